Context: an optimization exercise on an open-source flow, tuned for small area, a short achievable clock period and few clock cycles per item. The choices shown serve that exercise and are no tape-out recipe.
RTL that was checked went through simulation tests only; none was proved equivalent to the original.
The runs stand in the order in which they began. Some may have run side by side, so a run need not build on the results above it, and the first need not be the original design.
Some runs may be left out. An edit can pass the tests and still lose a function that they never use.
For runs 2 to 6, 14, 15, 18 to 21 and 26 to 28, only the layout was checked, not whether the RTL still works.
No activity file was given, so power comes from the tool's default toggle rates.

[flow/design.v]
`default_nettype none
package kmpss_pkg;
	localparam int unsigned MAX_PATTERN_DEF    = 64;
	localparam int unsigned POSITION_WIDTH_DEF = 32;
	localparam logic [1:0] STAT_BUSY     = 2'd0;
	localparam logic [1:0] STAT_FOUND    = 2'd1;
	localparam logic [1:0] STAT_NOTFOUND = 2'd2;
	localparam logic [1:0] STAT_OVERFLOW = 2'd3;
	localparam logic [1:0] SRCH_FRESH    = 2'd3;
endpackage
`default_nettype wire
`default_nettype none
module kmp_substring_search_core #(
	parameter int unsigned MAX_PATTERN    = kmpss_pkg::MAX_PATTERN_DEF,
	parameter int unsigned POSITION_WIDTH = kmpss_pkg::POSITION_WIDTH_DEF
) (
	input  wire logic        clk,
	input  wire logic        arst_n,
	input  wire logic        s_tvalid,
	output logic             s_tready,
	input  wire logic [7:0]  s_tdata,   
	input  wire logic [1:0]  s_tuser,   
	input  wire logic        s_tlast,
	output logic             m_tvalid,
	input  wire logic        m_tready,
	output logic [39:0]      m_tdata    
);
	localparam int unsigned N  = MAX_PATTERN;
	localparam int unsigned LW = $clog2(N + 1);
	localparam int unsigned PW = POSITION_WIDTH;
	logic          iv_q;
	logic          ifunc_q;
	logic          ifirst_q;
	logic          ilast_q;
	logic [7:0]    ibyte_q;
	logic          rdy_q;
	logic [8*N-1:0] q_q;         
	logic [N-1:1]   a_q;
	logic [LW-1:0]  len_q;
	logic [1:0]     st_q;
	logic [PW-1:0]  d_q;
	logic          ov_q;
	logic [1:0]    ostat_q;
	logic          o2v_q;
	logic [1:0]    o2stat_q;
	logic          rs;
	logic [1:0]    s_eff;
	logic          full;
	logic [N:0]    t;
	logic [N-1:0]  eq;
	logic [N:1]    a_eff;
	logic [N-1:1]  a_nxt;
	logic          found;
	logic [1:0]    res;
	logic          fp;
	logic          en;
	logic          acc;
	logic          pop;
	logic          iv_n;
	logic          ifunc_n;
	logic          ifirst_n;
	logic [1:0]    st_n;
	logic          ov_n;
	logic [1:0]    ostat_n;
	logic          o2v_n;
	logic [1:0]    o2stat_n;
	logic          fp_n;
	logic          en_n;
	always_comb begin
		rs    = ifirst_q || (st_q == kmpss_pkg::SRCH_FRESH);
		s_eff = rs ? kmpss_pkg::STAT_BUSY : st_q;
		full  = !ifirst_q && (len_q == LW'(N));
		for (int k = 0; k <= N; k++) begin
			t[k] = (LW'(k) >= len_q);
		end
		for (int k = 0; k < N; k++) begin
			eq[k] = (ibyte_q == q_q[8*k +: 8]);
		end
		for (int k = 1; k < N; k++) begin
			a_eff[k] = rs ? t[k] : a_q[k];
		end
		a_eff[N] = 1'b1;
		for (int k = 1; k < N; k++) begin
			a_nxt[k] = t[k] || (a_eff[k+1] && eq[k]);
		end
		found = a_eff[1] && eq[0];
		if (!ifunc_q) begin
			res = full ? kmpss_pkg::STAT_OVERFLOW : kmpss_pkg::STAT_BUSY;
			st_n = kmpss_pkg::SRCH_FRESH;
		end else begin
			if (s_eff != kmpss_pkg::STAT_BUSY) begin
				res = s_eff;
			end else if (len_q == '0 || found) begin
				res = kmpss_pkg::STAT_FOUND;
			end else if (ilast_q) begin
				res = kmpss_pkg::STAT_NOTFOUND;
			end else begin
				res = kmpss_pkg::STAT_BUSY;
			end
			st_n = res;
		end
		fp  = (ov_q && ostat_q == kmpss_pkg::STAT_FOUND) ||
		      (o2v_q && o2stat_q == kmpss_pkg::STAT_FOUND);
		en  = iv_q && !o2v_q && !(ifunc_q && rs && fp);
		acc = s_tvalid && rdy_q;
		pop = ov_q && m_tready;
		if (!en) begin
			st_n = st_q;
		end
		ov_n     = ov_q;
		ostat_n  = ostat_q;
		o2v_n    = o2v_q;
		o2stat_n = o2stat_q;
		if (pop || !ov_q) begin
			if (o2v_q) begin
				ov_n    = 1'b1;
				ostat_n = o2stat_q;
				o2v_n   = 1'b0;
			end else begin
				ov_n = en;
				if (en) begin
					ostat_n = res;
				end
			end
		end else if (en) begin
			o2v_n    = 1'b1;
			o2stat_n = res;
		end
		iv_n     = acc || (iv_q && !en);
		ifunc_n  = acc ? s_tuser[0] : ifunc_q;
		ifirst_n = acc ? s_tuser[1] : ifirst_q;
		fp_n = (ov_n && ostat_n == kmpss_pkg::STAT_FOUND) ||
		       (o2v_n && o2stat_n == kmpss_pkg::STAT_FOUND);
		en_n = iv_n && !o2v_n &&
		       !(ifunc_n && (ifirst_n || st_n == kmpss_pkg::SRCH_FRESH) && fp_n);
	end
	always_ff @(posedge clk or negedge arst_n) begin
		if (!arst_n) begin
			iv_q   <= 1'b0;
			rdy_q  <= 1'b0;
			ov_q   <= 1'b0;
			o2v_q  <= 1'b0;
			st_q   <= kmpss_pkg::SRCH_FRESH;
			len_q  <= '0;
		end else begin
			iv_q  <= iv_n;
			rdy_q <= !iv_n || en_n;
			ov_q  <= ov_n;
			o2v_q <= o2v_n;
			st_q  <= st_n;
			if (en && !ifunc_q && !full) begin
				len_q <= ifirst_q ? LW'(1) : len_q + LW'(1);
			end
		end
	end
	always_ff @(posedge clk) begin
		if (acc) begin
			ifunc_q  <= s_tuser[0];
			ifirst_q <= s_tuser[1];
			ilast_q  <= s_tlast;
			ibyte_q  <= s_tdata;
		end
		ostat_q  <= ostat_n;
		o2stat_q <= o2stat_n;
		if (en) begin
			if (!ifunc_q) begin
				if (!full) begin
					q_q <= {q_q[8*N-9:0], ibyte_q};
				end
			end else begin
				a_q <= a_nxt;
				if (s_eff == kmpss_pkg::STAT_BUSY) begin
					if (len_q == '0) begin
						d_q <= '0;
					end else if (rs) begin
						d_q <= PW'(1) - PW'(len_q);
					end else begin
						d_q <= d_q + PW'(1);
					end
				end
			end
		end
	end
	assign s_tready = rdy_q;
	assign m_tvalid = ov_q;
	assign m_tdata  = {6'b0, (ostat_q == kmpss_pkg::STAT_FOUND) ? d_q : 32'b0, ostat_q};
endmodule
`default_nettype wire
[flow/run.sh]
#!/bin/bash
# synth_recipe.tcl (not shown) runs the flow's synth.tcl, then flattens the netlist and writes it again
# the make line also repeats each setting of config.mk as NAME=value (left out here)
make -C /OpenROAD-flow-scripts/flow DESIGN_CONFIG=/design/flow/config.mk WORK_HOME=/design/flow/orfs CLKGATE_MAP_FILE= SYNTH_SCRIPT=/design/flow/synth_recipe.tcl finish
[flow/config.mk]
export PLATFORM = sky130hd
export DESIGN_NAME = kmp_substring_search_core
export DESIGN_NICKNAME = kmp_substring_search_core
export VERILOG_FILES = /design/flow/design.v
export SDC_FILE = /design/flow/constraint.sdc
export NUM_CORES = 4
export LEC_CHECK = 0
export CAP_MARGIN = 20
export CORE_MARGIN = 2
export CORE_UTILIZATION = 40
export SLEW_MARGIN = 20
[flow/constraint.sdc]
create_clock -name core_clock -period 6.0 [get_ports {clk}]
set_input_delay 1.2000 -clock core_clock [delete_from_list [all_inputs] [get_ports {clk}]]
set_output_delay 1.2000 -clock core_clock [all_outputs]
set_load 0.01 [all_outputs]
==> results.sh, run 1 <==
export IMPL_run_status="timing/DRC/antenna clean"
export IMPL_post_synth_instance_area_um2=28400
export IMPL_routed_via_count=16100
export IMPL_reg2reg_to="q_q[91]"
export IMPL_criticalPathCategory="reg2reg"
export IMPL_most_common_layout_cells="edfxtp_1 (616), xnor2_1 (394), xor2_1 (152)"
export IMPL_async_flop_share=0.0205
export IMPL_cp_required_ns=6.20
export IMPL_layout_min_cycle_time_ns=3.59
export IMPL_synth_edf_count=616
export IMPL_grt_pass1_vias=16000
export IMPL_floorplan_initialDensity=0.404
export IMPL_worstSetupStartpoint="len_q[4]"
export IMPL_ys_dominant_reg_cell="edfxtp_1"
export IMPL_min_path_type="reg2reg"
export IMPL_dieArea_um2=73000
export IMPL_cts_repair_resized=0
export IMPL_total_gr_overflow=0
export IMPL_whs_path_depth=0
export IMPL_maxSlewHeadroom=0.369
export IMPL_final_net_count=2051
export IMPL_avgSynthCellArea_um2=14.3
export IMPL_synth_ff_latch_count=635
export IMPL_clkLatencyLatePin_ns=0.60
export IMPL_main_combinational_cell_family_by_area_after_synthesis="XOR/XNOR gates"
export IMPL_finish_utilization=0.456
export IMPL_floorplan_die_width_um=270
export IMPL_grt_setup_unrepaired="no"
export IMPL_synth_yosys_warnings=1
export IMPL_endpoint="q_q[91]"
export IMPL_clock_skew_ns=0.0314
export IMPL_drt_drc_violations_left=0
export IMPL_boundaryPins=57
export IMPL_rows=97
export IMPL_synth_area_leader_cell="edfxtp_1"
export IMPL_final_setup_viol_count=0
export IMPL_vdd_drop_max_uv=277
export IMPL_crit_arrival_ns=3.79
export IMPL_via_per_inst=5.34
export IMPL_ys_types=76
export IMPL_detailedPlacementHpwl_mm=38.8
export IMPL_first_drt_iteration_drcs=1582
export IMPL_power_total_mw=16.3
export IMPL_initial_antenna_violation_count=0
export IMPL_cts_setup_buffers=0
export IMPL_cts_root_buffer_type="clkbuf_16"
export IMPL_synth_top_cells_by_area="edfxtp_1 (65%), xnor2_1 (12%), xor2_1 (4.7%), nand4_1 (2.2%), a21oi_1 (1.1%)"
export IMPL_core_um2=70100
export IMPL_synth_compound_area_frac=0.0544
export IMPL_clock_tree_htree_level_count=3
export IMPL_synthXorXnorAreaFrac=0.169
export IMPL_path_max_fanout=139
export IMPL_seq_area_frac_synth=0.668
export IMPL_grt_start_max_net_pins=142
export IMPL_drive_above_1_share=0.0727
export IMPL_place_gp_congestion=0.885
export IMPL_timing_final_max_slew_violations=0
export IMPL_synth_fa_ha_area_frac=0.00441
export IMPL_detail_route_antenna_nets=0
export IMPL_fp_dieH_um=270
export IMPL_max_cap_viol_count=0
export IMPL_cts_buffers_inserted=70
export IMPL_holdBufCountCts=0
export IMPL_grt_pass1_wl_mm=95.4
export IMPL_final_common_cell="edfxtp_1"
export IMPL_ctsLongestPathBuffers=3
export IMPL_critPathLaunchType="flop"
export IMPL_synthToLayoutAreaGrowth_pct=12.9
export IMPL_ff_to_ff_setup_slack_ns=2.41
export IMPL_static_leakage_power_nw=9.93
export IMPL_global_route_usage_total=0.168
export IMPL_sum_of_routed_wire_length_over_all_layers_mm=62.1
export IMPL_number_of_cells_on_the_worst_reg_to_reg_path=5
export IMPL_worst_setup_path_end_kind="flop"
export IMPL_synth_mux_area_frac=0.00252
export IMPL_post_synth_inst_count=1984
export IMPL_cts_tree="built"
export IMPL_firstDrtPassIters=7
export IMPL_tightest_slew_ns=0.945
export IMPL_yosys_area_share_simple=0.0806
export IMPL_antenna_cells=0
export IMPL_max_clock_freq_mhz=279
export IMPL_r2r_start="len_q[4]"
export IMPL_cts_sink_count=635
export IMPL_power_per_cell_area_nw_per_um2=511
export IMPL_clock_transition_at_the_registers_of_the_reported_paths_ns=0.06
export IMPL_timing_hold_ws_ns=0.443
export IMPL_post_synth_top_area_fraction=0.652
export IMPL_port_buffer_count=50
export IMPL_route_detailed_wl_per_inst_um=20.6
export IMPL_finalHoldViolCount=0
export IMPL_final_period_utilization=0.598
## metal layers
| metal | vias up | GRT usage | part of all wire |
|---|---|---|---|
| met3 | 81 | 0.0356 | 0.067 |
| li1 | 7354 | - | - |
| met4 | 0 | 0.0506 | 0.021 |
| met1 | 8184 | 0.240 | 0.46 |
| met2 | 481 | 0.257 | 0.45 |
| met5 | - | 0 | 0 |
## how the worst min path moves through the flow
stage / start / to / slack, ns
2_1_floorplan: o2stat_q[0] / o2stat_q[0] / 0.42
3_3_place_gp: o2stat_q[0] / o2stat_q[0] / 0.44
3_5_place_dp: o2stat_q[0] / o2stat_q[0] / 0.45
4_1_cts: q_q[395] / q_q[403] / 0.44
5_1_grt: q_q[395] / q_q[403] / 0.45
6_report: q_q[395] / q_q[403] / 0.44
## where the power goes
group / total, mW / internal, mW / switching (mW)
combinational: 4.20 / 1.63 / 2.57
sequential: 8.10 / 7.08 / 1.03
clock: 4.04 / 2.33 / 1.71
total: 16.3 / 11.0 / 5.30
## synthesized netlist by cell type, drive strengths merged (11+ instances only)
| master | n |
|---|---|
| edfxtp | 616 |
| xnor2 | 394 |
| xor2 | 152 |
| nand4 | 101 |
| nor2 | 79 |
| buf | 76 |
| nand2 | 72 |
| a21oi | 66 |
| o21ai | 53 |
| nor4 | 39 |
| clkbuf | 37 |
| and2 | 36 |
| nand3 | 36 |
| nor3 | 19 |
| o31ai | 19 |
| inv | 15 |
| o32ai | 13 |
| dfrtp | 11 |
## stage by stage
stage,instances,TNS (ns),cell area [µm²],setup slack [ns]
2_1_floorplan,1989,-1680.32,28400,-3.27
3_3_place_gp,2894,0,29900,2.53
3_5_place_dp,2894,0,29900,2.35
4_1_cts,3017,0,32000,2.03
5_1_grt,3017,0,32000,2.27
6_report,3017,0,32000,2.41
## logic make-up after synthesis
group                    after synthesis
flip-flops                           635
multiplexers                           7
buffers and inverters                129
AND/OR/NAND/NOR                      426
other                                  1
AO/OA/AOI/OAI                        230
adder cells (fa/ha/maj)               10
XOR/XNOR                             546
## worst max-delay path, stage by stage, from the launching register on
cell        delay, ns
dfrtp_1          0.72
nor4b_1          0.50
a31oi_2          0.26
nand2_4          0.19
clkinvlp_4       0.76
buf_12           0.55
## sequential cells by signal (all words and copies together) (netlist names)
signal    cells
a_q          63
d_q          32
ibyte_q       8
ifirst_q      1
ifunc_q       1
ilast_q       1
iv_q          1
len_q         7
o2stat_q      2
o2v_q         1
ostat_q       2
ov_q          1
q_q         512
rdy_q         1
st_q          2
## layout make-up
class / instances / area, µm²
fill: 6252 / 38100
sequential: 635 / 18900
multi-input combinational: 1225 / 8870
clock buffer: 95 / 1920
tap: 940 / 1180
timing repair buffer: 78 / 823
clock inverter: 28 / 213
inverter: 16 / 63.8
Testbench counts, summed over its fixed seeds: cycles 25,255, items 25,187.
==> run 2: changes to the inputs <==
--- a/flow/design.v
+++ b/flow/design.v
@@ -36,2 +36,5 @@
 	logic          rdy_q;
+	logic          en_q;        
+	logic          qen_q;       
+	logic          ofound_q;    
 	logic [8*N-1:0] q_q;         
@@ -54,3 +57,2 @@
 	logic [1:0]    res;
-	logic          fp;
 	logic          en;
@@ -68,2 +70,4 @@
 	logic          en_n;
+	logic [LW-1:0] len_n;
+	logic          full_n;
 	always_comb begin
@@ -101,5 +105,3 @@
 		end
-		fp  = (ov_q && ostat_q == kmpss_pkg::STAT_FOUND) ||
-		      (o2v_q && o2stat_q == kmpss_pkg::STAT_FOUND);
-		en  = iv_q && !o2v_q && !(ifunc_q && rs && fp);
+		en  = en_q;
 		acc = s_tvalid && rdy_q;
@@ -135,2 +137,7 @@
 		       !(ifunc_n && (ifirst_n || st_n == kmpss_pkg::SRCH_FRESH) && fp_n);
+		len_n = len_q;
+		if (en && !ifunc_q && !full) begin
+			len_n = ifirst_q ? LW'(1) : len_q + LW'(1);
+		end
+		full_n = !ifirst_n && (len_n == LW'(N));
 	end
@@ -144,2 +151,4 @@
 			len_q  <= '0;
+			en_q   <= 1'b0;
+			qen_q  <= 1'b0;
 		end else begin
@@ -150,5 +159,5 @@
 			st_q  <= st_n;
-			if (en && !ifunc_q && !full) begin
-				len_q <= ifirst_q ? LW'(1) : len_q + LW'(1);
-			end
+			len_q <= len_n;
+			en_q  <= en_n;
+			qen_q <= en_n && !ifunc_n && !full_n;
 		end
@@ -163,9 +172,9 @@
 		ostat_q  <= ostat_n;
+		ofound_q <= (ostat_n == kmpss_pkg::STAT_FOUND);
 		o2stat_q <= o2stat_n;
+		if (qen_q) begin
+			q_q <= {q_q[8*N-9:0], ibyte_q};
+		end
 		if (en) begin
-			if (!ifunc_q) begin
-				if (!full) begin
-					q_q <= {q_q[8*N-9:0], ibyte_q};
-				end
-			end else begin
+			if (ifunc_q) begin
 				a_q <= a_nxt;
@@ -185,3 +194,3 @@
 	assign m_tvalid = ov_q;
-	assign m_tdata  = {6'b0, (ostat_q == kmpss_pkg::STAT_FOUND) ? d_q : 32'b0, ostat_q};
+	assign m_tdata  = {6'b0, ofound_q ? d_q : 32'b0, ostat_q};
 endmodule
==> results.sh, run 2 <==
export IMPL_tightest_slew_ns=1.00
export IMPL_detailedPlacementHpwl_mm=39.1
export IMPL_sum_of_routed_wire_length_over_all_layers_mm=61.6
export IMPL_floorplan_die_width_um=270
export IMPL_synth_top_cells_by_area="edfxtp_1 (65%), xnor2_1 (11%), xor2_1 (5.5%), nand4_1 (2.1%), dfrtp_1 (1.1%)"
export IMPL_power_total_mw=15.3
export IMPL_timing_setup_tns_ns=0
export IMPL_final_setup_viol_count=0
export IMPL_largest_reg_flops=512
export IMPL_rows=97
export IMPL_most_common_layout_cells="edfxtp_1 (616), xnor2_1 (367), xor2_1 (179)"
export IMPL_dieArea_um2=73100
export IMPL_via_per_inst=5.29
export IMPL_synth_ff_latch_count=638
export IMPL_crit_arrival_ns=3.72
export IMPL_final_common_cell="edfxtp_1"
export IMPL_synth_common_cells="edfxtp_1 (616), xnor2_1 (367), xor2_1 (179)"
export IMPL_clkLatencyLatePin_ns=0.61
export IMPL_post_synth_instance_area_um2=28400
export IMPL_timing_final_max_slew_violations=0
export IMPL_initial_antenna_violation_count=0
export IMPL_final_period_utilization=0.566
export IMPL_drt_drc_violations_left=0
export IMPL_power_per_cell_area_nw_per_um2=477
export IMPL_worst_path_max_delay_cell="dfrtp_1"
export IMPL_dp_slack_ns=2.72
export IMPL_ctsLongestPathBuffers=3
export IMPL_max_clock_freq_mhz=295
export IMPL_grt_start_max_net_pins=180
export IMPL_floorplan_initialDensity=0.405
export IMPL_total_gr_overflow=0
export IMPL_synth_edf_count=616
export IMPL_multi_input_area_um2=8820
export IMPL_ys_types=73
export IMPL_clock_skew_ns=0.0275
export IMPL_clock_tree_htree_level_count=3
export IMPL_seq_area_frac_synth=0.670
export IMPL_synth_yosys_warnings=1
export IMPL_layout_min_cycle_time_ns=3.39
export IMPL_port_buffer_count=50
export IMPL_cts_setup_buffers=0
export IMPL_boundaryPins=57
export IMPL_grt_pass1_wl_mm=95.6
export IMPL_min_path_type="reg2reg"
export IMPL_number_of_fill_cells=6282
export IMPL_post_synth_top_area_fraction=0.652
export IMPL_finalHoldViolCount=0
export IMPL_static_leakage_power_nw=9.67
export IMPL_grt_pass1_vias=16100
export IMPL_drive_above_1_share=0.0724
export IMPL_critical_path_top_delay_family="simple AND/OR/NAND/NOR gates"
export IMPL_globalRouteMet1Util=0.234
export IMPL_run_status="timing/DRC/antenna clean"
export IMPL_largest_registers="q_q x512, a_q x63, d_q x32"
export IMPL_cts_root_buffer_type="clkbuf_16"
export IMPL_cts_tree="built"
export IMPL_criticalPathCategory="reg2reg"
export IMPL_antenna_cells=0
export IMPL_grt_setup_unrepaired="no"
export IMPL_global_route_usage_total=0.167
export IMPL_global_route_hottest_layer="met2"
export IMPL_grt_util_met3=0.0320
export IMPL_ff_latch_area_um2=19000
export IMPL_route_detailed_wl_per_inst_um=20.4
export IMPL_synth_area_leader_cell="edfxtp_1"
export IMPL_cts_sink_count=638
export IMPL_final_net_count=2045
export IMPL_cts_buffers_inserted=70
export IMPL_clock_transition_at_the_registers_of_the_reported_paths_ns=0.06
export IMPL_async_flop_share=0.0235
export IMPL_cts_repair_resized=0
export IMPL_path_buf_inv=1
export IMPL_largest_register="q_q"
export IMPL_first_drt_iteration_drcs=1263
export IMPL_yosysMostFrequentCell="edfxtp_1"
export IMPL_post_synth_inst_count=1981
export IMPL_avgSynthCellArea_um2=14.3
export IMPL_fin_worst_setup_slack_ns=2.61
export IMPL_vdd_drop_max_uv=300
export IMPL_fp_dieH_um=270
export IMPL_detail_route_antenna_nets=0
export IMPL_maxSlewHeadroom=0.331
export IMPL_cp_required_ns=6.32
export IMPL_max_cap_viol_count=0
export IMPL_critPathLaunchType="flop"
export IMPL_gr_usage_met2=0.262
export IMPL_ys_dominant_reg_cell="edfxtp_1"
export IMPL_path_max_fanout=21
export IMPL_crit_chain="inv_1 > ha_1 > nor2b_1 > nor2_1 > o21a_1 > nor3_1 > a21oi_1 > o32ai_1"
export IMPL_core_um2=70100
export IMPL_routed_via_count=15900
export IMPL_place_gp_congestion=0.856
export IMPL_firstDrtPassIters=7
export IMPL_holdBufCountCts=0
export IMPL_worst_setup_path_end_kind="flop"
export IMPL_critPathMaxStageDelay_ns=0.82
export IMPL_synthToLayoutAreaGrowth_pct=12.9
-- run 2: cell count changes after synthesis, sizes merged, moves of 4 or more --
| cell | before | now |
|---|---|---|
| xnor2 | 394 | 367 |
| xor2 | 152 | 179 |
| nand3 | 36 | 18 |
| nor4 | 39 | 48 |
| nand2 | 72 | 79 |
| a21oi | 66 | 60 |
| o31ai | 19 | 25 |
| a31oi | 8 | 4 |
| mux2i | 6 | 10 |
| nand4 | 101 | 97 |
| o21a | 5 | 9 |
| o21ai | 53 | 57 |
-- run 2: kinds of logic after synthesis --
| kind of cell | Yosys count | synth area share |
|---|---|---|
| AOI/OAI and AO/OA | 234 | 0.0554 |
| xor gates and xnor gates | 546 | 0.169 |
| adders and majority gates | 10 | 0.00441 |
| buffers and inverters | 129 | 0.0201 |
| DFF | 638 | 0.670 |
| muxes | 10 | 0.00353 |
| other | 1 | 0.000132 |
| and+or+nand+nor | 413 | 0.0778 |
-- run 2: layer usage --
metal	wire length (µm)	part of all wire
met1	28100	0.46
met2	28900	0.47
met3	3220	0.052
met4	1390	0.023
met5	0	0
-- run 2: final cells by class --
class | instances | area share
Timing Repair Buffer | 76 | 0.0233
Multi-Input combinational cell | 1219 | 0.275
Clock buffer | 86 | 0.0592
Sequential cell | 638 | 0.594
Inverter | 15 | 0.00176
Tap cell | 940 | 0.0367
Clock inverter | 38 | 0.0100
-- run 2: path summary, 6_finish.rpt --
path                           from       end  slack [ns]  cells past startpoint
max                        len_q[2]   a_q[47]        2.61                      8
min                        q_q[292]  q_q[300]        0.46                      0
max reg2reg                len_q[2]   a_q[47]        2.61                      8
min reg2reg                q_q[292]  q_q[300]        0.46                      0
max in group asynchronous    arst_n     qen_q        4.44                      1
min in group asynchronous    arst_n      iv_q        1.03                      1
-- run 2: through the flow --
step / hold WS, ns / cells / utilization / instance area, µm²
after floorplan: 0.421 / 1986 / - / 28400
after global placement: 0.448 / 2888 / 0.425 / 29800
after detailed placement: 0.455 / 2888 / 0.425 / 29800
after CTS: 0.460 / 3012 / 0.457 / 32000
after global routing: 0.472 / 3012 / 0.457 / 32000
final: 0.461 / 3012 / 0.457 / 32000
-- run 2: where the power goes --
group | leakage (nW) | internal, mW | switching, mW
logic | 3.08 | 1.31 | 2.25
registers | 5.50 | 6.68 | 0.853
clock network | 1.09 | 2.46 | 1.72
==> run 3: changes to the inputs <==
--- a/flow/config.mk
+++ b/flow/config.mk
@@ -9,3 +9,4 @@
 export CORE_MARGIN = 2
-export CORE_UTILIZATION = 40
+export CORE_UTILIZATION = 65
+export PLACE_DENSITY = 0.75
 export SLEW_MARGIN = 20
==> results.sh, run 3 <==
export IMPL_run_status="timing/DRC/antenna clean"
export IMPL_drive_above_1_share=0.0669
export IMPL_whs_path_depth=0
export IMPL_grt_pass1_wl_mm=90.1
export IMPL_worst_setup_path_end_kind="output pin"
export IMPL_cts_repair_resized=0
export IMPL_port_buffer_count=50
export IMPL_post_synth_inst_count=1981
export IMPL_cts_root_buffer_type="clkbuf_16"
export IMPL_post_synth_top_area_fraction=0.652
export IMPL_max_cap_viol_count=0
export IMPL_clkLatencyLatePin_ns=0.61
export IMPL_total_gr_overflow=0
export IMPL_wl_met3_mm=3.45
export IMPL_ff_to_ff_setup_slack_ns=2.74
export IMPL_tightest_slew_ns=1.02
export IMPL_dpl_cell_count=2534
export IMPL_largest_register="q_q"
export IMPL_sum_of_routed_wire_length_over_all_layers_mm=58.6
export IMPL_worst_hold_startpoint="q_q[295]"
export IMPL_dp_slack_ns=2.80
export IMPL_path_max_fanout=32
export IMPL_crit_arrival_ns=2.17
export IMPL_fin_worst_setup_slack_ns=2.63
export IMPL_async_flop_share=0.0235
export IMPL_holdBufCountCts=0
export IMPL_detailedPlacementHpwl_mm=37.6
export IMPL_power_per_cell_area_nw_per_um2=475
export IMPL_synth_yosys_warnings=1
export IMPL_min_path_type="reg2reg"
export IMPL_antenna_cells=0
export IMPL_clock_tree_htree_level_count=3
export IMPL_clock_transition_at_the_registers_of_the_reported_paths_ns=0.06
export IMPL_number_of_cells_on_the_worst_reg_to_reg_path=7
export IMPL_largest_reg_flops=512
export IMPL_route_detailed_wl_per_inst_um=22.1
export IMPL_avgSynthCellArea_um2=14.3
export IMPL_final_common_cell="edfxtp_1"
export IMPL_worst_path_max_delay_cell="dfxtp_1"
export IMPL_rows=76
export IMPL_detail_route_antenna_nets=0
export IMPL_count_of_placed_standard_cells_in_the_final_layout_fillers_left_out=2649
export IMPL_via_per_inst=6.09
export IMPL_cts_buffers_inserted=66
export IMPL_power_total_mw=14.9
export IMPL_multi_input_area_um2=8820
export IMPL_cp_required_ns=4.80
export IMPL_dieArea_um2=45300
export IMPL_cts_tree="built"
export IMPL_floorplan_die_width_um=213
export IMPL_synthToLayoutAreaGrowth_pct=10.5
export IMPL_fp_dieH_um=213
export IMPL_number_of_fill_cells=2742
export IMPL_place_gp_congestion=0.889
export IMPL_synth_ff_latch_count=638
export IMPL_yosysMostFrequentCell="edfxtp_1"
export IMPL_vdd_drop_max_uv=378
export IMPL_synth_area_leader_cell="edfxtp_1"
export IMPL_grt_setup_unrepaired="no"
export IMPL_ys_types=73
export IMPL_drt_drc_violations_left=0
export IMPL_largest_registers="q_q x512, a_q x63, d_q x32"
export IMPL_max_clock_freq_mhz=297
export IMPL_firstDrtPassIters=7
export IMPL_final_setup_viol_count=0
export IMPL_cts_sink_count=638
export IMPL_ctsLongestPathBuffers=3
export IMPL_seq_area_frac_synth=0.670
export IMPL_timing_final_max_slew_violations=0
export IMPL_reg2reg_to="a_q[41]"
export IMPL_initial_antenna_violation_count=0
export IMPL_first_drt_iteration_drcs=1662
export IMPL_boundaryPins=57
export IMPL_criticalPathCategory="reg2out"
export IMPL_most_common_layout_cells="edfxtp_1 (616), xnor2_1 (367), xor2_1 (179)"
export IMPL_core_um2=43100
export IMPL_finalHoldViolCount=0
export IMPL_cts_setup_buffers=0
export IMPL_ys_dominant_reg_cell="edfxtp_1"
export IMPL_worstHoldEndpoint="q_q[303]"
export IMPL_final_period_utilization=0.562
export IMPL_final_net_count=2042
export IMPL_timing_setup_tns_ns=0
export IMPL_grt_pass1_vias=15700
export IMPL_static_leakage_power_nw=9.55
export IMPL_grt_start_max_net_pins=178
export IMPL_r2r_start="len_q[2]"
export IMPL_layout_min_cycle_time_ns=3.37
export IMPL_ff_latch_area_um2=19000
export IMPL_critPathLaunchType="flop"
export IMPL_clock_skew_ns=0.0265
export IMPL_dr_max_layer_used="met4"
export IMPL_met2RoutedLength_mm=27.8
export IMPL_crit_chain="and2_1 > clkdlybuf4s50_1"
export IMPL_post_synth_instance_area_um2=28400
export IMPL_maxSlewHeadroom=0.317
export IMPL_wirelength_met1_mm=26.0
export IMPL_global_route_usage_total=0.264
export IMPL_routed_via_count=16100
export IMPL_floorplan_initialDensity=0.659
export IMPL_synth_top_cells_by_area="edfxtp_1 (65%), xnor2_1 (11%), xor2_1 (5.5%), nand4_1 (2.1%), dfrtp_1 (1.1%)"
export IMPL_critPathMaxStageDelay_ns=0.79
export IMPL_synth_edf_count=616
export IMPL_synth_common_cells="edfxtp_1 (616), xnor2_1 (367), xor2_1 (179)"
==> run 3: through the flow <==
| stage | utilization | area (µm²) | hold slack, ns |
|---|---|---|---|
| finish | 0.728 | 31400 | 0.464 |
| floorplan | - | 28400 | 0.421 |
| CTS | 0.728 | 31400 | 0.465 |
| detailed placement | 0.682 | 29400 | 0.455 |
| global route | 0.728 | 31400 | 0.470 |
| global placement | 0.682 | 29400 | 0.450 |
==> run 3: logic make-up after synthesis <==
family	synth area share
XOR/XNOR	0.169
AND/OR/NAND/NOR	0.0778
flip-flops	0.670
buffers and inverters	0.0201
multiplexers	0.00353
adder cells (fa/ha/maj)	0.00441
other	0.000132
AO/OA/AOI/OAI	0.0554
==> run 3: report_power, final <==
part           total [mW]  internal (mW)  switching [mW]
combinational        3.52           1.31            2.21
sequential           7.54           6.67           0.867
clock                3.84           2.18            1.65
total                14.9           10.2            4.73
==> run 3: critical path, delay by kind of cell (launching register included) <==
family        cells  cell delay (ns)
simple gates      1             0.23
flops             1             0.79
buf+inv           1             0.55
==> run 3: cell type report <==
cell class                      instances  area share
Sequential cell                       638       0.606
Multi-Input combinational cell       1219       0.281
Clock buffer                           89      0.0571
Timing Repair Buffer                   77      0.0236
Tap cell                              585      0.0233
Clock inverter                         26     0.00638
Inverter                               15     0.00180
==> run 3: how the worst max path moves through the flow <==
stage	start	to	depth (start not counted)
2_1_floorplan	qen_q	q_q[0]	0
3_3_place_gp	len_q[2]	a_q[47]	8
3_5_place_dp	len_q[2]	d_q[18]	5
4_1_cts	ofound_q	m_tdata[28]	2
5_1_grt	ofound_q	m_tdata[28]	2
6_report	ofound_q	m_tdata[33]	2
==> run 3: layer usage <==
layer  track usage  up-vias
li1              -     7338
met1         0.389     8172
met2         0.412      529
met3        0.0425       92
met4        0.0738        0
met5             0        -
==> run 4: changes to the inputs <==
--- a/flow/design.v
+++ b/flow/design.v
@@ -38,3 +38,3 @@
 	logic          qen_q;       
-	logic          ofound_q;    
+	logic [PW-1:0] pos_q;       
 	logic [8*N-1:0] q_q;         
@@ -72,2 +72,3 @@
 	logic          full_n;
+	logic [PW-1:0] d_n;
 	always_comb begin
@@ -142,2 +143,12 @@
 		full_n = !ifirst_n && (len_n == LW'(N));
+		d_n = d_q;
+		if (en && ifunc_q && s_eff == kmpss_pkg::STAT_BUSY) begin
+			if (len_q == '0) begin
+				d_n = '0;
+			end else if (rs) begin
+				d_n = PW'(1) - PW'(len_q);
+			end else begin
+				d_n = d_q + PW'(1);
+			end
+		end
 	end
@@ -172,3 +183,4 @@
 		ostat_q  <= ostat_n;
-		ofound_q <= (ostat_n == kmpss_pkg::STAT_FOUND);
+		pos_q    <= (ostat_n == kmpss_pkg::STAT_FOUND) ? d_n : '0;
+		d_q      <= d_n;
 		o2stat_q <= o2stat_n;
@@ -180,11 +192,2 @@
 				a_q <= a_nxt;
-				if (s_eff == kmpss_pkg::STAT_BUSY) begin
-					if (len_q == '0) begin
-						d_q <= '0;
-					end else if (rs) begin
-						d_q <= PW'(1) - PW'(len_q);
-					end else begin
-						d_q <= d_q + PW'(1);
-					end
-				end
 			end
@@ -194,3 +197,3 @@
 	assign m_tvalid = ov_q;
-	assign m_tdata  = {6'b0, ofound_q ? d_q : 32'b0, ostat_q};
+	assign m_tdata  = {6'b0, pos_q, ostat_q};
 endmodule
--- a/flow/config.mk
+++ b/flow/config.mk
@@ -11,2 +11,3 @@
 export PLACE_DENSITY = 0.75
+export SETUP_SLACK_MARGIN = 3.8
 export SLEW_MARGIN = 20
==> results.sh, run 4 <==
export IMPL_worst_hold_startpoint="q_q[470]"
export IMPL_cp_required_ns=6.48
export IMPL_grt_setup_unrepaired="yes"
export IMPL_final_period_utilization=0.413
export IMPL_final_common_cell="edfxtp_1"
export IMPL_total_gr_overflow=0
export IMPL_final_net_count=2297
export IMPL_routed_via_count=19100
export IMPL_rows=77
export IMPL_ys_types=71
export IMPL_min_path_type="reg2reg"
export IMPL_largest_register="q_q"
export IMPL_place_gp_congestion=0.886
export IMPL_timing_hold_ws_ns=0.464
export IMPL_finalHoldViolCount=0
export IMPL_synth_common_cells="edfxtp_1 (584), xnor2_1 (346), xor2_1 (169)"
export IMPL_yosysMostFrequentCell="edfxtp_1"
export IMPL_cts_buffers_inserted=69
export IMPL_grt_util_met3=0.0614
export IMPL_firstDrtPassIters=8
export IMPL_synth_area_leader_cell="edfxtp_1"
export IMPL_fp_dieH_um=215
export IMPL_timing_final_max_slew_violations=0
export IMPL_global_route_hottest_layer="met2"
export IMPL_worstSetupStartpoint="ibyte_q[1]"
export IMPL_worst_setup_path_end_kind="flop"
export IMPL_synthToLayoutAreaGrowth_pct=21.6
export IMPL_floorplan_die_width_um=215
export IMPL_r2r_start="ibyte_q[1]"
export IMPL_tightest_slew_ns=1.02
export IMPL_largest_registers="q_q x512, a_q x63"
export IMPL_critPathLaunchType="flop"
export IMPL_cts_root_buffer_type="clkbuf_16"
export IMPL_synth_yosys_warnings=1
export IMPL_cts_sink_count=669
export IMPL_criticalPathCategory="reg2reg"
export IMPL_globalRouteMet1Util=0.431
export IMPL_path_max_fanout=4
export IMPL_seq_area_frac_synth=0.669
export IMPL_layout_min_cycle_time_ns=2.48
export IMPL_floorplan_initialDensity=0.656
export IMPL_async_flop_share=0.0224
export IMPL_drt_drc_violations_left=0
export IMPL_drive_above_1_share=0.218
export IMPL_vdd_drop_max_uv=358
export IMPL_power_switching_share=0.337
export IMPL_synth_top_cells_by_area="edfxtp_1 (61%), xnor2_1 (10%), xor2_1 (5.1%), dfxtp_1 (4.9%), nand4_1 (2.1%)"
export IMPL_final_setup_viol_count=0
export IMPL_holdBufCountCts=0
export IMPL_grt_pass1_wl_mm=107
export IMPL_largest_reg_flops=512
export IMPL_synth_ff_latch_count=669
export IMPL_grt_pass1_vias=17700
export IMPL_power_per_cell_area_nw_per_um2=505
export IMPL_share_clk_of_total_power=0.232
export IMPL_static_leakage_power_nw=11.7
export IMPL_initial_antenna_violation_count=1
export IMPL_boundaryPins=57
export IMPL_comb_power_share=0.309
export IMPL_detail_route_antenna_nets=0
export IMPL_dp_slack_ns=1.98
export IMPL_max_cap_viol_count=0
export IMPL_ctsLongestPathBuffers=3
export IMPL_p_int_mw=11.8
export IMPL_dieArea_um2=46100
export IMPL_finish_utilization=0.797
export IMPL_post_synth_instance_area_um2=28900
export IMPL_core_um2=44000
export IMPL_clock_transition_at_the_registers_of_the_reported_paths_ns=0.07
export IMPL_most_common_layout_cells="edfxtp_1 (584), xnor2_1 (339), xor2_1 (166)"
export IMPL_first_drt_iteration_drcs=2705
export IMPL_via_per_inst=6.53
export IMPL_post_synth_inst_count=2059
export IMPL_ys_dominant_reg_cell="edfxtp_1"
export IMPL_clkLatencyLatePin_ns=0.62
export IMPL_cts_tree="built"
export IMPL_avgSynthCellArea_um2=14.0
export IMPL_fin_worst_setup_slack_ns=3.52
export IMPL_run_status="timing/DRC/antenna clean"
export IMPL_clock_tree_htree_level_count=3
export IMPL_maxSlewHeadroom=0.317
export IMPL_power_switching_mw=5.97
export IMPL_synth_edf_count=584
export IMPL_route_detailed_wl_per_inst_um=26.7
export IMPL_gr_usage_met2=0.487
export IMPL_post_synth_top_area_fraction=0.608
export IMPL_clock_skew_ns=0.0284
export IMPL_crit_arrival_ns=2.96
export IMPL_global_route_usage_total=0.308
export IMPL_seqPwrFrac=0.459
export IMPL_sum_of_routed_wire_length_over_all_layers_mm=78.0
export IMPL_detailedPlacementHpwl_mm=37.3
export IMPL_max_clock_freq_mhz=404
export IMPL_grt_start_max_net_pins=191
export IMPL_timing_setup_tns_ns=0
export IMPL_port_buffer_count=50
-- run 4: cell types whose count changed after synthesis, moves of 10 or more --
cell,before,now
and2_1,37,4
edfxtp_1,616,584
xor2_1,179,169
nand2_1,79,108
dfxtp_1,7,70
nor2b_1,4,36
o21ai_0,48,75
nor2_1,77,58
nand3_1,18,33
xnor2_1,367,346
a22o_1,0,18
clkbuf_1,36,26
-- run 4: path summary, 6_finish.rpt --
| kind | to | slack [ns] | depth (start not counted) |
|---|---|---|---|
| max in group asynchronous | qen_q | 4.37 | 1 |
| min in group asynchronous | len_q[2] | 1.04 | 1 |
| max reg2reg | rdy_q | 3.52 | 9 |
| max | rdy_q | 3.52 | 9 |
| min reg2reg | q_q[478] | 0.46 | 0 |
| min | q_q[478] | 0.46 | 0 |
-- run 4: worst max-delay path, cell delays in order, from the launching register on --
cell	delay (ns)
edfxtp_1	0.47
buf_12	0.18
xnor2_2	0.13
nand4_1	0.27
a211o_4	0.39
buf_4	0.15
a21oi_1	0.24
o22ai_2	0.16
o32ai_2	0.25
nand3_1	0.10
-- run 4: repair_timing --
item / CTS / global route
gates cloned: 16 / 12
setup buffers: 86 / 63
gates resized for setup: 286 / 172
pin swaps: 30 / 54
setup endpoints to repair: 623 / 136
-- run 4: logic make-up after synthesis --
logic type,Yosys count,share of synthesized area
multiplexers,9,0.00321
AND/OR/NAND/NOR,436,0.0806
flip-flops,669,0.669
buffers and inverters,132,0.0207
adder cells (fa/ha/maj),10,0.00433
XOR/XNOR,515,0.156
other,1,0.000130
AO/OA/AOI/OAI,287,0.0656
-- run 4: layout make-up --
class,instances,area [µm²]
sequential,669,19400
multi-input combinational,1269,9900
fill,2288,8920
timing repair buffer,245,2880
clock buffer,95,1920
tap,592,741
clock inverter,29,203
inverter,18,88.8
antenna,1,2.50
-- run 4: power by group through the flow --
| stage | combinational (mW) | clock, mW | sequential (mW) |
|---|---|---|---|
| after floorplan | 2.51 | 0 | 8.30 |
| after global placement | 3.71 | 0 | 8.10 |
| after detailed placement | 3.81 | 0 | 8.15 |
| after CTS | 4.57 | 4.12 | 8.05 |
| after global routing | 5.77 | 4.31 | 8.26 |
| final | 5.48 | 4.12 | 8.14 |
-- run 4: stage by stage --
| stage | area, µm² | std cells | power [mW] |
|---|---|---|---|
| after floorplan | 29000 | 2064 | 10.8 |
| final | 35100 | 2918 | 17.7 |
| after detailed placement | 29900 | 2616 | 12.0 |
| after CTS | 33600 | 2842 | 16.7 |
| after global routing | 35100 | 2917 | 18.3 |
| after global placement | 29900 | 2616 | 11.8 |
-- run 4: per-layer routing --
metal / up-vias / part of all wire
li1: 8042 / -
met1: 9514 / 0.38
met2: 1221 / 0.46
met3: 275 / 0.11
met4: 2 / 0.046
met5: - / 0.00012
==> run 5: changes to the inputs <==
--- a/flow/config.mk
+++ b/flow/config.mk
@@ -7,2 +7,3 @@
 export LEC_CHECK = 0
+export ABC_AREA = 1
 export CAP_MARGIN = 20
==> results.sh, run 5 <==
export IMPL_run_status="timing/DRC/antenna clean"
export IMPL_crit_cells=1
export IMPL_detailedPlacementHpwl_mm=43.5
export IMPL_most_common_layout_cells="edfxtp_1 (584), xnor2_1 (249), nand2_1 (216)"
export IMPL_firstDrtPassIters=5
export IMPL_final_common_cell="edfxtp_1"
export IMPL_finish_utilization=0.796
export IMPL_ys_types=60
export IMPL_route_detailed_wl_per_inst_um=25.8
export IMPL_core_um2=44400
export IMPL_count_of_placed_standard_cells_in_the_final_layout_fillers_left_out=3129
export IMPL_tightest_slew_ns=0.782
export IMPL_boundaryPins=57
export IMPL_cts_tree="built"
export IMPL_path_max_fanout=2
export IMPL_maxSlewHeadroom=0.477
export IMPL_crit_arrival_ns=1.13
export IMPL_antenna_cells=0
export IMPL_detail_route_antenna_nets=0
export IMPL_post_synth_instance_area_um2=29400
export IMPL_endpoint="s_tready"
export IMPL_vdd_drop_max_uv=430
export IMPL_worst_setup_path_end_kind="output pin"
export IMPL_layout_min_cycle_time_ns=2.33
export IMPL_max_clock_freq_mhz=428
export IMPL_worstSetupStartpoint="rdy_q"
export IMPL_post_synth_inst_count=2290
export IMPL_dp_slack_ns=2.73
export IMPL_final_net_count=2510
export IMPL_static_leakage_power_nw=11.9
export IMPL_largest_reg_flops=512
export IMPL_grt_util_met3=0.0737
export IMPL_finalHoldViolCount=0
export IMPL_reg2reg_to="rdy_q"
export IMPL_seq_area_frac_synth=0.657
export IMPL_power_switching_share=0.347
export IMPL_global_route_usage_total=0.339
export IMPL_cts_root_buffer_type="clkbuf_16"
export IMPL_final_setup_viol_count=0
export IMPL_ys_dominant_reg_cell="edfxtp_1"
export IMPL_synth_area_leader_cell="edfxtp_1"
export IMPL_max_cap_viol_count=0
export IMPL_r2r_start="ibyte_q[6]"
export IMPL_timing_setup_tns_ns=0
export IMPL_ctsLongestPathBuffers=3
export IMPL_criticalPathCategory="reg2out"
export IMPL_power_switching_mw=5.91
export IMPL_drive_above_1_share=0.237
export IMPL_initial_antenna_violation_count=3
export IMPL_synth_edf_count=584
export IMPL_cp_required_ns=4.80
export IMPL_largest_registers="q_q x512, a_q x63"
export IMPL_timing_final_max_slew_violations=0
export IMPL_dpl_cell_count=2862
export IMPL_min_path_type="reg2reg"
export IMPL_grt_start_max_net_pins=105
export IMPL_yosysMostFrequentCell="edfxtp_1"
export IMPL_cts_buffers_inserted=69
export IMPL_async_flop_share=0.0224
export IMPL_via_per_inst=6.22
export IMPL_synthToLayoutAreaGrowth_pct=20.3
export IMPL_share_clk_of_total_power=0.248
export IMPL_grt_setup_unrepaired="yes"
export IMPL_worst_path_max_delay_cell="dfrtp_1"
export IMPL_clock_transition_at_the_registers_of_the_reported_paths_ns=0.06
export IMPL_synth_ff_latch_count=669
export IMPL_power_per_cell_area_nw_per_um2=483
export IMPL_fin_worst_setup_slack_ns=3.67
export IMPL_synth_yosys_warnings=1
export IMPL_p_int_mw=11.2
export IMPL_critPathMaxStageDelay_ns=0.40
export IMPL_path_buf_inv=1
export IMPL_seqPwrFrac=0.440
export IMPL_ff_to_ff_setup_slack_ns=3.71
export IMPL_grt_pass1_vias=19000
export IMPL_crit_chain="buf_6"
export IMPL_place_gp_congestion=0.930
export IMPL_globalRouteMet1Util=0.462
export IMPL_cts_sink_count=669
export IMPL_largest_register="q_q"
export IMPL_floorplan_die_width_um=217
export IMPL_grt_pass1_wl_mm=117
export IMPL_critical_path_top_delay_family="flip-flops"
export IMPL_port_buffer_count=50
export IMPL_avgSynthCellArea_um2=12.8
export IMPL_first_drt_iteration_drcs=2247
export IMPL_post_synth_top_area_fraction=0.596
export IMPL_fp_dieH_um=217
export IMPL_critPathLaunchType="flop"
export IMPL_sum_of_routed_wire_length_over_all_layers_mm=80.6
export IMPL_rows=77
export IMPL_number_of_cells_on_the_worst_reg_to_reg_path=19
export IMPL_floorplan_initialDensity=0.662
export IMPL_comb_power_share=0.311
export IMPL_synth_top_cells_by_area="edfxtp_1 (60%), xnor2_1 (7.5%), xor2_1 (6.0%), dfxtp_1 (4.8%), nand2_1 (3.2%)"
export IMPL_synth_common_cells="edfxtp_1 (584), xnor2_1 (251), nand2_1 (250)"
export IMPL_clock_tree_htree_level_count=3
export IMPL_routed_via_count=19400
export IMPL_clock_skew_ns=0.0218
export IMPL_final_period_utilization=0.389
export IMPL_global_route_hottest_layer="met2"
export IMPL_dieArea_um2=47000
export IMPL_clkLatencyLatePin_ns=0.62
export IMPL_drt_drc_violations_left=0
export IMPL_total_gr_overflow=0
export IMPL_gr_usage_met2=0.544
## run 5: layout make-up
cell class	count	area, µm²
sequential	669	19400
multi-input combinational	1382	9910
fill	2502	9050
timing repair buffer	207	2400
clock buffer	92	1880
tap	592	741
inverter	151	704
clock inverter	31	322
timing repair inverter	5	41.3
## run 5: cell families (layout without fill, tap and decap cells)
logic type	Yosys count	after routing	share of synthesized area
compound gates	249	249	0.0554
xor+xnor	454	454	0.135
fa+ha+maj	10	10	0.00425
buf+inv	248	486	0.0360
flops	669	669	0.657
mux	4	4	0.00136
other cells	1	6	0.000128
simple gates	655	659	0.111
## run 5: how the worst min path moves through the flow
stage | start | to | cells past startpoint
after global routing | q_q[340] | q_q[348] | 0
after global placement | q_q[392] | q_q[400] | 0
after CTS | q_q[405] | q_q[413] | 0
after detailed placement | q_q[356] | q_q[364] | 0
final | q_q[375] | q_q[383] | 0
after floorplan | ibyte_q[0] | q_q[0] | 0
## run 5: what timing repair did
action,CTS,global route
pin swaps,39,51
setup buffers,77,44
resized for setup,327,151
hold buffers,0,0
setup endpoints to repair,577,328
cloned,21,2
## run 5: power by group through the flow
stage                     clock [mW]  combinational, mW  sequential [mW]
after floorplan                    0               2.41             7.77
after global placement             0               3.71             7.51
after detailed placement           0               3.78             7.54
after CTS                       4.25               4.84             7.47
after global routing            4.43               5.64             7.59
final                           4.24               5.31             7.52
## run 5: layer usage
metal  up-vias  share of wire
met2       999           0.48
met5         -        0.00012
met4         2          0.035
met3       187          0.096
li1       8492              -
met1      9768           0.39
## run 5: metrics by stage
stage / instance area, µm² / power (mW) / hold WS [ns]
final: 35400 / 17.1 / 0.464
after detailed placement: 30400 / 11.3 / 0.452
after global placement: 30400 / 11.2 / 0.446
after global routing: 35400 / 17.7 / 0.467
after CTS: 34400 / 16.6 / 0.464
after floorplan: 29400 / 10.2 / 0.421
## run 5: worst register-to-register path, cell delays in order (launching register included)
cell	delay, ns
edfxtp_1	0.47
buf_6	0.19
nand2_1	0.06
nand2_1	0.07
nor2_1	0.13
nand2_2	0.10
nor2_4	0.20
nand2_2	0.10
nand3_2	0.07
nand2_2	0.07
nand2_2	0.06
nand2_2	0.07
nand2_2	0.07
nand2_2	0.06
nand2_4	0.13
nand3_2	0.08
nand2_1	0.07
nand2_1	0.06
nand2_2	0.07
nand2_1	0.05
==> run 6: changes to the inputs <==
--- a/flow/design.v
+++ b/flow/design.v
@@ -39,2 +39,3 @@
 	logic [PW-1:0] pos_q;       
+	logic          oload;       
 	logic [8*N-1:0] q_q;         
@@ -68,3 +69,2 @@
 	logic [1:0]    o2stat_n;
-	logic          fp_n;
 	logic          en_n;
@@ -116,3 +116,4 @@
 		o2stat_n = o2stat_q;
-		if (pop || !ov_q) begin
+		oload = pop || !ov_q;
+		if (oload) begin
 			if (o2v_q) begin
@@ -134,6 +135,3 @@
 		ifirst_n = acc ? s_tuser[1] : ifirst_q;
-		fp_n = (ov_n && ostat_n == kmpss_pkg::STAT_FOUND) ||
-		       (o2v_n && o2stat_n == kmpss_pkg::STAT_FOUND);
-		en_n = iv_n && !o2v_n &&
-		       !(ifunc_n && (ifirst_n || st_n == kmpss_pkg::SRCH_FRESH) && fp_n);
+		en_n = iv_n && !o2v_n;
 		len_n = len_q;
@@ -183,3 +181,5 @@
 		ostat_q  <= ostat_n;
-		pos_q    <= (ostat_n == kmpss_pkg::STAT_FOUND) ? d_n : '0;
+		if (oload) begin
+			pos_q <= (ostat_n == kmpss_pkg::STAT_FOUND) ? d_n : '0;
+		end
 		d_q      <= d_n;
==> results.sh, run 6 <==
export IMPL_path_max_fanout=8
export IMPL_reg2reg_to="pos_q[8]"
export IMPL_maxSlewHeadroom=0.342
export IMPL_min_path_type="reg2reg"
export IMPL_max_clock_freq_mhz=423
export IMPL_grt_setup_unrepaired="yes"
export IMPL_whs_path_depth=0
export IMPL_firstDrtPassIters=5
export IMPL_cts_sink_count=669
export IMPL_ys_types=64
export IMPL_port_buffer_count=50
export IMPL_synth_top_cells_by_area="edfxtp_1 (62%), xor2_1 (7.3%), xnor2_1 (6.9%), nand2_1 (3.1%), dfxtp_1 (2.4%)"
export IMPL_tightest_slew_ns=0.982
export IMPL_synthToLayoutAreaGrowth_pct=17.7
export IMPL_grt_pass1_wl_mm=111
export IMPL_global_route_usage_total=0.313
export IMPL_boundaryPins=57
export IMPL_detailedPlacementHpwl_mm=42.8
export IMPL_r2r_start="ibyte_q[2]"
export IMPL_drive_above_1_share=0.200
export IMPL_clock_tree_htree_level_count=3
export IMPL_run_status="timing/DRC/antenna clean"
export IMPL_detail_route_antenna_nets=0
export IMPL_routed_via_count=19100
export IMPL_grt_start_max_net_pins=186
export IMPL_initial_antenna_violation_count=0
export IMPL_async_flop_share=0.0224
export IMPL_post_synth_inst_count=2286
export IMPL_first_drt_iteration_drcs=2168
export IMPL_final_net_count=2482
export IMPL_vdd_drop_max_uv=501
export IMPL_grt_pass1_vias=18700
export IMPL_antenna_cells=0
export IMPL_post_synth_instance_area_um2=29700
export IMPL_final_setup_viol_count=0
export IMPL_drt_drc_violations_left=0
export IMPL_dieArea_um2=47500
export IMPL_number_of_cells_on_the_worst_reg_to_reg_path=15
export IMPL_max_cap_viol_count=0
export IMPL_synth_yosys_warnings=1
export IMPL_worst_hold_startpoint="q_q[78]"
export IMPL_clkLatencyLatePin_ns=0.61
export IMPL_core_um2=45300
export IMPL_worst_setup_path_end_kind="flop"
export IMPL_synth_ff_latch_count=669
export IMPL_cp_required_ns=6.45
export IMPL_worstHoldEndpoint="q_q[86]"
export IMPL_cts_root_buffer_type="clkbuf_16"
export IMPL_criticalPathCategory="reg2reg"
export IMPL_floorplan_die_width_um=218
export IMPL_ctsLongestPathBuffers=3
export IMPL_post_synth_top_area_fraction=0.624
export IMPL_largest_register="q_q"
export IMPL_largest_reg_flops=512
export IMPL_static_leakage_power_nw=11.7
export IMPL_finalHoldViolCount=0
export IMPL_layout_min_cycle_time_ns=2.36
export IMPL_crit_arrival_ns=2.81
export IMPL_timing_final_max_slew_violations=0
export IMPL_place_gp_congestion=0.968
export IMPL_ys_dominant_reg_cell="edfxtp_1"
export IMPL_total_gr_overflow=0
export IMPL_timing_hold_ws_ns=0.459
export IMPL_floorplan_initialDensity=0.657
export IMPL_power_per_cell_area_nw_per_um2=498
export IMPL_ff_to_ff_setup_slack_ns=3.64
export IMPL_fp_dieH_um=218
export IMPL_cts_tree="built"
export IMPL_via_per_inst=6.16
export IMPL_critPathLaunchType="flop"
export IMPL_cts_buffers_inserted=68
export IMPL_most_common_layout_cells="edfxtp_1 (618), xor2_1 (248), xnor2_1 (233)"
export IMPL_synth_edf_count=618
export IMPL_route_detailed_wl_per_inst_um=24.2
export IMPL_holdBufCountCts=0
export IMPL_timing_setup_tns_ns=0
export IMPL_yosysMostFrequentCell="edfxtp_1"
export IMPL_seq_area_frac_synth=0.661
export IMPL_synth_common_cells="edfxtp_1 (618), xor2_1 (248), nand2_1 (247)"
export IMPL_final_period_utilization=0.394
export IMPL_rows=78
export IMPL_largest_registers="q_q x512, a_q x63"
export IMPL_clock_skew_ns=0.0346
export IMPL_final_common_cell="edfxtp_1"
export IMPL_clock_transition_at_the_registers_of_the_reported_paths_ns=0.06
export IMPL_synth_area_leader_cell="edfxtp_1"
export IMPL_sum_of_routed_wire_length_over_all_layers_mm=75.0
export IMPL_avgSynthCellArea_um2=13.0
[run 6: cell types whose count changed in the layout (fill, tap and decap cells not counted), moves of 16 or more]
cell      delta
xor2_1      +45
edfxtp_1    +34
xnor2_1     -16
nor2_1      +19
dfxtp_2     -17
buf_2       +19
or2_2       -29
buf_6       -18
[run 6: what timing repair did]
action	in CTS	in global routing
pin swaps	33	31
setup endpoints to repair	295	305
gates resized for setup	302	92
setup buffers	70	34
gates cloned	14	3
[run 6: area by class of cell]
cell class,count,area [µm²]
well taps,600,751
clock inverters,31,380
multi-input cells,1381,9800
flip-flops and latches,669,19700
repair inverters,3,21.3
repair buffers,186,1870
inverters,148,652
fillers,2673,10300
clock buffers,88,1830
[run 6: report_power, final]
| part | internal (mW) | switching [mW] |
|---|---|---|
| Combinational | 1.83 | 3.17 |
| Sequential | 7.11 | 1.06 |
| Clock | 2.53 | 1.74 |
[run 6: through the flow]
stage / utilization / instances / worst slack [ns] / cell area [µm²] / power, mW
after floorplan: - / 2291 / 1.80 / 29900 / 10.9
after global routing: 0.773 / 3106 / 3.56 / 35000 / 18.1
final: 0.773 / 3106 / 3.64 / 35000 / 17.4
after detailed placement: 0.680 / 2866 / 2.18 / 30800 / 12.1
after global placement: 0.680 / 2866 / 2.19 / 30800 / 12.0
after CTS: 0.757 / 3069 / 3.61 / 34300 / 17.1
[run 6: worst max-delay path by stage]
stage	start	depth (start not counted)	endpoint
2_1_floorplan	qen_q	0	q_q[0]
5_1_grt	ibyte_q[2]	17	pos_q[8]
6_report	ibyte_q[2]	15	pos_q[8]
4_1_cts	pos_q[23]	1	m_tdata[25]
3_3_place_gp	m_tready	9	pos_q[14]
3_5_place_dp	m_tready	9	pos_q[13]
[run 6: critical path, stage by stage, from the launching register on]
cell and delay (ns):
edfxtp_1 0.40, buf_12 0.16, clkinvlp_4 0.16, nand2_2 0.10
nand2_2 0.05, nor2_1 0.09, nand2_1 0.08, nor2_4 0.16
nand2_2 0.10, nand4_1 0.15, nand3_2 0.11, nand2_1 0.11
nand2_2 0.09, nand2_8 0.17, nand2_8 0.14, nor2_4 0.12
[run 6: cells by family after synthesis]
logic type                 after synthesis  share of synthesized area
DFF                                    669                      0.661
buffers and inverters                  245                     0.0357
other                                    1                   0.000126
xor gates and xnor gates               481                      0.142
and+or+nand+nor                        642                      0.105
AOI/OAI and AO/OA                      237                     0.0520
adders and majority gates               10                    0.00421
muxes                                    1                   0.000337
[run 6: per-layer routing]
metal  vias up  GRT usage  wire [µm]
met4         0      0.101       2350
met2       991      0.497      35200
met3       169     0.0669       7300
met5         -          0          0
li1       8423          -          -
met1      9540      0.437      30200
==> run 7: changes to the inputs <==
--- a/flow/design.v
+++ b/flow/design.v
@@ -35,2 +35,3 @@
 	logic [7:0]    ibyte_q;
+	logic          eq0_q;       
 	logic          rdy_q;
@@ -80,3 +81,4 @@
 		end
-		for (int k = 0; k < N; k++) begin
+		eq[0] = eq0_q;
+		for (int k = 1; k < N; k++) begin
 			eq[k] = (ibyte_q == q_q[8*k +: 8]);
@@ -179,2 +181,3 @@
 			ibyte_q  <= s_tdata;
+			eq0_q    <= (s_tdata == (qen_q ? ibyte_q : q_q[7:0]));
 		end
--- a/flow/config.mk
+++ b/flow/config.mk
@@ -11,2 +11,4 @@
 export CORE_UTILIZATION = 65
+export CTS_CLUSTER_DIAMETER = 100
+export CTS_CLUSTER_SIZE = 28
 export PLACE_DENSITY = 0.75
==> results.sh, run 7 <==
export IMPL_synth_yosys_warnings=1
export IMPL_run_status="timing/DRC/antenna clean"
export IMPL_globalRouteMet1Util=0.417
export IMPL_finalHoldViolCount=0
export IMPL_path_buf_inv=1
export IMPL_floorplan_initialDensity=0.658
export IMPL_ff_latch_area_um2=19700
export IMPL_route_detailed_wl_per_inst_um=23.5
export IMPL_place_gp_congestion=0.941
export IMPL_final_net_count=2422
export IMPL_antenna_cells=0
export IMPL_ctsLongestPathBuffers=3
export IMPL_synth_area_leader_cell="edfxtp_1"
export IMPL_holdBufCountCts=0
export IMPL_global_route_usage_total=0.288
export IMPL_total_gr_overflow=0
export IMPL_power_per_cell_area_nw_per_um2=422
export IMPL_cts_root_buffer_type="clkbuf_16"
export IMPL_port_buffer_count=50
export IMPL_detailedPlacementHpwl_mm=42.5
export IMPL_post_synth_top_area_fraction=0.624
export IMPL_max_clock_freq_mhz=422
export IMPL_initial_antenna_violation_count=0
export IMPL_cts_sink_count=670
export IMPL_synthToLayoutAreaGrowth_pct=11.7
export IMPL_crit_chain="buf_2"
export IMPL_routed_via_count=18500
export IMPL_largest_reg_flops=512
export IMPL_synth_common_cells="edfxtp_1 (619), xnor2_1 (266), nand2_1 (253)"
export IMPL_timing_hold_ws_ns=0.449
export IMPL_synth_ff_latch_count=670
export IMPL_worst_setup_path_end_kind="output pin"
export IMPL_firstDrtPassIters=5
export IMPL_worst_hold_startpoint="q_q[3]"
export IMPL_final_common_cell="edfxtp_1"
export IMPL_cp_required_ns=4.80
export IMPL_fp_dieH_um=218
export IMPL_async_flop_share=0.0224
export IMPL_timing_final_max_slew_violations=0
export IMPL_first_drt_iteration_drcs=2248
export IMPL_synth_top_cells_by_area="edfxtp_1 (62%), xnor2_1 (7.8%), xor2_1 (6.4%), nand2_1 (3.2%), dfxtp_1 (2.4%)"
export IMPL_worst_path_max_delay_cell="edfxtp_1"
export IMPL_tightest_slew_ns=0.836
export IMPL_largest_register="q_q"
export IMPL_grt_util_met3=0.0313
export IMPL_critical_path_top_delay_family="flip-flops"
export IMPL_grt_start_max_net_pins=128
export IMPL_most_common_layout_cells="edfxtp_1 (619), xnor2_1 (266), nand2_1 (235)"
export IMPL_static_leakage_power_nw=10.6
export IMPL_floorplan_die_width_um=218
export IMPL_max_cap_viol_count=0
export IMPL_boundaryPins=57
export IMPL_clock_transition_at_the_registers_of_the_reported_paths_ns=0.11
export IMPL_post_synth_instance_area_um2=29800
export IMPL_grt_setup_unrepaired="yes"
export IMPL_yosysMostFrequentCell="edfxtp_1"
export IMPL_critPathLaunchType="flop"
export IMPL_seq_area_frac_synth=0.661
export IMPL_ys_dominant_reg_cell="edfxtp_1"
export IMPL_grt_pass1_wl_mm=105
export IMPL_clkLatencyLatePin_ns=0.60
export IMPL_sum_of_routed_wire_length_over_all_layers_mm=70.7
export IMPL_global_route_hottest_layer="met2"
export IMPL_dpl_cell_count=2875
export IMPL_vdd_drop_max_uv=304
export IMPL_critPathMaxStageDelay_ns=0.41
export IMPL_finish_utilization=0.735
export IMPL_dp_slack_ns=2.30
export IMPL_final_setup_viol_count=0
export IMPL_fin_worst_setup_slack_ns=3.63
export IMPL_grt_pass1_vias=17900
export IMPL_min_path_type="reg2reg"
export IMPL_dieArea_um2=47600
export IMPL_clock_tree_htree_level_count=1
export IMPL_ys_types=57
export IMPL_largest_registers="q_q x512, a_q x63"
export IMPL_path_max_fanout=1
export IMPL_multi_input_area_um2=9900
export IMPL_core_um2=45300
export IMPL_maxSlewHeadroom=0.442
export IMPL_worstSetupStartpoint="pos_q[8]"
export IMPL_detail_route_antenna_nets=0
export IMPL_drive_above_1_share=0.174
export IMPL_via_per_inst=6.16
export IMPL_cts_buffers_inserted=27
export IMPL_cts_tree="built"
export IMPL_synth_edf_count=619
export IMPL_count_of_placed_standard_cells_in_the_final_layout_fillers_left_out=3006
export IMPL_timing_setup_tns_ns=0
export IMPL_rows=78
export IMPL_post_synth_inst_count=2296
export IMPL_gr_usage_met2=0.472
export IMPL_criticalPathCategory="reg2out"
export IMPL_r2r_start="len_q[6]"
export IMPL_clock_skew_ns=0.0240
export IMPL_drt_drc_violations_left=0
export IMPL_crit_arrival_ns=1.17
export IMPL_final_period_utilization=0.395
export IMPL_avgSynthCellArea_um2=13.0
export IMPL_layout_min_cycle_time_ns=2.37
export IMPL_number_of_fill_cells=2880
run 7: cell count changes after synthesis, moves of 7 or more:
| cell | delta |
|---|---|
| buf_1 | -7 |
| inv_2 | -11 |
| nor2_4 | -11 |
| nor4_1 | -11 |
| xnor2_1 | +33 |
| xor2_1 | -29 |
run 7: final cells by class:
class,count,area share
Sequential cell,670,0.592
Multi-Input combinational cell,1401,0.297
Timing Repair Buffer,160,0.0484
Tap cell,600,0.0226
Clock buffer,38,0.0218
Inverter,135,0.0169
Timing Repair inverter,2,0.000451
run 7: stage by stage:
| stage | instance area, µm² | total power, mW |
|---|---|---|
| global placement | 30900 | 10.8 |
| finish | 33300 | 14.0 |
| detailed placement | 30900 | 10.9 |
| CTS | 32400 | 13.6 |
| global route | 33300 | 14.6 |
| floorplan | 30000 | 9.90 |
run 7: worst paths after layout:
kind	endpoint	slack, ns	depth (start not counted)
min	q_q[11]	0.45	0
max reg2reg	a_q[43]	3.77	9
min in group asynchronous	rdy_q	1.05	1
max in group asynchronous	len_q[3]	4.35	1
min reg2reg	q_q[11]	0.45	0
max	m_tdata[10]	3.63	1
run 7: cell families (layout without fill, tap and decap cells):
group	Yosys count	after routing	share of synthesized area
buffers and inverters	235	335	0.0353
flip-flops	670	670	0.661
adder cells (fa/ha/maj)	10	10	0.00420
other	1	6	0.000126
AO/OA/AOI/OAI	233	234	0.0501
multiplexers	1	1	0.000336
XOR/XNOR	485	485	0.143
AND/OR/NAND/NOR	661	665	0.107
run 7: repair_timing:
action,in CTS,in global routing
endpoints found under the setup margin,302,165
resized for setup,258,122
pin swaps,16,24
gates cloned,9,5
setup buffers,42,37
run 7: power breakdown:
| part | total [mW] | internal [mW] | switching, mW | leakage [nW] |
|---|---|---|---|---|
| clock | 2.18 | 0.849 | 1.33 | 0.352 |
| sequential | 7.22 | 6.53 | 0.690 | 5.70 |
| combinational | 4.62 | 1.67 | 2.95 | 4.59 |
| total | 14.0 | 9.05 | 4.97 | 10.6 |
run 7: metal layers:
metal / share of wire / vias up
met2: 0.48 / 797
met4: 0.030 / 0
met5: 0 / -
met3: 0.078 / 148
met1: 0.41 / 9309
li1: - / 8267
Testbench counts for the RTL of run 7, summed over its fixed seeds: cycles 25,211, items 25,187.
==> run 8: changes to the inputs <==
--- a/flow/config.mk
+++ b/flow/config.mk
@@ -11,4 +11,2 @@
 export CORE_UTILIZATION = 65
-export CTS_CLUSTER_DIAMETER = 100
-export CTS_CLUSTER_SIZE = 28
 export PLACE_DENSITY = 0.75
==> results.sh, run 8 <==
export IMPL_cp_required_ns=4.80
export IMPL_core_um2=45300
export IMPL_cts_sink_count=670
export IMPL_yosysMostFrequentCell="edfxtp_1"
export IMPL_detailedPlacementHpwl_mm=42.5
export IMPL_critPathLaunchType="flop"
export IMPL_max_cap_viol_count=0
export IMPL_wl_met3_mm=5.50
export IMPL_ctsLongestPathBuffers=3
export IMPL_largest_registers="q_q x512, a_q x63"
export IMPL_crit_arrival_ns=1.15
export IMPL_boundaryPins=57
export IMPL_cts_tree="built"
export IMPL_post_synth_top_area_fraction=0.624
export IMPL_final_period_utilization=0.392
export IMPL_path_max_fanout=1
export IMPL_met2RoutedLength_mm=34.5
export IMPL_first_drt_iteration_drcs=2084
export IMPL_critPathMaxStageDelay_ns=0.39
export IMPL_post_synth_instance_area_um2=29800
export IMPL_worst_setup_path_end_kind="output pin"
export IMPL_dp_slack_ns=2.30
export IMPL_timing_hold_ws_ns=0.457
export IMPL_port_buffer_count=50
export IMPL_multi_input_area_um2=9870
export IMPL_final_setup_viol_count=0
export IMPL_grt_setup_unrepaired="yes"
export IMPL_grt_pass1_vias=18600
export IMPL_ff_to_ff_setup_slack_ns=3.77
export IMPL_initial_antenna_violation_count=0
export IMPL_synth_edf_count=619
export IMPL_place_gp_congestion=0.941
export IMPL_min_path_type="reg2reg"
export IMPL_final_common_cell="edfxtp_1"
export IMPL_largest_reg_flops=512
export IMPL_criticalPathCategory="reg2out"
export IMPL_power_per_cell_area_nw_per_um2=461
export IMPL_timing_setup_tns_ns=0
export IMPL_seq_area_frac_synth=0.661
export IMPL_crit_chain="buf_2"
export IMPL_antenna_cells=0
export IMPL_floorplan_die_width_um=218
export IMPL_async_flop_share=0.0224
export IMPL_tightest_slew_ns=0.842
export IMPL_fp_dieH_um=218
export IMPL_most_common_layout_cells="edfxtp_1 (619), xnor2_1 (266), nand2_1 (236)"
export IMPL_rows=78
export IMPL_static_leakage_power_nw=11.3
export IMPL_max_clock_freq_mhz=426
export IMPL_clock_skew_ns=0.0275
export IMPL_clock_tree_htree_level_count=3
export IMPL_critical_path_top_delay_family="flip-flops"
export IMPL_synth_ff_latch_count=670
export IMPL_synth_common_cells="edfxtp_1 (619), xnor2_1 (266), nand2_1 (253)"
export IMPL_path_buf_inv=1
export IMPL_drt_drc_violations_left=0
export IMPL_routed_via_count=18900
export IMPL_layout_min_cycle_time_ns=2.35
export IMPL_via_per_inst=6.13
export IMPL_synthToLayoutAreaGrowth_pct=15.7
export IMPL_maxSlewHeadroom=0.439
export IMPL_run_status="timing/DRC/antenna clean"
export IMPL_final_net_count=2451
export IMPL_vdd_drop_max_uv=340
export IMPL_ff_latch_area_um2=19700
export IMPL_drive_above_1_share=0.190
export IMPL_timing_final_max_slew_violations=0
export IMPL_grt_pass1_wl_mm=108
export IMPL_synth_area_leader_cell="edfxtp_1"
export IMPL_ys_types=57
export IMPL_grt_start_max_net_pins=128
export IMPL_ys_dominant_reg_cell="edfxtp_1"
export IMPL_route_detailed_wl_per_inst_um=23.4
export IMPL_worst_path_max_delay_cell="edfxtp_1"
export IMPL_global_route_usage_total=0.301
export IMPL_total_gr_overflow=0
export IMPL_post_synth_inst_count=2296
export IMPL_synth_yosys_warnings=1
export IMPL_dr_max_layer_used="met4"
export IMPL_floorplan_initialDensity=0.658
export IMPL_clkLatencyLatePin_ns=0.62
export IMPL_synth_top_cells_by_area="edfxtp_1 (62%), xnor2_1 (7.8%), xor2_1 (6.4%), nand2_1 (3.2%), dfxtp_1 (2.4%)"
export IMPL_avgSynthCellArea_um2=13.0
export IMPL_largest_register="q_q"
export IMPL_cts_root_buffer_type="clkbuf_16"
export IMPL_finalHoldViolCount=0
export IMPL_detail_route_antenna_nets=0
export IMPL_fin_worst_setup_slack_ns=3.65
export IMPL_sum_of_routed_wire_length_over_all_layers_mm=72.0
export IMPL_firstDrtPassIters=6
export IMPL_clock_transition_at_the_registers_of_the_reported_paths_ns=0.06
export IMPL_number_of_fill_cells=2708
export IMPL_dieArea_um2=47600
export IMPL_wirelength_met1_mm=29.4
export IMPL_cts_buffers_inserted=68
-- run 8: final timing paths --
path                       startpoint    endpoint  cells past startpoint
max                          pos_q[7]  m_tdata[9]                      1
max in group asynchronous      arst_n       qen_q                      1
min in group asynchronous      arst_n    len_q[2]                      1
min reg2reg                  q_q[232]    q_q[240]                      0
max reg2reg                  len_q[2]   pos_q[11]                     16
min                          q_q[232]    q_q[240]                      0
-- run 8: final cells by class --
type                       instances  share of cell area
timing repair inverter             1            0.000218
inverter                         135              0.0160
clock buffer                      87              0.0526
tap                              600              0.0218
sequential                       670               0.572
timing repair buffer             149              0.0431
multi-input combinational       1401               0.286
clock inverter                    36             0.00849
-- run 8: power by group --
part	internal (mW)	switching, mW	total [mW]
logic	1.62	2.95	4.56
registers	6.55	0.692	7.24
clock network	2.32	1.76	4.08
-- run 8: cells by family (layout without fill, tap and decap cells) --
family / after synthesis / after routing / share of synthesized area
flops: 670 / 670 / 0.661
simple gates: 661 / 665 / 0.107
xor+xnor: 485 / 485 / 0.143
buf+inv: 235 / 408 / 0.0353
compound gates: 233 / 234 / 0.0501
fa+ha+maj: 10 / 10 / 0.00420
other cells: 1 / 6 / 0.000126
mux: 1 / 1 / 0.000336
-- run 8: per-layer routing --
metal  GRT usage  vias to the layer above
met4       0.109                        0
met3      0.0480                      208
met1       0.418                     9400
met5           0                        -
met2       0.487                      877
li1            -                     8386
-- run 8: through the flow --
stage          instance area [µm²]   util  std cells  total power, mW
3_3_place_gp                 30900  0.682       2875             10.8
5_1_grt                      34500  0.762       3079             16.5
2_1_floorplan                30000      -       2301             9.90
3_5_place_dp                 30900  0.682       2875             10.9
4_1_cts                      33700  0.743       3045             15.5
6_report                     34500  0.762       3079             15.9
-- run 8: timing repair --
item / 4_1_cts / 5_1_grt
pin swaps: 11 / 12
hold buffers: 0 / 0
cloned: 8 / 2
gates resized for setup: 242 / 128
setup buffers: 39 / 32
endpoints found under the setup margin: 243 / 119
==> run 9: changes to the inputs <==
--- a/flow/config.mk
+++ b/flow/config.mk
@@ -11,4 +11,6 @@
 export CORE_UTILIZATION = 65
+export CTS_CLUSTER_DIAMETER = 100
+export CTS_CLUSTER_SIZE = 28
 export PLACE_DENSITY = 0.75
-export SETUP_SLACK_MARGIN = 3.8
+export SETUP_SLACK_MARGIN = 3.6
 export SLEW_MARGIN = 20
==> results.sh, run 9 <==
export IMPL_yosysMostFrequentCell="edfxtp_1"
export IMPL_post_dp_cell_area_um2=30800
export IMPL_ys_dominant_reg_cell="edfxtp_1"
export IMPL_critPathLaunchType="flop"
export IMPL_cts_buffers_inserted=27
export IMPL_via_per_inst=6.07
export IMPL_firstDrtPassIters=5
export IMPL_vdd_drop_max_uv=414
export IMPL_grt_pass1_wl_mm=101
export IMPL_clkLatencyLatePin_ns=0.61
export IMPL_ff_to_ff_setup_slack_ns=3.65
export IMPL_route_detailed_wl_per_inst_um=22.7
export IMPL_global_route_hottest_layer="met2"
export IMPL_floorplan_die_width_um=218
export IMPL_timing_hold_ws_ns=0.462
export IMPL_total_gr_overflow=0
export IMPL_worst_setup_path_end_kind="output pin"
export IMPL_largest_register="q_q"
export IMPL_synth_edf_count=619
export IMPL_layout_min_cycle_time_ns=2.41
export IMPL_crit_chain="buf_2"
export IMPL_timing_final_max_slew_violations=0
export IMPL_cts_tree="built"
export IMPL_antenna_cells=0
export IMPL_drive_above_1_share=0.117
export IMPL_run_status="timing/DRC/antenna clean"
export IMPL_clock_transition_at_the_registers_of_the_reported_paths_ns=0.11
export IMPL_max_cap_viol_count=0
export IMPL_cts_sink_count=670
export IMPL_largest_registers="q_q x512, a_q x63"
export IMPL_synth_top_cells_by_area="edfxtp_1 (62%), xnor2_1 (7.8%), xor2_1 (6.4%), nand2_1 (3.2%), dfxtp_1 (2.4%)"
export IMPL_final_setup_viol_count=0
export IMPL_path_max_fanout=1
export IMPL_seq_area_frac_synth=0.661
export IMPL_post_synth_inst_count=2296
export IMPL_critPathMaxStageDelay_ns=0.43
export IMPL_worst_path_max_delay_cell="edfxtp_1"
export IMPL_global_route_usage_total=0.280
export IMPL_grt_start_max_net_pins=184
export IMPL_fin_worst_setup_slack_ns=3.59
export IMPL_criticalPathCategory="reg2out"
export IMPL_final_common_cell="edfxtp_1"
export IMPL_initial_antenna_violation_count=0
export IMPL_static_leakage_power_nw=10.3
export IMPL_gr_usage_met2=0.457
export IMPL_postLayoutCellArea_um2=32200
export IMPL_drt_drc_violations_left=0
export IMPL_synth_ff_latch_count=670
export IMPL_port_buffer_count=50
export IMPL_post_synth_instance_area_um2=29800
export IMPL_detailedPlacementHpwl_mm=41.0
export IMPL_core_um2=45300
export IMPL_rows=78
export IMPL_final_net_count=2379
export IMPL_cp_required_ns=4.80
export IMPL_place_gp_congestion=0.910
export IMPL_detail_route_antenna_nets=0
export IMPL_synthToLayoutAreaGrowth_pct=8.03
export IMPL_grt_setup_unrepaired="yes"
export IMPL_power_per_cell_area_nw_per_um2=420
export IMPL_most_common_layout_cells="edfxtp_1 (619), xnor2_1 (266), nand2_1 (247)"
export IMPL_synth_yosys_warnings=1
export IMPL_synth_area_leader_cell="edfxtp_1"
export IMPL_routed_via_count=18000
export IMPL_critical_path_top_delay_family="flip-flops"
export IMPL_clock_skew_ns=0.0259
export IMPL_crit_arrival_ns=1.21
export IMPL_grt_pass1_vias=17600
export IMPL_first_drt_iteration_drcs=1955
export IMPL_dp_slack_ns=2.26
export IMPL_clock_tree_htree_level_count=1
export IMPL_async_flop_share=0.0224
export IMPL_boundaryPins=57
export IMPL_finalHoldViolCount=0
export IMPL_globalRouteMet1Util=0.401
export IMPL_path_buf_inv=1
export IMPL_floorplan_initialDensity=0.658
export IMPL_max_clock_freq_mhz=415
export IMPL_min_path_type="reg2reg"
export IMPL_timing_setup_tns_ns=0
export IMPL_fp_dieH_um=218
export IMPL_cts_root_buffer_type="clkbuf_16"
export IMPL_ys_types=57
export IMPL_final_period_utilization=0.402
export IMPL_post_synth_top_area_fraction=0.624
export IMPL_avgSynthCellArea_um2=13.0
export IMPL_tightest_slew_ns=0.998
export IMPL_ctsLongestPathBuffers=3
export IMPL_dieArea_um2=47600
export IMPL_largest_reg_flops=512
export IMPL_maxSlewHeadroom=0.335
export IMPL_synth_common_cells="edfxtp_1 (619), xnor2_1 (266), nand2_1 (253)"
export IMPL_sum_of_routed_wire_length_over_all_layers_mm=67.2
export IMPL_holdBufCountCts=0
export IMPL_grt_util_met3=0.0416
run 9: changes by cell type in the layout (fill, tap and decap cells not counted), moves of 12 or more:
cell	before	now
clkinv_1	13	1
nor2_4	33	10
clkbuf_16	72	28
a22oi_1	4	21
clkinv_2	13	0
nor2_1	103	121
buf_4	68	42
a22oi_2	18	1
run 9: kinds of logic after synthesis:
kind of cell,share of synthesized area
compound gates,0.0501
mux,0.000336
xor+xnor,0.143
other cells,0.000126
simple gates,0.107
flops,0.661
fa+ha+maj,0.00420
buf+inv,0.0353
run 9: area by class of cell:
class	instances	area [µm²]
Clock buffer	37	713
Timing Repair inverter	2	15.0
Clock inverter	1	3.75
Tap cell	600	751
Inverter	135	532
Multi-Input combinational cell	1400	9340
Fill cell	3044	13100
Timing Repair Buffer	118	1130
Sequential cell	670	19700
run 9: path summary, 6_finish.rpt:
path	startpoint	end	cells past startpoint
worst max-delay path	pos_q[2]	m_tdata[4]	1
worst min register to register	q_q[2]	q_q[10]	0
worst max register to register	len_q[2]	a_q[35]	8
worst min-delay path	q_q[2]	q_q[10]	0
max in group asynchronous	arst_n	len_q[3]	1
min in group asynchronous	arst_n	rdy_q	1
run 9: per-stage QoR:
| step | cells | util | total power, mW |
|---|---|---|---|
| detailed placement | 2870 | 0.679 | 10.8 |
| floorplan | 2301 | - | 9.81 |
| CTS | 2943 | 0.703 | 13.3 |
| global placement | 2870 | 0.679 | 10.7 |
| finish | 2963 | 0.711 | 13.5 |
| global route | 2963 | 0.711 | 14.1 |
run 9: where the power goes:
part / switching, mW / internal, mW
Combinational: 2.67 / 1.45
Sequential: 0.671 / 6.54
Clock: 1.33 / 0.835
Total: 4.68 / 8.83
run 9: per-layer routing:
| metal | share of wire | wire length [µm] | vias up |
|---|---|---|---|
| met5 | 0 | 0 | - |
| met4 | 0.024 | 1630 | 0 |
| met3 | 0.081 | 5460 | 115 |
| met2 | 0.48 | 32100 | 738 |
| met1 | 0.42 | 27900 | 8956 |
| li1 | - | - | 8168 |
run 9: timing repair:
item	in CTS	in global routing
setup endpoints to repair	171	99
pin swaps	6	7
gates cloned	7	2
setup buffers	28	18
endpoints found under the hold margin	0	0
gates resized for setup	187	42
==> run 10: changes to the inputs <==
--- a/flow/config.mk
+++ b/flow/config.mk
@@ -14,3 +14,3 @@
 export PLACE_DENSITY = 0.75
-export SETUP_SLACK_MARGIN = 3.6
+export SETUP_SLACK_MARGIN = 3.45
 export SLEW_MARGIN = 20
==> results.sh, run 10 <==
export IMPL_grt_util_met3=0.0365
export IMPL_cts_buffers_inserted=27
export IMPL_min_path_type="reg2reg"
export IMPL_clock_transition_at_the_registers_of_the_reported_paths_ns=0.12
export IMPL_power_switching_share=0.345
export IMPL_dp_slack_ns=2.28
export IMPL_post_synth_instance_area_um2=29800
export IMPL_cp_required_ns=4.80
export IMPL_layout_min_cycle_time_ns=2.53
export IMPL_whs_path_depth=0
export IMPL_total_gr_overflow=0
export IMPL_critPathLaunchType="flop"
export IMPL_vdd_drop_max_uv=320
export IMPL_grt_pass1_wl_mm=101
export IMPL_tightest_slew_ns=0.841
export IMPL_synth_ff_latch_count=670
export IMPL_async_flop_share=0.0224
export IMPL_crit_arrival_ns=1.33
export IMPL_final_setup_viol_count=0
export IMPL_grt_setup_unrepaired="no"
export IMPL_largest_registers="q_q x512, a_q x63"
export IMPL_routed_via_count=18000
export IMPL_power_per_cell_area_nw_per_um2=414
export IMPL_worst_hold_startpoint="q_q[60]"
export IMPL_detail_route_antenna_nets=0
export IMPL_antenna_cells=0
export IMPL_comb_power_share=0.292
export IMPL_ys_types=57
export IMPL_grt_pass1_vias=17500
export IMPL_detailedPlacementHpwl_mm=42.6
export IMPL_clock_tree_htree_level_count=1
export IMPL_boundaryPins=57
export IMPL_run_status="timing/DRC/antenna clean"
export IMPL_sum_of_routed_wire_length_over_all_layers_mm=67.3
export IMPL_power_switching_mw=4.57
export IMPL_finalHoldViolCount=0
export IMPL_grt_start_max_net_pins=165
export IMPL_critical_path_top_delay_family="flip-flops"
export IMPL_place_gp_congestion=0.896
export IMPL_largest_reg_flops=512
export IMPL_avgSynthCellArea_um2=13.0
export IMPL_max_clock_freq_mhz=395
export IMPL_fp_dieH_um=218
export IMPL_holdBufCountCts=0
export IMPL_drt_drc_violations_left=0
export IMPL_finish_utilization=0.707
export IMPL_path_max_fanout=1
export IMPL_reg2reg_to="a_q[35]"
export IMPL_maxSlewHeadroom=0.434
export IMPL_cts_root_buffer_type="clkbuf_16"
export IMPL_ff_to_ff_setup_slack_ns=3.53
export IMPL_seq_area_frac_synth=0.661
export IMPL_final_net_count=2369
export IMPL_first_drt_iteration_drcs=2147
export IMPL_ys_dominant_reg_cell="edfxtp_1"
export IMPL_share_clk_of_total_power=0.164
export IMPL_gr_usage_met2=0.468
export IMPL_firstDrtPassIters=6
export IMPL_globalRouteMet1Util=0.396
export IMPL_post_synth_inst_count=2296
export IMPL_max_cap_viol_count=0
export IMPL_drive_above_1_share=0.0905
export IMPL_ctsLongestPathBuffers=3
export IMPL_path_buf_inv=1
export IMPL_number_of_fill_cells=3084
export IMPL_global_route_usage_total=0.279
export IMPL_cts_tree="built"
export IMPL_via_per_inst=6.08
export IMPL_clock_skew_ns=0.0175
export IMPL_rows=78
export IMPL_initial_antenna_violation_count=0
export IMPL_global_route_hottest_layer="met2"
export IMPL_final_period_utilization=0.422
export IMPL_post_synth_top_area_fraction=0.624
export IMPL_final_common_cell="edfxtp_1"
export IMPL_timing_hold_ws_ns=0.471
export IMPL_critPathMaxStageDelay_ns=0.42
export IMPL_floorplan_die_width_um=218
export IMPL_number_of_cells_on_the_worst_reg_to_reg_path=8
export IMPL_synthToLayoutAreaGrowth_pct=7.51
export IMPL_static_leakage_power_nw=10.2
export IMPL_most_common_layout_cells="edfxtp_1 (619), xnor2_1 (266), nand2_1 (251)"
export IMPL_worst_setup_path_end_kind="output pin"
export IMPL_synth_area_leader_cell="edfxtp_1"
export IMPL_yosysMostFrequentCell="edfxtp_1"
export IMPL_clkLatencyLatePin_ns=0.61
export IMPL_synth_yosys_warnings=1
export IMPL_timing_final_max_slew_violations=0
export IMPL_route_detailed_wl_per_inst_um=22.8
export IMPL_dieArea_um2=47600
export IMPL_port_buffer_count=50
export IMPL_core_um2=45300
export IMPL_synth_edf_count=619
export IMPL_largest_register="q_q"
export IMPL_criticalPathCategory="reg2out"
export IMPL_cts_sink_count=670
export IMPL_p_int_mw=8.69
export IMPL_crit_chain="dlygate4sd2_1"
export IMPL_synth_common_cells="edfxtp_1 (619), xnor2_1 (266), nand2_1 (253)"
export IMPL_fin_worst_setup_slack_ns=3.47
export IMPL_r2r_start="len_q[6]"
export IMPL_synth_top_cells_by_area="edfxtp_1 (62%), xnor2_1 (7.8%), xor2_1 (6.4%), nand2_1 (3.2%), dfxtp_1 (2.4%)"
export IMPL_power_total_mw=13.3
export IMPL_timing_setup_tns_ns=0
export IMPL_seqPwrFrac=0.544
export IMPL_worst_path_max_delay_cell="edfxtp_1"
export IMPL_worstHoldEndpoint="q_q[68]"
export IMPL_floorplan_initialDensity=0.658
==> run 10: cell counts after synthesis <==
Identical to the previous run, type by type.
==> run 10: timing repair <==
action / CTS / global route
pin swaps: 2 / 3
gates cloned: 4 / 3
gates resized for setup: 68 / 33
endpoints found under the setup margin: 165 / 86
setup buffers: 18 / 14
==> run 10: routing by layer <==
metal	vias to the layer above	part of all wire
li1	8150	-
met1	8964	0.42
met2	749	0.49
met3	92	0.072
met4	0	0.021
met5	-	0
==> run 10: stage by stage <==
step,cells,area [µm²]
final,2954,32000
after global routing,2954,32000
after CTS,2937,31800
after detailed placement,2876,30800
after global placement,2876,30800
after floorplan,2301,29800
==> run 10: how the worst max path moves through the flow <==
stage                     startpoint          to  slack (ns)  depth (start not counted)
after floorplan                qen_q       eq0_q        1.17                          6
after global placement      m_tready   pos_q[21]        2.41                          9
after detailed placement    m_tready   pos_q[22]        2.28                          8
after CTS                   len_q[6]     a_q[41]        3.44                          9
after global routing        len_q[2]   pos_q[22]        3.44                         13
final                       pos_q[5]  m_tdata[7]        3.47                          1
==> run 10: power by group through the flow <==
stage | sequential (mW) | clock (mW) | combinational (mW)
6_report | 7.21 | 2.18 | 3.87
5_1_grt | 7.31 | 2.35 | 4.21
4_1_cts | 7.21 | 2.21 | 3.69
3_5_place_dp | 7.31 | 0 | 3.55
3_3_place_gp | 7.28 | 0 | 3.44
2_1_floorplan | 7.57 | 0 | 2.24
==> run 10: area by class of cell <==
cell class,instances,area [µm²],share of cell area
clock buffer,38,717,0.0224
timing repair inverter,2,15.0,0.000469
inverter,135,531,0.0166
tap,600,751,0.0234
timing repair buffer,109,1100,0.0344
clock inverter,1,3.75,0.000117
multi-input combinational,1399,9220,0.288
sequential,670,19700,0.615
==> run 10: cells by family after synthesis <==
| family | Yosys count | share of synthesized area |
|---|---|---|
| AO/OA/AOI/OAI | 233 | 0.0501 |
| XOR/XNOR | 485 | 0.143 |
| adder cells (fa/ha/maj) | 10 | 0.00420 |
| buffers and inverters | 235 | 0.0353 |
| flip-flops | 670 | 0.661 |
| multiplexers | 1 | 0.000336 |
| other | 1 | 0.000126 |
| AND/OR/NAND/NOR | 661 | 0.107 |
==> run 11: changes to the inputs <==
--- a/flow/design.v
+++ b/flow/design.v
@@ -40,3 +40,2 @@
 	logic [PW-1:0] pos_q;       
-	logic          oload;       
 	logic [8*N-1:0] q_q;         
@@ -71,2 +70,4 @@
 	logic          en_n;
+	logic          fp_n;
+	logic          fresh_n;
 	logic [LW-1:0] len_n;
@@ -118,4 +119,3 @@
 		o2stat_n = o2stat_q;
-		oload = pop || !ov_q;
-		if (oload) begin
+		if (pop || !ov_q) begin
 			if (o2v_q) begin
@@ -134,2 +134,5 @@
 		end
+		fp_n = (ov_n && ostat_n == kmpss_pkg::STAT_FOUND) ||
+		       (o2v_n && o2stat_n == kmpss_pkg::STAT_FOUND);
+		fresh_n = en ? !ifunc_q : (st_q == kmpss_pkg::SRCH_FRESH);
 		iv_n     = acc || (iv_q && !en);
@@ -137,3 +140,4 @@
 		ifirst_n = acc ? s_tuser[1] : ifirst_q;
-		en_n = iv_n && !o2v_n;
+		en_n = iv_n && !o2v_n &&
+		       !(ifunc_n && (ifirst_n || fresh_n) && fp_n);
 		len_n = len_q;
@@ -184,5 +188,3 @@
 		ostat_q  <= ostat_n;
-		if (oload) begin
-			pos_q <= (ostat_n == kmpss_pkg::STAT_FOUND) ? d_n : '0;
-		end
+		pos_q    <= (ostat_n == kmpss_pkg::STAT_FOUND) ? d_n : '0;
 		d_q      <= d_n;
--- a/flow/config.mk
+++ b/flow/config.mk
@@ -14,3 +14,3 @@
 export PLACE_DENSITY = 0.75
-export SETUP_SLACK_MARGIN = 3.45
+export SETUP_SLACK_MARGIN = 3.6
 export SLEW_MARGIN = 20
==> results.sh, run 11 <==
export IMPL_detail_route_antenna_nets=0
export IMPL_synth_compound_area_frac=0.0556
export IMPL_run_status="timing/DRC/antenna clean"
export IMPL_p_int_mw=9.09
export IMPL_clock_skew_ns=0.0208
export IMPL_power_per_cell_area_nw_per_um2=439
export IMPL_whs_path_depth=0
export IMPL_yosysMostFrequentCell="edfxtp_1"
export IMPL_final_net_count=2387
export IMPL_cts_sink_count=670
export IMPL_largest_register="q_q"
export IMPL_synth_fa_ha_area_frac=0.00422
export IMPL_grt_pass1_wl_mm=105
export IMPL_worst_path_max_delay_cell="dfxtp_2"
export IMPL_total_gr_overflow=0
export IMPL_post_synth_top_area_fraction=0.593
export IMPL_boundaryPins=57
export IMPL_async_flop_share=0.0224
export IMPL_static_leakage_power_nw=10.2
export IMPL_largest_registers="q_q x512, a_q x63"
export IMPL_synth_common_cells="edfxtp_1 (585), nand2_1 (246), xnor2_1 (240)"
export IMPL_ctsLongestPathBuffers=3
export IMPL_seqPwrFrac=0.533
export IMPL_port_buffer_count=50
export IMPL_cts_root_buffer_type="clkbuf_16"
export IMPL_holdBufCountCts=0
export IMPL_timing_setup_tns_ns=0
export IMPL_layout_min_cycle_time_ns=2.37
export IMPL_power_switching_mw=5.01
export IMPL_avgSynthCellArea_um2=12.8
export IMPL_final_period_utilization=0.395
export IMPL_fp_dieH_um=217
export IMPL_antenna_cells=0
export IMPL_post_synth_inst_count=2310
export IMPL_grt_pass1_vias=17600
export IMPL_critPathMaxStageDelay_ns=0.35
export IMPL_synthToLayoutAreaGrowth_pct=8.60
export IMPL_fin_worst_setup_slack_ns=3.63
export IMPL_seq_area_frac_synth=0.653
export IMPL_timing_final_max_slew_violations=0
export IMPL_share_clk_of_total_power=0.157
export IMPL_postLayoutCellArea_um2=32200
export IMPL_global_route_usage_total=0.297
export IMPL_min_path_type="reg2reg"
export IMPL_drt_drc_violations_left=0
export IMPL_max_cap_viol_count=0
export IMPL_critical_path_top_delay_family="flip-flops"
export IMPL_via_per_inst=6.09
export IMPL_main_combinational_cell_family_by_area_after_synthesis="XOR/XNOR gates"
export IMPL_firstDrtPassIters=6
export IMPL_sum_of_routed_wire_length_over_all_layers_mm=70.3
export IMPL_criticalPathCategory="reg2out"
export IMPL_final_common_cell="edfxtp_1"
export IMPL_cts_tree="built"
export IMPL_yosys_area_share_simple=0.110
export IMPL_synth_top_cells_by_area="edfxtp_1 (59%), xnor2_1 (7.1%), xor2_1 (6.9%), dfxtp_1 (4.7%), nand2_1 (3.1%)"
export IMPL_synth_edf_count=585
export IMPL_first_drt_iteration_drcs=1926
export IMPL_finalHoldViolCount=0
export IMPL_final_setup_viol_count=0
export IMPL_grt_setup_unrepaired="yes"
export IMPL_worst_setup_path_end_kind="output pin"
export IMPL_power_switching_share=0.355
export IMPL_dieArea_um2=47300
export IMPL_tightest_slew_ns=1.14
export IMPL_dp_slack_ns=2.56
export IMPL_synth_yosys_warnings=1
export IMPL_vdd_drop_max_uv=311
export IMPL_worst_hold_startpoint="q_q[5]"
export IMPL_ys_types=66
export IMPL_place_gp_congestion=0.955
export IMPL_clkLatencyLatePin_ns=0.61
export IMPL_cts_buffers_inserted=27
export IMPL_maxSlewHeadroom=0.243
export IMPL_route_detailed_wl_per_inst_um=23.6
export IMPL_ff_to_ff_setup_slack_ns=3.65
export IMPL_drive_above_1_share=0.117
export IMPL_number_of_cells_on_the_worst_reg_to_reg_path=6
export IMPL_synth_ff_latch_count=670
export IMPL_finish_utilization=0.712
export IMPL_largest_reg_flops=512
export IMPL_grt_start_max_net_pins=189
export IMPL_post_dp_cell_area_um2=30600
export IMPL_synth_area_leader_cell="edfxtp_1"
export IMPL_cp_required_ns=4.80
export IMPL_post_synth_instance_area_um2=29600
export IMPL_floorplan_initialDensity=0.655
export IMPL_r2r_start="ibyte_q[4]"
export IMPL_max_clock_freq_mhz=422
export IMPL_routed_via_count=18200
export IMPL_clock_transition_at_the_registers_of_the_reported_paths_ns=0.11
export IMPL_crit_chain="clkdlybuf4s15_2"
export IMPL_comb_power_share=0.311
export IMPL_initial_antenna_violation_count=1
export IMPL_rows=78
export IMPL_path_buf_inv=1
export IMPL_synthXorXnorAreaFrac=0.140
export IMPL_floorplan_die_width_um=217
export IMPL_core_um2=45200
export IMPL_path_max_fanout=1
export IMPL_worstHoldEndpoint="q_q[13]"
export IMPL_critPathLaunchType="flop"
export IMPL_ys_dominant_reg_cell="edfxtp_1"
export IMPL_clock_tree_htree_level_count=1
export IMPL_detailedPlacementHpwl_mm=45.4
export IMPL_reg2reg_to="a_q[55]"
export IMPL_synth_mux_area_frac=0.000676
export IMPL_most_common_layout_cells="edfxtp_1 (585), xnor2_1 (240), nand2_1 (239)"
export IMPL_crit_arrival_ns=1.17
[run 11: cell count changes after synthesis, sizes merged, moves of 8 or more]
cell    change
a21oi      +12
dfxtp      +34
edfxtp     -34
inv         +8
nand2      -13
nand3      -12
nor4        +8
o21ai       +8
or2        +15
xnor2      -26
xor2       +15
[run 11: layer usage]
layer  track usage  vias up  share of wire
met5             0        -              0
met4        0.0815        0          0.030
met1         0.440     9043           0.43
met2         0.462      781           0.46
met3        0.0485      130          0.081
li1              -     8205              -
[run 11: through the flow]
stage,power [mW],std cells,hold WS (ns)
4_1_cts,14.0,2969,0.452
6_report,14.1,2982,0.458
3_5_place_dp,11.5,2890,0.427
2_1_floorplan,10.3,2315,0.421
5_1_grt,14.8,2982,0.467
3_3_place_gp,11.4,2890,0.426
[run 11: worst max path at each step]
| stage | start | endpoint | cells past startpoint |
|---|---|---|---|
| final | pos_q[24] | m_tdata[26] | 1 |
| after global placement | len_q[6] | pos_q[25] | 13 |
| after detailed placement | len_q[6] | pos_q[25] | 13 |
| after floorplan | qen_q | eq0_q | 6 |
| after global routing | ibyte_q[4] | a_q[55] | 6 |
| after CTS | pos_q[28] | m_tdata[30] | 1 |
[run 11: what timing repair did]
| item | 4_1_cts | 5_1_grt |
|---|---|---|
| gates cloned | 4 | 0 |
| setup buffers | 26 | 13 |
| pin swaps | 5 | 3 |
| endpoints found under the setup margin | 333 | 86 |
| gates resized for setup | 148 | 46 |
[run 11: logic make-up after synthesis]
kind of cell | count (synthesis)
adders and majority gates | 10
muxes | 2
xor gates and xnor gates | 474
other | 1
buffers and inverters | 245
and+or+nand+nor | 654
AOI/OAI and AO/OA | 254
DFF | 670
[run 11: final cells by class]
| class | count | area (µm²) |
|---|---|---|
| sequential | 670 | 19400 |
| clock buffer | 49 | 768 |
| fill | 3023 | 13000 |
| tap | 600 | 751 |
| multi-input combinational | 1402 | 9450 |
| timing repair buffer | 116 | 1220 |
| inverter | 145 | 598 |
[run 11: power by group through the flow]
stage	Sequential (mW)	Clock (mW)	Combinational (mW)
CTS	7.48	2.25	4.23
global placement	7.59	0	3.78
global route	7.61	2.38	4.76
finish	7.51	2.21	4.38
floorplan	7.84	0	2.46
detailed placement	7.62	0	3.86
Testbench counts for the RTL of run 11, summed over its fixed seeds: cycles 25,255, items 25,187.
==> run 12: changes to the inputs <==
--- a/flow/config.mk
+++ b/flow/config.mk
@@ -10,6 +10,6 @@
 export CORE_MARGIN = 2
-export CORE_UTILIZATION = 65
+export CORE_UTILIZATION = 78
 export CTS_CLUSTER_DIAMETER = 100
 export CTS_CLUSTER_SIZE = 28
-export PLACE_DENSITY = 0.75
+export PLACE_DENSITY = 0.86
 export SETUP_SLACK_MARGIN = 3.6
==> results.sh, run 12 <==
export IMPL_run_status="timing/DRC/antenna clean"
export IMPL_port_buffer_count=50
export IMPL_synth_top_cells_by_area="edfxtp_1 (59%), xnor2_1 (7.1%), xor2_1 (6.9%), dfxtp_1 (4.7%), nand2_1 (3.1%)"
export IMPL_final_common_cell="edfxtp_1"
export IMPL_clock_skew_ns=0.0240
export IMPL_floorplan_die_width_um=199
export IMPL_final_net_count=2376
export IMPL_criticalPathCategory="reg2reg"
export IMPL_global_route_usage_total=0.373
export IMPL_routed_via_count=19000
export IMPL_detail_route_antenna_nets=0
export IMPL_rows=71
export IMPL_gr_usage_met2=0.606
export IMPL_post_synth_instance_area_um2=29600
export IMPL_drt_drc_violations_left=0
export IMPL_seq_area_frac_synth=0.653
export IMPL_sum_of_routed_wire_length_over_all_layers_mm=74.4
export IMPL_via_per_inst=6.60
export IMPL_first_drt_iteration_drcs=2683
export IMPL_synth_ff_latch_count=670
export IMPL_ctsLongestPathBuffers=3
export IMPL_tightest_slew_ns=1.06
export IMPL_firstDrtPassIters=6
export IMPL_vdd_drop_max_uv=511
export IMPL_number_of_fill_cells=1800
export IMPL_cp_required_ns=6.37
export IMPL_place_gp_congestion=1.00
export IMPL_grt_util_met3=0.0629
export IMPL_count_of_placed_standard_cells_in_the_final_layout_fillers_left_out=2883
export IMPL_final_period_utilization=0.401
export IMPL_power_per_cell_area_nw_per_um2=448
export IMPL_route_detailed_wl_per_inst_um=25.8
export IMPL_clock_tree_htree_level_count=1
export IMPL_timing_final_max_slew_violations=0
export IMPL_total_gr_overflow=0
export IMPL_async_flop_share=0.0224
export IMPL_worst_setup_path_end_kind="flop"
export IMPL_power_total_mw=14.3
export IMPL_antenna_cells=0
export IMPL_cts_buffers_inserted=27
export IMPL_avgSynthCellArea_um2=12.8
export IMPL_floorplan_initialDensity=0.790
export IMPL_grt_start_max_net_pins=210
export IMPL_min_path_type="reg2reg"
export IMPL_synth_edf_count=585
export IMPL_post_synth_inst_count=2310
export IMPL_clock_transition_at_the_registers_of_the_reported_paths_ns=0.11
export IMPL_dieArea_um2=39500
export IMPL_most_common_layout_cells="edfxtp_1 (585), nand2_1 (241), xnor2_1 (240)"
export IMPL_grt_pass1_vias=18500
export IMPL_globalRouteMet1Util=0.511
export IMPL_largest_reg_flops=512
export IMPL_clkLatencyLatePin_ns=0.62
export IMPL_synthToLayoutAreaGrowth_pct=7.65
export IMPL_global_route_hottest_layer="met2"
export IMPL_core_um2=37500
export IMPL_static_leakage_power_nw=10.2
export IMPL_critPathLaunchType="flop"
export IMPL_layout_min_cycle_time_ns=2.41
export IMPL_synth_yosys_warnings=1
export IMPL_timing_setup_tns_ns=0
export IMPL_drive_above_1_share=0.109
export IMPL_initial_antenna_violation_count=1
export IMPL_synth_common_cells="edfxtp_1 (585), nand2_1 (246), xnor2_1 (240)"
export IMPL_grt_pass1_wl_mm=109
export IMPL_synth_area_leader_cell="edfxtp_1"
export IMPL_ys_types=66
export IMPL_cts_root_buffer_type="clkbuf_16"
export IMPL_grt_setup_unrepaired="yes"
export IMPL_yosysMostFrequentCell="edfxtp_1"
export IMPL_largest_registers="q_q x512, a_q x63"
export IMPL_largest_register="q_q"
export IMPL_timing_hold_ws_ns=0.462
export IMPL_fp_dieH_um=199
export IMPL_dpl_cell_count=2801
export IMPL_finalHoldViolCount=0
export IMPL_boundaryPins=57
export IMPL_max_cap_viol_count=0
export IMPL_maxSlewHeadroom=0.294
export IMPL_crit_arrival_ns=2.77
export IMPL_post_synth_top_area_fraction=0.593
export IMPL_detailedPlacementHpwl_mm=47.0
export IMPL_ys_dominant_reg_cell="edfxtp_1"
export IMPL_cts_tree="built"
export IMPL_final_setup_viol_count=0
export IMPL_max_clock_freq_mhz=416
export IMPL_path_max_fanout=17
export IMPL_cts_sink_count=670
==> run 12: cell counts after synthesis <==
Identical to the previous run, type by type.
==> run 12: what timing repair did <==
item,CTS,global route
setup endpoints to repair,175,90
hold buffers,0,0
gates resized for setup,120,70
gates cloned,4,0
pin swaps,3,5
setup buffers,12,15
==> run 12: area by class of cell <==
cell class                      instances  area [µm²]  share of cell area
Sequential cell                       670       19400               0.607
Clock buffer                           49         768              0.0241
Inverter                              145         599              0.0188
Multi-Input combinational cell       1401        9360               0.294
Tap cell                              511         639              0.0201
Timing Repair Buffer                  106        1140              0.0358
Clock inverter                          1        8.76            0.000275
==> run 12: routing by layer <==
metal | share of wire | vias to the layer above
met4 | 0.046 | 2
met5 | 0.00017 | -
li1 | - | 8173
met1 | 0.37 | 9355
met2 | 0.48 | 1271
met3 | 0.10 | 228
==> run 12: worst max-delay path: stages, from the launching register on <==
cell	delay (ns)
edfxtp_1	0.48
clkinvlp_4	0.55
or2_2	0.51
nand4_1	0.15
nor4_4	0.09
a221o_1	0.35
==> run 12: stage by stage <==
step	setup WS, ns	util	instance area, µm²
final	3.59	0.850	31900
after global placement	2.80	0.813	30500
after detailed placement	2.70	0.813	30500
after global routing	3.52	0.850	31900
after floorplan	1.17	-	29700
after CTS	3.60	0.844	31600
==> run 12: final timing paths <==
path / from / to / slack [ns] / cells past startpoint
max: ibyte_q[6] / a_q[56] / 3.59 / 5
min: q_q[0] / q_q[8] / 0.46 / 0
max reg2reg: ibyte_q[6] / a_q[56] / 3.59 / 5
min reg2reg: q_q[0] / q_q[8] / 0.46 / 0
max in group asynchronous: arst_n / len_q[3] / 4.33 / 1
min in group asynchronous: arst_n / ov_q / 1.05 / 1
==> run 12: where the power goes <==
group | leakage (nW) | switching [mW] | total (mW) | internal (mW)
Clock | 0.369 | 1.36 | 2.24 | 0.880
Combinational | 4.24 | 2.97 | 4.49 | 1.52
Sequential | 5.59 | 0.860 | 7.54 | 6.68
Total | 10.2 | 5.18 | 14.3 | 9.08
==> run 12: kinds of logic (layout without fill, tap and decap cells) <==
logic type      after synthesis  after routing  share of synthesized area
xor+xnor                    474            474                      0.140
simple gates                654            655                      0.110
compound gates              254            254                     0.0556
mux                           2              2                   0.000676
other cells                   1              6                   0.000127
flops                       670            670                      0.653
fa+ha+maj                    10             10                    0.00422
buf+inv                     245            301                     0.0364
==> run 13: changes to the inputs <==
--- a/flow/config.mk
+++ b/flow/config.mk
@@ -10,7 +10,8 @@
 export CORE_MARGIN = 2
-export CORE_UTILIZATION = 78
+export CORE_UTILIZATION = 65
 export CTS_CLUSTER_DIAMETER = 100
 export CTS_CLUSTER_SIZE = 28
-export PLACE_DENSITY = 0.86
-export SETUP_SLACK_MARGIN = 3.6
+export PLACE_DENSITY = 0.75
+export SETUP_SLACK_MARGIN = 3.9
 export SLEW_MARGIN = 20
+export TNS_END_PERCENT = 10
==> results.sh, run 13 <==
export IMPL_floorplan_initialDensity=0.655
export IMPL_fp_dieH_um=217
export IMPL_synth_edf_count=585
export IMPL_holdBufCountCts=0
export IMPL_grt_start_max_net_pins=158
export IMPL_worst_path_max_delay_cell="dfrtp_1"
export IMPL_cp_required_ns=4.80
export IMPL_first_drt_iteration_drcs=2182
export IMPL_place_gp_congestion=1.00
export IMPL_finalHoldViolCount=0
export IMPL_ff_to_ff_setup_slack_ns=3.75
export IMPL_initial_antenna_violation_count=0
export IMPL_cts_buffers_inserted=27
export IMPL_max_cap_viol_count=0
export IMPL_ys_dominant_reg_cell="edfxtp_1"
export IMPL_static_leakage_power_nw=10.7
export IMPL_crit_chain="buf_2"
export IMPL_postLayoutCellArea_um2=33100
export IMPL_core_um2=45200
export IMPL_dp_slack_ns=2.74
export IMPL_count_of_placed_standard_cells_in_the_final_layout_fillers_left_out=3032
export IMPL_yosysMostFrequentCell="edfxtp_1"
export IMPL_ys_types=66
export IMPL_floorplan_die_width_um=217
export IMPL_detailedPlacementHpwl_mm=44.9
export IMPL_firstDrtPassIters=5
export IMPL_dieArea_um2=47300
export IMPL_timing_hold_ws_ns=0.459
export IMPL_cts_root_buffer_type="clkbuf_16"
export IMPL_post_dp_cell_area_um2=30600
export IMPL_share_clk_of_total_power=0.154
export IMPL_antenna_cells=0
export IMPL_largest_register="q_q"
export IMPL_clock_skew_ns=0.0289
export IMPL_largest_registers="q_q x512, a_q x63"
export IMPL_comb_power_share=0.333
export IMPL_synth_area_leader_cell="edfxtp_1"
export IMPL_timing_final_max_slew_violations=0
export IMPL_multi_input_area_um2=9710
export IMPL_grt_pass1_wl_mm=106
export IMPL_max_clock_freq_mhz=425
export IMPL_grt_pass1_vias=18000
export IMPL_seq_area_frac_synth=0.653
export IMPL_post_synth_inst_count=2310
export IMPL_dpl_cell_count=2893
export IMPL_final_setup_viol_count=0
export IMPL_avgSynthCellArea_um2=12.8
export IMPL_power_per_cell_area_nw_per_um2=441
export IMPL_ctsLongestPathBuffers=3
export IMPL_critPathMaxStageDelay_ns=0.40
export IMPL_maxSlewHeadroom=0.348
export IMPL_run_status="timing/DRC/antenna clean"
export IMPL_cts_sink_count=670
export IMPL_post_synth_instance_area_um2=29600
export IMPL_synth_common_cells="edfxtp_1 (585), nand2_1 (246), xnor2_1 (240)"
export IMPL_seqPwrFrac=0.513
export IMPL_detail_route_antenna_nets=0
export IMPL_final_period_utilization=0.393
export IMPL_number_of_fill_cells=2972
export IMPL_finish_utilization=0.733
export IMPL_layout_min_cycle_time_ns=2.36
export IMPL_power_switching_mw=5.29
export IMPL_clock_tree_htree_level_count=1
export IMPL_synthToLayoutAreaGrowth_pct=11.8
export IMPL_clkLatencyLatePin_ns=0.62
export IMPL_grt_setup_unrepaired="yes"
export IMPL_total_gr_overflow=0
export IMPL_synth_ff_latch_count=670
export IMPL_path_max_fanout=2
export IMPL_critPathLaunchType="flop"
export IMPL_worst_setup_path_end_kind="output pin"
export IMPL_p_int_mw=9.33
export IMPL_timing_setup_tns_ns=0
export IMPL_drive_above_1_share=0.164
export IMPL_largest_reg_flops=512
export IMPL_final_common_cell="edfxtp_1"
export IMPL_cts_tree="built"
export IMPL_power_switching_share=0.362
export IMPL_boundaryPins=57
export IMPL_via_per_inst=6.15
export IMPL_routed_via_count=18600
export IMPL_async_flop_share=0.0224
export IMPL_vdd_drop_max_uv=363
export IMPL_global_route_usage_total=0.300
export IMPL_path_buf_inv=1
export IMPL_synth_yosys_warnings=1
export IMPL_synth_top_cells_by_area="edfxtp_1 (59%), xnor2_1 (7.1%), xor2_1 (6.9%), dfxtp_1 (4.7%), nand2_1 (3.1%)"
export IMPL_most_common_layout_cells="edfxtp_1 (585), xnor2_1 (239), xor2_1 (234)"
export IMPL_route_detailed_wl_per_inst_um=24.6
export IMPL_post_synth_top_area_fraction=0.593
export IMPL_ff_latch_area_um2=19400
export IMPL_critical_path_top_delay_family="flip-flops"
export IMPL_criticalPathCategory="reg2out"
export IMPL_final_net_count=2436
export IMPL_power_total_mw=14.6
export IMPL_tightest_slew_ns=0.977
export IMPL_sum_of_routed_wire_length_over_all_layers_mm=74.7
export IMPL_fin_worst_setup_slack_ns=3.64
export IMPL_crit_arrival_ns=1.16
export IMPL_drt_drc_violations_left=0
export IMPL_clock_transition_at_the_registers_of_the_reported_paths_ns=0.12
export IMPL_rows=78
export IMPL_port_buffer_count=50
export IMPL_min_path_type="reg2reg"
## run 13: cell counts after synthesis
No cell type changed its count.
## run 13: final timing paths
check | startpoint | endpoint | cells after the start
max | ov_q | m_tvalid | 1
min | q_q[42] | q_q[50] | 0
max reg2reg | len_q[6] | a_q[27] | 10
min reg2reg | q_q[42] | q_q[50] | 0
max in group asynchronous | arst_n | len_q[4] | 1
min in group asynchronous | arst_n | len_q[6] | 1
## run 13: worst reg2reg max path, delay by kind of cell, from the launching register on
| family | cells | cell delay, ns |
|---|---|---|
| simple gates | 3 | 0.39 |
| flops | 1 | 0.51 |
| compound gates | 3 | 0.45 |
| buf+inv | 4 | 0.71 |
## run 13: timing repair
item	CTS	global route
setup buffers	35	38
resized for setup	230	139
endpoints found under the setup margin	180	235
endpoints found under the hold margin	0	0
pin swaps	17	21
gates cloned	9	7
## run 13: power groups by stage
stage / Combinational (mW) / Clock (mW) / Sequential [mW]
after floorplan: 2.45 / 0 / 7.84
after global placement: 3.79 / 0 / 7.54
after detailed placement: 3.90 / 0 / 7.58
after CTS: 4.51 / 2.27 / 7.49
after global routing: 5.24 / 2.40 / 7.59
final: 4.87 / 2.24 / 7.50
## run 13: area by class of cell
| type | instances | area share |
|---|---|---|
| inverter | 145 | 0.0185 |
| clock inverter | 1 | 0.000264 |
| clock buffer | 49 | 0.0232 |
| sequential | 670 | 0.585 |
| multi-input combinational | 1405 | 0.293 |
| timing repair buffer | 162 | 0.0569 |
| tap | 600 | 0.0227 |
## run 13: metal layers
| metal | share of wire | vias up | global-route usage | routed length (µm) |
|---|---|---|---|---|
| met4 | 0.030 | 0 | 0.0838 | 2210 |
| met1 | 0.41 | 9326 | 0.426 | 31000 |
| li1 | - | 8328 | - | - |
| met3 | 0.086 | 127 | 0.0522 | 6440 |
| met2 | 0.47 | 854 | 0.482 | 35100 |
| met5 | 0 | - | 0 | 0 |
## run 13: cells by family (layout without fill, tap and decap cells)
| logic type | after synthesis | after routing | synth area share |
|---|---|---|---|
| other | 1 | 6 | 0.000127 |
| and+or+nand+nor | 654 | 659 | 0.110 |
| DFF | 670 | 670 | 0.653 |
| buffers and inverters | 245 | 357 | 0.0364 |
| muxes | 2 | 2 | 0.000676 |
| xor gates and xnor gates | 474 | 474 | 0.140 |
| adders and majority gates | 10 | 10 | 0.00422 |
| AOI/OAI and AO/OA | 254 | 254 | 0.0556 |
==> run 14: changes to the inputs <==
--- a/flow/design.v
+++ b/flow/design.v
@@ -87,3 +87,3 @@
 		for (int k = 1; k < N; k++) begin
-			a_eff[k] = rs ? t[k] : a_q[k];
+			a_eff[k] = t[k] || (a_q[k] && !ifirst_q);
 		end
@@ -195,5 +195,3 @@
 		if (en) begin
-			if (ifunc_q) begin
-				a_q <= a_nxt;
-			end
+			a_q <= ifunc_q ? a_nxt : '0;
 		end
--- a/flow/config.mk
+++ b/flow/config.mk
@@ -14,4 +14,3 @@
 export PLACE_DENSITY = 0.75
-export SETUP_SLACK_MARGIN = 3.9
+export SETUP_SLACK_MARGIN = 3.6
 export SLEW_MARGIN = 20
-export TNS_END_PERCENT = 10
==> results.sh, run 14 <==
export IMPL_run_status="timing/DRC/antenna clean"
export IMPL_global_route_usage_total=0.293
export IMPL_post_synth_top_area_fraction=0.586
export IMPL_synth_yosys_warnings=1
export IMPL_cts_root_buffer_type="clkbuf_16"
export IMPL_boundaryPins=57
export IMPL_post_synth_instance_area_um2=30000
export IMPL_seq_area_frac_synth=0.645
export IMPL_ys_types=60
export IMPL_most_common_layout_cells="edfxtp_1 (585), nand2_1 (371), xor2_1 (262)"
export IMPL_static_leakage_power_nw=10.9
export IMPL_crit_arrival_ns=2.93
export IMPL_core_um2=45500
export IMPL_ctsLongestPathBuffers=3
export IMPL_largest_register="q_q"
export IMPL_final_net_count=2541
export IMPL_floorplan_die_width_um=219
export IMPL_post_synth_inst_count=2467
export IMPL_ys_dominant_reg_cell="edfxtp_1"
export IMPL_cts_tree="built"
export IMPL_critPathLaunchType="flop"
export IMPL_path_max_fanout=10
export IMPL_synthToLayoutAreaGrowth_pct=8.09
export IMPL_worst_setup_path_end_kind="flop"
export IMPL_power_switching_mw=5.22
export IMPL_timing_setup_tns_ns=0
export IMPL_rows=78
export IMPL_drt_drc_violations_left=0
export IMPL_clock_transition_at_the_registers_of_the_reported_paths_ns=0.11
export IMPL_grt_setup_unrepaired="yes"
export IMPL_detail_route_antenna_nets=0
export IMPL_clkLatencyLatePin_ns=0.63
export IMPL_total_gr_overflow=0
export IMPL_max_cap_viol_count=0
export IMPL_synth_common_cells="edfxtp_1 (585), nand2_1 (376), xor2_1 (262)"
export IMPL_fp_dieH_um=219
export IMPL_power_switching_share=0.359
export IMPL_cts_buffers_inserted=27
export IMPL_synth_edf_count=585
export IMPL_share_clk_of_total_power=0.156
export IMPL_drive_above_1_share=0.152
export IMPL_largest_reg_flops=512
export IMPL_comb_power_share=0.306
export IMPL_clock_tree_htree_level_count=1
export IMPL_clock_skew_ns=0.0266
export IMPL_finalHoldViolCount=0
export IMPL_cts_sink_count=670
export IMPL_yosysMostFrequentCell="edfxtp_1"
export IMPL_largest_registers="q_q x512, a_q x63"
export IMPL_vdd_drop_max_uv=574
export IMPL_seqPwrFrac=0.538
export IMPL_post_dp_cell_area_um2=31000
export IMPL_fin_worst_setup_slack_ns=3.59
export IMPL_async_flop_share=0.0224
export IMPL_worst_hold_startpoint="q_q[3]"
export IMPL_first_drt_iteration_drcs=2382
export IMPL_power_total_mw=14.5
export IMPL_grt_pass1_wl_mm=107
export IMPL_synth_top_cells_by_area="edfxtp_1 (59%), xor2_1 (7.7%), nand2_1 (4.7%), dfxtp_1 (4.7%), xnor2_1 (3.8%)"
export IMPL_r2r_start="len_q[1]"
export IMPL_detailedPlacementHpwl_mm=44.2
export IMPL_sum_of_routed_wire_length_over_all_layers_mm=70.6
export IMPL_port_buffer_count=50
export IMPL_tightest_slew_ns=0.902
export IMPL_dp_slack_ns=2.85
export IMPL_place_gp_congestion=0.988
export IMPL_grt_pass1_vias=18800
export IMPL_route_detailed_wl_per_inst_um=22.5
export IMPL_final_period_utilization=0.401
export IMPL_maxSlewHeadroom=0.391
export IMPL_p_int_mw=9.30
export IMPL_postLayoutCellArea_um2=32400
export IMPL_firstDrtPassIters=9
export IMPL_initial_antenna_violation_count=1
export IMPL_worstSetupStartpoint="len_q[1]"
export IMPL_final_common_cell="edfxtp_1"
export IMPL_max_clock_freq_mhz=415
export IMPL_dieArea_um2=47800
export IMPL_avgSynthCellArea_um2=12.2
export IMPL_power_per_cell_area_nw_per_um2=448
export IMPL_synth_area_leader_cell="edfxtp_1"
export IMPL_synth_ff_latch_count=670
export IMPL_grt_start_max_net_pins=218
export IMPL_number_of_fill_cells=3201
export IMPL_routed_via_count=19200
export IMPL_final_setup_viol_count=0
export IMPL_min_path_type="reg2reg"
export IMPL_timing_final_max_slew_violations=0
export IMPL_criticalPathCategory="reg2reg"
export IMPL_timing_hold_ws_ns=0.462
export IMPL_floorplan_initialDensity=0.659
export IMPL_cp_required_ns=6.53
export IMPL_via_per_inst=6.12
export IMPL_layout_min_cycle_time_ns=2.41
[run 14: cell count changes in the layout (fill, tap and decap cells not counted), sizes merged, moves of 32 or more]
| cell | previous run | this run |
|---|---|---|
| a21oi | 60 | 106 |
| buf | 125 | 77 |
| nand2 | 258 | 394 |
| nand3 | 31 | 63 |
| or2 | 48 | 103 |
| xnor2 | 240 | 131 |
[run 14: power groups by stage]
| stage | logic [mW] | clock network, mW | registers [mW] |
|---|---|---|---|
| after floorplan | 2.45 | 0 | 8.17 |
| after global placement | 3.74 | 0 | 7.91 |
| after detailed placement | 3.86 | 0 | 7.96 |
| after CTS | 4.17 | 2.29 | 7.83 |
| after global routing | 4.85 | 2.45 | 7.93 |
| final | 4.44 | 2.26 | 7.81 |
[run 14: timing repair]
action	in CTS	in global routing
cloned	2	0
setup endpoints to repair	159	219
pin swaps	6	12
setup buffers	21	20
hold buffers	0	0
gates resized for setup	153	70
[run 14: metal layers]
metal | vias to the layer above | share of wire | global-route usage
li1 | 8680 | - | -
met1 | 9574 | 0.42 | 0.426
met2 | 855 | 0.47 | 0.481
met3 | 108 | 0.089 | 0.0384
met4 | 0 | 0.019 | 0.0574
met5 | - | 0 | 0
[run 14: kinds of logic after synthesis]
group / synth area share
fa+ha+maj: 0.00417
compound gates: 0.0500
xor+xnor: 0.115
flops: 0.645
other cells: 0.000125
buf+inv: 0.0366
simple gates: 0.149
[run 14: worst paths after layout]
path	slack [ns]	depth (start not counted)	end
max	3.59	14	qen_q
min	0.46	0	q_q[11]
max reg2reg	3.59	14	qen_q
min reg2reg	0.46	0	q_q[11]
max in group asynchronous	4.34	1	en_q
min in group asynchronous	1.05	1	len_q[0]
[run 14: cell type report]
type / instances / area [µm²] / share of cell area
clock buffer: 49 / 768 / 0.0237
tap: 600 / 751 / 0.0232
clock inverter: 1 / 8.76 / 0.000270
inverter: 150 / 639 / 0.0197
sequential: 670 / 19400 / 0.598
antenna: 1 / 2.50 / 0.0000772
multi-input combinational: 1548 / 9760 / 0.301
timing repair buffer: 119 / 1090 / 0.0337
[run 14: per-stage QoR]
step	utilization	instances
3_5_place_dp	0.681	3043
4_1_cts	0.707	3116
6_report	0.712	3138
3_3_place_gp	0.681	3043
5_1_grt	0.712	3137
2_1_floorplan	-	2472
[run 14: critical path, stage by stage (launching register included)]
cell      delay, ns
dfrtp_2        0.45
clkinv_4       0.09
ha_2           0.18
inv_1          0.08
nor2_4         0.17
nand4_1        0.18
nand2_2        0.19
nor2_8         0.08
nand3_1        0.18
nor2_1         0.09
a21oi_1        0.16
o21a_1         0.19
nand2_1        0.09
nor2_2         0.13
nor2_1         0.05
==> run 15: changes to the inputs <==
--- a/flow/config.mk
+++ b/flow/config.mk
@@ -14,3 +14,4 @@
 export PLACE_DENSITY = 0.75
-export SETUP_SLACK_MARGIN = 3.6
+export SETUP_SLACK_MARGIN = 3.75
 export SLEW_MARGIN = 20
+export TNS_END_PERCENT = 25
==> results.sh, run 15 <==
export IMPL_power_per_cell_area_nw_per_um2=451
export IMPL_run_status="timing/DRC/antenna clean"
export IMPL_max_cap_viol_count=0
export IMPL_dieArea_um2=47800
export IMPL_synth_edf_count=585
export IMPL_worst_hold_startpoint="q_q[0]"
export IMPL_crit_arrival_ns=2.75
export IMPL_total_gr_overflow=0
export IMPL_critPathLaunchType="flop"
export IMPL_synth_common_cells="edfxtp_1 (585), nand2_1 (376), xor2_1 (262)"
export IMPL_cts_root_buffer_type="clkbuf_16"
export IMPL_synth_yosys_warnings=1
export IMPL_route_detailed_wl_per_inst_um=22.7
export IMPL_post_synth_instance_area_um2=30000
export IMPL_detail_route_antenna_nets=0
export IMPL_floorplan_initialDensity=0.659
export IMPL_ff_latch_area_um2=19400
export IMPL_fp_dieH_um=219
export IMPL_routed_via_count=19200
export IMPL_port_buffer_count=50
export IMPL_r2r_start="len_q[3]"
export IMPL_grt_pass1_wl_mm=106
export IMPL_post_synth_top_area_fraction=0.586
export IMPL_power_total_mw=14.9
export IMPL_post_synth_inst_count=2467
export IMPL_most_common_layout_cells="edfxtp_1 (585), nand2_1 (363), xor2_1 (262)"
export IMPL_min_path_type="reg2reg"
export IMPL_boundaryPins=57
export IMPL_initial_antenna_violation_count=0
export IMPL_reg2reg_to="a_q[61]"
export IMPL_async_flop_share=0.0224
export IMPL_multi_input_area_um2=9940
export IMPL_sum_of_routed_wire_length_over_all_layers_mm=71.6
export IMPL_final_common_cell="edfxtp_1"
export IMPL_grt_start_max_net_pins=185
export IMPL_seq_area_frac_synth=0.645
export IMPL_number_of_fill_cells=3113
export IMPL_whs_path_depth=0
export IMPL_grt_pass1_vias=18600
export IMPL_synth_area_leader_cell="edfxtp_1"
export IMPL_avgSynthCellArea_um2=12.2
export IMPL_timing_final_max_slew_violations=0
export IMPL_static_leakage_power_nw=11.1
export IMPL_grt_setup_unrepaired="yes"
export IMPL_timing_setup_tns_ns=0
export IMPL_cp_required_ns=6.34
export IMPL_yosysMostFrequentCell="edfxtp_1"
export IMPL_cts_buffers_inserted=27
export IMPL_final_period_utilization=0.401
export IMPL_ys_dominant_reg_cell="edfxtp_1"
export IMPL_vdd_drop_max_uv=427
export IMPL_clock_skew_ns=0.0209
export IMPL_firstDrtPassIters=5
export IMPL_synth_top_cells_by_area="edfxtp_1 (59%), xor2_1 (7.7%), nand2_1 (4.7%), dfxtp_1 (4.7%), xnor2_1 (3.8%)"
export IMPL_first_drt_iteration_drcs=2425
export IMPL_rows=78
export IMPL_finalHoldViolCount=0
export IMPL_worstHoldEndpoint="q_q[8]"
export IMPL_finish_utilization=0.724
export IMPL_dpl_cell_count=3045
export IMPL_clock_transition_at_the_registers_of_the_reported_paths_ns=0.11
export IMPL_ctsLongestPathBuffers=3
export IMPL_antenna_cells=0
export IMPL_synth_ff_latch_count=670
export IMPL_largest_reg_flops=512
export IMPL_cts_sink_count=670
export IMPL_count_of_placed_standard_cells_in_the_final_layout_fillers_left_out=3158
export IMPL_via_per_inst=6.09
export IMPL_largest_register="q_q"
export IMPL_largest_registers="q_q x512, a_q x63"
export IMPL_place_gp_congestion=0.976
export IMPL_drive_above_1_share=0.169
export IMPL_fin_worst_setup_slack_ns=3.59
export IMPL_worst_setup_path_end_kind="flop"
export IMPL_cts_tree="built"
export IMPL_dp_slack_ns=2.87
export IMPL_floorplan_die_width_um=219
export IMPL_max_clock_freq_mhz=415
export IMPL_final_net_count=2562
export IMPL_holdBufCountCts=0
export IMPL_maxSlewHeadroom=0.252
export IMPL_path_max_fanout=5
export IMPL_clkLatencyLatePin_ns=0.62
export IMPL_ys_types=60
export IMPL_drt_drc_violations_left=0
export IMPL_ff_to_ff_setup_slack_ns=3.59
export IMPL_global_route_usage_total=0.291
export IMPL_tightest_slew_ns=1.12
export IMPL_detailedPlacementHpwl_mm=43.6
export IMPL_number_of_cells_on_the_worst_reg_to_reg_path=9
export IMPL_final_setup_viol_count=0
export IMPL_core_um2=45500
export IMPL_clock_tree_htree_level_count=1
export IMPL_layout_min_cycle_time_ns=2.41
export IMPL_criticalPathCategory="reg2reg"
export IMPL_synthToLayoutAreaGrowth_pct=9.86
run 15: cell counts after synthesis:
Identical to the previous run, type by type.
run 15: worst max-delay path by stage:
stage | from | endpoint | slack (ns) | depth (start not counted)
global placement | m_tready | pos_q[16] | 2.93 | 7
global route | len_q[1] | rdy_q | 3.56 | 17
finish | len_q[3] | a_q[61] | 3.59 | 9
detailed placement | m_tready | pos_q[16] | 2.87 | 7
CTS | rdy_q | s_tready | 3.63 | 1
floorplan | qen_q | eq0_q | 1.18 | 6
run 15: repair_timing:
| item | in CTS | in global routing |
|---|---|---|
| setup endpoints to repair | 254 | 137 |
| setup buffers | 31 | 22 |
| resized for setup | 196 | 98 |
| pin swaps | 11 | 21 |
| cloned | 4 | 6 |
| hold endpoints to repair | 0 | 0 |
run 15: per-layer routing:
layer / wire (µm) / global-route usage
met1: 28800 / 0.409
met2: 33900 / 0.469
met3: 6980 / 0.0594
met4: 1800 / 0.0752
met5: 0 / 0
run 15: cell type report:
cell class | instances | share of cell area
Multi-Input combinational cell | 1551 | 0.302
Timing Repair inverter | 2 | 0.000418
Sequential cell | 670 | 0.588
Clock inverter | 1 | 0.000266
Clock buffer | 49 | 0.0233
Tap cell | 600 | 0.0228
Timing Repair Buffer | 135 | 0.0436
Inverter | 150 | 0.0192
run 15: stage by stage:
| stage | hold WS [ns] | instance area, µm² |
|---|---|---|
| after floorplan | 0.421 | 30000 |
| after global placement | 0.430 | 31000 |
| after detailed placement | 0.430 | 31000 |
| after CTS | 0.454 | 32400 |
| after global routing | 0.468 | 32900 |
| final | 0.454 | 32900 |
run 15: where the power goes:
part / total, mW / leakage, nW / switching (mW) / internal [mW]
combinational: 4.82 / 4.91 / 3.11 / 1.71
sequential: 7.78 / 5.79 / 0.861 / 6.92
clock: 2.25 / 0.369 / 1.37 / 0.880
run 15: critical path: stages (launching register included):
cell     delay [ns]
dfrtp_2        0.48
buf_4          0.15
buf_4          0.16
nand2_1        0.22
nor2_1         0.20
o41ai_2        0.43
buf_4          0.21
nand2_1        0.06
nand4_1        0.13
a21oi_1        0.09
run 15: kinds of logic after synthesis:
| family | share of synthesized area |
|---|---|
| adder cells (fa/ha/maj) | 0.00417 |
| XOR/XNOR | 0.115 |
| buffers and inverters | 0.0366 |
| AO/OA/AOI/OAI | 0.0500 |
| flip-flops | 0.645 |
| AND/OR/NAND/NOR | 0.149 |
| other | 0.000125 |
==> run 16: changes to the inputs <==
--- a/flow/design.v
+++ b/flow/design.v
@@ -87,3 +87,3 @@
 		for (int k = 1; k < N; k++) begin
-			a_eff[k] = t[k] || (a_q[k] && !ifirst_q);
+			a_eff[k] = rs ? t[k] : a_q[k];
 		end
@@ -195,3 +195,5 @@
 		if (en) begin
-			a_q <= ifunc_q ? a_nxt : '0;
+			if (ifunc_q) begin
+				a_q <= a_nxt;
+			end
 		end
==> results.sh, run 16 <==
export IMPL_run_status="timing/DRC/antenna clean"
export IMPL_initial_antenna_violation_count=0
export IMPL_path_buf_inv=1
export IMPL_synth_top_cells_by_area="edfxtp_1 (59%), xnor2_1 (7.1%), xor2_1 (6.9%), dfxtp_1 (4.7%), nand2_1 (3.1%)"
export IMPL_sum_of_routed_wire_length_over_all_layers_mm=71.2
export IMPL_crit_chain="clkdlybuf4s15_2"
export IMPL_synth_yosys_warnings=1
export IMPL_final_setup_viol_count=0
export IMPL_routed_via_count=18300
export IMPL_clock_transition_at_the_registers_of_the_reported_paths_ns=0.11
export IMPL_antenna_cells=0
export IMPL_worst_path_max_delay_cell="dfxtp_2"
export IMPL_async_flop_share=0.0224
export IMPL_dieArea_um2=47300
export IMPL_via_per_inst=6.10
export IMPL_final_net_count=2395
export IMPL_avgSynthCellArea_um2=12.8
export IMPL_detailedPlacementHpwl_mm=44.9
export IMPL_synth_ff_latch_count=670
export IMPL_synthToLayoutAreaGrowth_pct=9.48
export IMPL_critPathLaunchType="flop"
export IMPL_detail_route_antenna_nets=0
export IMPL_route_detailed_wl_per_inst_um=23.8
export IMPL_drt_drc_violations_left=0
export IMPL_cp_required_ns=4.80
export IMPL_rows=78
export IMPL_grt_pass1_wl_mm=105
export IMPL_critPathMaxStageDelay_ns=0.34
export IMPL_power_per_cell_area_nw_per_um2=440
export IMPL_clock_skew_ns=0.0234
export IMPL_dr_max_layer_used="met4"
export IMPL_clkLatencyLatePin_ns=0.62
export IMPL_floorplan_initialDensity=0.655
export IMPL_wirelength_met1_mm=30.8
export IMPL_grt_setup_unrepaired="yes"
export IMPL_grt_start_max_net_pins=158
export IMPL_ctsLongestPathBuffers=3
export IMPL_post_synth_instance_area_um2=29600
export IMPL_yosysMostFrequentCell="edfxtp_1"
export IMPL_largest_registers="q_q x512, a_q x63"
export IMPL_floorplan_die_width_um=217
export IMPL_synth_common_cells="edfxtp_1 (585), nand2_1 (246), xnor2_1 (240)"
export IMPL_ys_dominant_reg_cell="edfxtp_1"
export IMPL_synth_area_leader_cell="edfxtp_1"
export IMPL_static_leakage_power_nw=10.4
export IMPL_max_clock_freq_mhz=423
export IMPL_cts_buffers_inserted=27
export IMPL_worst_setup_path_end_kind="output pin"
export IMPL_first_drt_iteration_drcs=2007
export IMPL_boundaryPins=57
export IMPL_drive_above_1_share=0.131
export IMPL_grt_pass1_vias=17800
export IMPL_tightest_slew_ns=0.996
export IMPL_post_synth_top_area_fraction=0.593
export IMPL_total_gr_overflow=0
export IMPL_vdd_drop_max_uv=362
export IMPL_place_gp_congestion=1.00
export IMPL_cts_root_buffer_type="clkbuf_16"
export IMPL_synth_edf_count=585
export IMPL_timing_setup_tns_ns=0
export IMPL_timing_final_max_slew_violations=0
export IMPL_core_um2=45200
export IMPL_seq_area_frac_synth=0.653
export IMPL_ys_types=66
export IMPL_port_buffer_count=50
export IMPL_cts_tree="built"
export IMPL_largest_register="q_q"
export IMPL_maxSlewHeadroom=0.336
export IMPL_finalHoldViolCount=0
export IMPL_power_total_mw=14.3
export IMPL_clock_tree_htree_level_count=1
export IMPL_holdBufCountCts=0
export IMPL_criticalPathCategory="reg2out"
export IMPL_postLayoutCellArea_um2=32400
export IMPL_firstDrtPassIters=6
export IMPL_final_period_utilization=0.394
export IMPL_number_of_fill_cells=3043
export IMPL_wl_met3_mm=5.19
export IMPL_global_route_usage_total=0.294
export IMPL_most_common_layout_cells="edfxtp_1 (585), xnor2_1 (240), nand2_1 (235)"
export IMPL_post_synth_inst_count=2310
export IMPL_largest_reg_flops=512
export IMPL_path_max_fanout=1
export IMPL_cts_sink_count=670
export IMPL_crit_arrival_ns=1.17
export IMPL_final_common_cell="edfxtp_1"
export IMPL_critical_path_top_delay_family="flip-flops"
export IMPL_met2RoutedLength_mm=33.7
export IMPL_layout_min_cycle_time_ns=2.37
export IMPL_min_path_type="reg2reg"
export IMPL_post_dp_cell_area_um2=30600
export IMPL_max_cap_viol_count=0
export IMPL_fp_dieH_um=217
==> run 16: changes by cell type in the layout (fill, tap and decap cells not counted), moves of 29 or more <==
| cell | delta |
|---|---|
| nand2_1 | -128 |
| xnor2_1 | +109 |
| or2_2 | -54 |
| a21oi_1 | -47 |
| nor2_1 | +35 |
| o21ai_0 | +29 |
==> run 16: final timing paths <==
kind	startpoint	endpoint	slack, ns	depth (start not counted)
worst max register to register	len_q[2]	a_q[39]	3.71	12
worst max-delay path	pos_q[29]	m_tdata[31]	3.63	1
max in group asynchronous	arst_n	qen_q	4.31	1
worst min-delay path	q_q[5]	q_q[13]	0.47	0
min in group asynchronous	arst_n	len_q[6]	1.07	1
worst min register to register	q_q[5]	q_q[13]	0.47	0
==> run 16: repair_timing <==
action                     4_1_cts  5_1_grt
setup endpoints to repair      180      132
gates cloned                     5        5
pin swaps                        5       10
setup buffers                   17       21
gates resized for setup        162       97
==> run 16: cell families (layout without fill, tap and decap cells) <==
| logic type | count (synthesis) | count (layout) | share of synthesized area |
|---|---|---|---|
| AND/OR/NAND/NOR | 654 | 659 | 0.110 |
| other | 1 | 6 | 0.000127 |
| buffers and inverters | 245 | 316 | 0.0364 |
| AO/OA/AOI/OAI | 254 | 254 | 0.0556 |
| XOR/XNOR | 474 | 474 | 0.140 |
| flip-flops | 670 | 670 | 0.653 |
| multiplexers | 2 | 2 | 0.000676 |
| adder cells (fa/ha/maj) | 10 | 10 | 0.00422 |
==> run 16: per-stage QoR <==
step                setup WS (ns)  cells   util  hold WS, ns
CTS                          3.60   2965  0.707        0.469
global route                 3.60   2991  0.718        0.469
detailed placement           2.74   2893  0.678        0.435
global placement             2.74   2893  0.678        0.438
floorplan                    1.17   2315      -        0.421
finish                       3.63   2991  0.718        0.467
==> run 16: metal layers <==
| layer | global-route usage | vias to the layer above |
|---|---|---|
| met2 | 0.477 | 724 |
| li1 | - | 8228 |
| met1 | 0.429 | 9190 |
| met5 | 0 | - |
| met4 | 0.0703 | 0 |
| met3 | 0.0365 | 115 |
==> run 16: final cells by class <==
class,count,area [µm²],share of cell area
clock buffers,49,768,0.0237
clock inverters,1,8.76,0.000270
inverters,145,609,0.0188
multi-input cells,1405,9570,0.295
flip-flops and latches,670,19400,0.598
well taps,600,751,0.0232
repair buffers,121,1350,0.0416
==> run 16: report_power, final <==
part	internal [mW]	switching, mW	total (mW)
Sequential	6.68	0.826	7.51
Clock	0.880	1.36	2.24
Combinational	1.58	2.95	4.53
Testbench counts for the RTL of run 16, summed over its fixed seeds: cycles 25,255, items 25,187.
==> run 17: changes to the inputs <==
--- a/flow/design.v
+++ b/flow/design.v
@@ -27,3 +27,4 @@
 );
-	localparam int unsigned N  = MAX_PATTERN;
+	localparam int unsigned N  = MAX_PATTERN;   
+	localparam int unsigned AW = $clog2(N);
 	localparam int unsigned LW = $clog2(N + 1);
@@ -35,9 +36,10 @@
 	logic [7:0]    ibyte_q;
-	logic          eq0_q;       
+	logic          eql_q;       
 	logic          rdy_q;
 	logic          en_q;        
-	logic          qen_q;       
-	logic [PW-1:0] pos_q;       
-	logic [8*N-1:0] q_q;         
-	logic [N-1:1]   a_q;
+	logic [8*N-1:0] r_q;         
+	logic [N-1:0]   a_q;
+	logic [AW-1:0]  z_q;         
+	logic [AW-1:0]  w_q;         
+	logic [7:0]     plast_q;     
 	logic [LW-1:0]  len_q;
@@ -49,9 +51,12 @@
 	logic [1:0]    o2stat_q;
+	logic [PW-1:0] pos_q;       
 	logic          rs;
 	logic [1:0]    s_eff;
+	logic          nzero;
 	logic          full;
-	logic [N:0]    t;
-	logic [N-1:0]  eq;
-	logic [N:1]    a_eff;
-	logic [N-1:1]  a_nxt;
+	logic          wr;
+	logic [N-1:0]  eqp;
+	logic [N-1:0]  inj;
+	logic [N-1:0]  selw;
+	logic          mprev;
 	logic          found;
@@ -61,2 +66,7 @@
 	logic          pop;
+	logic [N-1:0]  a_n;
+	logic [8*N-1:0] r_n;
+	logic [AW-1:0] z_n;
+	logic [AW-1:0] w_n;
+	logic [7:0]    plast_n;
 	logic          iv_n;
@@ -72,24 +82,36 @@
 	logic          fresh_n;
+	logic          wait_n;
 	logic [LW-1:0] len_n;
-	logic          full_n;
 	logic [PW-1:0] d_n;
 	always_comb begin
+		en    = en_q;
 		rs    = ifirst_q || (st_q == kmpss_pkg::SRCH_FRESH);
 		s_eff = rs ? kmpss_pkg::STAT_BUSY : st_q;
+		nzero = ifirst_q || (len_q == '0);
 		full  = !ifirst_q && (len_q == LW'(N));
-		for (int k = 0; k <= N; k++) begin
-			t[k] = (LW'(k) >= len_q);
-		end
-		eq[0] = eq0_q;
-		for (int k = 1; k < N; k++) begin
-			eq[k] = (ibyte_q == q_q[8*k +: 8]);
-		end
-		for (int k = 1; k < N; k++) begin
-			a_eff[k] = rs ? t[k] : a_q[k];
-		end
-		a_eff[N] = 1'b1;
-		for (int k = 1; k < N; k++) begin
-			a_nxt[k] = t[k] || (a_eff[k+1] && eq[k]);
-		end
-		found = a_eff[1] && eq[0];
+		wr    = en && !ifunc_q && !full;
+		for (int i = 0; i < N; i++) begin
+			eqp[i]  = (ibyte_q == r_q[8*i +: 8]);
+			inj[i]  = (z_q == AW'(i));
+			selw[i] = (w_q == AW'(i));
+		end
+		mprev = 1'b0;
+		for (int i = 0; i < N; i++) begin
+			mprev = mprev || (selw[i] && a_q[(i + N - 2) % N]);
+		end
+		found = ((len_q == LW'(1)) || (mprev && !rs)) && eql_q;
+		for (int i = 0; i < N; i++) begin
+			if (en && ifunc_q) begin
+				a_n[i] = (inj[(i + 1) % N] || (a_q[i] && !rs)) && eqp[(i + 1) % N];
+			end else begin
+				a_n[i] = a_q[(i + 1) % N];
+			end
+		end
+		r_n = {r_q[7:0], r_q[8*N-1:8]};
+		if (wr) begin
+			r_n[8*N-1 -: 8] = ibyte_q;
+		end
+		z_n     = (wr && nzero) ? AW'(N - 1) : z_q - AW'(1);
+		w_n     = wr ? '0 : w_q - AW'(1);
+		plast_n = wr ? ibyte_q : plast_q;
 		if (!ifunc_q) begin
@@ -109,3 +131,2 @@
 		end
-		en  = en_q;
 		acc = s_tvalid && rdy_q;
@@ -134,15 +155,6 @@
 		end
-		fp_n = (ov_n && ostat_n == kmpss_pkg::STAT_FOUND) ||
-		       (o2v_n && o2stat_n == kmpss_pkg::STAT_FOUND);
-		fresh_n = en ? !ifunc_q : (st_q == kmpss_pkg::SRCH_FRESH);
-		iv_n     = acc || (iv_q && !en);
-		ifunc_n  = acc ? s_tuser[0] : ifunc_q;
-		ifirst_n = acc ? s_tuser[1] : ifirst_q;
-		en_n = iv_n && !o2v_n &&
-		       !(ifunc_n && (ifirst_n || fresh_n) && fp_n);
 		len_n = len_q;
-		if (en && !ifunc_q && !full) begin
-			len_n = ifirst_q ? LW'(1) : len_q + LW'(1);
-		end
-		full_n = !ifirst_n && (len_n == LW'(N));
+		if (wr) begin
+			len_n = nzero ? LW'(1) : len_q + LW'(1);
+		end
 		d_n = d_q;
@@ -157,2 +169,12 @@
 		end
+		fp_n = (ov_n && ostat_n == kmpss_pkg::STAT_FOUND) ||
+		       (o2v_n && o2stat_n == kmpss_pkg::STAT_FOUND);
+		fresh_n  = en ? !ifunc_q : (st_q == kmpss_pkg::SRCH_FRESH);
+		iv_n     = acc || (iv_q && !en);
+		ifunc_n  = acc ? s_tuser[0] : ifunc_q;
+		ifirst_n = acc ? s_tuser[1] : ifirst_q;
+		wait_n = !ifunc_n && !ifirst_n && (len_n != '0) && (len_n != LW'(N)) &&
+		         (w_n != '0);
+		en_n = iv_n && !o2v_n && !wait_n &&
+		       !(ifunc_n && (ifirst_n || fresh_n) && fp_n);
 	end
@@ -167,3 +189,2 @@
 			en_q   <= 1'b0;
-			qen_q  <= 1'b0;
 		end else begin
@@ -176,3 +197,2 @@
 			en_q  <= en_n;
-			qen_q <= en_n && !ifunc_n && !full_n;
 		end
@@ -185,16 +205,13 @@
 			ibyte_q  <= s_tdata;
-			eq0_q    <= (s_tdata == (qen_q ? ibyte_q : q_q[7:0]));
+			eql_q    <= (s_tdata == plast_n);
 		end
 		ostat_q  <= ostat_n;
+		o2stat_q <= o2stat_n;
 		pos_q    <= (ostat_n == kmpss_pkg::STAT_FOUND) ? d_n : '0;
 		d_q      <= d_n;
-		o2stat_q <= o2stat_n;
-		if (qen_q) begin
-			q_q <= {q_q[8*N-9:0], ibyte_q};
-		end
-		if (en) begin
-			if (ifunc_q) begin
-				a_q <= a_nxt;
-			end
-		end
+		r_q      <= r_n;
+		a_q      <= a_n;
+		z_q      <= z_n;
+		w_q      <= w_n;
+		plast_q  <= plast_n;
 	end
==> results.sh, run 17 <==
export IMPL_run_status="timing/DRC/antenna clean"
export IMPL_drt_drc_violations_left=0
export IMPL_fp_dieH_um=199
export IMPL_final_period_utilization=0.437
export IMPL_number_of_cells_on_the_worst_reg_to_reg_path=14
export IMPL_power_per_cell_area_nw_per_um2=457
export IMPL_detail_route_antenna_nets=0
export IMPL_final_net_count=2740
export IMPL_post_synth_instance_area_um2=24600
export IMPL_floorplan_initialDensity=0.657
export IMPL_total_gr_overflow=0
export IMPL_timing_setup_tns_ns=0
export IMPL_synth_yosys_warnings=1
export IMPL_firstDrtPassIters=5
export IMPL_antenna_cells=0
export IMPL_max_cap_viol_count=0
export IMPL_ys_dominant_reg_cell="dfxtp_1"
export IMPL_via_per_inst=6.21
export IMPL_worst_path_max_delay_cell="dfstp_2"
export IMPL_r2r_start="st_q[0]"
export IMPL_static_leakage_power_nw=10.3
export IMPL_async_flop_share=0.0203
export IMPL_grt_setup_unrepaired="yes"
export IMPL_crit_arrival_ns=3.18
export IMPL_routed_via_count=20000
export IMPL_dieArea_um2=39500
export IMPL_sum_of_routed_wire_length_over_all_layers_mm=69.9
export IMPL_final_common_cell="dfxtp_1"
export IMPL_route_detailed_wl_per_inst_um=21.7
export IMPL_most_common_layout_cells="dfxtp_1 (654), nand2_1 (427), nor2_1 (190)"
export IMPL_synth_ff_latch_count=690
export IMPL_path_max_fanout=25
export IMPL_clock_tree_htree_level_count=1
export IMPL_detailedPlacementHpwl_mm=44.5
export IMPL_largest_reg_flops=512
export IMPL_boundaryPins=57
export IMPL_synthToLayoutAreaGrowth_pct=11.7
export IMPL_critPathLaunchType="flop"
export IMPL_drive_above_1_share=0.106
export IMPL_timing_final_max_slew_violations=0
export IMPL_rows=71
export IMPL_final_setup_viol_count=0
export IMPL_synth_edf_count=10
export IMPL_clkLatencyLatePin_ns=0.61
export IMPL_grt_start_max_net_pins=68
export IMPL_whs_path_depth=0
export IMPL_cts_root_buffer_type="clkbuf_16"
export IMPL_clock_transition_at_the_registers_of_the_reported_paths_ns=0.11
export IMPL_floorplan_die_width_um=199
export IMPL_worst_hold_startpoint="r_q[458]"
export IMPL_tightest_slew_ns=1.02
export IMPL_critPathMaxStageDelay_ns=0.57
export IMPL_clock_skew_ns=0.0341
export IMPL_max_clock_freq_mhz=381
export IMPL_largest_registers="r_q x512, a_q x64"
export IMPL_worstHoldEndpoint="r_q[450]"
export IMPL_reg2reg_to="pos_q[9]"
export IMPL_worst_setup_path_end_kind="flop"
export IMPL_synth_area_leader_cell="dfxtp_1"
export IMPL_largest_register="r_q"
export IMPL_core_um2=37500
export IMPL_crit_chain="nand2_1 > inv_4 > nor2_4 > nand2_1 > nand2_2 > nor2_4 > inv_8 > nor2_4 > inv_2 > nor2_4 > buf_8 > clkinvlp_4 > o21a_1 > nor2_2"
export IMPL_cts_buffers_inserted=28
export IMPL_ctsLongestPathBuffers=3
export IMPL_global_route_usage_total=0.346
export IMPL_port_buffer_count=50
export IMPL_post_synth_top_area_fraction=0.541
export IMPL_first_drt_iteration_drcs=2022
export IMPL_cts_tree="built"
export IMPL_avgSynthCellArea_um2=9.21
export IMPL_path_buf_inv=5
export IMPL_layout_min_cycle_time_ns=2.62
export IMPL_yosysMostFrequentCell="dfxtp_1"
export IMPL_post_synth_inst_count=2676
export IMPL_vdd_drop_max_uv=304
export IMPL_maxSlewHeadroom=0.320
export IMPL_min_path_type="reg2reg"
export IMPL_ys_types=52
export IMPL_power_total_mw=12.6
export IMPL_seq_area_frac_synth=0.568
export IMPL_place_gp_congestion=0.987
export IMPL_ff_to_ff_setup_slack_ns=3.38
export IMPL_finalHoldViolCount=0
export IMPL_grt_pass1_wl_mm=106
export IMPL_critical_path_top_delay_family="simple AND/OR/NAND/NOR gates"
export IMPL_cp_required_ns=6.55
export IMPL_initial_antenna_violation_count=0
export IMPL_criticalPathCategory="reg2reg"
export IMPL_synth_top_cells_by_area="dfxtp_1 (54%), nand2_1 (6.8%), xnor2_1 (3.7%), nor2_1 (3.4%), o21ai_0 (3.1%)"
export IMPL_grt_pass1_vias=18900
export IMPL_synth_common_cells="dfxtp_1 (666), nand2_1 (448), nor2_1 (223)"
export IMPL_cts_sink_count=690
export IMPL_path_common_cell="nor2_4"
## run 17: cell count changes in the layout (fill, tap and decap cells not counted), sizes merged, moves of 80 or more
cell | before | now
dfxtp | 70 | 666
edfxtp | 585 | 10
nand2 | 258 | 456
xor2 | 234 | 42
xnor2 | 240 | 103
o22ai | 5 | 89
nor2 | 152 | 232
## run 17: metrics by stage
stage	hold slack (ns)	instances	area [µm²]	utilization	setup WS, ns
final	0.352	3225	27500	0.734	3.38
after global routing	0.358	3225	27500	0.734	3.20
after CTS	0.355	3206	27000	0.720	3.43
after detailed placement	0.337	3124	25400	0.679	2.22
after global placement	0.336	3124	25400	0.679	2.45
after floorplan	0.331	2681	24700	-	3.76
## run 17: cells by family after synthesis
kind of cell,share of synthesized area
AOI/OAI and AO/OA,0.172
DFF,0.568
adders and majority gates,0.00711
other,0.000152
buffers and inverters,0.0527
and+or+nand+nor,0.148
xor gates and xnor gates,0.0516
## run 17: report_power, final
group	total [mW]	internal [mW]	leakage (nW)	switching (mW)
clock	2.23	0.879	0.367	1.35
sequential	6.26	5.52	5.70	0.739
combinational	4.09	1.44	4.26	2.65
## run 17: how the worst max path moves through the flow
stage,slack (ns),end,start,cells after the start
global route,3.20,rdy_q,w_q[0],21
global placement,2.45,rdy_q,len_q[1],13
detailed placement,2.22,rdy_q,len_q[1],13
CTS,3.43,pos_q[30],w_q[0],20
finish,3.38,pos_q[9],st_q[0],14
floorplan,3.76,pos_q[29],w_q[0],24
## run 17: area by class of cell
class                      count  area (µm²)
inverter                     179         746
sequential                   690       14000
fill                        2839        9970
tap                          511         639
multi-input combinational   1670       10000
clock inverter                 1        11.3
timing repair buffer         142        1350
clock buffer                  32         737
## run 17: per-layer routing
layer  vias up  track usage  part of all wire
met5         -            0                 0
met4         0        0.116             0.033
met3       141       0.0605             0.089
met2       917        0.535              0.45
met1      9645        0.492              0.43
li1       9326            -                 -
## run 17: worst reg2reg max path, cell delays in order (launching register included)
cell        delay (ns)
dfstp_2           0.57
nand2_1           0.10
inv_4             0.12
nor2_4            0.07
nand2_1           0.11
nand2_2           0.11
nor2_4            0.20
inv_8             0.13
nor2_4            0.16
inv_2             0.09
nor2_4            0.18
buf_8             0.18
clkinvlp_4        0.21
o21a_1            0.25
nor2_2            0.12
## run 17: timing repair
item	CTS	global route
endpoints found under the setup margin	200	162
setup buffers	43	17
hold buffers	0	0
cloned	6	2
gates resized for setup	163	99
pin swaps	34	45
Testbench counts for the RTL of run 17, summed over its fixed seeds: cycles 25,255, items 25,187.
==> run 18: changes to the inputs <==
--- a/flow/design.v
+++ b/flow/design.v
@@ -8,3 +8,6 @@
 	localparam logic [1:0] STAT_OVERFLOW = 2'd3;
-	localparam logic [1:0] SRCH_FRESH    = 2'd3;
+	localparam logic [1:0] SRCH_FRESH    = 2'd0;
+	localparam logic [1:0] SRCH_FOUND    = 2'd1;
+	localparam logic [1:0] SRCH_NOTFOUND = 2'd2;
+	localparam logic [1:0] SRCH_BUSY     = 2'd3;
 endpackage
@@ -53,3 +56,5 @@
 	logic          rs;
-	logic [1:0]    s_eff;
+	logic          done;        
+	logic          grow;        
+	logic [PW-1:0] d_inc;
 	logic          nzero;
@@ -88,3 +93,4 @@
 		rs    = ifirst_q || (st_q == kmpss_pkg::SRCH_FRESH);
-		s_eff = rs ? kmpss_pkg::STAT_BUSY : st_q;
+		done  = !rs && (st_q == kmpss_pkg::SRCH_FOUND || st_q == kmpss_pkg::SRCH_NOTFOUND);
+		d_inc = d_q + PW'(1);
 		nzero = ifirst_q || (len_q == '0);
@@ -120,4 +126,4 @@
 		end else begin
-			if (s_eff != kmpss_pkg::STAT_BUSY) begin
-				res = s_eff;
+			if (done) begin
+				res = st_q;   
 			end else if (len_q == '0 || found) begin
@@ -129,3 +135,3 @@
 			end
-			st_n = res;
+			st_n = (res == kmpss_pkg::STAT_BUSY) ? kmpss_pkg::SRCH_BUSY : res;
 		end
@@ -159,4 +165,5 @@
 		end
+		grow = en && ifunc_q && !done;
 		d_n = d_q;
-		if (en && ifunc_q && s_eff == kmpss_pkg::STAT_BUSY) begin
+		if (grow) begin
 			if (len_q == '0) begin
@@ -166,3 +173,3 @@
 			end else begin
-				d_n = d_q + PW'(1);
+				d_n = d_inc;
 			end
@@ -209,3 +216,11 @@
 		o2stat_q <= o2stat_n;
-		pos_q    <= (ostat_n == kmpss_pkg::STAT_FOUND) ? d_n : '0;
+		if (ostat_n != kmpss_pkg::STAT_FOUND) begin
+			pos_q <= '0;
+		end else if (grow && (rs || len_q == '0)) begin
+			pos_q <= '0;
+		end else if (grow) begin
+			pos_q <= d_inc;
+		end else begin
+			pos_q <= d_q;
+		end
 		d_q      <= d_n;
==> results.sh, run 18 <==
export IMPL_cts_buffers_inserted=28
export IMPL_power_per_cell_area_nw_per_um2=477
export IMPL_total_gr_overflow=0
export IMPL_async_flop_share=0.0203
export IMPL_synth_area_leader_cell="dfxtp_1"
export IMPL_sum_of_routed_wire_length_over_all_layers_mm=72.6
export IMPL_timing_setup_tns_ns=0
export IMPL_run_status="timing/DRC/antenna clean"
export IMPL_critical_path_top_delay_family="simple AND/OR/NAND/NOR gates"
export IMPL_final_common_cell="dfxtp_1"
export IMPL_dpl_cell_count=3129
export IMPL_finalHoldViolCount=0
export IMPL_tightest_slew_ns=1.09
export IMPL_global_route_usage_total=0.345
export IMPL_holdBufCountCts=0
export IMPL_critPathLaunchType="flop"
export IMPL_floorplan_die_width_um=201
export IMPL_criticalPathCategory="reg2reg"
export IMPL_cp_required_ns=6.51
export IMPL_critPathMaxStageDelay_ns=0.39
export IMPL_final_net_count=2734
export IMPL_largest_register="r_q"
export IMPL_crit_chain="clkinvlp_4 > ha_4 > inv_1 > nor2_1 > nand2_1 > nand2_1 > nor2_1 > nand3_1 > nor2_2 > nand3_2 > nand2_2 > nand2_2 > nand2_2 > nand2_1 > nand2_1 > nand3_1 > nand2_1 > nand2_1 > nand2_2 > nand2_8 > o211ai_4 > buf_12 > nor2_2"
export IMPL_grt_pass1_vias=19200
export IMPL_final_setup_viol_count=0
export IMPL_boundaryPins=57
export IMPL_avgSynthCellArea_um2=9.40
export IMPL_crit_arrival_ns=3.34
export IMPL_synth_edf_count=42
export IMPL_cts_tree="built"
export IMPL_timing_final_max_slew_violations=0
export IMPL_cts_sink_count=690
export IMPL_place_gp_congestion=0.970
export IMPL_count_of_placed_standard_cells_in_the_final_layout_fillers_left_out=3228
export IMPL_cts_root_buffer_type="clkbuf_16"
export IMPL_postLayoutCellArea_um2=28200
export IMPL_grt_start_max_net_pins=72
export IMPL_ys_types=56
export IMPL_clock_tree_htree_level_count=1
export IMPL_routed_via_count=20100
export IMPL_static_leakage_power_nw=10.7
export IMPL_final_period_utilization=0.470
export IMPL_clock_transition_at_the_registers_of_the_reported_paths_ns=0.12
export IMPL_detailedPlacementHpwl_mm=44.9
export IMPL_max_cap_viol_count=0
export IMPL_largest_registers="r_q x512, a_q x64"
export IMPL_yosysMostFrequentCell="dfxtp_1"
export IMPL_antenna_cells=0
export IMPL_worst_setup_path_end_kind="flop"
export IMPL_maxSlewHeadroom=0.270
export IMPL_fp_dieH_um=201
export IMPL_path_max_fanout=7
export IMPL_grt_setup_unrepaired="yes"
export IMPL_max_clock_freq_mhz=354
export IMPL_floorplan_initialDensity=0.654
export IMPL_post_dp_cell_area_um2=26000
export IMPL_worst_path_max_delay_cell="dfxtp_4"
export IMPL_largest_reg_flops=512
export IMPL_synth_yosys_warnings=1
export IMPL_ff_to_ff_setup_slack_ns=3.18
export IMPL_vdd_drop_max_uv=383
export IMPL_drt_drc_violations_left=0
export IMPL_firstDrtPassIters=5
export IMPL_grt_pass1_wl_mm=110
export IMPL_ctsLongestPathBuffers=3
export IMPL_ff_latch_area_um2=14300
export IMPL_first_drt_iteration_drcs=2081
export IMPL_most_common_layout_cells="dfxtp_1 (625), nand2_1 (487), nor2_1 (171)"
export IMPL_seq_area_frac_synth=0.569
export IMPL_path_buf_inv=3
export IMPL_port_buffer_count=50
export IMPL_synth_ff_latch_count=690
export IMPL_initial_antenna_violation_count=0
export IMPL_synth_top_cells_by_area="dfxtp_1 (50%), nand2_1 (7.6%), edfxtp_1 (5.0%), xnor2_1 (3.7%), nor2_1 (2.8%)"
export IMPL_post_synth_instance_area_um2=25200
export IMPL_min_path_type="reg2reg"
export IMPL_path_common_cell="nand2_1"
export IMPL_detail_route_antenna_nets=0
export IMPL_synth_common_cells="dfxtp_1 (634), nand2_1 (509), nor2_1 (191)"
export IMPL_clock_skew_ns=0.0215
export IMPL_layout_min_cycle_time_ns=2.82
export IMPL_ys_dominant_reg_cell="dfxtp_1"
export IMPL_route_detailed_wl_per_inst_um=22.5
export IMPL_post_synth_top_area_fraction=0.504
export IMPL_post_synth_inst_count=2676
export IMPL_dieArea_um2=40300
export IMPL_rows=72
export IMPL_drive_above_1_share=0.104
export IMPL_finish_utilization=0.733
export IMPL_number_of_fill_cells=2800
export IMPL_synthToLayoutAreaGrowth_pct=12.1
export IMPL_multi_input_area_um2=10100
export IMPL_via_per_inst=6.24
export IMPL_core_um2=38500
export IMPL_clkLatencyLatePin_ns=0.62
==> run 18: cell count changes after synthesis, sizes merged, moves of 11 or more <==
cell	change
a211oi	-11
a22oi	-21
dfxtp	-32
edfxtp	+32
inv	-11
nand2	+65
nand3	-29
nor2	-30
nor4	+11
o2111ai	+12
o21ai	-21
xor2	+30
==> run 18: worst reg2reg max path: cells and delay by family (launching register included) <==
family	cells	cell delay [ns]
adder cells (fa/ha/maj)	1	0.23
flip-flops	1	0.39
AND/OR/NAND/NOR	18	1.52
AO/OA/AOI/OAI	1	0.16
buffers and inverters	3	0.42
==> run 18: worst paths after layout <==
| check | startpoint | to | cells after the start |
|---|---|---|---|
| setup reg to reg | w_q[0] | pos_q[30] | 23 |
| max in group asynchronous | arst_n | len_q[4] | 1 |
| hold / removal | r_q[432] | r_q[424] | 0 |
| min in group asynchronous | arst_n | len_q[6] | 1 |
| setup / recovery | w_q[0] | pos_q[30] | 23 |
| hold reg to reg | r_q[432] | r_q[424] | 0 |
==> run 18: final cells by class <==
cell class | instances | share of cell area
multi-input combinational | 1680 | 0.359
clock buffer | 36 | 0.0267
timing repair inverter | 2 | 0.000754
sequential | 690 | 0.508
clock inverter | 1 | 0.000399
tap | 518 | 0.0230
inverter | 167 | 0.0264
timing repair buffer | 134 | 0.0553
==> run 18: power by group <==
part	switching (mW)	internal [mW]
Clock	1.38	0.888
Sequential	0.830	5.74
Combinational	2.97	1.63
Total	5.18	8.26
==> run 18: what timing repair did <==
item | CTS | global route
resized for setup | 114 | 121
setup endpoints to repair | 227 | 204
pin swaps | 31 | 8
cloned | 6 | 4
setup buffers | 45 | 7
==> run 18: routing by layer <==
metal / routed length, µm / up-vias / track usage / part of all wire
met1: 31200 / 9735 / 0.493 / 0.43
met2: 32800 / 972 / 0.553 / 0.45
li1: - / 9294 / - / -
met3: 6420 / 137 / 0.0414 / 0.088
met5: 0 / - / 0 / 0
met4: 2090 / 0 / 0.104 / 0.029
==> run 18: cells by family (layout without fill, tap and decap cells) <==
kind of cell	Yosys count	after routing	synth area share
AOI/OAI and AO/OA	580	582	0.160
and+or+nand+nor	896	897	0.152
buffers and inverters	314	340	0.0496
other	1	6	0.000149
xor gates and xnor gates	178	178	0.0620
DFF	690	690	0.569
muxes	1	1	0.000398
adders and majority gates	16	16	0.00796
==> run 18: per-stage QoR <==
| stage | hold WS (ns) | total power [mW] | setup slack [ns] |
|---|---|---|---|
| floorplan | 0.331 | 9.04 | 3.67 |
| global placement | 0.337 | 10.1 | 2.63 |
| detailed placement | 0.337 | 10.3 | 2.47 |
| CTS | 0.342 | 13.0 | 3.23 |
| global route | 0.352 | 14.1 | 3.00 |
| finish | 0.347 | 13.4 | 3.18 |
==> run 19: changes to the inputs <==
--- a/flow/design.v
+++ b/flow/design.v
@@ -45,3 +45,3 @@
 	logic [AW-1:0]  z_q;         
-	logic [AW-1:0]  w_q;         
+	logic [N-1:0]   w_q;         
 	logic [7:0]     plast_q;     
@@ -64,3 +64,2 @@
 	logic [N-1:0]  inj;
-	logic [N-1:0]  selw;
 	logic          mprev;
@@ -74,3 +73,3 @@
 	logic [AW-1:0] z_n;
-	logic [AW-1:0] w_n;
+	logic [N-1:0]  w_n;
 	logic [7:0]    plast_n;
@@ -101,3 +100,2 @@
 			inj[i]  = (z_q == AW'(i));
-			selw[i] = (w_q == AW'(i));
 		end
@@ -105,3 +103,3 @@
 		for (int i = 0; i < N; i++) begin
-			mprev = mprev || (selw[i] && a_q[(i + N - 2) % N]);
+			mprev = mprev || (w_q[i] && a_q[(i + N - 2) % N]);
 		end
@@ -120,3 +118,3 @@
 		z_n     = (wr && nzero) ? AW'(N - 1) : z_q - AW'(1);
-		w_n     = wr ? '0 : w_q - AW'(1);
+		w_n     = wr ? N'(1) : {w_q[0], w_q[N-1:1]};
 		plast_n = wr ? ibyte_q : plast_q;
@@ -183,3 +181,3 @@
 		wait_n = !ifunc_n && !ifirst_n && (len_n != '0) && (len_n != LW'(N)) &&
-		         (w_n != '0);
+		         !w_n[0];
 		en_n = iv_n && !o2v_n && !wait_n &&
==> results.sh, run 19 <==
export IMPL_run_status="timing/DRC/antenna clean"
export IMPL_clock_tree_htree_level_count=1
export IMPL_holdBufCountCts=0
export IMPL_fp_dieH_um=205
export IMPL_route_detailed_wl_per_inst_um=21.5
export IMPL_worst_path_max_delay_cell="dfrtp_1"
export IMPL_cts_buffers_inserted=30
export IMPL_cts_sink_count=748
export IMPL_post_synth_instance_area_um2=26300
export IMPL_detail_route_antenna_nets=0
export IMPL_clkLatencyLatePin_ns=0.63
export IMPL_total_gr_overflow=0
export IMPL_initial_antenna_violation_count=1
export IMPL_power_per_cell_area_nw_per_um2=503
export IMPL_synthToLayoutAreaGrowth_pct=11.9
export IMPL_largest_reg_flops=512
export IMPL_routed_via_count=20600
export IMPL_post_synth_top_area_fraction=0.527
export IMPL_firstDrtPassIters=6
export IMPL_seq_area_frac_synth=0.589
export IMPL_grt_pass1_wl_mm=109
export IMPL_final_common_cell="dfxtp_1"
export IMPL_path_max_fanout=6
export IMPL_async_flop_share=0.0187
export IMPL_finish_utilization=0.738
export IMPL_place_gp_congestion=0.877
export IMPL_ff_to_ff_setup_slack_ns=3.37
export IMPL_finalHoldViolCount=0
export IMPL_rows=73
export IMPL_timing_final_max_slew_violations=0
export IMPL_timing_setup_tns_ns=0
export IMPL_final_period_utilization=0.439
export IMPL_vdd_drop_max_uv=386
export IMPL_ys_dominant_reg_cell="dfxtp_1"
export IMPL_dieArea_um2=42000
export IMPL_final_net_count=2849
export IMPL_drt_drc_violations_left=0
export IMPL_most_common_layout_cells="dfxtp_1 (685), nand2_1 (520), nor2_1 (199)"
export IMPL_clock_skew_ns=0.0178
export IMPL_port_buffer_count=50
export IMPL_via_per_inst=6.13
export IMPL_path_buf_inv=5
export IMPL_yosysMostFrequentCell="dfxtp_1"
export IMPL_grt_pass1_vias=19700
export IMPL_min_path_type="reg2reg"
export IMPL_synth_area_leader_cell="dfxtp_1"
export IMPL_crit_arrival_ns=3.20
export IMPL_grt_start_max_net_pins=81
export IMPL_critical_path_top_delay_family="simple AND/OR/NAND/NOR gates"
export IMPL_worstSetupStartpoint="len_q[1]"
export IMPL_post_synth_inst_count=2767
export IMPL_critPathLaunchType="flop"
export IMPL_final_setup_viol_count=0
export IMPL_global_route_usage_total=0.332
export IMPL_crit_cells=19
export IMPL_max_cap_viol_count=0
export IMPL_detailedPlacementHpwl_mm=42.0
export IMPL_cp_required_ns=6.57
export IMPL_sum_of_routed_wire_length_over_all_layers_mm=72.1
export IMPL_path_common_cell="nand2_1"
export IMPL_ctsLongestPathBuffers=3
export IMPL_core_um2=39800
export IMPL_max_clock_freq_mhz=380
export IMPL_endpoint="rdy_q"
export IMPL_r2r_start="len_q[1]"
export IMPL_ys_types=58
export IMPL_drive_above_1_share=0.103
export IMPL_timing_hold_ws_ns=0.354
export IMPL_floorplan_die_width_um=205
export IMPL_number_of_cells_on_the_worst_reg_to_reg_path=19
export IMPL_maxSlewHeadroom=0.238
export IMPL_floorplan_initialDensity=0.660
export IMPL_clock_transition_at_the_registers_of_the_reported_paths_ns=0.11
export IMPL_critPathMaxStageDelay_ns=0.41
export IMPL_boundaryPins=57
export IMPL_avgSynthCellArea_um2=9.49
export IMPL_synth_top_cells_by_area="dfxtp_1 (53%), nand2_1 (7.7%), edfxtp_1 (4.8%), xnor2_1 (3.9%), nor2_1 (3.2%)"
export IMPL_tightest_slew_ns=1.14
export IMPL_synth_common_cells="dfxtp_1 (692), nand2_1 (541), nor2_1 (221)"
export IMPL_largest_register="r_q"
export IMPL_synth_yosys_warnings=1
export IMPL_synth_ff_latch_count=748
export IMPL_synth_edf_count=42
export IMPL_crit_chain="inv_2 > ha_4 > inv_4 > nor2_4 > nand4_1 > nand2_2 > buf_12 > buf_6 > nor3_4 > nand2_2 > nor2_2 > inv_1 > nand2_1 > a21oi_2 > nor3_1 > nand2_1 > a21oi_1 > nand2_1 > nand2_1"
export IMPL_grt_setup_unrepaired="yes"
export IMPL_layout_min_cycle_time_ns=2.63
export IMPL_static_leakage_power_nw=11.5
export IMPL_cts_tree="built"
export IMPL_criticalPathCategory="reg2reg"
export IMPL_worst_setup_path_end_kind="flop"
export IMPL_antenna_cells=0
export IMPL_largest_registers="r_q x512, a_q x64, w_q x64"
export IMPL_cts_root_buffer_type="clkbuf_16"
export IMPL_first_drt_iteration_drcs=2287
export IMPL_reg2reg_to="rdy_q"
## run 19: layer usage
metal | GRT usage | up-vias | share of wire
met1 | 0.461 | 9958 | 0.43
met4 | 0.106 | 0 | 0.030
li1 | - | 9469 | -
met3 | 0.0597 | 159 | 0.092
met2 | 0.528 | 1007 | 0.45
met5 | 0 | - | 0
## run 19: worst min path at each step
stage	cells after the start	start	endpoint	slack [ns]
after floorplan	0	r_q[113]	r_q[105]	0.33
after global placement	0	r_q[77]	r_q[69]	0.34
after detailed placement	0	r_q[77]	r_q[69]	0.34
after CTS	0	r_q[302]	r_q[294]	0.36
after global routing	0	r_q[302]	r_q[294]	0.37
final	0	r_q[77]	r_q[69]	0.35
## run 19: repair_timing
item                                    4_1_cts  5_1_grt
endpoints found under the setup margin      193      129
pin swaps                                    30       20
gates cloned                                  9        2
gates resized for setup                     200       32
setup buffers                                52       23
## run 19: logic make-up after synthesis
group / count (synthesis) / synth area share
and+or+nand+nor: 913 / 0.146
DFF: 748 / 0.589
AOI/OAI and AO/OA: 565 / 0.146
buffers and inverters: 336 / 0.0493
xor gates and xnor gates: 184 / 0.0614
adders and majority gates: 10 / 0.00476
muxes: 10 / 0.00391
other: 1 / 0.000143
## run 19: worst register-to-register path, cell delays in order, from the launching register on
cell,delay (ns)
dfrtp_1,0.41
inv_2,0.09
ha_4,0.18
inv_4,0.06
nor2_4,0.04
nand4_1,0.17
nand2_2,0.11
buf_12,0.16
buf_6,0.12
nor3_4,0.23
nand2_2,0.11
nor2_2,0.13
inv_1,0.07
nand2_1,0.08
a21oi_2,0.05
nor3_1,0.19
nand2_1,0.08
a21oi_1,0.15
nand2_1,0.09
nand2_1,0.08
## run 19: stage by stage
stage               power, mW  setup slack, ns  instances  area, µm²
floorplan                9.97             3.73       2772      26300
global placement         11.3             2.48       3230      27100
detailed placement       11.4             2.78       3231      27100
CTS                      14.4             3.58       3333      29000
global route             15.4             3.24       3358      29400
finish                   14.8             3.37       3358      29400
## run 19: where the power goes
part | internal [mW] | switching (mW)
Sequential | 6.57 | 1.12
Combinational | 1.86 | 2.80
Clock | 0.952 | 1.48
Total | 9.38 | 5.41
## run 19: area by class of cell
| type | instances | area, µm² |
|---|---|---|
| fill | 2863 | 10400 |
| sequential | 748 | 15500 |
| timing repair buffer | 165 | 1760 |
| inverter | 189 | 792 |
| tap | 525 | 657 |
| multi-input combinational | 1689 | 9870 |
| clock buffer | 40 | 810 |
| timing repair inverter | 1 | 8.76 |
| clock inverter | 1 | 8.76 |
==> run 20: changes to the inputs <==
--- a/flow/design.v
+++ b/flow/design.v
@@ -45,5 +45,8 @@
 	logic [AW-1:0]  z_q;         
-	logic [N-1:0]   w_q;         
+	logic [AW-1:0]  w_q;         
 	logic [7:0]     plast_q;     
 	logic [LW-1:0]  len_q;
+	logic           lz_q;        
+	logic           l1_q;        
+	logic           lf_q;        
 	logic [1:0]     st_q;
@@ -64,2 +67,3 @@
 	logic [N-1:0]  inj;
+	logic [N-1:0]  selw;
 	logic          mprev;
@@ -73,3 +77,3 @@
 	logic [AW-1:0] z_n;
-	logic [N-1:0]  w_n;
+	logic [AW-1:0] w_n;
 	logic [7:0]    plast_n;
@@ -84,4 +88,6 @@
 	logic          en_n;
-	logic          fp_n;
-	logic          fresh_n;
+	logic          oload;
+	logic          lz_n;
+	logic          l1_n;
+	logic          lf_n;
 	logic          wait_n;
@@ -94,4 +100,4 @@
 		d_inc = d_q + PW'(1);
-		nzero = ifirst_q || (len_q == '0);
-		full  = !ifirst_q && (len_q == LW'(N));
+		nzero = ifirst_q || lz_q;
+		full  = !ifirst_q && lf_q;
 		wr    = en && !ifunc_q && !full;
@@ -100,2 +106,3 @@
 			inj[i]  = (z_q == AW'(i));
+			selw[i] = (w_q == AW'(i));
 		end
@@ -103,5 +110,5 @@
 		for (int i = 0; i < N; i++) begin
-			mprev = mprev || (w_q[i] && a_q[(i + N - 2) % N]);
-		end
-		found = ((len_q == LW'(1)) || (mprev && !rs)) && eql_q;
+			mprev = mprev || (selw[i] && a_q[(i + N - 2) % N]);
+		end
+		found = (l1_q || (mprev && !rs)) && eql_q;
 		for (int i = 0; i < N; i++) begin
@@ -118,3 +125,3 @@
 		z_n     = (wr && nzero) ? AW'(N - 1) : z_q - AW'(1);
-		w_n     = wr ? N'(1) : {w_q[0], w_q[N-1:1]};
+		w_n     = wr ? '0 : w_q - AW'(1);
 		plast_n = wr ? ibyte_q : plast_q;
@@ -126,3 +133,3 @@
 				res = st_q;   
-			end else if (len_q == '0 || found) begin
+			end else if (lz_q || found) begin
 				res = kmpss_pkg::STAT_FOUND;
@@ -144,3 +151,4 @@
 		o2stat_n = o2stat_q;
-		if (pop || !ov_q) begin
+		oload = pop || !ov_q;
+		if (oload) begin
 			if (o2v_q) begin
@@ -160,4 +168,10 @@
 		len_n = len_q;
+		lz_n  = lz_q;
+		l1_n  = l1_q;
+		lf_n  = lf_q;
 		if (wr) begin
 			len_n = nzero ? LW'(1) : len_q + LW'(1);
+			lz_n  = 1'b0;
+			l1_n  = nzero;
+			lf_n  = !nzero && (len_q == LW'(N - 1));
 		end
@@ -166,3 +180,3 @@
 		if (grow) begin
-			if (len_q == '0) begin
+			if (lz_q) begin
 				d_n = '0;
@@ -174,5 +188,2 @@
 		end
-		fp_n = (ov_n && ostat_n == kmpss_pkg::STAT_FOUND) ||
-		       (o2v_n && o2stat_n == kmpss_pkg::STAT_FOUND);
-		fresh_n  = en ? !ifunc_q : (st_q == kmpss_pkg::SRCH_FRESH);
 		iv_n     = acc || (iv_q && !en);
@@ -180,6 +191,4 @@
 		ifirst_n = acc ? s_tuser[1] : ifirst_q;
-		wait_n = !ifunc_n && !ifirst_n && (len_n != '0) && (len_n != LW'(N)) &&
-		         !w_n[0];
-		en_n = iv_n && !o2v_n && !wait_n &&
-		       !(ifunc_n && (ifirst_n || fresh_n) && fp_n);
+		wait_n = !ifunc_n && !ifirst_n && !lz_n && !lf_n && !wr && (w_q != AW'(1));
+		en_n = iv_n && !o2v_n && !wait_n;
 	end
@@ -193,2 +202,5 @@
 			len_q  <= '0;
+			lz_q   <= 1'b1;
+			l1_q   <= 1'b0;
+			lf_q   <= 1'b0;
 			en_q   <= 1'b0;
@@ -201,2 +213,5 @@
 			len_q <= len_n;
+			lz_q  <= lz_n;
+			l1_q  <= l1_n;
+			lf_q  <= lf_n;
 			en_q  <= en_n;
@@ -214,10 +229,12 @@
 		o2stat_q <= o2stat_n;
-		if (ostat_n != kmpss_pkg::STAT_FOUND) begin
-			pos_q <= '0;
-		end else if (grow && (rs || len_q == '0)) begin
-			pos_q <= '0;
-		end else if (grow) begin
-			pos_q <= d_inc;
-		end else begin
-			pos_q <= d_q;
+		if (oload) begin
+			if (ostat_n != kmpss_pkg::STAT_FOUND) begin
+				pos_q <= '0;
+			end else if (grow && (rs || lz_q)) begin
+				pos_q <= '0;
+			end else if (grow) begin
+				pos_q <= d_inc;
+			end else begin
+				pos_q <= d_q;
+			end
 		end
--- a/flow/config.mk
+++ b/flow/config.mk
@@ -14,4 +14,3 @@
 export PLACE_DENSITY = 0.75
-export SETUP_SLACK_MARGIN = 3.75
+export SETUP_SLACK_MARGIN = 3.6
 export SLEW_MARGIN = 20
-export TNS_END_PERCENT = 25
==> results.sh, run 20 <==
export IMPL_worst_setup_path_end_kind="flop"
export IMPL_global_route_usage_total=0.346
export IMPL_vdd_drop_max_uv=307
export IMPL_wl_met3_mm=6.21
export IMPL_path_max_fanout=8
export IMPL_rows=72
export IMPL_grt_setup_unrepaired="yes"
export IMPL_finalHoldViolCount=0
export IMPL_wirelength_met1_mm=29.6
export IMPL_cts_buffers_inserted=28
export IMPL_detail_route_antenna_nets=0
export IMPL_grt_pass1_wl_mm=111
export IMPL_dieArea_um2=41200
export IMPL_path_common_cell="nand2_1"
export IMPL_synth_yosys_warnings=1
export IMPL_largest_reg_flops=512
export IMPL_worst_hold_startpoint="r_q[13]"
export IMPL_synth_common_cells="dfxtp_1 (600), nand2_1 (491), nor2_1 (165), o21ai_0 (165), inv_1 (142)"
export IMPL_clkLatencyLatePin_ns=0.62
export IMPL_dr_max_layer_used="met4"
export IMPL_timing_final_max_slew_violations=0
export IMPL_cts_tree="built"
export IMPL_ff_to_ff_setup_slack_ns=3.13
export IMPL_fp_dieH_um=203
export IMPL_clock_tree_htree_level_count=1
export IMPL_final_net_count=2727
export IMPL_seq_area_frac_synth=0.572
export IMPL_post_synth_inst_count=2675
export IMPL_initial_antenna_violation_count=1
export IMPL_place_gp_congestion=0.981
export IMPL_maxSlewHeadroom=0.424
export IMPL_first_drt_iteration_drcs=2319
export IMPL_avgSynthCellArea_um2=9.62
export IMPL_worstHoldEndpoint="r_q[5]"
export IMPL_drt_drc_violations_left=0
export IMPL_yosysMostFrequentCell="dfxtp_1"
export IMPL_drive_above_1_share=0.115
export IMPL_crit_arrival_ns=3.24
export IMPL_worstSetupStartpoint="w_q[1]"
export IMPL_crit_chain="inv_4 > ha_4 > nand3_2 > nor2_1 > nor2_1 > nand2_1 > nor2_1 > nand2_1 > nor2_2 > nand3_2 > nand2_1 > nand2_1 > nand2_1 > nand2_2 > nand2_4 > buf_4 > nand3_4 > nand3_4 > nand2_8 > nand2_8 > nor3_2"
export IMPL_tightest_slew_ns=0.861
export IMPL_cts_root_buffer_type="clkbuf_16"
export IMPL_max_clock_freq_mhz=348
export IMPL_most_common_layout_cells="dfxtp_1 (590), nand2_1 (484), o21ai_0 (162)"
export IMPL_max_cap_viol_count=0
export IMPL_number_of_cells_on_the_worst_reg_to_reg_path=21
export IMPL_core_um2=38800
export IMPL_detailedPlacementHpwl_mm=47.6
export IMPL_r2r_start="w_q[1]"
export IMPL_grt_start_max_net_pins=78
export IMPL_floorplan_initialDensity=0.663
export IMPL_async_flop_share=0.0245
export IMPL_met2RoutedLength_mm=36.6
export IMPL_largest_register="r_q"
export IMPL_post_synth_top_area_fraction=0.467
export IMPL_grt_pass1_vias=19600
export IMPL_post_synth_instance_area_um2=25700
export IMPL_timing_setup_tns_ns=0
export IMPL_ys_types=62
export IMPL_total_gr_overflow=0
export IMPL_port_buffer_count=50
export IMPL_cp_required_ns=6.37
export IMPL_critPathLaunchType="flop"
export IMPL_ys_dominant_reg_cell="dfxtp_1"
export IMPL_clock_skew_ns=0.0213
export IMPL_power_per_cell_area_nw_per_um2=468
export IMPL_path_buf_inv=2
export IMPL_critical_path_top_delay_family="simple AND/OR/NAND/NOR gates"
export IMPL_synth_ff_latch_count=693
export IMPL_final_common_cell="dfxtp_1"
export IMPL_sum_of_routed_wire_length_over_all_layers_mm=75.2
export IMPL_ctsLongestPathBuffers=3
export IMPL_whs_path_depth=0
export IMPL_final_setup_viol_count=0
export IMPL_route_detailed_wl_per_inst_um=23.3
export IMPL_reg2reg_to="pos_q[18]"
export IMPL_boundaryPins=57
export IMPL_static_leakage_power_nw=10.6
export IMPL_critPathMaxStageDelay_ns=0.41
export IMPL_criticalPathCategory="reg2reg"
export IMPL_cts_sink_count=693
export IMPL_synth_area_leader_cell="dfxtp_1"
export IMPL_synth_edf_count=76
export IMPL_largest_registers="r_q x512, a_q x64"
export IMPL_via_per_inst=6.34
export IMPL_run_status="timing/DRC/antenna clean"
export IMPL_layout_min_cycle_time_ns=2.87
export IMPL_synthToLayoutAreaGrowth_pct=10.4
export IMPL_antenna_cells=0
export IMPL_routed_via_count=20400
export IMPL_firstDrtPassIters=6
export IMPL_power_total_mw=13.3
export IMPL_final_period_utilization=0.479
export IMPL_synth_top_cells_by_area="dfxtp_1 (47%), edfxtp_1 (8.9%), nand2_1 (7.2%), xnor2_1 (3.5%), o21ai_0 (3.2%)"
export IMPL_clock_transition_at_the_registers_of_the_reported_paths_ns=0.11
export IMPL_floorplan_die_width_um=203
export IMPL_min_path_type="reg2reg"
export IMPL_worst_path_max_delay_cell="dfxtp_4"
==> run 20: changes by cell type after synthesis, moves of 23 or more <==
| cell | previous run | this run |
|---|---|---|
| inv_1 | 179 | 142 |
| nor3_2 | 1 | 31 |
| nand3_1 | 38 | 93 |
| o21ai_0 | 142 | 165 |
| edfxtp_1 | 42 | 76 |
| nand2_1 | 541 | 491 |
| nor2_1 | 221 | 165 |
| dfxtp_1 | 692 | 600 |
==> run 20: kinds of logic (layout without fill, tap and decap cells) <==
kind of cell,after synthesis,after routing,synth area share
xor gates and xnor gates,173,173,0.0589
and+or+nand+nor,897,901,0.158
AOI/OAI and AO/OA,584,584,0.153
other,1,6,0.000146
adders and majority gates,15,15,0.00729
muxes,4,4,0.00156
buffers and inverters,308,329,0.0488
DFF,693,693,0.572
==> run 20: cell type report <==
class	instances	area (µm²)
clock buffer	37	756
clock inverter	1	8.76
fill	2830	10400
inverter	156	662
multi-input combinational	1683	10300
sequential	693	14800
tap	518	648
timing repair buffer	132	1230
timing repair inverter	3	22.5
==> run 20: what timing repair did <==
| item | 4_1_cts | 5_1_grt |
|---|---|---|
| pin swaps | 17 | 32 |
| gates cloned | 8 | 3 |
| endpoints found under the setup margin | 148 | 112 |
| hold buffers | 0 | 0 |
| setup buffers | 24 | 21 |
| resized for setup | 244 | 79 |
==> run 20: metal layers <==
layer / vias to the layer above / GRT usage
met3: 208 / 0.0417
met4: 0 / 0.121
li1: 9320 / -
met1: 9844 / 0.448
met5: - / 0
met2: 1067 / 0.602
==> run 20: power breakdown <==
part	total [mW]	switching, mW	internal, mW
clock	2.26	1.37	0.890
sequential	6.71	0.862	5.85
combinational	4.31	2.80	1.52
total	13.3	5.03	8.26
==> run 20: worst max-delay path by stage <==
stage	endpoint	slack [ns]	depth (start not counted)
finish	pos_q[18]	3.13	21
global route	pos_q[12]	3.02	21
CTS	pos_q[0]	3.27	22
detailed placement	pos_q[14]	2.31	6
global placement	pos_q[14]	2.39	6
floorplan	pos_q[2]	3.23	6
==> run 20: stage by stage <==
stage | hold WS (ns) | worst slack [ns] | cells | instance area (µm²) | utilization
after global placement | 0.334 | 2.39 | 3129 | 26600 | 0.684
after global routing | 0.359 | 3.02 | 3223 | 28400 | 0.732
final | 0.346 | 3.13 | 3223 | 28400 | 0.732
after detailed placement | 0.337 | 2.31 | 3129 | 26600 | 0.684
after CTS | 0.353 | 3.27 | 3199 | 27900 | 0.718
after floorplan | 0.331 | 3.23 | 2680 | 25800 | -
==> run 21: changes to the inputs <==
--- a/flow/config.mk
+++ b/flow/config.mk
@@ -14,3 +14,4 @@
 export PLACE_DENSITY = 0.75
-export SETUP_SLACK_MARGIN = 3.6
+export SETUP_SLACK_MARGIN = 3.75
 export SLEW_MARGIN = 20
+export TNS_END_PERCENT = 25
==> results.sh, run 21 <==
export IMPL_synthToLayoutAreaGrowth_pct=10.1
export IMPL_floorplan_die_width_um=203
export IMPL_sum_of_routed_wire_length_over_all_layers_mm=73.1
export IMPL_power_switching_mw=4.98
export IMPL_post_synth_inst_count=2675
export IMPL_yosysMostFrequentCell="dfxtp_1"
export IMPL_share_clk_of_total_power=0.167
export IMPL_number_of_fill_cells=2818
export IMPL_cp_required_ns=6.37
export IMPL_tightest_slew_ns=1.10
export IMPL_wl_met3_mm=5.27
export IMPL_detailedPlacementHpwl_mm=47.5
export IMPL_crit_cells=21
export IMPL_wirelength_met1_mm=29.3
export IMPL_cts_root_buffer_type="clkbuf_16"
export IMPL_crit_arrival_ns=3.21
export IMPL_final_period_utilization=0.474
export IMPL_layout_min_cycle_time_ns=2.85
export IMPL_dr_max_layer_used="met4"
export IMPL_power_total_mw=13.3
export IMPL_global_route_usage_total=0.351
export IMPL_port_buffer_count=50
export IMPL_avgSynthCellArea_um2=9.62
export IMPL_synth_common_cells="dfxtp_1 (600), nand2_1 (491), nor2_1 (165), o21ai_0 (165), inv_1 (142)"
export IMPL_routed_via_count=20100
export IMPL_first_drt_iteration_drcs=1826
export IMPL_synth_yosys_warnings=1
export IMPL_drive_above_1_share=0.103
export IMPL_max_cap_viol_count=0
export IMPL_boundaryPins=57
export IMPL_critPathLaunchType="flop"
export IMPL_grt_pass1_vias=19600
export IMPL_number_of_cells_on_the_worst_reg_to_reg_path=21
export IMPL_async_flop_share=0.0245
export IMPL_core_um2=38800
export IMPL_drt_drc_violations_left=0
export IMPL_place_gp_congestion=0.973
export IMPL_vdd_drop_max_uv=321
export IMPL_min_path_type="reg2reg"
export IMPL_ys_dominant_reg_cell="dfxtp_1"
export IMPL_ys_types=62
export IMPL_maxSlewHeadroom=0.266
export IMPL_most_common_layout_cells="dfxtp_1 (590), nand2_1 (481), o21ai_0 (163)"
export IMPL_seqPwrFrac=0.501
export IMPL_cts_sink_count=693
export IMPL_clkLatencyLatePin_ns=0.61
export IMPL_synth_edf_count=76
export IMPL_endpoint="pos_q[22]"
export IMPL_worst_setup_path_end_kind="flop"
export IMPL_finalHoldViolCount=0
export IMPL_firstDrtPassIters=6
export IMPL_synth_top_cells_by_area="dfxtp_1 (47%), edfxtp_1 (8.9%), nand2_1 (7.2%), xnor2_1 (3.5%), o21ai_0 (3.2%)"
export IMPL_largest_registers="r_q x512, a_q x64"
export IMPL_largest_register="r_q"
export IMPL_initial_antenna_violation_count=0
export IMPL_final_setup_viol_count=0
export IMPL_ctsLongestPathBuffers=3
export IMPL_critPathMaxStageDelay_ns=0.41
export IMPL_reg2reg_to="pos_q[22]"
export IMPL_synth_area_leader_cell="dfxtp_1"
export IMPL_rows=72
export IMPL_count_of_placed_standard_cells_in_the_final_layout_fillers_left_out=3217
export IMPL_final_common_cell="dfxtp_1"
export IMPL_power_switching_share=0.373
export IMPL_clock_transition_at_the_registers_of_the_reported_paths_ns=0.11
export IMPL_post_synth_instance_area_um2=25700
export IMPL_antenna_cells=0
export IMPL_synth_ff_latch_count=693
export IMPL_post_synth_top_area_fraction=0.467
export IMPL_floorplan_initialDensity=0.663
export IMPL_largest_reg_flops=512
export IMPL_power_per_cell_area_nw_per_um2=471
export IMPL_timing_final_max_slew_violations=0
export IMPL_criticalPathCategory="reg2reg"
export IMPL_crit_chain="inv_4 > ha_4 > buf_4 > nand3_1 > nand2_1 > o21ai_1 > nand3_1 > nor2_2 > nand3_2 > nand2_4 > nand2_2 > nand2_2 > nand2_2 > nand2_2 > nand3_2 > nand3_2 > nand2_4 > buf_12 > nand3_4 > buf_12 > nor3_2"
export IMPL_path_common_cell="nand2_2"
export IMPL_comb_power_share=0.331
export IMPL_seq_area_frac_synth=0.572
export IMPL_timing_setup_tns_ns=0
export IMPL_run_status="timing/DRC/antenna clean"
export IMPL_final_net_count=2722
export IMPL_total_gr_overflow=0
export IMPL_fp_dieH_um=203
export IMPL_grt_setup_unrepaired="yes"
export IMPL_dp_slack_ns=2.28
export IMPL_route_detailed_wl_per_inst_um=22.7
export IMPL_critical_path_top_delay_family="simple AND/OR/NAND/NOR gates"
export IMPL_dieArea_um2=41200
export IMPL_clock_tree_htree_level_count=1
export IMPL_worst_path_max_delay_cell="dfxtp_4"
export IMPL_cts_buffers_inserted=28
export IMPL_dpl_cell_count=3128
export IMPL_r2r_start="w_q[1]"
export IMPL_detail_route_antenna_nets=0
export IMPL_p_int_mw=8.36
export IMPL_grt_start_max_net_pins=114
export IMPL_worstSetupStartpoint="w_q[1]"
export IMPL_fin_worst_setup_slack_ns=3.15
export IMPL_ff_to_ff_setup_slack_ns=3.15
export IMPL_via_per_inst=6.24
export IMPL_path_max_fanout=8
export IMPL_static_leakage_power_nw=10.6
export IMPL_max_clock_freq_mhz=351
export IMPL_grt_pass1_wl_mm=112
export IMPL_path_buf_inv=4
export IMPL_met2RoutedLength_mm=35.2
export IMPL_clock_skew_ns=0.0154
export IMPL_cts_tree="built"
## run 21: stage by stage
step / hold slack [ns] / instance area [µm²] / util
after CTS: 0.354 / 28200 / 0.725
final: 0.351 / 28300 / 0.730
after floorplan: 0.331 / 25800 / -
after global routing: 0.363 / 28300 / 0.730
after global placement: 0.338 / 26500 / 0.683
after detailed placement: 0.339 / 26500 / 0.683
## run 21: cell families after synthesis
logic type | count (synthesis) | share of synthesized area
AND/OR/NAND/NOR | 897 | 0.158
AO/OA/AOI/OAI | 584 | 0.153
buffers and inverters | 308 | 0.0488
flip-flops | 693 | 0.572
other | 1 | 0.000146
XOR/XNOR | 173 | 0.0589
multiplexers | 4 | 0.00156
adder cells (fa/ha/maj) | 15 | 0.00729
## run 21: power by group through the flow
stage	Clock (mW)	Sequential, mW	Combinational, mW
floorplan	0	6.48	2.60
global placement	0	6.72	3.41
detailed placement	0	6.73	3.53
CTS	2.25	6.66	4.18
global route	2.41	6.78	4.77
finish	2.23	6.69	4.42
## run 21: area by class of cell
| cell class | count | area, µm² | area share |
|---|---|---|---|
| well taps | 518 | 648 | 0.0229 |
| repair buffers | 126 | 1260 | 0.0446 |
| clock buffers | 36 | 752 | 0.0265 |
| clock inverters | 1 | 8.76 | 0.000309 |
| multi-input cells | 1684 | 10200 | 0.361 |
| flip-flops and latches | 693 | 14800 | 0.521 |
| inverters | 156 | 653 | 0.0231 |
| repair inverters | 3 | 17.5 | 0.000618 |
## run 21: how the worst min path moves through the flow
stage / startpoint / end / slack, ns / cells past startpoint
finish: r_q[83] / r_q[75] / 0.35 / 0
global route: r_q[347] / r_q[339] / 0.36 / 0
CTS: r_q[83] / r_q[75] / 0.35 / 0
detailed placement: r_q[56] / r_q[48] / 0.34 / 0
global placement: r_q[347] / r_q[339] / 0.34 / 0
floorplan: r_q[141] / r_q[133] / 0.33 / 0
## run 21: repair_timing
item                       4_1_cts  5_1_grt
gates resized for setup        151       43
gates cloned                     9        2
setup endpoints to repair      241      172
setup buffers                   33        8
pin swaps                       17       11
hold buffers                     0        0
## run 21: layer usage
| metal | track usage | vias up |
|---|---|---|
| li1 | - | 9316 |
| met1 | 0.445 | 9711 |
| met2 | 0.599 | 859 |
| met3 | 0.0491 | 199 |
| met4 | 0.154 | 0 |
| met5 | 0 | - |
==> run 22: changes to the inputs <==
--- a/flow/design.v
+++ b/flow/design.v
@@ -32,2 +32,4 @@
 	localparam int unsigned AW = $clog2(N);
+	localparam int unsigned NL = 8;            
+	localparam int unsigned NH = N / NL;
 	localparam int unsigned LW = $clog2(N + 1);
@@ -45,3 +47,4 @@
 	logic [AW-1:0]  z_q;         
-	logic [AW-1:0]  w_q;         
+	logic [NL-1:0]  wl_q;        
+	logic [NH-1:0]  wh_q;
 	logic [7:0]     plast_q;     
@@ -67,3 +70,3 @@
 	logic [N-1:0]  inj;
-	logic [N-1:0]  selw;
+	logic [NH-1:0] mpart;
 	logic          mprev;
@@ -77,3 +80,4 @@
 	logic [AW-1:0] z_n;
-	logic [AW-1:0] w_n;
+	logic [NL-1:0] wl_n;
+	logic [NH-1:0] wh_n;
 	logic [7:0]    plast_n;
@@ -106,8 +110,10 @@
 			inj[i]  = (z_q == AW'(i));
-			selw[i] = (w_q == AW'(i));
-		end
-		mprev = 1'b0;
-		for (int i = 0; i < N; i++) begin
-			mprev = mprev || (selw[i] && a_q[(i + N - 2) % N]);
-		end
+		end
+		for (int h = 0; h < NH; h++) begin
+			mpart[h] = 1'b0;
+			for (int l = 0; l < NL; l++) begin
+				mpart[h] = mpart[h] || (wl_q[l] && a_q[(NL * h + l + N - 2) % N]);
+			end
+		end
+		mprev = |(wh_q & mpart);
 		found = (l1_q || (mprev && !rs)) && eql_q;
@@ -125,3 +131,9 @@
 		z_n     = (wr && nzero) ? AW'(N - 1) : z_q - AW'(1);
-		w_n     = wr ? '0 : w_q - AW'(1);
+		if (wr) begin
+			wl_n = NL'(1);
+			wh_n = NH'(1);
+		end else begin
+			wl_n = {wl_q[0], wl_q[NL-1:1]};
+			wh_n = wl_q[0] ? {wh_q[0], wh_q[NH-1:1]} : wh_q;
+		end
 		plast_n = wr ? ibyte_q : plast_q;
@@ -191,3 +203,3 @@
 		ifirst_n = acc ? s_tuser[1] : ifirst_q;
-		wait_n = !ifunc_n && !ifirst_n && !lz_n && !lf_n && !wr && (w_q != AW'(1));
+		wait_n = !ifunc_n && !ifirst_n && !lz_n && !lf_n && !wr && !(wl_q[1] && wh_q[0]);
 		en_n = iv_n && !o2v_n && !wait_n;
@@ -244,3 +256,4 @@
 		z_q      <= z_n;
-		w_q      <= w_n;
+		wl_q     <= wl_n;
+		wh_q     <= wh_n;
 		plast_q  <= plast_n;
--- a/flow/config.mk
+++ b/flow/config.mk
@@ -14,4 +14,3 @@
 export PLACE_DENSITY = 0.75
-export SETUP_SLACK_MARGIN = 3.75
+export SETUP_SLACK_MARGIN = 3.6
 export SLEW_MARGIN = 20
-export TNS_END_PERCENT = 25
==> results.sh, run 22 <==
export IMPL_boundaryPins=57
export IMPL_synth_area_leader_cell="dfxtp_1"
export IMPL_tightest_slew_ns=0.881
export IMPL_postLayoutCellArea_um2=27800
export IMPL_port_buffer_count=50
export IMPL_layout_min_cycle_time_ns=2.63
export IMPL_final_common_cell="dfxtp_1"
export IMPL_critPathLaunchType="flop"
export IMPL_route_detailed_wl_per_inst_um=21.9
export IMPL_post_synth_instance_area_um2=25400
export IMPL_vdd_drop_max_uv=357
export IMPL_place_gp_congestion=0.884
export IMPL_number_of_fill_cells=2935
export IMPL_ctsLongestPathBuffers=3
export IMPL_ys_dominant_reg_cell="dfxtp_1"
export IMPL_final_period_utilization=0.438
export IMPL_timing_final_max_slew_violations=0
export IMPL_path_max_fanout=8
export IMPL_core_um2=38600
export IMPL_global_route_usage_total=0.334
export IMPL_final_net_count=2662
export IMPL_synth_ff_latch_count=703
export IMPL_clock_tree_htree_level_count=1
export IMPL_crit_arrival_ns=3.01
export IMPL_firstDrtPassIters=6
export IMPL_worst_setup_path_end_kind="flop"
export IMPL_static_leakage_power_nw=10.8
export IMPL_drive_above_1_share=0.101
export IMPL_clock_transition_at_the_registers_of_the_reported_paths_ns=0.11
export IMPL_cp_required_ns=6.38
export IMPL_most_common_layout_cells="dfxtp_1 (599), nand2_1 (539), o21ai_0 (149)"
export IMPL_floorplan_die_width_um=202
export IMPL_synth_yosys_warnings=1
export IMPL_grt_setup_unrepaired="yes"
export IMPL_grt_start_max_net_pins=69
export IMPL_routed_via_count=19600
export IMPL_max_clock_freq_mhz=380
export IMPL_grt_pass1_wl_mm=107
export IMPL_seq_area_frac_synth=0.588
export IMPL_max_cap_viol_count=0
export IMPL_finish_utilization=0.722
export IMPL_clkLatencyLatePin_ns=0.62
export IMPL_async_flop_share=0.0242
export IMPL_synth_edf_count=76
export IMPL_power_total_mw=13.1
export IMPL_power_per_cell_area_nw_per_um2=471
export IMPL_post_synth_inst_count=2622
export IMPL_main_combinational_cell_family_by_area_after_synthesis="compound AO/OA/AOI/OAI gates"
export IMPL_synthToLayoutAreaGrowth_pct=9.70
export IMPL_timing_setup_tns_ns=0
export IMPL_rows=72
export IMPL_run_status="timing/DRC/antenna clean"
export IMPL_first_drt_iteration_drcs=1990
export IMPL_synthXorXnorAreaFrac=0.0593
export IMPL_cts_root_buffer_type="clkbuf_16"
export IMPL_largest_reg_flops=512
export IMPL_timing_hold_ws_ns=0.356
export IMPL_post_dp_cell_area_um2=26200
export IMPL_synth_fa_ha_area_frac=0.00493
export IMPL_fp_dieH_um=202
export IMPL_dp_slack_ns=2.36
export IMPL_critPathMaxStageDelay_ns=0.42
export IMPL_cts_buffers_inserted=29
export IMPL_finalHoldViolCount=0
export IMPL_avgSynthCellArea_um2=9.68
export IMPL_path_buf_inv=1
export IMPL_count_of_placed_standard_cells_in_the_final_layout_fillers_left_out=3164
export IMPL_worst_path_max_delay_cell="dfxtp_4"
export IMPL_dieArea_um2=40700
export IMPL_synth_compound_area_frac=0.153
export IMPL_crit_chain="buf_4 > nand2_1 > nand2_1 > nor2_2 > nand2_1 > nand2_1 > nand2_1 > nor2_1 > nand2_1 > nand2_2 > nand2_2 > nand2_1 > nand2_1 > nand2_2 > nand3_2 > nand2_2 > nand2_2 > nand2_4 > nand2_8 > nand3_4 > nor2_2"
export IMPL_detailedPlacementHpwl_mm=41.3
export IMPL_synth_common_cells="dfxtp_1 (610), nand2_1 (554), nor2_1 (153)"
export IMPL_detail_route_antenna_nets=0
export IMPL_ys_types=57
export IMPL_synth_top_cells_by_area="dfxtp_1 (48%), edfxtp_1 (9.0%), nand2_1 (8.2%), xnor2_1 (3.9%), o21ai_0 (2.9%)"
export IMPL_post_synth_top_area_fraction=0.481
export IMPL_dpl_cell_count=3066
export IMPL_total_gr_overflow=0
export IMPL_fin_worst_setup_slack_ns=3.37
export IMPL_yosysMostFrequentCell="dfxtp_1"
export IMPL_maxSlewHeadroom=0.411
export IMPL_initial_antenna_violation_count=1
export IMPL_clock_skew_ns=0.0338
export IMPL_largest_register="r_q"
export IMPL_path_common_cell="nand2_1"
export IMPL_synth_mux_area_frac=0.00355
export IMPL_grt_pass1_vias=19200
export IMPL_cts_sink_count=703
export IMPL_cts_tree="built"
export IMPL_critical_path_top_delay_family="simple AND/OR/NAND/NOR gates"
export IMPL_floorplan_initialDensity=0.658
export IMPL_largest_registers="r_q x512, a_q x64"
export IMPL_final_setup_viol_count=0
export IMPL_yosys_area_share_simple=0.146
export IMPL_criticalPathCategory="reg2reg"
export IMPL_min_path_type="reg2reg"
export IMPL_sum_of_routed_wire_length_over_all_layers_mm=69.2
export IMPL_drt_drc_violations_left=0
export IMPL_via_per_inst=6.20
==> run 22: cell count changes after synthesis, sizes merged, moves of 13 or more <==
cell     before  now
nand3        98   61
nand2       495  556
inv         155  136
nor3         55   10
a2111oi      31    6
nor2        175  161
o21ai       168  155
o41ai        30   46
o22ai        89   74
==> run 22: cells by family after synthesis <==
group,Yosys count
DFF,703
AOI/OAI and AO/OA,562
other,1
xor gates and xnor gates,172
adders and majority gates,10
muxes,9
and+or+nand+nor,873
buffers and inverters,292
==> run 22: cell type report <==
cell class | instances | area [µm²] | area share
Inverter | 139 | 619 | 0.0222
Timing Repair Buffer | 125 | 1160 | 0.0417
Timing Repair inverter | 2 | 15.0 | 0.000539
Multi-Input combinational cell | 1637 | 9650 | 0.347
Clock buffer | 37 | 756 | 0.0271
Sequential cell | 703 | 15000 | 0.537
Tap cell | 518 | 648 | 0.0233
Clock inverter | 2 | 38.8 | 0.00139
Antenna cell | 1 | 2.50 | 0.0000899
==> run 22: worst register-to-register path, stage by stage (launching register included) <==
cell     delay, ns
dfxtp_4       0.42
buf_4         0.18
nand2_1       0.06
nand2_1       0.08
nor2_2        0.12
nand2_1       0.06
nand2_1       0.05
nand2_1       0.06
nor2_1        0.14
nand2_1       0.13
nand2_2       0.11
nand2_2       0.04
nand2_1       0.05
nand2_1       0.06
nand2_2       0.13
nand3_2       0.08
nand2_2       0.10
nand2_2       0.06
nand2_4       0.10
nand2_8       0.09
nand3_4       0.20
nor2_2        0.08
==> run 22: per-layer routing <==
metal  wire, µm  track usage
met5          0            0
met3       5900       0.0486
met2      32600        0.551
met1      28000        0.447
met4       2730        0.130
==> run 22: final timing paths <==
path                            slack (ns)        end  cells after the start     start
worst max-delay path                  3.37  pos_q[22]                     21   wl_q[0]
worst min-delay path                  0.36   r_q[228]                      0  r_q[236]
worst max register to register        3.37  pos_q[22]                     21   wl_q[0]
max in group asynchronous             4.44   len_q[4]                      1    arst_n
min in group asynchronous             1.05       l1_q                      1    arst_n
worst min register to register        0.36   r_q[228]                      0  r_q[236]
==> run 22: repair_timing <==
action,CTS,global route
setup buffers,39,10
hold buffers,0,0
cloned,9,0
pin swaps,18,22
setup endpoints to repair,172,78
resized for setup,223,76
==> run 22: where the power goes <==
part	internal, mW	leakage [nW]	switching, mW
logic	1.37	4.42	2.36
registers	6.09	5.98	0.992
clock network	0.901	0.383	1.41
Testbench counts for the RTL of run 22, summed over its fixed seeds: cycles 25,211, items 25,187.
==> run 23: changes to the inputs <==
--- a/flow/config.mk
+++ b/flow/config.mk
@@ -14,3 +14,4 @@
 export PLACE_DENSITY = 0.75
-export SETUP_SLACK_MARGIN = 3.6
+export SETUP_SLACK_MARGIN = 3.75
 export SLEW_MARGIN = 20
+export TNS_END_PERCENT = 25
==> results.sh, run 23 <==
export IMPL_run_status="timing/DRC/antenna clean"
export IMPL_detail_route_antenna_nets=0
export IMPL_place_gp_congestion=0.887
export IMPL_grt_start_max_net_pins=68
export IMPL_first_drt_iteration_drcs=2133
export IMPL_final_setup_viol_count=0
export IMPL_worst_setup_path_end_kind="flop"
export IMPL_routed_via_count=20100
export IMPL_async_flop_share=0.0242
export IMPL_clkLatencyLatePin_ns=0.62
export IMPL_seqPwrFrac=0.530
export IMPL_boundaryPins=57
export IMPL_rows=72
export IMPL_grt_pass1_wl_mm=107
export IMPL_drt_drc_violations_left=0
export IMPL_total_gr_overflow=0
export IMPL_synth_area_leader_cell="dfxtp_1"
export IMPL_critPathLaunchType="flop"
export IMPL_largest_register="r_q"
export IMPL_largest_registers="r_q x512, a_q x64"
export IMPL_antenna_cells=0
export IMPL_ys_dominant_reg_cell="dfxtp_1"
export IMPL_worst_path_max_delay_cell="edfxtp_1"
export IMPL_clock_tree_htree_level_count=1
export IMPL_floorplan_die_width_um=202
export IMPL_cts_root_buffer_type="clkbuf_16"
export IMPL_ys_types=57
export IMPL_drive_above_1_share=0.0986
export IMPL_critPathMaxStageDelay_ns=0.44
export IMPL_dieArea_um2=40700
export IMPL_detailedPlacementHpwl_mm=41.8
export IMPL_avgSynthCellArea_um2=9.68
export IMPL_final_period_utilization=0.438
export IMPL_holdBufCountCts=0
export IMPL_timing_hold_ws_ns=0.354
export IMPL_grt_pass1_vias=19300
export IMPL_synth_top_cells_by_area="dfxtp_1 (48%), edfxtp_1 (9.0%), nand2_1 (8.2%), xnor2_1 (3.9%), o21ai_0 (2.9%)"
export IMPL_synth_yosys_warnings=1
export IMPL_final_net_count=2684
export IMPL_route_detailed_wl_per_inst_um=22.3
export IMPL_synth_edf_count=76
export IMPL_power_switching_mw=4.87
export IMPL_criticalPathCategory="reg2reg"
export IMPL_post_synth_inst_count=2622
export IMPL_timing_setup_tns_ns=0
export IMPL_post_synth_instance_area_um2=25400
export IMPL_crit_chain="ha_4 > nand3_4 > nor3_4 > nand4_2 > nor2_4 > nand3_4 > nor2_4 > nand3_4 > nor2_4 > inv_4 > nor2_4 > nand2_2 > nand2_2 > nand2_4 > o21ai_2 > nor2_1"
export IMPL_yosysMostFrequentCell="dfxtp_1"
export IMPL_path_common_cell="nor2_4"
export IMPL_layout_min_cycle_time_ns=2.63
export IMPL_final_common_cell="dfxtp_1"
export IMPL_global_route_usage_total=0.332
export IMPL_largest_reg_flops=512
export IMPL_vdd_drop_max_uv=409
export IMPL_maxSlewHeadroom=0.300
export IMPL_grt_setup_unrepaired="yes"
export IMPL_dpl_cell_count=3071
export IMPL_crit_arrival_ns=3.02
export IMPL_ff_to_ff_setup_slack_ns=3.37
export IMPL_finish_utilization=0.733
export IMPL_synth_ff_latch_count=703
export IMPL_floorplan_initialDensity=0.658
export IMPL_finalHoldViolCount=0
export IMPL_cp_required_ns=6.39
export IMPL_max_clock_freq_mhz=380
export IMPL_cts_buffers_inserted=29
export IMPL_ctsLongestPathBuffers=3
export IMPL_synth_common_cells="dfxtp_1 (610), nand2_1 (554), nor2_1 (153)"
export IMPL_clock_skew_ns=0.0314
export IMPL_max_cap_viol_count=0
export IMPL_timing_final_max_slew_violations=0
export IMPL_via_per_inst=6.31
export IMPL_sum_of_routed_wire_length_over_all_layers_mm=70.9
export IMPL_core_um2=38600
export IMPL_clock_transition_at_the_registers_of_the_reported_paths_ns=0.11
export IMPL_synthToLayoutAreaGrowth_pct=11.3
export IMPL_path_max_fanout=4
export IMPL_cts_sink_count=703
export IMPL_seq_area_frac_synth=0.588
export IMPL_power_switching_share=0.364
export IMPL_firstDrtPassIters=6
export IMPL_p_int_mw=8.52
export IMPL_most_common_layout_cells="dfxtp_1 (598), nand2_1 (539), o21ai_0 (145)"
export IMPL_fp_dieH_um=202
export IMPL_power_per_cell_area_nw_per_um2=474
export IMPL_min_path_type="reg2reg"
export IMPL_post_dp_cell_area_um2=26200
export IMPL_count_of_placed_standard_cells_in_the_final_layout_fillers_left_out=3185
export IMPL_comb_power_share=0.297
export IMPL_post_synth_top_area_fraction=0.481
export IMPL_tightest_slew_ns=1.05
export IMPL_initial_antenna_violation_count=1
export IMPL_cts_tree="built"
export IMPL_share_clk_of_total_power=0.172
export IMPL_static_leakage_power_nw=11.0
export IMPL_port_buffer_count=50
export IMPL_postLayoutCellArea_um2=28300
==> run 23: cell type report <==
class / instances / area (µm²)
Clock buffer: 37 / 756
Clock inverter: 2 / 38.8
Fill cell: 2722 / 10300
Inverter: 139 / 613
Multi-Input combinational cell: 1636 / 9700
Sequential cell: 703 / 15000
Tap cell: 518 / 648
Timing Repair Buffer: 146 / 1530
Timing Repair inverter: 4 / 28.8
==> run 23: routing by layer <==
metal	track usage	up-vias	wire, µm
met3	0.0449	216	6270
met1	0.440	9633	28400
met5	0	-	0
li1	-	9122	-
met2	0.548	1119	32900
met4	0.149	0	3370
==> run 23: repair_timing <==
item                                    in CTS  in global routing
endpoints found under the setup margin     160                164
gates cloned                                 8                  5
resized for setup                          152                 57
hold endpoints to repair                     0                  0
setup buffers                               33                 29
pin swaps                                   27                 28
==> run 23: worst paths after layout <==
kind | end | from | depth (start not counted)
setup / recovery | pos_q[30] | d_q[1] | 16
hold / removal | r_q[117] | r_q[125] | 0
setup reg to reg | pos_q[30] | d_q[1] | 16
hold reg to reg | r_q[117] | r_q[125] | 0
max in group asynchronous | en_q | arst_n | 1
min in group asynchronous | o2v_q | arst_n | 1
==> run 23: power by group through the flow <==
| stage | Combinational [mW] | Sequential, mW | Clock, mW |
|---|---|---|---|
| after floorplan | 2.30 | 6.79 | 0 |
| after global placement | 3.10 | 7.10 | 0 |
| after detailed placement | 3.21 | 7.11 | 0 |
| after CTS | 3.62 | 7.04 | 2.31 |
| after global routing | 4.28 | 7.21 | 2.48 |
| final | 3.98 | 7.10 | 2.31 |
==> run 23: per-stage QoR <==
stage / power [mW] / worst slack, ns
floorplan: 9.09 / 3.27
global placement: 10.2 / 2.42
detailed placement: 10.3 / 2.35
CTS: 13.0 / 3.43
global route: 14.0 / 3.28
finish: 13.4 / 3.37
==> run 23: cells by family (layout without fill, tap and decap cells) <==
logic type	Yosys count	in the layout	synth area share
fa+ha+maj	10	10	0.00493
other cells	1	6	0.000148
flops	703	703	0.588
compound gates	562	562	0.153
mux	9	9	0.00355
xor+xnor	172	172	0.0593
buf+inv	292	328	0.0454
simple gates	873	877	0.146
==> run 23: critical path: cells and delay by family (launching register included) <==
kind,cells,cell delay (ns)
simple gates,13,1.56
flops,1,0.44
buf+inv,1,0.07
compound gates,1,0.13
fa+ha+maj,1,0.18
==> run 24: changes to the inputs <==
--- a/flow/config.mk
+++ b/flow/config.mk
@@ -7,3 +7,3 @@
 export LEC_CHECK = 0
-export ABC_AREA = 1
+export ABC_AREA = 0
 export CAP_MARGIN = 20
==> results.sh, run 24 <==
export IMPL_total_gr_overflow=0
export IMPL_boundaryPins=57
export IMPL_clkLatencyLatePin_ns=0.61
export IMPL_finish_utilization=0.739
export IMPL_largest_reg_flops=512
export IMPL_run_status="timing/DRC/antenna clean"
export IMPL_vdd_drop_max_uv=321
export IMPL_cp_required_ns=6.42
export IMPL_synth_edf_count=76
export IMPL_grt_start_max_net_pins=126
export IMPL_fin_worst_setup_slack_ns=3.42
export IMPL_route_detailed_wl_per_inst_um=21.2
export IMPL_async_flop_share=0.0242
export IMPL_fp_dieH_um=202
export IMPL_detailedPlacementHpwl_mm=36.6
export IMPL_static_leakage_power_nw=9.94
export IMPL_yosysMostFrequentCell="dfxtp_1"
export IMPL_criticalPathCategory="reg2reg"
export IMPL_min_path_type="reg2reg"
export IMPL_synthToLayoutAreaGrowth_pct=12.4
export IMPL_drive_above_1_share=0.130
export IMPL_tightest_slew_ns=1.11
export IMPL_port_buffer_count=50
export IMPL_first_drt_iteration_drcs=1233
export IMPL_via_per_inst=5.84
export IMPL_final_period_utilization=0.430
export IMPL_timing_setup_tns_ns=0
export IMPL_timing_final_max_slew_violations=0
export IMPL_path_max_fanout=8
export IMPL_max_clock_freq_mhz=388
export IMPL_initial_antenna_violation_count=1
export IMPL_post_synth_instance_area_um2=25400
export IMPL_number_of_fill_cells=2609
export IMPL_clock_skew_ns=0.0309
export IMPL_maxSlewHeadroom=0.257
export IMPL_post_synth_inst_count=2205
export IMPL_post_synth_top_area_fraction=0.480
export IMPL_ys_dominant_reg_cell="dfxtp_1"
export IMPL_avgSynthCellArea_um2=11.5
export IMPL_final_setup_viol_count=0
export IMPL_critPathLaunchType="flop"
export IMPL_power_per_cell_area_nw_per_um2=458
export IMPL_ctsLongestPathBuffers=3
export IMPL_synth_ff_latch_count=703
export IMPL_final_net_count=2282
export IMPL_largest_registers="r_q x512, a_q x64"
export IMPL_detail_route_antenna_nets=0
export IMPL_most_common_layout_cells="dfxtp_1 (598), xnor2_1 (566), nand4_1 (136)"
export IMPL_multi_input_area_um2=10700
export IMPL_final_common_cell="dfxtp_1"
export IMPL_antenna_cells=0
export IMPL_routed_via_count=16300
export IMPL_floorplan_initialDensity=0.658
export IMPL_floorplan_die_width_um=202
export IMPL_largest_register="r_q"
export IMPL_grt_pass1_wl_mm=93.1
export IMPL_cts_sink_count=703
export IMPL_cts_tree="built"
export IMPL_place_gp_congestion=0.864
export IMPL_firstDrtPassIters=6
export IMPL_timing_hold_ws_ns=0.337
export IMPL_synth_yosys_warnings=1
export IMPL_max_cap_viol_count=0
export IMPL_seq_area_frac_synth=0.587
export IMPL_synth_top_cells_by_area="dfxtp_1 (48%), xnor2_1 (19%), edfxtp_1 (9.0%), nand4_1 (3.3%), a22oi_1 (2.8%)"
export IMPL_cts_buffers_inserted=29
export IMPL_grt_pass1_vias=16700
export IMPL_clock_tree_htree_level_count=1
export IMPL_global_route_usage_total=0.288
export IMPL_crit_arrival_ns=3.00
export IMPL_rows=72
export IMPL_synth_area_leader_cell="dfxtp_1"
export IMPL_drt_drc_violations_left=0
export IMPL_grt_setup_unrepaired="yes"
export IMPL_ff_latch_area_um2=15000
export IMPL_clock_transition_at_the_registers_of_the_reported_paths_ns=0.11
export IMPL_layout_min_cycle_time_ns=2.58
export IMPL_sum_of_routed_wire_length_over_all_layers_mm=59.0
export IMPL_dp_slack_ns=2.10
export IMPL_synth_common_cells="dfxtp_1 (610), xnor2_1 (566), nand4_1 (136)"
export IMPL_dieArea_um2=40700
export IMPL_finalHoldViolCount=0
export IMPL_worst_setup_path_end_kind="flop"
export IMPL_cts_root_buffer_type="clkbuf_16"
export IMPL_ys_types=59
export IMPL_core_um2=38600
==> run 24: cell families (layout without fill, tap and decap cells) <==
group / after synthesis / count (layout) / share of synthesized area
adders and majority gates: 10 / 10 / 0.00492
xor gates and xnor gates: 585 / 585 / 0.202
other: 1 / 6 / 0.000147
DFF: 703 / 703 / 0.587
and+or+nand+nor: 475 / 477 / 0.105
AOI/OAI and AO/OA: 250 / 254 / 0.0698
muxes: 13 / 13 / 0.00512
buffers and inverters: 168 / 216 / 0.0268
==> run 24: final timing paths <==
kind / endpoint / startpoint / slack [ns] / cells past startpoint
setup / recovery: pos_q[24] / st_q[0] / 3.42 / 11
hold / removal: r_q[342] / r_q[350] / 0.34 / 0
setup reg to reg: pos_q[24] / st_q[0] / 3.42 / 11
hold reg to reg: r_q[342] / r_q[350] / 0.34 / 0
max in group asynchronous: lf_q / arst_n / 4.38 / 1
min in group asynchronous: st_q[0] / arst_n / 1.05 / 1
==> run 24: area by class of cell <==
type | count | share of cell area
inverters | 29 | 0.00469
clock buffers | 36 | 0.0263
multi-input cells | 1345 | 0.374
repair buffers | 147 | 0.0471
flip-flops and latches | 703 | 0.524
well taps | 518 | 0.0227
clock inverters | 2 | 0.00136
repair inverters | 2 | 0.000613
==> run 24: critical path, cell delays in order (launching register included) <==
cell	delay [ns]
dfrtp_1	0.43
inv_2	0.09
ha_4	0.20
or3b_4	0.31
buf_6	0.14
nor2_4	0.04
o31ai_4	0.27
buf_4	0.17
o21ai_4	0.09
buf_4	0.17
buf_16	0.15
nor4_4	0.31
==> run 24: metrics by stage <==
stage	power [mW]	area (µm²)	cells
floorplan	8.76	25500	2210
global placement	9.61	26300	2663
detailed placement	9.71	26300	2663
CTS	12.9	28400	2778
global route	13.7	28600	2782
finish	13.1	28600	2782
==> run 24: what timing repair did <==
action | in CTS | in global routing
gates cloned | 13 | 0
setup buffers | 64 | 4
endpoints found under the setup margin | 197 | 135
gates resized for setup | 316 | 21
pin swaps | 45 | 8
hold buffers | 0 | 0
==> run 24: report_power, final <==
part           internal, mW  total [mW]  leakage, nW  switching [mW]
Sequential             5.78        6.51         5.95           0.723
Clock                 0.899        2.29        0.382            1.39
Combinational          1.89        4.29         3.61            2.40
Total                  8.57        13.1         9.94            4.52
==> run 24: metal layers <==
layer | vias up | track usage | wire (µm) | share of wire
met1 | 8005 | 0.382 | 25700 | 0.44
met4 | 0 | 0.0930 | 1630 | 0.028
met2 | 467 | 0.497 | 28900 | 0.49
li1 | 7667 | - | - | -
met3 | 114 | 0.0306 | 2750 | 0.047
met5 | - | 0 | 0 | 0
==> run 25: changes to the inputs <==
--- a/flow/config.mk
+++ b/flow/config.mk
@@ -14,4 +14,3 @@
 export PLACE_DENSITY = 0.75
-export SETUP_SLACK_MARGIN = 3.75
+export SETUP_SLACK_MARGIN = 3.6
 export SLEW_MARGIN = 20
-export TNS_END_PERCENT = 25
==> results.sh, run 25 <==
export IMPL_ys_types=59
export IMPL_async_flop_share=0.0242
export IMPL_global_route_usage_total=0.279
export IMPL_route_detailed_wl_per_inst_um=21.3
export IMPL_vdd_drop_max_uv=392
export IMPL_synth_top_cells_by_area="dfxtp_1 (48%), xnor2_1 (19%), edfxtp_1 (9.0%), nand4_1 (3.3%), a22oi_1 (2.8%)"
export IMPL_grt_pass1_vias=16000
export IMPL_floorplan_die_width_um=202
export IMPL_rows=72
export IMPL_post_synth_inst_count=2205
export IMPL_total_gr_overflow=0
export IMPL_path_max_fanout=8
export IMPL_drive_above_1_share=0.117
export IMPL_count_of_placed_standard_cells_in_the_final_layout_fillers_left_out=2769
export IMPL_holdBufCountCts=0
export IMPL_avgSynthCellArea_um2=11.5
export IMPL_yosys_area_share_simple=0.105
export IMPL_layout_min_cycle_time_ns=2.51
export IMPL_maxSlewHeadroom=0.426
export IMPL_main_combinational_cell_family_by_area_after_synthesis="XOR/XNOR gates"
export IMPL_min_path_type="reg2reg"
export IMPL_port_buffer_count=50
export IMPL_clock_transition_at_the_registers_of_the_reported_paths_ns=0.11
export IMPL_clock_skew_ns=0.0278
export IMPL_crit_arrival_ns=2.87
export IMPL_worst_path_max_delay_cell="a2111oi_4"
export IMPL_via_per_inst=5.82
export IMPL_synthXorXnorAreaFrac=0.202
export IMPL_ctsLongestPathBuffers=3
export IMPL_grt_pass1_wl_mm=90.0
export IMPL_final_setup_viol_count=0
export IMPL_run_status="timing/DRC/antenna clean"
export IMPL_criticalPathCategory="reg2reg"
export IMPL_drt_drc_violations_left=0
export IMPL_grt_start_max_net_pins=67
export IMPL_cts_root_buffer_type="clkbuf_16"
export IMPL_yosysMostFrequentCell="dfxtp_1"
export IMPL_largest_register="r_q"
export IMPL_detailedPlacementHpwl_mm=35.7
export IMPL_worst_setup_path_end_kind="flop"
export IMPL_final_common_cell="dfxtp_1"
export IMPL_seq_area_frac_synth=0.587
export IMPL_largest_reg_flops=512
export IMPL_initial_antenna_violation_count=0
export IMPL_detail_route_antenna_nets=0
export IMPL_cts_sink_count=703
export IMPL_core_um2=38600
export IMPL_crit_chain="inv_1 > ha_4 > nor3b_4 > nand2_2 > a2111oi_4 > nor2_4 > nor2_4 > clkbuf_16 > nor4_2"
export IMPL_critical_path_top_delay_family="simple AND/OR/NAND/NOR gates"
export IMPL_synth_edf_count=76
export IMPL_fp_dieH_um=202
export IMPL_synth_mux_area_frac=0.00512
export IMPL_timing_final_max_slew_violations=0
export IMPL_synth_compound_area_frac=0.0698
export IMPL_floorplan_initialDensity=0.658
export IMPL_cts_tree="built"
export IMPL_largest_registers="r_q x512, a_q x64"
export IMPL_synth_area_leader_cell="dfxtp_1"
export IMPL_synthToLayoutAreaGrowth_pct=11.2
export IMPL_dpl_cell_count=2661
export IMPL_post_synth_instance_area_um2=25400
export IMPL_clock_tree_htree_level_count=1
export IMPL_dieArea_um2=40700
export IMPL_path_common_cell="nor2_4"
export IMPL_first_drt_iteration_drcs=1058
export IMPL_power_per_cell_area_nw_per_um2=455
export IMPL_post_synth_top_area_fraction=0.480
export IMPL_synth_fa_ha_area_frac=0.00492
export IMPL_routed_via_count=16100
export IMPL_synth_yosys_warnings=1
export IMPL_antenna_cells=0
export IMPL_final_net_count=2268
export IMPL_path_buf_inv=2
export IMPL_max_clock_freq_mhz=398
export IMPL_cp_required_ns=6.35
export IMPL_grt_setup_unrepaired="yes"
export IMPL_timing_setup_tns_ns=0
export IMPL_clkLatencyLatePin_ns=0.62
export IMPL_finish_utilization=0.732
export IMPL_ff_to_ff_setup_slack_ns=3.49
export IMPL_synth_ff_latch_count=703
export IMPL_place_gp_congestion=0.880
export IMPL_boundaryPins=57
export IMPL_critPathLaunchType="flop"
export IMPL_firstDrtPassIters=5
export IMPL_ys_dominant_reg_cell="dfxtp_1"
export IMPL_cts_buffers_inserted=29
export IMPL_critPathMaxStageDelay_ns=0.42
export IMPL_synth_common_cells="dfxtp_1 (610), xnor2_1 (566), nand4_1 (136)"
export IMPL_finalHoldViolCount=0
export IMPL_final_period_utilization=0.419
export IMPL_sum_of_routed_wire_length_over_all_layers_mm=59.1
export IMPL_static_leakage_power_nw=9.85
export IMPL_most_common_layout_cells="dfxtp_1 (598), xnor2_1 (566), nand4_1 (136)"
export IMPL_max_cap_viol_count=0
export IMPL_tightest_slew_ns=0.858
## run 25: cell counts after synthesis
Identical to the previous run, type by type.
## run 25: layout make-up
cell class              instances  area (µm²)
fillers                      2620       10400
repair buffers                131        1150
clock buffers                  37         756
repair inverters                2        17.5
multi-input cells            1347       10600
clock inverters                 2        38.8
flip-flops and latches        703       14900
well taps                     518         648
inverters                      29         126
## run 25: kinds of logic after synthesis
group,after synthesis
adder cells (fa/ha/maj),10
AND/OR/NAND/NOR,475
XOR/XNOR,585
flip-flops,703
AO/OA/AOI/OAI,250
multiplexers,13
buffers and inverters,168
other,1
## run 25: power by group
part           internal (mW)  total (mW)  switching [mW]
registers               5.78        6.54           0.757
clock network          0.901        2.30            1.40
logic                   1.74        4.03            2.29
## run 25: worst reg2reg max path, cell delays in order, from the launching register on
cell,delay (ns)
dfrtp_1,0.38
inv_1,0.07
ha_4,0.27
nor3b_4,0.30
nand2_2,0.13
a2111oi_4,0.42
nor2_4,0.14
nor2_4,0.22
clkbuf_16,0.23
nor4_2,0.06
## run 25: per-stage QoR
stage / hold WS (ns) / total power, mW / worst slack, ns / instance area (µm²)
2_1_floorplan: 0.350 / 8.76 / 3.37 / 25500
3_3_place_gp: 0.353 / 9.64 / 2.21 / 26300
3_5_place_dp: 0.355 / 9.74 / 2.42 / 26300
4_1_cts: 0.343 / 12.3 / 3.50 / 27500
5_1_grt: 0.345 / 13.5 / 3.46 / 28300
6_report: 0.342 / 12.9 / 3.49 / 28300
## run 25: per-layer routing
layer  share of wire  wire [µm]  GRT usage
met5               0          0          0
met4           0.034       2030      0.101
met3           0.043       2570     0.0329
met2            0.47      28000      0.458
met1            0.45      26500      0.384
## run 25: what timing repair did
| item | CTS | global route |
|---|---|---|
| resized for setup | 212 | 76 |
| pin swaps | 11 | 21 |
| endpoints found under the setup margin | 144 | 69 |
| cloned | 9 | 4 |
| setup buffers | 27 | 29 |
## run 25: final timing paths
| path | cells past startpoint | start | to |
|---|---|---|---|
| min in group asynchronous | 1 | arst_n | l1_q |
| setup reg to reg | 9 | st_q[1] | pos_q[25] |
| max in group asynchronous | 1 | arst_n | en_q |
| hold reg to reg | 0 | r_q[412] | r_q[404] |
| hold / removal | 0 | r_q[412] | r_q[404] |
| setup / recovery | 9 | st_q[1] | pos_q[25] |
==> run 26: changes to the inputs <==
--- a/flow/design.v
+++ b/flow/design.v
@@ -242,3 +242,5 @@
 		if (oload) begin
-			if (ostat_n != kmpss_pkg::STAT_FOUND) begin
+			if (o2v_q) begin
+				pos_q <= (o2stat_q == kmpss_pkg::STAT_FOUND) ? d_q : '0;
+			end else if (res != kmpss_pkg::STAT_FOUND) begin
 				pos_q <= '0;
==> results.sh, run 26 <==
export IMPL_largest_registers="r_q x512, a_q x64"
export IMPL_synth_edf_count=78
export IMPL_finalHoldViolCount=0
export IMPL_min_path_type="reg2reg"
export IMPL_detailedPlacementHpwl_mm=37.6
export IMPL_holdBufCountCts=0
export IMPL_synth_ff_latch_count=703
export IMPL_critical_path_top_delay_family="compound AO/OA/AOI/OAI gates"
export IMPL_boundaryPins=57
export IMPL_grt_setup_unrepaired="yes"
export IMPL_sum_of_routed_wire_length_over_all_layers_mm=60.7
export IMPL_final_period_utilization=0.435
export IMPL_reg2reg_to="pos_q[12]"
export IMPL_post_synth_inst_count=2205
export IMPL_grt_pass1_vias=16500
export IMPL_final_net_count=2243
export IMPL_crit_arrival_ns=3.05
export IMPL_worst_setup_path_end_kind="flop"
export IMPL_port_buffer_count=50
export IMPL_detail_route_antenna_nets=0
export IMPL_post_synth_instance_area_um2=25400
export IMPL_largest_reg_flops=512
export IMPL_ys_types=58
export IMPL_max_clock_freq_mhz=384
export IMPL_grt_pass1_wl_mm=92.2
export IMPL_global_route_usage_total=0.287
export IMPL_number_of_fill_cells=2703
export IMPL_critPathLaunchType="flop"
export IMPL_power_switching_mw=4.16
export IMPL_final_common_cell="dfxtp_1"
export IMPL_most_common_layout_cells="dfxtp_1 (600), xnor2_1 (535), nand4_1 (136)"
export IMPL_criticalPathCategory="reg2reg"
export IMPL_seq_area_frac_synth=0.589
export IMPL_ctsLongestPathBuffers=3
export IMPL_synth_area_leader_cell="dfxtp_1"
export IMPL_avgSynthCellArea_um2=11.5
export IMPL_worst_path_max_delay_cell="dfrtp_1"
export IMPL_post_synth_top_area_fraction=0.480
export IMPL_static_leakage_power_nw=9.76
export IMPL_synth_common_cells="dfxtp_1 (608), xnor2_1 (535), nand4_1 (136)"
export IMPL_route_detailed_wl_per_inst_um=22.1
export IMPL_antenna_cells=0
export IMPL_postLayoutCellArea_um2=27900
export IMPL_yosysMostFrequentCell="dfxtp_1"
export IMPL_first_drt_iteration_drcs=1205
export IMPL_clkLatencyLatePin_ns=0.62
export IMPL_seqPwrFrac=0.532
export IMPL_initial_antenna_violation_count=1
export IMPL_clock_tree_htree_level_count=1
export IMPL_run_status="timing/DRC/antenna clean"
export IMPL_ff_to_ff_setup_slack_ns=3.39
export IMPL_p_int_mw=8.22
export IMPL_routed_via_count=16300
export IMPL_ys_dominant_reg_cell="dfxtp_1"
export IMPL_crit_chain="inv_2 > ha_4 > nor2_4 > buf_12 > a311oi_4 > and4b_2 > nand3_4 > o2bb2ai_4 > buf_12 > a41oi_2 > a31oi_1"
export IMPL_power_per_cell_area_nw_per_um2=444
export IMPL_largest_register="r_q"
export IMPL_path_buf_inv=3
export IMPL_vdd_drop_max_uv=297
export IMPL_cp_required_ns=6.44
export IMPL_timing_setup_tns_ns=0
export IMPL_cts_tree="built"
export IMPL_share_clk_of_total_power=0.186
export IMPL_critPathMaxStageDelay_ns=0.42
export IMPL_floorplan_initialDensity=0.658
export IMPL_place_gp_congestion=0.943
export IMPL_drt_drc_violations_left=0
export IMPL_maxSlewHeadroom=0.351
export IMPL_synth_top_cells_by_area="dfxtp_1 (48%), xnor2_1 (18%), edfxtp_1 (9.2%), nand4_1 (3.4%), a22oi_1 (2.8%)"
export IMPL_post_dp_cell_area_um2=26100
export IMPL_rows=72
export IMPL_cts_sink_count=703
export IMPL_path_max_fanout=8
export IMPL_grt_start_max_net_pins=69
export IMPL_power_switching_share=0.336
export IMPL_synthToLayoutAreaGrowth_pct=10.0
export IMPL_floorplan_die_width_um=201
export IMPL_r2r_start="st_q[1]"
export IMPL_firstDrtPassIters=7
export IMPL_layout_min_cycle_time_ns=2.61
export IMPL_final_setup_viol_count=0
export IMPL_drive_above_1_share=0.106
export IMPL_async_flop_share=0.0242
export IMPL_whs_path_depth=0
export IMPL_synth_yosys_warnings=1
export IMPL_dieArea_um2=40600
export IMPL_cts_buffers_inserted=29
export IMPL_core_um2=38600
export IMPL_cts_root_buffer_type="clkbuf_16"
export IMPL_worstHoldEndpoint="r_q[156]"
export IMPL_total_gr_overflow=0
export IMPL_clock_transition_at_the_registers_of_the_reported_paths_ns=0.12
export IMPL_timing_final_max_slew_violations=0
export IMPL_number_of_cells_on_the_worst_reg_to_reg_path=11
export IMPL_fp_dieH_um=201
export IMPL_worst_hold_startpoint="r_q[164]"
export IMPL_max_cap_viol_count=0
export IMPL_comb_power_share=0.282
export IMPL_tightest_slew_ns=0.973
export IMPL_clock_skew_ns=0.0351
export IMPL_path_common_cell="buf_12"
export IMPL_via_per_inst=5.96
run 26: stage by stage:
step / setup slack (ns) / hold slack [ns] / power, mW / cells / util
detailed placement: 2.37 / 0.355 / 9.57 / 2653 / 0.676
finish: 3.39 / 0.356 / 12.4 / 2745 / 0.723
CTS: 3.58 / 0.364 / 12.0 / 2717 / 0.706
global placement: 2.45 / 0.352 / 9.47 / 2653 / 0.676
floorplan: 3.64 / 0.350 / 8.61 / 2210 / -
global route: 3.33 / 0.357 / 12.9 / 2745 / 0.723
run 26: worst max-delay path by stage:
stage,startpoint,to,slack [ns],cells after the start
detailed placement,st_q[0],pos_q[8],2.37,10
floorplan,st_q[0],pos_q[29],3.64,9
CTS,ostat_q[1],m_tdata[1],3.58,1
global placement,st_q[0],pos_q[8],2.45,10
global route,st_q[1],pos_q[12],3.33,11
finish,st_q[1],pos_q[12],3.39,11
run 26: repair_timing:
| item | 4_1_cts | 5_1_grt |
|---|---|---|
| setup buffers | 21 | 23 |
| endpoints found under the setup margin | 95 | 86 |
| cloned | 4 | 5 |
| gates resized for setup | 194 | 78 |
| pin swaps | 13 | 26 |
run 26: area by class of cell:
| type | count | area [µm²] | share of cell area |
|---|---|---|---|
| clock buffers | 37 | 756 | 0.0271 |
| clock inverters | 2 | 38.8 | 0.00139 |
| inverters | 34 | 128 | 0.00458 |
| multi-input cells | 1328 | 10200 | 0.366 |
| flip-flops and latches | 703 | 15000 | 0.536 |
| well taps | 518 | 648 | 0.0232 |
| repair buffers | 123 | 1160 | 0.0415 |
run 26: logic make-up after synthesis:
| logic type | share of synthesized area |
|---|---|
| flip-flops | 0.589 |
| XOR/XNOR | 0.193 |
| AND/OR/NAND/NOR | 0.0902 |
| AO/OA/AOI/OAI | 0.0851 |
| buffers and inverters | 0.0301 |
| multiplexers | 0.00799 |
| adder cells (fa/ha/maj) | 0.00444 |
| other | 0.000148 |
run 26: power groups by stage:
stage          Combinational, mW  Clock [mW]  Sequential (mW)
2_1_floorplan               2.24           0             6.37
3_3_place_gp                2.85           0             6.62
3_5_place_dp                2.94           0             6.63
4_1_cts                     3.16        2.33             6.54
5_1_grt                     3.76        2.50             6.68
6_report                    3.49        2.30             6.59
run 26: metal layers:
layer	wire [µm]	vias to the layer above	part of all wire	global-route usage
li1	-	7589	-	-
met1	24800	8028	0.41	0.365
met2	30400	564	0.50	0.509
met3	3360	168	0.055	0.0313
met4	2220	0	0.037	0.0966
met5	0	-	0	0
==> run 27: changes to the inputs <==
--- a/flow/config.mk
+++ b/flow/config.mk
@@ -10,6 +10,6 @@
 export CORE_MARGIN = 2
-export CORE_UTILIZATION = 65
+export CORE_UTILIZATION = 70
 export CTS_CLUSTER_DIAMETER = 100
 export CTS_CLUSTER_SIZE = 28
-export PLACE_DENSITY = 0.75
+export PLACE_DENSITY = 0.8
 export SETUP_SLACK_MARGIN = 3.6
==> results.sh, run 27 <==
export IMPL_final_net_count=2248
export IMPL_criticalPathCategory="reg2reg"
export IMPL_max_cap_viol_count=0
export IMPL_path_max_fanout=7
export IMPL_holdBufCountCts=0
export IMPL_cp_required_ns=6.34
export IMPL_timing_hold_ws_ns=0.350
export IMPL_ys_dominant_reg_cell="dfxtp_1"
export IMPL_ff_latch_area_um2=15000
export IMPL_cts_tree="built"
export IMPL_critPathLaunchType="flop"
export IMPL_floorplan_initialDensity=0.711
export IMPL_timing_final_max_slew_violations=0
export IMPL_crit_chain="buf_6 > a22oi_2 > a41oi_2 > a2111o_1 > buf_6 > o211ai_4 > buf_6 > a21oi_4 > buf_6 > a31oi_1 > a31oi_1"
export IMPL_finalHoldViolCount=0
export IMPL_tightest_slew_ns=0.981
export IMPL_place_gp_congestion=0.926
export IMPL_postLayoutCellArea_um2=27800
export IMPL_route_detailed_wl_per_inst_um=22.5
export IMPL_dieArea_um2=37800
export IMPL_first_drt_iteration_drcs=1380
export IMPL_layout_min_cycle_time_ns=2.68
export IMPL_static_leakage_power_nw=9.78
export IMPL_final_period_utilization=0.447
export IMPL_synthToLayoutAreaGrowth_pct=9.50
export IMPL_timing_setup_tns_ns=0
export IMPL_run_status="timing/DRC/antenna clean"
export IMPL_worst_setup_path_end_kind="flop"
export IMPL_port_buffer_count=50
export IMPL_reg2reg_to="pos_q[27]"
export IMPL_power_switching_mw=4.17
export IMPL_dpl_cell_count=2597
export IMPL_total_gr_overflow=0
export IMPL_clock_transition_at_the_registers_of_the_reported_paths_ns=0.11
export IMPL_synth_ff_latch_count=703
export IMPL_final_common_cell="dfxtp_1"
export IMPL_synth_common_cells="dfxtp_1 (608), xnor2_1 (535), nand4_1 (136)"
export IMPL_path_common_cell="buf_6"
export IMPL_cts_root_buffer_type="clkbuf_16"
export IMPL_number_of_fill_cells=2255
export IMPL_maxSlewHeadroom=0.346
export IMPL_post_synth_inst_count=2205
export IMPL_avgSynthCellArea_um2=11.5
export IMPL_post_synth_top_area_fraction=0.480
export IMPL_grt_start_max_net_pins=91
export IMPL_max_clock_freq_mhz=373
export IMPL_dp_slack_ns=2.02
export IMPL_clock_tree_htree_level_count=1
export IMPL_share_clk_of_total_power=0.185
export IMPL_worst_path_max_delay_cell="a2111o_1"
export IMPL_synth_area_leader_cell="dfxtp_1"
export IMPL_r2r_start="wl_q[1]"
export IMPL_detailedPlacementHpwl_mm=36.6
export IMPL_seq_area_frac_synth=0.589
export IMPL_power_total_mw=12.4
export IMPL_rows=69
export IMPL_cts_buffers_inserted=29
export IMPL_ys_types=58
export IMPL_multi_input_area_um2=10100
export IMPL_grt_pass1_vias=16700
export IMPL_firstDrtPassIters=27
export IMPL_comb_power_share=0.285
export IMPL_worstHoldEndpoint="r_q[423]"
export IMPL_worst_hold_startpoint="r_q[431]"
export IMPL_via_per_inst=6.20
export IMPL_ff_to_ff_setup_slack_ns=3.32
export IMPL_power_switching_share=0.337
export IMPL_grt_pass1_wl_mm=92.9
export IMPL_power_per_cell_area_nw_per_um2=446
export IMPL_grt_setup_unrepaired="yes"
export IMPL_async_flop_share=0.0242
export IMPL_most_common_layout_cells="dfxtp_1 (599), xnor2_1 (535), nand4_1 (136)"
export IMPL_number_of_cells_on_the_worst_reg_to_reg_path=11
export IMPL_fin_worst_setup_slack_ns=3.32
export IMPL_floorplan_die_width_um=194
export IMPL_vdd_drop_max_uv=335
export IMPL_finish_utilization=0.779
export IMPL_post_dp_cell_area_um2=26000
export IMPL_critPathMaxStageDelay_ns=0.48
export IMPL_drt_drc_violations_left=0
export IMPL_synth_edf_count=78
export IMPL_largest_registers="r_q x512, a_q x64"
export IMPL_final_setup_viol_count=0
export IMPL_yosysMostFrequentCell="dfxtp_1"
export IMPL_seqPwrFrac=0.530
export IMPL_clock_skew_ns=0.0265
export IMPL_boundaryPins=57
export IMPL_initial_antenna_violation_count=0
export IMPL_p_int_mw=8.22
export IMPL_largest_reg_flops=512
export IMPL_core_um2=35700
export IMPL_synth_top_cells_by_area="dfxtp_1 (48%), xnor2_1 (18%), edfxtp_1 (9.2%), nand4_1 (3.4%), a22oi_1 (2.8%)"
export IMPL_fp_dieH_um=194
export IMPL_whs_path_depth=0
export IMPL_min_path_type="reg2reg"
export IMPL_ctsLongestPathBuffers=3
export IMPL_count_of_placed_standard_cells_in_the_final_layout_fillers_left_out=2693
export IMPL_synth_yosys_warnings=1
export IMPL_crit_arrival_ns=3.02
export IMPL_sum_of_routed_wire_length_over_all_layers_mm=60.7
export IMPL_largest_register="r_q"
export IMPL_clkLatencyLatePin_ns=0.62
export IMPL_cts_sink_count=703
export IMPL_routed_via_count=16700
export IMPL_drive_above_1_share=0.103
export IMPL_post_synth_instance_area_um2=25400
export IMPL_global_route_usage_total=0.307
export IMPL_detail_route_antenna_nets=0
export IMPL_antenna_cells=0
## run 27: cell count changes in the layout (fill, tap and decap cells not counted), sizes merged
cell and delta:
bufbuf +2, clkbuf -3, buf +6
## run 27: power groups by stage
stage               sequential (mW)  combinational, mW  clock, mW
floorplan                      6.37               2.24          0
global placement               6.58               2.85          0
detailed placement             6.60               2.94          0
CTS                            6.52               3.25       2.31
global route                   6.65               3.76       2.48
finish                         6.57               3.53       2.30
## run 27: what timing repair did
item                                    CTS  global route
pin swaps                                22            29
endpoints found under the setup margin  101            81
setup buffers                            30            19
gates cloned                              6             2
gates resized for setup                 226            44
## run 27: how the worst max path moves through the flow
stage          startpoint         to  slack, ns
6_report          wl_q[1]  pos_q[27]       3.32
5_1_grt           st_q[0]  pos_q[10]       3.28
4_1_cts           wl_q[1]  pos_q[24]       3.53
3_5_place_dp      st_q[0]   pos_q[8]       2.02
3_3_place_gp      st_q[0]   pos_q[8]       2.23
2_1_floorplan     st_q[0]  pos_q[29]       3.64
## run 27: logic make-up after synthesis
family | Yosys count | share of synthesized area
simple gates | 424 | 0.0902
compound gates | 309 | 0.0851
fa+ha+maj | 9 | 0.00444
mux | 20 | 0.00799
xor+xnor | 558 | 0.193
buf+inv | 181 | 0.0301
other cells | 1 | 0.000148
flops | 703 | 0.589
## run 27: area by class of cell
cell class,instances,share of cell area
timing repair buffer,128,0.0426
tap,461,0.0208
inverter,34,0.00469
clock buffer,37,0.0272
multi-input combinational,1328,0.364
sequential,703,0.539
clock inverter,2,0.00180
## run 27: critical path: cells and delay by family (launching register included)
kind / cells / cell delay (ns)
compound gates: 7 / 1.35
buf+inv: 4 / 0.66
flops: 1 / 0.40
## run 27: per-layer routing
metal  routed length (µm)  global-route usage  vias to the layer above
li1                     -                   -                     7616
met2                29200               0.531                      703
met4                 2280              0.0977                        0
met5                    0                   0                        -
met3                 3640              0.0319                      176
met1                25600               0.409                     8198
==> run 28: changes to the inputs <==
--- a/flow/config.mk
+++ b/flow/config.mk
@@ -10,7 +10,8 @@
 export CORE_MARGIN = 2
-export CORE_UTILIZATION = 70
+export CORE_UTILIZATION = 65
 export CTS_CLUSTER_DIAMETER = 100
 export CTS_CLUSTER_SIZE = 28
-export PLACE_DENSITY = 0.8
-export SETUP_SLACK_MARGIN = 3.6
+export PLACE_DENSITY = 0.75
+export SETUP_SLACK_MARGIN = 3.75
 export SLEW_MARGIN = 20
+export TNS_END_PERCENT = 25
==> results.sh, run 28 <==
export IMPL_ff_to_ff_setup_slack_ns=3.38
export IMPL_power_per_cell_area_nw_per_um2=443
export IMPL_reg2reg_to="pos_q[21]"
export IMPL_fp_dieH_um=201
export IMPL_synth_common_cells="dfxtp_1 (608), xnor2_1 (535), nand4_1 (136)"
export IMPL_largest_register="r_q"
export IMPL_seq_area_frac_synth=0.589
export IMPL_postLayoutCellArea_um2=27600
export IMPL_dieArea_um2=40600
export IMPL_count_of_placed_standard_cells_in_the_final_layout_fillers_left_out=2740
export IMPL_synth_yosys_warnings=1
export IMPL_route_detailed_wl_per_inst_um=21.9
export IMPL_ys_types=58
export IMPL_finalHoldViolCount=0
export IMPL_total_gr_overflow=0
export IMPL_initial_antenna_violation_count=0
export IMPL_dp_slack_ns=1.89
export IMPL_synthToLayoutAreaGrowth_pct=9.04
export IMPL_whs_path_depth=0
export IMPL_clock_tree_htree_level_count=1
export IMPL_ctsLongestPathBuffers=3
export IMPL_static_leakage_power_nw=9.72
export IMPL_dpl_cell_count=2651
export IMPL_cts_sink_count=703
export IMPL_layout_min_cycle_time_ns=2.62
export IMPL_detail_route_antenna_nets=0
export IMPL_routed_via_count=16300
export IMPL_clock_skew_ns=0.0240
export IMPL_criticalPathCategory="reg2reg"
export IMPL_path_max_fanout=15
export IMPL_detailedPlacementHpwl_mm=37.6
export IMPL_sum_of_routed_wire_length_over_all_layers_mm=59.9
export IMPL_cts_tree="built"
export IMPL_max_clock_freq_mhz=382
export IMPL_yosysMostFrequentCell="dfxtp_1"
export IMPL_avgSynthCellArea_um2=11.5
export IMPL_r2r_start="wl_q[2]"
export IMPL_synth_edf_count=78
export IMPL_grt_pass1_wl_mm=93.2
export IMPL_holdBufCountCts=0
export IMPL_firstDrtPassIters=6
export IMPL_ys_dominant_reg_cell="dfxtp_1"
export IMPL_worstHoldEndpoint="r_q[206]"
export IMPL_post_synth_top_area_fraction=0.480
export IMPL_via_per_inst=5.93
export IMPL_synth_ff_latch_count=703
export IMPL_drt_drc_violations_left=0
export IMPL_timing_final_max_slew_violations=0
export IMPL_rows=72
export IMPL_cts_root_buffer_type="clkbuf_16"
export IMPL_tightest_slew_ns=1.03
export IMPL_grt_pass1_vias=16700
export IMPL_crit_chain="a22oi_1 > nand4_1 > a2111o_1 > o211ai_4 > buf_4 > nand2_4 > a31oi_4 > buf_12 > a31oi_1"
export IMPL_antenna_cells=0
export IMPL_run_status="timing/DRC/antenna clean"
export IMPL_clkLatencyLatePin_ns=0.60
export IMPL_boundaryPins=57
export IMPL_largest_registers="r_q x512, a_q x64"
export IMPL_first_drt_iteration_drcs=1175
export IMPL_place_gp_congestion=0.914
export IMPL_path_buf_inv=2
export IMPL_synth_area_leader_cell="dfxtp_1"
export IMPL_vdd_drop_max_uv=333
export IMPL_final_common_cell="dfxtp_1"
export IMPL_worst_path_max_delay_cell="a2111o_1"
export IMPL_async_flop_share=0.0242
export IMPL_global_route_usage_total=0.290
export IMPL_port_buffer_count=50
export IMPL_post_dp_cell_area_um2=26100
export IMPL_post_synth_inst_count=2205
export IMPL_final_setup_viol_count=0
export IMPL_worst_setup_path_end_kind="flop"
export IMPL_timing_setup_tns_ns=0
export IMPL_critical_path_top_delay_family="compound AO/OA/AOI/OAI gates"
export IMPL_floorplan_initialDensity=0.658
export IMPL_largest_reg_flops=512
export IMPL_worst_hold_startpoint="r_q[214]"
export IMPL_maxSlewHeadroom=0.316
export IMPL_floorplan_die_width_um=201
export IMPL_most_common_layout_cells="dfxtp_1 (599), xnor2_1 (535), nand4_1 (136)"
export IMPL_number_of_cells_on_the_worst_reg_to_reg_path=9
export IMPL_post_synth_instance_area_um2=25400
export IMPL_critPathMaxStageDelay_ns=0.53
export IMPL_max_cap_viol_count=0
export IMPL_drive_above_1_share=0.0927
export IMPL_grt_start_max_net_pins=77
export IMPL_core_um2=38600
export IMPL_cts_buffers_inserted=29
export IMPL_final_period_utilization=0.436
export IMPL_cp_required_ns=6.35
export IMPL_clock_transition_at_the_registers_of_the_reported_paths_ns=0.11
export IMPL_min_path_type="reg2reg"
export IMPL_synth_top_cells_by_area="dfxtp_1 (48%), xnor2_1 (18%), edfxtp_1 (9.2%), nand4_1 (3.4%), a22oi_1 (2.8%)"
export IMPL_critPathLaunchType="flop"
export IMPL_crit_arrival_ns=2.97
export IMPL_power_total_mw=12.2
export IMPL_final_net_count=2240
export IMPL_fin_worst_setup_slack_ns=3.38
export IMPL_grt_setup_unrepaired="yes"
==> run 28: cell counts after synthesis <==
Identical to the previous run, type by type.
==> run 28: worst max path at each step <==
stage | endpoint | depth (start not counted) | start
finish | pos_q[21] | 9 | wl_q[2]
global route | pos_q[7] | 9 | wl_q[4]
CTS | pos_q[2] | 9 | wl_q[1]
detailed placement | pos_q[8] | 10 | st_q[0]
global placement | pos_q[8] | 10 | st_q[0]
floorplan | pos_q[29] | 9 | st_q[0]
==> run 28: layout make-up <==
class	count	area (µm²)
clock buffer	35	748
fill	2699	10900
timing repair buffer	118	1080
inverter	34	140
multi-input combinational	1328	10000
clock inverter	2	38.8
timing repair inverter	2	17.5
tap	518	648
sequential	703	15000
==> run 28: stage by stage <==
step	hold slack [ns]	utilization
2_1_floorplan	0.350	-
3_3_place_gp	0.353	0.676
3_5_place_dp	0.355	0.676
4_1_cts	0.345	0.709
5_1_grt	0.338	0.717
6_report	0.340	0.717
==> run 28: worst register-to-register path: stages (launching register included) <==
cell	delay [ns]
dfxtp_4	0.41
a22oi_1	0.20
nand4_1	0.21
a2111o_1	0.53
o211ai_4	0.28
buf_4	0.17
nand2_4	0.07
a31oi_4	0.20
buf_12	0.17
a31oi_1	0.12
==> run 28: cells by family (layout without fill, tap and decap cells) <==
kind of cell    Yosys count  after routing  share of synthesized area
compound gates          309            311                     0.0851
other cells               1              6                   0.000148
fa+ha+maj                 9              9                    0.00444
mux                      20             20                    0.00799
flops                   703            703                      0.589
xor+xnor                558            558                      0.193
simple gates            424            424                     0.0902
buf+inv                 181            191                     0.0301
==> run 28: what timing repair did <==
action                                  in CTS  in global routing
endpoints found under the setup margin     193                163
resized for setup                          205                 39
setup buffers                               26                 18
pin swaps                                   14                  8
cloned                                       6                  2
==> run 28: where the power goes <==
group	total [mW]	leakage [nW]	internal [mW]	switching, mW
sequential	6.56	5.95	5.78	0.772
combinational	3.41	3.39	1.48	1.93
clock	2.28	0.380	0.896	1.38
==> run 28: metal layers <==
| metal | GRT usage | up-vias | wire (µm) |
|---|---|---|---|
| met5 | 0 | - | 0 |
| met4 | 0.112 | 0 | 2530 |
| li1 | - | 7599 | - |
| met1 | 0.365 | 7942 | 24400 |
| met3 | 0.0332 | 153 | 3270 |
| met2 | 0.513 | 557 | 29700 |

-- separate check: timing with driven ports --
How much do the figures lean on ideal ports? The routed layouts below were timed once more, with nothing changed but the port constraints.
Step 1 (the two cells are an assumption about what drives the block):
set clk [get_ports {clk}]
set_driving_cell -lib_cell sky130_fd_sc_hd__clkbuf_16 $clk
set_driving_cell -lib_cell sky130_fd_sc_hd__buf_2 [delete_from_list [all_inputs] $clk]
Step 2 times the ports against the registers' clock, not the clock port: input delays grow and output delays shrink by t, the midpoint of the rising clock arrivals with the driver on.
Slacks: ideal / step 1 / step 2; pairs: ideal / step 1.
run	t, ns	slack for setup (ns)	worst setup path at the end
run 1	0.649	2.410 / 2.382 / 2.410	register to register
run 2	0.656	2.606 / 2.606 / 2.606	register to register
run 3	0.661	2.629 / 2.569 / 2.740	register to register
run 4	0.663	3.523 / 3.523 / 2.966	input to register
run 5	0.667	3.666 / 3.602 / 3.171	input to register
run 6	0.661	3.636 / 3.585 / 3.192	input to register
run 7	0.655	3.629 / 3.567 / 3.410	input to register
run 8	0.666	3.650 / 3.590 / 3.326	input to register
run 9	0.665	3.588 / 3.526 / 3.124	input to register
run 10	0.664	3.467 / 3.407 / 3.076	input to register
run 11	0.652	3.631 / 3.572 / 3.075	input to register
run 12	0.671	3.595 / 3.564 / 3.113	input to register
run 13	0.673	3.645 / 3.580 / 3.183	input to register
run 14	0.671	3.591 / 3.580 / 3.055	input to register
run 15	0.667	3.591 / 3.579 / 3.048	input to register
run 16	0.668	3.635 / 3.572 / 3.106	input to register
run 17	0.653	3.378 / 3.378 / 2.968	input to register
run 18	0.667	3.178 / 3.178 / 3.072	input to register
run 19	0.669	3.369 / 3.369 / 3.020	input to register
run 20	0.661	3.129 / 3.129 / 2.791	input to register
run 21	0.659	3.154 / 3.154 / 2.848	input to register
run 22	0.662	3.369 / 3.369 / 2.861	input to register
run 23	0.665	3.371 / 3.371 / 2.796	input to register
run 24	0.659	3.422 / 3.422 / 2.957	input to register
run 25	0.665	3.487 / 3.487 / 2.880	input to register
run 26	0.651	3.392 / 3.392 / 3.063	input to register
run 27	0.657	3.318 / 3.318 / 3.036	input to register
run 28	0.647	3.384 / 3.384 / 2.970	input to register
After both steps setup and hold are still met in every run listed. The setup slack of run 25, which loses most, moves by 0.000 ns with the drivers and by -0.607 ns with both steps.
